This is an optimization exercise on Yosys and OpenROAD, whose aim is small area, a short achievable clock period and few clock cycles, not a production implementation.
Where RTL was checked, it was by simulation tests only, not by an equivalence proof against the original.
Order is by start time. A run may have started before the one above it ended, and the first run may already hold edits.
Not every run is shown, and edits may drop behaviour that the tests do not exercise.
Function not checked in runs 6, 9 and 10: the RTL went through the layout flow alone.

--- design/flow/run.sh ---
#!/bin/bash
# synth_recipe.tcl (not shown) runs the flow's synth.tcl, then flattens the netlist and writes it again
# the make line also repeats each setting of config.mk as NAME=value (left out here)
make -C /OpenROAD-flow-scripts/flow DESIGN_CONFIG=/design/flow/config.mk WORK_HOME=/design/flow/orfs CLKGATE_MAP_FILE= SYNTH_SCRIPT=/design/flow/synth_recipe.tcl finish
--- design/flow/config.mk ---
export PLATFORM = sky130hd
export DESIGN_NAME = sw_align_top
export DESIGN_NICKNAME = sw_align_top
export VERILOG_FILES = /design/flow/design.v
export SDC_FILE = /design/flow/constraint.sdc
export NUM_CORES = 4
export LEC_CHECK = 0
export CAP_MARGIN = 20
export CORE_MARGIN = 2
export CORE_UTILIZATION = 40
export SLEW_MARGIN = 20
--- design/flow/constraint.sdc ---
create_clock -name core_clock -period 10.0 [get_ports {clk}]
set_input_delay 2.0000 -clock core_clock [delete_from_list [all_inputs] [get_ports {clk}]]
set_output_delay 2.0000 -clock core_clock [all_outputs]
set_load 0.01 [all_outputs]
--- design/flow/design.v ---
package sw_seq_pkg;
    typedef enum logic [1:0] {
        BASE_A = 2'd0,
        BASE_C = 2'd1,
        BASE_G = 2'd2,
        BASE_T = 2'd3
    } base_t;
    localparam int SCORE_W_DEF = 10;
    localparam int NUM_CELLS_DEF = 16;
endpackage
package sw_ctrl_pkg;
    typedef enum logic [1:0] {
        IDLE  = 2'd0,   
        RUN   = 2'd1,   
        DRAIN = 2'd2,   
        DONE  = 2'd3    
    } sw_state_t;
endpackage
`timescale 1ns/1ps
module sw_step_counter #(
    parameter int CNT_W = 5
) (
    input  logic             clk,
    input  logic             load,    
    input  logic [CNT_W-1:0] value,
    input  logic             dec,
    output logic             zero     
);
    logic [CNT_W-1:0] count;
    assign zero = (count == '0);
    always_ff @(posedge clk) begin
        if (load) begin
            count <= value;
        end else if (dec) begin
            count <= count - CNT_W'(1);
        end
    end
endmodule
`timescale 1ns/1ps
module sw_array_fsm #(
    parameter int   CNT_W = 5
) (
    input  logic             clk,
    input  logic             rst,
    input  logic             start,          
    input  logic             target_valid,
    input  logic             target_last,
    input  logic             drain_zero,     
    output logic             drain_load,     
    output logic             drain_dec,
    output logic             run,            
    output logic             clr,            
    output logic             busy,
    output logic             done
);
    sw_ctrl_pkg::sw_state_t state;
    always_ff @(posedge clk) begin
        if (rst) begin
            state <= sw_ctrl_pkg::IDLE;
        end else begin
            case (state)
                sw_ctrl_pkg::IDLE:  if (start) state <= sw_ctrl_pkg::RUN;
                sw_ctrl_pkg::RUN:   if (target_valid && target_last) state <= sw_ctrl_pkg::DRAIN;
                sw_ctrl_pkg::DRAIN: if (drain_zero) state <= sw_ctrl_pkg::DONE;
                default:            state <= sw_ctrl_pkg::IDLE;   
            endcase
        end
    end
    assign run        = (state == sw_ctrl_pkg::RUN);
    assign clr        = (state == sw_ctrl_pkg::IDLE);
    assign drain_load = run;                               
    assign drain_dec  = (state == sw_ctrl_pkg::DRAIN);
    assign busy       = run || drain_dec;
    assign done       = (state == sw_ctrl_pkg::DONE);
endmodule
`timescale 1ns/1ps
module sw_query_bank #(
    parameter int   NUM_CELLS = 8,
    localparam int  CNT_W     = $clog2(NUM_CELLS + 1)
) (
    input  logic                                clk,
    input  logic                                start,    
    input  logic [CNT_W-1:0]                    len,
    input  logic                                wr,
    input  sw_seq_pkg::base_t                   base,
    output logic [CNT_W-1:0]                    len_q,    
    output sw_seq_pkg::base_t [NUM_CELLS-1:0]   bases,    
    output logic [NUM_CELLS-1:0]                head      
);
    always_ff @(posedge clk) begin
        if (wr) begin
            bases <= {base, bases[NUM_CELLS-1:1]};
        end
    end
    always_ff @(posedge clk) begin
        if (start) begin
            len_q <= len;
        end
    end
    for (genvar c = 0; c < NUM_CELLS; c++) begin : g_head
        assign head[c] = (len_q == CNT_W'(NUM_CELLS - c));
    end
endmodule
`timescale 1ns/1ps
module sw_cell #(
    parameter int   SCORE_W   = 10,
    parameter int   NUM_CELLS = 8,
    parameter int   INDEX     = 0,   
    localparam int  H_W       = SCORE_W - 1,   
    localparam int  IDX_W     = (NUM_CELLS > 1) ? $clog2(NUM_CELLS) : 1
) (
    input  logic                      clk,
    input  logic                      rst,
    input  logic                      clr,            
    input  logic                      head,           
    input  sw_seq_pkg::base_t         query,
    input  logic signed [SCORE_W-1:0] match_score,
    input  logic signed [SCORE_W-1:0] mismatch_score,
    input  logic signed [SCORE_W-1:0] gap_open,
    input  logic                      col_valid,      
    input  sw_seq_pkg::base_t         col_base,
    input  logic                      valid_in,       
    input  sw_seq_pkg::base_t         target_in,
    input  logic        [H_W-1:0]     h_in,           
    input  logic        [H_W-1:0]     h_max_in,       
    input  logic        [IDX_W-1:0]   h_max_idx_in,
    output logic                      valid_out,      
    output sw_seq_pkg::base_t         target_out,
    output logic        [H_W-1:0]     h_out,          
    output logic        [H_W-1:0]     h_max_out,
    output logic        [IDX_W-1:0]   h_max_idx_out
);
    logic        [H_W-1:0]     h_diag;       
    logic signed [SCORE_W-1:0] sub, s_diag, s_gap, next_h;
    logic signed [SCORE_W-1:0] diag_w, hv_w;    
    logic        [H_W-1:0]     hv;
    logic        [H_W-1:0]     keep_max;
    logic        [IDX_W-1:0]   keep_idx;
    always_ff @(posedge clk) begin
        if (rst) begin
            valid_out <= 1'b0;
        end else begin
            valid_out <= head ? col_valid : valid_in;
        end
    end
    always_ff @(posedge clk) begin
        target_out <= head ? col_base : target_in;
        h_diag     <= h_in;   
    end
    assign hv     = (h_out > h_in) ? h_out : h_in;
    assign sub    = (query == target_out) ? match_score : mismatch_score;
    assign diag_w = {1'b0, h_diag};
    assign hv_w   = {1'b0, hv};
    assign s_diag = diag_w + sub;
    assign s_gap  = hv_w + gap_open;    
    assign next_h = (s_gap > s_diag) ? s_gap : s_diag;
    always_ff @(posedge clk) begin
        if (clr) begin
            h_out <= '0;
        end else if (valid_out) begin
            h_out <= next_h[SCORE_W-1] ? '0 : next_h[H_W-1:0];   
        end
    end
    assign keep_max = (h_max_out >= h_out) ? h_max_out : h_out;
    assign keep_idx = (h_max_out >= h_out) ? h_max_idx_out : IDX_W'(INDEX);
    always_ff @(posedge clk) begin
        if (clr) begin
            h_max_out     <= '0;
            h_max_idx_out <= '0;
        end else if (h_max_in >= keep_max) begin
            h_max_out     <= h_max_in;
            h_max_idx_out <= h_max_idx_in;
        end else begin
            h_max_out     <= keep_max;
            h_max_idx_out <= keep_idx;
        end
    end
endmodule
`timescale 1ns/1ps
module sw_align_top #(
    parameter int   NUM_CELLS = sw_seq_pkg::NUM_CELLS_DEF,
    parameter int   SCORE_W   = sw_seq_pkg::SCORE_W_DEF,
    localparam int  CNT_W     = $clog2(NUM_CELLS + 1),   
    localparam int  IDX_W     = (NUM_CELLS > 1) ? $clog2(NUM_CELLS) : 1,
    localparam int  H_W       = SCORE_W - 1
) (
    input  logic                      clk,
    input  logic                      rst,
    input  logic                      start,
    input  logic        [CNT_W-1:0]   query_len,
    input  logic                      query_wr,
    input  logic        [1:0]         query_base,
    input  logic                      target_valid,
    input  logic        [1:0]         target_base,
    input  logic                      target_last,
    input  logic signed [SCORE_W-1:0] match_score,
    input  logic signed [SCORE_W-1:0] mismatch_score,
    input  logic signed [SCORE_W-1:0] gap_open,
    output logic                      busy,
    output logic                      done,
    output logic signed [SCORE_W-1:0] best_score,
    output logic        [IDX_W-1:0]   best_query_idx
);
    logic run, clr, drain_load, drain_dec, drain_zero;
    logic [CNT_W-1:0] len_q;
    sw_seq_pkg::base_t [NUM_CELLS-1:0] bases;
    logic [NUM_CELLS-1:0] head;
    logic signed [SCORE_W-1:0] match_q, mismatch_q, gap_q;
    always_ff @(posedge clk) begin
        match_q    <= match_score;
        mismatch_q <= mismatch_score;
        gap_q      <= gap_open;
    end
    sw_array_fsm #(.CNT_W(CNT_W)) fsm_i (
        .clk, .rst, .start, .target_valid, .target_last, .drain_zero,
        .drain_load, .drain_dec, .run, .clr, .busy, .done
    );
    sw_step_counter #(.CNT_W(CNT_W)) cnt_i (
        .clk, .load(drain_load), .value(len_q), .dec(drain_dec), .zero(drain_zero)
    );
    sw_query_bank #(.NUM_CELLS(NUM_CELLS)) bank_i (
        .clk, .start(clr && start), .len(query_len), .wr(run && query_wr),
        .base(sw_seq_pkg::base_t'(query_base)), .len_q, .bases, .head
    );
    logic                      valid_c  [NUM_CELLS+1];
    sw_seq_pkg::base_t         target_c [NUM_CELLS+1];
    logic        [H_W-1:0]     h_c      [NUM_CELLS+1];
    logic        [H_W-1:0]     hmax_c   [NUM_CELLS+1];
    logic        [IDX_W-1:0]   hidx_c   [NUM_CELLS+1];
    assign valid_c[0]  = 1'b0;
    assign target_c[0] = sw_seq_pkg::BASE_A;
    assign h_c[0]      = '0;
    assign hmax_c[0]   = '0;
    assign hidx_c[0]   = '0;
    for (genvar k = 0; k < NUM_CELLS; k++) begin : g_cell
        sw_cell #(.SCORE_W(SCORE_W), .NUM_CELLS(NUM_CELLS), .INDEX(k)) cell_i (
            .clk, .rst, .clr, .head(head[k]), .query(bases[k]),
            .match_score(match_q), .mismatch_score(mismatch_q), .gap_open(gap_q),
            .col_valid(run && target_valid), .col_base(sw_seq_pkg::base_t'(target_base)),
            .valid_in(valid_c[k]), .target_in(target_c[k]),
            .h_in(h_c[k]), .h_max_in(hmax_c[k]), .h_max_idx_in(hidx_c[k]),
            .valid_out(valid_c[k+1]), .target_out(target_c[k+1]),
            .h_out(h_c[k+1]), .h_max_out(hmax_c[k+1]), .h_max_idx_out(hidx_c[k+1])
        );
    end
    assign best_score     = SCORE_W'(hmax_c[NUM_CELLS]);
    assign best_query_idx = (hmax_c[NUM_CELLS] == '0) ? '0
                          : IDX_W'(hidx_c[NUM_CELLS] + IDX_W'(len_q));
endmodule
==> reports/metrics.yaml, run 1 <==
postRouteWirelength_um: 155100
tritoncts_clock_tree: "built"
htree_num_levels: 3
mappedNetlistArea_um2: 49940
drt_pre_antenna_iters: 5
synth_sequential_area_ratio_pct: 24.65
rows: 129
report.final.setup_viol: 0
crit_path_start: "g_cell[9].cell_i.h_out[1]"
timing.setup.critical_path_class: "flip-flop to flip-flop"
first_global_vias: 40190
worstPathMaxFanout: 10
timing.setup.tns_ns: 0
post-route-period-util_pct: 70.21
regToRegEndpoint: "g_cell[10].cell_i.h_out[2]"
max_slew_violation_count: 0
cts.root.buffer_cell: "clkbuf_16"
gp_congestion: 0.9187
rsz_0062_raised_after_global_routing: "false"
grt_remaining_overflow: 0
fin_worst_skew_ns: 0.03614
grt_util_all_layers_pct: 23.81
syn2layout_area_growth_pct: 10.28
critPathLaunchType: "flip-flop"
max-clock-path-buffers: 3
status: "timing/DRC/antenna clean"
final_core_utilization_pct: 44.49
cts_hold_buffers: 0
place_hpwl_um: 114200
dieWidth_um: 357.4
layout-drive-gt1-share_pct: 8.809
crit_required_ns: 10.53
worst_r2r_startpoint: "g_cell[9].cell_i.h_out[1]"
post-route-cell-area_um2: 55080
final_antenna_net_count: 0
critPathArrivalTime_ns: 7.56
ctsResizeCount: 0
timing.fmax_ghz: 0.1424
grt_antenna_before_repair: 2
routedWlPerCell_um: 21.47
clock_latency_of_the_later_clocked_register_in_the_worst_skew_pair_ns: 0.66
crit_path_end_kind: "flip-flop"
cts_inserted_buffers: 77
timing_worst_slew_pin_value_ns: 1.128
grt_start_max_net_pins: 132
worst_slew_margin_rel_pct: 24.56
drt_iter0_markers: 2959
warnings_from_yosys: 30
die_area_um2: 127700
postCtsSetupRepairBufs: 0
ys_dominant_reg_cell: "dfxtp_1"
nFillCells: 11980
core_region_area_um2: 123800
synth-async-reset-ratio_pct: 0
synth-edff-count: 42
setup.worst_path.end: "g_cell[10].cell_i.h_out[2]"
grt_first_pass_wirelength_um: 238000
max_cap_violations: 0
post-route-drc-count: 0
synth_fp_nets: 6417
postPlaceCellArea_um2: 52480
cts.reportedPaths.clkPinSlew_ns: 0.06
ys_seq_elements: 594
final_nets: 6451
finalHoldViolCount: 0
ios: 61
setup.reg_to_reg.worst_slack_ns: 2.98
yosys.cell_types.count: 95
route.detailed.vias_per_inst: 5.755
port-buffer-count: 59
starting_density_of_the_core_pct: 40.34
clock_sink_count: 594
via_total_after_detailed_routing: 41570
rr_worst_depth: 27
syn_avg_cell_area_um2: 9.099
die_y_um: 357.4
timing.hold.worst.class: "flip-flop to flip-flop"
post_synth_inst_count: 5489
timing.final.crit_period_ns: 7.021
[layer usage]
metal | vias up | share of wire, % | GRT usage [%]
li1 | 20400 | - | -
met1 | 19790 | 47 | 32.86
met2 | 1123 | 45 | 38.77
met3 | 256 | 5.2 | 2.852
met4 | 0 | 3.2 | 7.092
met5 | - | 0 | 0
[cell usage after synthesis, drive strengths merged, types with 43 or more instances]
cell | n | area (um^2)
ha | 851 | 10650
dfxtp | 552 | 11050
inv | 439 | 1648
a21oi | 380 | 1906
mux2i | 355 | 3570
a21o | 282 | 2117
nand2 | 247 | 929.7
o21ai | 213 | 1066
o31ai | 197 | 1489
nor2 | 190 | 720.7
mux2 | 189 | 2128
xnor2 | 175 | 1533
o21a | 143 | 1074
nor3 | 138 | 690.7
clkbuf | 130 | 488.0
xor2 | 79 | 691.9
nand2b | 74 | 470.5
a211oi | 67 | 553.0
nand3 | 66 | 330.3
nor2b | 55 | 344.1
a31oi | 49 | 325.3
or3 | 47 | 294.0
buf | 43 | 193.9
[critical path, stage by stage (launching register included)]
cell and delay [ns]:
dfxtp_1 0.51, inv_1 0.24, ha_1 0.36, nor2b_1 0.13, o21a_1 0.12, o21a_1 0.13
o21a_1 0.11, o21a_1 0.10, o21a_1 0.10, o21ai_0 0.09, a21oi_2 0.63, mux2i_1 0.37
ha_1 0.30, a211oi_1 0.32, o21a_1 0.20, o21bai_1 0.09, a21oi_1 0.24, o21ai_0 0.17
xnor2_1 0.20, inv_1 0.07, ha_1 0.35, nand4_1 0.16, or2_2 0.33, o31ai_1 0.29
nor2_1 0.08, a21oi_1 0.42, mux2_2 0.49, o31ai_1 0.31
[cells by family after synthesis]
| logic type | after synthesis | synth area share [%] |
|---|---|---|
| AOI/OAI and AO/OA | 1611 | 22.16 |
| muxes | 544 | 11.41 |
| DFF | 594 | 24.65 |
| adders and majority gates | 894 | 22.82 |
| and+or+nand+nor | 978 | 9.788 |
| buffers and inverters | 612 | 4.665 |
| other | 1 | 0.007508 |
| xor gates and xnor gates | 255 | 4.499 |
[stage by stage]
step | hold WS (ns) | setup slack [ns] | instances
after floorplan | 0.3667 | 3.815 | 5489
after global placement | 0.4029 | 2.758 | 7080
after detailed placement | 0.4045 | 2.709 | 7080
after CTS | 0.4127 | 2.657 | 7221
after global routing | 0.4226 | 2.523 | 7222
final | 0.4142 | 2.979 | 7223
[sequential cells by signal, summed over array words and instances, names as in the netlist]
| signal | flops |
|---|---|
| match_q | 10 |
| g_cell.cell_i.h_diag | 135 |
| g_cell.cell_i.target_out | 32 |
| bank_i.len_q | 5 |
| g_cell.cell_i.h_out | 144 |
| cnt_i.count | 5 |
| g_cell.cell_i.h_max_out | 144 |
| g_cell.cell_i.valid_out | 16 |
| bank_i.bases | 32 |
| fsm_i.state | 2 |
| g_cell.cell_i.h_max_idx_out | 49 |
| mismatch_q | 10 |
| gap_q | 10 |
[worst min path at each step]
stage                               start  cells after the start  slack [ns]                          end
3_3_place_gp   g_cell[12].cell_i.h_out[0]                      0        0.40  g_cell[13].cell_i.h_diag[0]
5_1_grt         g_cell[6].cell_i.h_out[0]                      0        0.42   g_cell[7].cell_i.h_diag[0]
3_5_place_dp   g_cell[10].cell_i.h_out[4]                      0        0.40  g_cell[11].cell_i.h_diag[4]
2_1_floorplan   g_cell[2].cell_i.h_out[5]                      0        0.37   g_cell[3].cell_i.h_diag[5]
6_report       g_cell[10].cell_i.h_out[4]                      0        0.41  g_cell[11].cell_i.h_diag[4]
4_1_cts         g_cell[6].cell_i.h_out[0]                      0        0.41   g_cell[7].cell_i.h_diag[0]
[cell type report]
type | instances | area [um^2] | area share [%]
antenna | 1 | 2.502 | 0.004543
clock buffer | 100 | 2123 | 3.855
tap | 1637 | 2048 | 3.719
sequential | 594 | 12310 | 22.36
timing repair buffer | 128 | 1121 | 2.035
inverter | 439 | 1653 | 3.001
multi-input combinational | 4283 | 35410 | 64.28
clock inverter | 41 | 411.6 | 0.7474
[layout by cell type (no fill, tap or decap), drive strengths merged, types with 138 or more instances in the layout]
master,Yosys,final
a21oi,380,380
mux2i,355,355
mux2,189,189
nand2,247,247
o21ai,213,213
xnor2,175,175
o21a,143,143
a21o,282,282
nor3,138,138
ha,851,851
inv,439,448
dfxtp,552,552
nor2,190,190
o31ai,197,197
Testbench counts, summed over its fixed seeds: cycles 23,613.
Power of run 1 is not shown: the default activity estimate is doubtful for this run.
==> run 2, diff against run 1 <==
--- a/design/flow/design.v
+++ b/design/flow/design.v
@@ -133,8 +133,21 @@
     logic        [H_W-1:0]     h_diag;       
     logic signed [SCORE_W-1:0] sub, s_diag, s_gap, next_h;
-    logic signed [SCORE_W-1:0] diag_w, hv_w;    
-    logic        [H_W-1:0]     hv;
-    logic        [H_W-1:0]     keep_max;
-    logic        [IDX_W-1:0]   keep_idx;
+    logic signed [SCORE_W-1:0] diag_w;    
+    function automatic logic ge_u(input logic [H_W-1:0] a, input logic [H_W-1:0] b);
+        logic r;
+        r = 1'b1;
+        for (int i = 0; i < H_W; i++) begin
+            r = (a[i] & ~b[i]) | (~(a[i] ^ b[i]) & r);
+        end
+        ge_u = r;
+    endfunction
+    function automatic logic gt_s(input logic [SCORE_W-1:0] a, input logic [SCORE_W-1:0] b);
+        logic r;
+        r = 1'b0;
+        for (int i = 0; i < SCORE_W - 1; i++) begin
+            r = (a[i] & ~b[i]) | (~(a[i] ^ b[i]) & r);
+        end
+        gt_s = (~a[SCORE_W-1] & b[SCORE_W-1]) | (~(a[SCORE_W-1] ^ b[SCORE_W-1]) & r);
+    endfunction
     always_ff @(posedge clk) begin
         if (rst) begin
@@ -148,11 +161,16 @@
         h_diag     <= h_in;   
     end
-    assign hv     = (h_out > h_in) ? h_out : h_in;
+    logic signed [SCORE_W-1:0] left_w, up_w, s_left, s_up;
+    logic left_ge;
+    assign left_ge = ge_u(h_out, h_in);
     assign sub    = (query == target_out) ? match_score : mismatch_score;
     assign diag_w = {1'b0, h_diag};
-    assign hv_w   = {1'b0, hv};
+    assign left_w = {1'b0, h_out};
+    assign up_w   = {1'b0, h_in};
     assign s_diag = diag_w + sub;
-    assign s_gap  = hv_w + gap_open;    
-    assign next_h = (s_gap > s_diag) ? s_gap : s_diag;
+    assign s_left = left_w + gap_open;   
+    assign s_up   = up_w + gap_open;
+    assign s_gap  = left_ge ? s_left : s_up;
+    assign next_h = gt_s(s_gap, s_diag) ? s_gap : s_diag;
     always_ff @(posedge clk) begin
         if (clr) begin
@@ -162,17 +180,19 @@
         end
     end
-    assign keep_max = (h_max_out >= h_out) ? h_max_out : h_out;
-    assign keep_idx = (h_max_out >= h_out) ? h_max_idx_out : IDX_W'(INDEX);
+    logic                      take_in;
+    logic        [H_W-1:0]     wave_max;
+    logic        [IDX_W-1:0]   wave_idx;
+    assign take_in  = ge_u(h_max_in, h_out);
+    assign wave_max = take_in ? h_max_in : h_out;
+    assign wave_idx = take_in ? h_max_idx_in : IDX_W'(INDEX);
     always_ff @(posedge clk) begin
         if (clr) begin
-            h_max_out     <= '0;
-            h_max_idx_out <= '0;
-        end else if (h_max_in >= keep_max) begin
-            h_max_out     <= h_max_in;
-            h_max_idx_out <= h_max_idx_in;
-        end else begin
-            h_max_out     <= keep_max;
-            h_max_idx_out <= keep_idx;
-        end
+            h_max_out <= '0;
+        end else begin
+            h_max_out <= wave_max;
+        end
+    end
+    always_ff @(posedge clk) begin
+        h_max_idx_out <= wave_idx;   
     end
 endmodule
@@ -217,5 +237,5 @@
     );
     sw_step_counter #(.CNT_W(CNT_W)) cnt_i (
-        .clk, .load(drain_load), .value(len_q), .dec(drain_dec), .zero(drain_zero)
+        .clk, .load(drain_load), .value(len_q - CNT_W'(1)), .dec(drain_dec), .zero(drain_zero)
     );
     sw_query_bank #(.NUM_CELLS(NUM_CELLS)) bank_i (
@@ -244,6 +264,51 @@
         );
     end
-    assign best_score     = SCORE_W'(hmax_c[NUM_CELLS]);
-    assign best_query_idx = (hmax_c[NUM_CELLS] == '0) ? '0
-                          : IDX_W'(hidx_c[NUM_CELLS] + IDX_W'(len_q));
-endmodule
+    logic [H_W-1:0]   acc_max, wave_max, last_h, best;
+    logic [IDX_W-1:0] acc_row, wave_row, last_row, best_row;
+    logic [IDX_W-1:0] acc_cell, best_cell;   
+    logic             acc_ge_wave, acc_ge_last, wave_ge_last;
+    function automatic logic ge_u(input logic [H_W-1:0] a, input logic [H_W-1:0] b);
+        logic r;
+        r = 1'b1;
+        for (int i = 0; i < H_W; i++) begin
+            r = (a[i] & ~b[i]) | (~(a[i] ^ b[i]) & r);
+        end
+        ge_u = r;
+    endfunction
+    assign wave_max = hmax_c[NUM_CELLS-1];
+    assign wave_row = IDX_W'(hidx_c[NUM_CELLS-1] + IDX_W'(len_q));
+    assign last_h   = h_c[NUM_CELLS];
+    assign last_row = IDX_W'(len_q - CNT_W'(1));
+    assign acc_ge_wave  = ge_u(acc_max, wave_max) &&
+                          ((acc_max != wave_max) || (acc_cell <= hidx_c[NUM_CELLS-1]));
+    assign acc_ge_last  = ge_u(acc_max, last_h);
+    assign wave_ge_last = ge_u(wave_max, last_h);
+    always_comb begin
+        if (acc_ge_wave && acc_ge_last) begin
+            best      = acc_max;
+            best_row  = acc_row;
+            best_cell = acc_cell;
+        end else if (!acc_ge_wave && wave_ge_last) begin
+            best      = wave_max;
+            best_row  = wave_row;
+            best_cell = hidx_c[NUM_CELLS-1];
+        end else begin
+            best      = last_h;
+            best_row  = last_row;
+            best_cell = IDX_W'(NUM_CELLS - 1);
+        end
+    end
+    always_ff @(posedge clk) begin
+        if (clr) begin
+            acc_max  <= '0;
+            acc_row  <= '0;
+            acc_cell <= '0;
+        end else begin
+            acc_max  <= best;
+            acc_row  <= best_row;
+            acc_cell <= best_cell;
+        end
+    end
+    assign best_score     = SCORE_W'(best);
+    assign best_query_idx = best_row;
+endmodule
==> reports/metrics.yaml, run 2 <==
timing.hold.worst.class: "flip-flop to flip-flop"  # unchanged
mappedNetlistArea_um2: 43820  # was 49,940 um^2
rr_worst_depth: 18  # was 27
grt_util_all_layers_pct: 23.20  # was 23.81%
nFillCells: 10530  # was 11,980
cts_hold_buffers: 0  # unchanged
max-clock-path-buffers: 3  # unchanged
largest_register_ffs: 144
cts_inserted_buffers: 74  # was 77
timing.fmax_ghz: 0.1653  # was 0.1424 GHz
max_cap_violations: 0  # unchanged
report.final.setup_viol: 0  # unchanged
fin_worst_skew_ns: 0.02781  # was 0.03614 ns
largest_family_of_logic_cells_by_synthesized_area: "adder cells"  # unchanged
syn2layout_area_growth_pct: 11.28  # was 10.28%
final_nets: 5615  # was 6,451
most-common-layout-cells: "ha_1, dfxtp_1, nor2_1"  # was ha_1, dfxtp_1, inv_1
grt_first_pass_wirelength_um: 200900  # was 238,000 um
final_core_utilization_pct: 44.86  # was 44.49%
timing_worst_slew_pin_value_ns: 1.139  # was 1.128 ns
first_global_vias: 33810  # was 40,190
worst_slew_margin_rel_pct: 23.84  # was 24.56%
yosys.cell_types.count: 90  # was 95
tritoncts_clock_tree: "built"  # unchanged
postPlaceCellArea_um2: 46280  # was 52,480 um^2
worstPathMaxFanout: 10  # unchanged
timing.setup.tns_ns: 0  # unchanged
postCtsSetupRepairBufs: 0  # unchanged
crit_path_end_kind: "output pin"  # was flip-flop
syn_avg_cell_area_um2: 9.276  # was 9.099 um^2
yosysTopAreaCellShare_pct: 25.40  # was 22.13%
port-buffer-count: 59  # unchanged
synth.most_common_cell: "ha_1"  # unchanged
critPathArrivalTime_ns: 4.05  # was 7.56 ns
ios: 61  # unchanged
post-route-period-util_pct: 60.49  # was 70.21%
synth-async-reset-ratio_pct: 0  # unchanged
via_total_after_detailed_routing: 34590  # was 41,570
synth-edff-count: 42  # unchanged
synth_sequential_area_ratio_pct: 28.28  # was 24.65%
synth_fp_nets: 5529  # was 6,417
yosys-top-cells-area: "dfxtp_1, ha_1, mux2_2"  # was dfxtp_1, ha_1, mux2i_1
post-route-cell-area_um2: 48760  # was 55,080 um^2
htree_num_levels: 3  # unchanged
dieWidth_um: 335.0  # was 357.4 um
status: "timing/DRC/antenna clean"  # unchanged
cts.root.buffer_cell: "clkbuf_16"  # unchanged
timing.setup.critical_path_class: "flip-flop to output pin"  # was flip-flop to flip-flop
largest_register: "g_cell.cell_i.h_out"
postRouteWirelength_um: 131700  # was 155,100 um
rsz_0062_raised_after_global_routing: "false"  # unchanged
core_region_area_um2: 108700  # was 123,800 um^2
netlist.top_cell.by_area: "dfxtp_1"  # unchanged
ys_dominant_reg_cell: "dfxtp_1"  # unchanged
critPathLaunchType: "flip-flop"  # unchanged
post-route-drc-count: 0  # unchanged
synth-simple-area-share_pct: 13.58  # was 9.788%
place_hpwl_um: 98520  # was 114,200 um
crit_required_ns: 8.00  # was 10.53 ns
clock_sink_count: 598  # was 594
drt_iter0_markers: 2341  # was 2,959
synth_xor_xnor_area_share_pct: 5.537  # was 4.499%
timing.hold.worst_path_depth: 1  # was 0
yosys-mux-area-fraction_pct: 12.22  # was 11.41%
synth_compound_area_share_pct: 14.44  # was 22.16%
warnings_from_yosys: 30  # unchanged
finalHoldViolCount: 0  # unchanged
final_antenna_net_count: 0  # unchanged
clock_latency_of_the_later_clocked_register_in_the_worst_skew_pair_ns: 0.65  # was 0.66 ns
die_area_um2: 112200  # was 127,700 um^2
routedWlPerCell_um: 20.96  # was 21.47 um
yosys-top-cells-count: "ha_1, dfxtp_1, nor2_1"  # was ha_1, dfxtp_1, inv_1
most_common_cell_after_layout_fill_and_taps_aside: "ha_1"  # unchanged
layout-drive-gt1-share_pct: 11.38  # was 8.809%
drt_pre_antenna_iters: 5  # unchanged
grt_antenna_before_repair: 2  # unchanged
die_y_um: 335.0  # was 357.4 um
post_synth_inst_count: 4724  # was 5,489
cts.reportedPaths.clkPinSlew_ns: 0.06  # about the same
route.detailed.vias_per_inst: 5.504  # was 5.755
rows: 121  # was 129
ys_seq_elements: 598  # was 594
starting_density_of_the_core_pct: 40.31  # was 40.34%
grt_start_max_net_pins: 157  # was 132
ctsResizeCount: 0  # unchanged
grt_remaining_overflow: 0  # unchanged
max_slew_violation_count: 0  # unchanged
largest_registers: "g_cell.cell_i.h_out (144), g_cell.cell_i.h_max_out (135), g_cell.cell_i.h_diag (135)"  # was g_cell.cell_i.h_max_out (144), g_cell.cell_i.h_out (144), g_cell.cell_i.h_diag (135)
timing.final.crit_period_ns: 6.049  # was 7.021 ns
synthAdderAreaFrac_pct: 22.25  # was 22.82%
gp_congestion: 0.9081  # was 0.9187
==> run 2: area by class of cell <==
class	count	area [um^2]	share of cell area (%)
Clock inverter	38	434.2	0.8904
Sequential cell	598	12390	25.42
Inverter	301	1130	2.317
Antenna cell	2	5.005	0.01026
Clock buffer	97	2019	4.141
Multi-Input combinational cell	3716	29960	61.44
Tap cell	1414	1769	3.628
Timing Repair Buffer	119	1054	2.161
==> run 2: through the flow <==
step | hold WS, ns | setup slack (ns) | std cells
after floorplan | 0.3674 | 5.332 | 4724
after global placement | 0.3992 | 4.706 | 6148
after detailed placement | 0.4046 | 4.663 | 6148
after CTS | 0.4200 | 3.951 | 6283
after global routing | 0.4238 | 3.560 | 6283
final | 0.4203 | 3.951 | 6285
==> run 2: critical path: stages, from the launching register on <==
cell and delay [ns]:
dfxtp_1 0.51, inv_1 0.11, ha_1 0.31, a2111oi_0 0.40
o21ai_0 0.18, o22ai_2 0.43, a21oi_2 0.20, a21oi_2 0.48
a221o_1 0.26, clkdlybuf4s50_1 0.54
==> run 2: cell families after synthesis <==
logic type / count (synthesis)
other: 1
muxes: 502
adders and majority gates: 760
and+or+nand+nor: 1248
DFF: 598
xor gates and xnor gates: 277
buffers and inverters: 410
AOI/OAI and AO/OA: 928
==> run 2: worst paths after layout <==
check	slack (ns)	start	to
worst min register to register	0.42	g_cell[5].cell_i.h_max_idx_out[1]	g_cell[6].cell_i.h_max_idx_out[1]
worst min-delay path	0.42	g_cell[5].cell_i.h_max_idx_out[1]	g_cell[6].cell_i.h_max_idx_out[1]
worst max register to register	4.63	bank_i.bases[23]	g_cell[11].cell_i.h_out[4]
worst max-delay path	3.95	g_cell[15].cell_i.h_out[6]	best_score[7]
==> run 2: metal layers <==
| layer | up-vias | track usage [%] | part of all wire (%) |
|---|---|---|---|
| li1 | 17160 | - | - |
| met4 | 0 | 6.612 | 2.9 |
| met2 | 831 | 38.29 | 46 |
| met1 | 16380 | 31.51 | 47 |
| met3 | 216 | 3.105 | 5.0 |
| met5 | - | 0 | 0 |
Testbench counts for the RTL of run 2, summed over its fixed seeds: cycles 23,229.
Power of run 2 is not shown: the default activity estimate is doubtful for this run.
==> run 3, diff against run 2 <==
--- a/design/flow/config.mk
+++ b/design/flow/config.mk
@@ -8,4 +8,5 @@
 export CAP_MARGIN = 20
 export CORE_MARGIN = 2
-export CORE_UTILIZATION = 40
+export CORE_UTILIZATION = 60
+export SETUP_SLACK_MARGIN = 5
 export SLEW_MARGIN = 20
==> reports/metrics.yaml, run 3 <==
die_area_um2: 75210  # was 112,200 um^2
largest_register_ffs: 144  # unchanged
htree_num_levels: 3  # unchanged
core_region_area_um2: 72590  # was 108,700 um^2
largest_register: "g_cell.cell_i.h_out"  # unchanged
status: "timing/DRC/antenna clean"  # unchanged
dieWidth_um: 274.2  # was 335.0 um
report.final.setup_viol: 0  # unchanged
largest_registers: "g_cell.cell_i.h_out (144), g_cell.cell_i.h_max_out (135), g_cell.cell_i.h_diag (135)"  # unchanged
timing_worst_slew_pin_value_ns: 0.9915  # was 1.139 ns
critical_path.n_buffers_inverters: 5  # was 2
rows: 99  # was 121
starting_density_of_the_core_pct: 60.37  # was 40.31%
yosys.cell_types.count: 90  # unchanged
most-common-layout-cells: "ha_1, dfxtp_1, nor2_1"  # unchanged
cp_slowest_stage_delay_ns: 0.35  # was 0.54 ns
clock_latency_of_the_later_clocked_register_in_the_worst_skew_pair_ns: 0.63  # was 0.65 ns
synth_sequential_area_ratio_pct: 28.28  # unchanged
netlist.top_cell.by_area: "dfxtp_1"  # unchanged
final_antenna_net_count: 0  # unchanged
final_nets: 5652  # was 5,615
crit_path_end_kind: "output pin"  # unchanged
grt_util_all_layers_pct: 34.13  # was 23.20%
rsz_0062_raised_after_global_routing: "true"  # was false
via_total_after_detailed_routing: 35160  # was 34,590
max_slew_violation_count: 0  # unchanged
crit_slowest_cell: "dfxtp_2"  # was clkdlybuf4s50_1
regToRegEndpoint: "g_cell[15].cell_i.h_out[1]"  # was g_cell[11].cell_i.h_out[4]
synth.most_common_cell: "ha_1"  # unchanged
most_common_cell_after_layout_fill_and_taps_aside: "ha_1"  # unchanged
yosys-top-cells-count: "ha_1, dfxtp_1, nor2_1"  # unchanged
worst_r2r_startpoint: "bank_i.bases[30]"  # was bank_i.bases[23]
min_to: "g_cell[6].cell_i.h_max_idx_out[2]"  # was g_cell[6].cell_i.h_max_idx_out[1]
crit_required_ns: 8.00  # about the same
max_cap_violations: 0  # unchanged
cts.root.buffer_cell: "clkbuf_16"  # unchanged
tritoncts_clock_tree: "built"  # unchanged
ys_seq_elements: 598  # unchanged
setup.reg_to_reg.worst_slack_ns: 5.31  # was 4.63 ns
post_synth_inst_count: 4724  # unchanged
timing.setup.tns_ns: 0  # unchanged
fin_worst_skew_ns: 0.03317  # was 0.02781 ns
timing.critical_path.cells: "inv_4 -> ha_4 -> nor2b_4 -> o211ai_1 -> a2111oi_4 -> nor2_2 -> and2_4 -> buf_12 -> buf_6 -> a21oi_4 -> buf_4 -> a221o_1 -> buf_2"  # was inv_1 -> ha_1 -> a2111oi_0 -> o21ai_0 -> o22ai_2 -> a21oi_2 -> a21oi_2 -> a221o_1 -> clkdlybuf4s50_1
grt_antenna_before_repair: 2  # unchanged
ys_dominant_reg_cell: "dfxtp_1"  # unchanged
finalHoldViolCount: 0  # unchanged
mappedNetlistArea_um2: 43820  # unchanged
grt_start_max_net_pins: 71  # was 157
post-route-drc-count: 0  # unchanged
worst_slew_margin_rel_pct: 33.66  # was 23.84%
hold_path_startpoint: "g_cell[5].cell_i.h_max_idx_out[2]"  # was g_cell[5].cell_i.h_max_idx_out[1]
warnings_from_yosys: 30  # unchanged
postRouteWirelength_um: 130400  # was 131,700 um
critPathArrivalTime_ns: 3.05  # was 4.05 ns
timing.setup.critical_path_class: "flip-flop to output pin"  # unchanged
layout-drive-gt1-share_pct: 13.33  # was 11.38%
yosys-top-cells-area: "dfxtp_1, ha_1, mux2_2"  # unchanged
timing.hold.worst_path_depth: 1  # unchanged
clock_sink_count: 598  # unchanged
cts_inserted_buffers: 73  # was 74
ios: 61  # unchanged
drt_iter0_markers: 2515  # was 2,341
port-buffer-count: 59  # unchanged
timing.hold.worst.class: "flip-flop to flip-flop"  # unchanged
drt_pre_antenna_iters: 5  # unchanged
first_global_vias: 34030  # was 33,810
worstPathMaxFanout: 4  # was 10
grt_remaining_overflow: 0  # unchanged
grt_first_pass_wirelength_um: 197100  # was 200,900 um
routedWlPerCell_um: 22.22  # was 20.96 um
timing.final.crit_period_ns: 5.053  # was 6.049 ns
synth_fp_nets: 5529  # unchanged
critPathLaunchType: "flip-flop"  # unchanged
syn2layout_area_growth_pct: 12.08  # was 11.28%
gp_congestion: 0.9371  # was 0.9081
rr_worst_depth: 17  # was 18
yosysTopAreaCellShare_pct: 25.40  # unchanged
die_y_um: 274.2  # was 335.0 um
max-clock-path-buffers: 3  # unchanged
cts.reportedPaths.clkPinSlew_ns: 0.06  # about the same
syn_avg_cell_area_um2: 9.276  # unchanged
route.detailed.vias_per_inst: 5.992  # was 5.504
synth-async-reset-ratio_pct: 0  # unchanged
synth-edff-count: 42  # unchanged
post-route-period-util_pct: 50.53  # was 60.49%
cpLargestDelayFamily: "compound AO/OA/AOI/OAI gates"  # unchanged
timing.fmax_ghz: 0.1979  # was 0.1653 GHz
place_hpwl_um: 95210  # was 98,520 um
## run 3: worst reg2reg max path, delay by kind of cell (launching register included)
family,cells,cell delay (ns)
xor gates and xnor gates,2,0.47
DFF,1,0.44
muxes,1,0.39
and+or+nand+nor,4,0.98
AOI/OAI and AO/OA,8,1.75
adders and majority gates,2,0.56
## run 3: worst max-delay path by stage
stage                                            start                         end  slack (ns)  depth (start not counted)
detailed placement                    bank_i.bases[22]  g_cell[11].cell_i.h_out[8]        4.79                         18
finish              g_cell[14].cell_i.h_max_idx_out[1]               best_score[2]        4.95                         13
global route        g_cell[14].cell_i.h_max_idx_out[1]               best_score[7]        4.84                         13
global placement                      bank_i.bases[23]  g_cell[11].cell_i.h_out[8]        4.84                         18
floorplan                                     gap_q[1]   g_cell[9].cell_i.h_out[8]        5.33                         16
CTS                 g_cell[14].cell_i.h_max_idx_out[1]               best_score[7]        4.88                         11
## run 3: routing by layer
layer | track usage, % | vias to the layer above | part of all wire, %
met1 | 46.64 | 16670 | 46
met5 | 0 | - | 0
met2 | 56.05 | 978 | 45
li1 | - | 17240 | -
met4 | 10.80 | 0 | 3.5
met3 | 4.133 | 271 | 5.4
## run 3: cell families after synthesis
family	after synthesis	synth area share (%)
simple gates	1248	13.58
mux	502	12.22
fa+ha+maj	760	22.25
buf+inv	410	3.692
compound gates	928	14.44
other cells	1	0.008558
xor+xnor	277	5.537
flops	598	28.28
## run 3: per-stage QoR
step	worst slack (ns)	util, %	instances	hold slack (ns)	instance area [um^2]
finish	4.947	67.66	5867	0.4131	49110
detailed placement	4.788	62.92	5690	0.3996	45670
CTS	4.876	66.96	5841	0.4136	48610
floorplan	5.332	-	4724	0.3674	43820
global route	4.844	67.65	5865	0.4184	49110
global placement	4.844	62.92	5690	0.3942	45670
## run 3: timing repair
item | CTS | global route
hold buffers | 0 | 0
gates cloned | 1 | 1
pin swaps | 14 | 24
setup endpoints to repair | 34 | 122
resized for setup | 74 | 63
setup buffers | 16 | 23
## run 3: cell type report
cell class	count	area, um^2
inverters	301	1132
diodes	2	5.005
clock inverters	36	603.1
repair buffers	155	1381
clock buffers	98	2136
fillers	5997	23470
multi-input cells	3718	30240
well taps	959	1200
flip-flops and latches	598	12410
Power of run 3 is not shown: the default activity estimate is doubtful for this run.
==> run 4, diff against run 3 <==
--- a/design/flow/config.mk
+++ b/design/flow/config.mk
@@ -8,5 +8,5 @@
 export CAP_MARGIN = 20
 export CORE_MARGIN = 2
-export CORE_UTILIZATION = 60
+export CORE_UTILIZATION = 40
 export SETUP_SLACK_MARGIN = 5
 export SLEW_MARGIN = 20
==> reports/metrics.yaml, run 4 <==
routedWlPerCell_um: 21.10  # was 22.22 um
worstPathMaxFanout: 5  # was 4
first_global_vias: 33960  # was 34,030
synth-async-reset-ratio_pct: 0  # unchanged
yosys-top-cells-area: "dfxtp_1, ha_1, mux2_2"  # unchanged
timing.setup.critical_path_class: "flip-flop to output pin"  # unchanged
rows: 121  # was 99
grt_remaining_overflow: 0  # unchanged
gr-max-usage-layer: "met2"  # unchanged
timing_worst_slew_pin_value_ns: 1.144  # was 0.9915 ns
layout-drive-gt1-share_pct: 13.79  # was 13.33%
diodes: 0  # was 2
clock_latency_of_the_later_clocked_register_in_the_worst_skew_pair_ns: 0.65  # was 0.63 ns
post-route-drc-count: 0  # unchanged
htree_num_levels: 3  # unchanged
cts.root.buffer_cell: "clkbuf_16"  # unchanged
cts_hold_buffers: 0  # unchanged
yosys.cell_types.count: 90  # unchanged
drt_pre_antenna_iters: 6  # was 5
most_common_cell_after_layout_fill_and_taps_aside: "ha_1"  # unchanged
syn2layout_area_growth_pct: 13.11  # was 12.08%
final_core_utilization_pct: 45.60  # was 67.66%
crit_path_end_kind: "output pin"  # unchanged
worst_slew_margin_rel_pct: 23.71  # was 33.66%
ios: 61  # unchanged
post-route-period-util_pct: 50.26  # was 50.53%
max_slew_violation_count: 0  # unchanged
syn_avg_cell_area_um2: 9.276  # unchanged
critPathLaunchType: "flip-flop"  # unchanged
critPathArrivalTime_ns: 3.03  # was 3.05 ns
report.final.setup_viol: 0  # unchanged
footprint_of_the_multi_input_gates_um2: 30380  # was 30,240 um^2
place_hpwl_um: 98520  # was 95,210 um
cts.reportedPaths.clkPinSlew_ns: 0.06  # about the same
die_area_um2: 112200  # was 75,210 um^2
timing.fmax_ghz: 0.1989  # was 0.1979 GHz
gr_met1_demand_resource_pct: 31.69  # was 46.64%
grt.met3_usage_pct: 3.175  # was 4.133%
largest_registers: "g_cell.cell_i.h_out (144), g_cell.cell_i.h_max_out (135), g_cell.cell_i.h_diag (135)"  # unchanged
cts_inserted_buffers: 74  # was 73
yosys-top-cells-count: "ha_1, dfxtp_1, nor2_1"  # unchanged
timing.hold.worst.class: "flip-flop to flip-flop"  # unchanged
grt_start_max_net_pins: 157  # was 71
post-route-cell-area_um2: 49560  # was 49,110 um^2
warnings_from_yosys: 30  # unchanged
pre_cts_slack_ns: 4.663  # was 4.788 ns
die_y_um: 335.0  # was 274.2 um
yosysTopAreaCellShare_pct: 25.40  # unchanged
synth.most_common_cell: "ha_1"  # unchanged
drt_iter0_markers: 2361  # was 2,515
ys_dominant_reg_cell: "dfxtp_1"  # unchanged
max_cap_violations: 0  # unchanged
final_antenna_net_count: 0  # unchanged
fin_worst_skew_ns: 0.02704  # was 0.03317 ns
via_total_after_detailed_routing: 34920  # was 35,160
postRouteWirelength_um: 133400  # was 130,400 um
timing.final.crit_period_ns: 5.026  # was 5.053 ns
most-common-layout-cells: "ha_1, dfxtp_1, nor2_1"  # unchanged
route.detailed.vias_per_inst: 5.522  # was 5.992
core_region_area_um2: 108700  # was 72,590 um^2
ys_seq_elements: 598  # unchanged
post_synth_inst_count: 4724  # unchanged
grt_first_pass_wirelength_um: 202000  # was 197,100 um
largest_register_ffs: 144  # unchanged
mappedNetlistArea_um2: 43820  # unchanged
dieWidth_um: 335.0  # was 274.2 um
netlist.top_cell.by_area: "dfxtp_1"  # unchanged
synth_sequential_area_ratio_pct: 28.28  # unchanged
postPlaceCellArea_um2: 46280  # was 45,670 um^2
grt_antenna_before_repair: 2  # unchanged
synth-edff-count: 42  # unchanged
max-clock-path-buffers: 3  # unchanged
grt_util_all_layers_pct: 23.33  # was 34.13%
final.setup.worst_slack_ns: 4.974  # was 4.947 ns
gp_congestion: 0.9081  # was 0.9371
rsz_0062_raised_after_global_routing: "true"  # unchanged
status: "timing/DRC/antenna clean"  # unchanged
port-buffer-count: 59  # unchanged
tritoncts_clock_tree: "built"  # unchanged
area.sequential_um2: 12430  # was 12,410 um^2
final_nets: 5656  # was 5,652
clock_sink_count: 598  # unchanged
grt_util_met2_pct: 38.47  # was 56.05%
crit_required_ns: 8.00  # about the same
synth_fp_nets: 5529  # unchanged
starting_density_of_the_core_pct: 40.31  # was 60.37%
finalHoldViolCount: 0  # unchanged
largest_register: "g_cell.cell_i.h_out"  # unchanged
timing.setup.tns_ns: 0  # unchanged
nFillCells: 10450  # was 5,997
==> run 4: cell counts after synthesis <==
No cell type changed its count.
==> run 4: layout make-up <==
cell class | count | share of cell area [%]
Inverter | 301 | 2.285
Sequential cell | 598 | 25.07
Clock buffer | 97 | 4.075
Timing Repair Buffer | 158 | 2.838
Tap cell | 1414 | 3.570
Clock inverter | 38 | 0.8760
Multi-Input combinational cell | 3718 | 61.29
==> run 4: timing repair <==
item / CTS / global route
cloned: 2 / 1
setup buffers: 15 / 23
hold endpoints to repair: 0 / 0
setup endpoints to repair: 35 / 139
pin swaps: 15 / 28
gates resized for setup: 95 / 68
==> run 4: logic make-up after synthesis <==
family	after synthesis	share of synthesized area, %
AOI/OAI and AO/OA	928	14.44
xor gates and xnor gates	277	5.537
adders and majority gates	760	22.25
buffers and inverters	410	3.692
DFF	598	28.28
muxes	502	12.22
other	1	0.008558
and+or+nand+nor	1248	13.58
==> run 4: final timing paths <==
| kind | start | endpoint | slack [ns] | cells past startpoint |
|---|---|---|---|---|
| worst max-delay path | g_cell[14].cell_i.h_max_out[1] | best_query_idx[0] | 4.97 | 12 |
| worst min-delay path | g_cell[5].cell_i.h_max_idx_out[1] | g_cell[6].cell_i.h_max_idx_out[1] | 0.42 | 1 |
| worst max register to register | bank_i.bases[23] | g_cell[11].cell_i.h_out[1] | 5.24 | 20 |
| worst min register to register | g_cell[5].cell_i.h_max_idx_out[1] | g_cell[6].cell_i.h_max_idx_out[1] | 0.42 | 1 |
==> run 4: worst max-delay path, stage by stage, from the launching register on <==
cell and delay, ns:
dfxtp_2 0.33, inv_1 0.08, ha_4 0.27, nor2b_4 0.13
nor3_2 0.04, o21a_1 0.21, o31ai_4 0.29, and2_4 0.22
buf_6 0.11, a21oi_4 0.07, clkbuf_16 0.16, a221o_1 0.33
buf_2 0.14
==> run 4: stage by stage <==
stage / std cells / hold WS [ns]
floorplan: 4724 / 0.3674
global placement: 6148 / 0.3992
finish: 6324 / 0.4203
detailed placement: 6148 / 0.4046
global route: 6324 / 0.4238
CTS: 6300 / 0.4200
==> run 4: per-layer routing <==
metal  part of all wire (%)  wire length (um)
met1                     46             61790
met2                     46             60960
met3                    5.1              6853
met4                    2.9              3826
met5                      0                 0
Power of run 4 is not shown: the default activity estimate is doubtful for this run.
==> run 5, diff against run 4 <==
--- a/design/flow/design.v
+++ b/design/flow/design.v
@@ -150,4 +150,24 @@
         gt_s = (~a[SCORE_W-1] & b[SCORE_W-1]) | (~(a[SCORE_W-1] ^ b[SCORE_W-1]) & r);
     endfunction
+    function automatic logic [SCORE_W-1:0] add_bk(input logic [SCORE_W-1:0] a,
+                                                  input logic [SCORE_W-1:0] b);
+        logic [SCORE_W-1:0] p, g, p0;
+        p0 = a ^ b;
+        p  = p0;
+        g  = a & b;
+        for (int d = 1; d < SCORE_W; d = d * 2) begin
+            for (int j = 2 * d - 1; j < SCORE_W; j = j + 2 * d) begin
+                g[j] = g[j] | (p[j] & g[j-d]);
+                p[j] = p[j] & p[j-d];
+            end
+        end
+        for (int d = 2 ** ($clog2(SCORE_W) - 1); d >= 1; d = d / 2) begin
+            for (int j = 3 * d - 1; j < SCORE_W; j = j + 2 * d) begin
+                g[j] = g[j] | (p[j] & g[j-d]);
+                p[j] = p[j] & p[j-d];
+            end
+        end
+        add_bk = p0 ^ {g[SCORE_W-2:0], 1'b0};
+    endfunction
     always_ff @(posedge clk) begin
         if (rst) begin
@@ -168,7 +188,7 @@
     assign left_w = {1'b0, h_out};
     assign up_w   = {1'b0, h_in};
-    assign s_diag = diag_w + sub;
-    assign s_left = left_w + gap_open;   
-    assign s_up   = up_w + gap_open;
+    assign s_diag = add_bk(diag_w, sub);
+    assign s_left = add_bk(left_w, gap_open);   
+    assign s_up   = add_bk(up_w, gap_open);
     assign s_gap  = left_ge ? s_left : s_up;
     assign next_h = gt_s(s_gap, s_diag) ? s_gap : s_diag;
==> reports/metrics.yaml, run 5 <==
layout-drive-gt1-share_pct: 13.38  # was 13.79%
netlist.top_cell.by_area: "dfxtp_1"  # unchanged
timing.critical_path.cells: "inv_2 -> ha_1 -> a2111oi_1 -> o21ai_1 -> buf_4 -> nand3_4 -> buf_6 -> nand3_1 -> nand2_1 -> dlygate4sd2_1"  # was inv_1 -> ha_4 -> nor2b_4 -> nor3_2 -> o21a_1 -> o31ai_4 -> and2_4 -> buf_6 -> a21oi_4 -> clkbuf_16 -> a221o_1 -> buf_2
cpLargestDelayFamily: "buffers and inverters"  # was compound AO/OA/AOI/OAI gates
final_core_utilization_pct: 46.27  # was 45.60%
crit_path_end_kind: "output pin"  # unchanged
drt_pre_antenna_iters: 5  # was 6
timing.final.crit_period_ns: 4.895  # was 5.026 ns
synth_fp_nets: 5086  # was 5,529
yosysTopAreaCellShare_pct: 26.53  # was 25.40%
core_region_area_um2: 103800  # was 108,700 um^2
most-common-layout-cells: "ha_1, dfxtp_1, inv_1"  # was ha_1, dfxtp_1, nor2_1
timing.setup.critical_path_class: "flip-flop to output pin"  # unchanged
ios: 61  # unchanged
port-buffer-count: 59  # unchanged
cts.reportedPaths.clkPinSlew_ns: 0.06  # about the same
tritoncts_clock_tree: "built"  # unchanged
yosys-top-cells-area: "dfxtp_1, ha_1, fa_1"  # was dfxtp_1, ha_1, mux2_2
final_antenna_net_count: 0  # unchanged
syn_avg_cell_area_um2: 9.943  # was 9.276 um^2
drt_iter0_markers: 2696  # was 2,361
grt_util_all_layers_pct: 24.36  # was 23.33%
min_to: "g_cell[2].cell_i.h_diag[8]"  # was g_cell[6].cell_i.h_max_idx_out[1]
rsz_0062_raised_after_global_routing: "false"  # was true
most_common_cell_after_layout_fill_and_taps_aside: "ha_1"  # unchanged
postPlaceCellArea_um2: 44140  # was 46,280 um^2
rows: 118  # was 121
nFillCells: 9743  # was 10,450
max_slew_violation_count: 0  # unchanged
worstPathMaxFanout: 5  # unchanged
worst_r2r_startpoint: "bank_i.bases[30]"  # was bank_i.bases[23]
post_synth_inst_count: 4219  # was 4,724
crit_required_ns: 8.00  # about the same
report.final.setup_viol: 0  # unchanged
max-clock-path-buffers: 3  # unchanged
max_cap_violations: 0  # unchanged
cp_slowest_stage_delay_ns: 0.40  # was 0.33 ns
clock_sink_count: 598  # unchanged
htree_num_levels: 3  # unchanged
syn2layout_area_growth_pct: 14.49  # was 13.11%
timing.fmax_ghz: 0.2043  # was 0.1989 GHz
fin_worst_skew_ns: 0.03192  # was 0.02704 ns
instances_no_fill: 5807  # was 6,324
yosys.cell_types.count: 67  # was 90
setup.reg_to_reg.worst_slack_ns: 5.17  # was 5.24 ns
largest_register_ffs: 144  # unchanged
synth_sequential_area_ratio_pct: 29.54  # was 28.28%
largest_registers: "g_cell.cell_i.h_out (144), g_cell.cell_i.h_max_out (135), g_cell.cell_i.h_diag (135)"  # unchanged
worst_slew_margin_rel_pct: 26.43  # was 23.71%
dieWidth_um: 327.8  # was 335.0 um
status: "timing/DRC/antenna clean"  # unchanged
cts_inserted_buffers: 72  # was 74
die_y_um: 327.8  # was 335.0 um
finalHoldViolCount: 0  # unchanged
cts.root.buffer_cell: "clkbuf_16"  # unchanged
ys_dominant_reg_cell: "dfxtp_1"  # unchanged
crit_slowest_cell: "a2111oi_1"  # was dfxtp_2
critPathArrivalTime_ns: 2.90  # was 3.03 ns
yosys-top-cells-count: "ha_1, dfxtp_1, inv_1"  # was ha_1, dfxtp_1, nor2_1
place_hpwl_um: 95010  # was 98,520 um
final_nets: 5237  # was 5,656
via_total_after_detailed_routing: 32110  # was 34,920
clock_latency_of_the_later_clocked_register_in_the_worst_skew_pair_ns: 0.65  # about the same
ys_seq_elements: 598  # unchanged
timing.hold.worst_path_depth: 0  # was 1
largest_register: "g_cell.cell_i.h_out"  # unchanged
gp_congestion: 0.9297  # was 0.9081
critical_path.n_buffers_inverters: 4  # unchanged
postRouteWirelength_um: 132600  # was 133,400 um
timing_worst_slew_pin_value_ns: 1.104  # was 1.144 ns
post-route-period-util_pct: 48.95  # was 50.26%
starting_density_of_the_core_pct: 40.42  # was 40.31%
route.detailed.vias_per_inst: 5.529  # was 5.522
warnings_from_yosys: 30  # unchanged
post-route-drc-count: 0  # unchanged
synth.most_common_cell: "ha_1"  # unchanged
grt_first_pass_wirelength_um: 197100  # was 202,000 um
synth-async-reset-ratio_pct: 0  # unchanged
mappedNetlistArea_um2: 41950  # was 43,820 um^2
grt_remaining_overflow: 0  # unchanged
timing.setup.tns_ns: 0  # unchanged
timing.hold.worst.class: "flip-flop to flip-flop"  # unchanged
grt_antenna_before_repair: 6  # was 2
hold_path_startpoint: "g_cell[1].cell_i.h_out[8]"  # was g_cell[5].cell_i.h_max_idx_out[1]
first_global_vias: 31160  # was 33,960
dp_cells: 5583  # was 6,148
rr_worst_depth: 23  # was 20
post-route-cell-area_um2: 48030  # was 49,560 um^2
grt_start_max_net_pins: 56  # was 157
regToRegEndpoint: "g_cell[15].cell_i.h_out[3]"  # was g_cell[11].cell_i.h_out[1]
critPathLaunchType: "flip-flop"  # unchanged
synth-edff-count: 42  # unchanged
die_area_um2: 107500  # was 112,200 um^2
crit_path_start: "g_cell[15].cell_i.h_out[6]"  # was g_cell[14].cell_i.h_max_out[1]
routedWlPerCell_um: 22.84  # was 21.10 um
==> run 5: what timing repair did <==
action	CTS	global route
endpoints found under the setup margin	136	148
gates resized for setup	82	93
pin swaps	22	37
cloned	3	0
hold buffers	0	0
setup buffers	50	40
==> run 5: layout make-up <==
type / count / area [um^2] / area share, %
clock inverter: 36 / 525.5 / 1.094
inverter: 395 / 1483 / 3.087
tap: 1380 / 1727 / 3.595
multi-input combinational: 3112 / 28190 / 58.70
timing repair buffer: 191 / 1617 / 3.366
sequential: 598 / 12430 / 25.89
clock buffer: 94 / 2051 / 4.270
antenna: 1 / 2.502 / 0.005210
==> run 5: cell families after synthesis <==
kind of cell	share of synthesized area, %
AO/OA/AOI/OAI	11.92
buffers and inverters	4.811
flip-flops	29.54
AND/OR/NAND/NOR	11.02
adder cells (fa/ha/maj)	27.31
multiplexers	11.95
other	0.008939
XOR/XNOR	3.445
==> run 5: per-stage QoR <==
stage / hold slack, ns / setup WS [ns]
floorplan: 0.3647 / 5.143
global placement: 0.3954 / 4.551
detailed placement: 0.3939 / 4.406
CTS: 0.4064 / 4.939
global route: 0.4173 / 4.960
finish: 0.4019 / 5.105
==> run 5: layer usage <==
layer / track usage (%) / share of wire [%] / vias to the layer above
met5: 0 / 0 / -
met4: 7.868 / 3.3 / 0
met3: 3.219 / 7.2 / 211
met2: 36.73 / 42 / 1073
met1: 35.76 / 47 / 15520
li1: - / - / 15300
==> run 5: worst max-delay path by stage <==
stage / endpoint / depth (start not counted)
4_1_cts: best_query_idx[1] / 13
3_3_place_gp: g_cell[15].cell_i.h_out[6] / 22
6_report: best_query_idx[2] / 10
5_1_grt: g_cell[1].cell_i.h_out[5] / 23
3_5_place_dp: g_cell[15].cell_i.h_out[8] / 22
2_1_floorplan: g_cell[15].cell_i.h_out[4] / 24
==> run 5: worst reg2reg max path: cells and delay by family, from the launching register on <==
family          cells  cell delay [ns]
compound gates      8             1.44
simple gates        7             1.21
fa+ha+maj           4             1.07
flops               1             0.43
mux                 1             0.34
xor+xnor            1             0.17
buf+inv             2             0.11
Testbench counts for the RTL of run 5, summed over its fixed seeds: cycles 23,229.
Power of run 5 is not shown: the default activity estimate is doubtful for this run.
==> run 6, diff against run 5 <==
--- a/design/flow/design.v
+++ b/design/flow/design.v
@@ -129,5 +129,7 @@
     output logic        [H_W-1:0]     h_out,          
     output logic        [H_W-1:0]     h_max_out,
-    output logic        [IDX_W-1:0]   h_max_idx_out
+    output logic        [IDX_W-1:0]   h_max_idx_out,
+    output logic        [H_W-1:0]     wave_max,       
+    output logic        [IDX_W-1:0]   wave_idx
 );
     logic        [H_W-1:0]     h_diag;       
@@ -201,6 +203,4 @@
     end
     logic                      take_in;
-    logic        [H_W-1:0]     wave_max;
-    logic        [IDX_W-1:0]   wave_idx;
     assign take_in  = ge_u(h_max_in, h_out);
     assign wave_max = take_in ? h_max_in : h_out;
@@ -268,4 +268,6 @@
     logic        [H_W-1:0]     hmax_c   [NUM_CELLS+1];
     logic        [IDX_W-1:0]   hidx_c   [NUM_CELLS+1];
+    logic        [H_W-1:0]     wnext_c  [NUM_CELLS];   
+    logic        [IDX_W-1:0]   wnidx_c  [NUM_CELLS];
     assign valid_c[0]  = 1'b0;
     assign target_c[0] = sw_seq_pkg::BASE_A;
@@ -281,11 +283,12 @@
             .h_in(h_c[k]), .h_max_in(hmax_c[k]), .h_max_idx_in(hidx_c[k]),
             .valid_out(valid_c[k+1]), .target_out(target_c[k+1]),
-            .h_out(h_c[k+1]), .h_max_out(hmax_c[k+1]), .h_max_idx_out(hidx_c[k+1])
+            .h_out(h_c[k+1]), .h_max_out(hmax_c[k+1]), .h_max_idx_out(hidx_c[k+1]),
+            .wave_max(wnext_c[k]), .wave_idx(wnidx_c[k])
         );
     end
-    logic [H_W-1:0]   acc_max, wave_max, last_h, best;
-    logic [IDX_W-1:0] acc_row, wave_row, last_row, best_row;
-    logic [IDX_W-1:0] acc_cell, best_cell;   
-    logic             acc_ge_wave, acc_ge_last, wave_ge_last;
+    logic [H_W-1:0]   acc_max, wave_max, last_h, keep;
+    logic [IDX_W-1:0] acc_row, wave_row, last_row, keep_row;
+    logic [IDX_W-1:0] acc_cell, wave_cell, keep_cell;   
+    logic             acc_ge_wave, acc_ge_last, wave_ge_last, acc_ge_now;
     function automatic logic ge_u(input logic [H_W-1:0] a, input logic [H_W-1:0] b);
         logic r;
@@ -296,25 +299,26 @@
         ge_u = r;
     endfunction
-    assign wave_max = hmax_c[NUM_CELLS-1];
-    assign wave_row = IDX_W'(hidx_c[NUM_CELLS-1] + IDX_W'(len_q));
-    assign last_h   = h_c[NUM_CELLS];
-    assign last_row = IDX_W'(len_q - CNT_W'(1));
+    assign wave_max  = wnext_c[NUM_CELLS-2];
+    assign wave_cell = wnidx_c[NUM_CELLS-2];
+    assign wave_row  = IDX_W'(wave_cell + IDX_W'(len_q));
+    assign last_h    = h_c[NUM_CELLS];
+    assign last_row  = IDX_W'(len_q - CNT_W'(1));
     assign acc_ge_wave  = ge_u(acc_max, wave_max) &&
-                          ((acc_max != wave_max) || (acc_cell <= hidx_c[NUM_CELLS-1]));
+                          ((acc_max != wave_max) || (acc_cell <= wave_cell));
     assign acc_ge_last  = ge_u(acc_max, last_h);
     assign wave_ge_last = ge_u(wave_max, last_h);
     always_comb begin
         if (acc_ge_wave && acc_ge_last) begin
-            best      = acc_max;
-            best_row  = acc_row;
-            best_cell = acc_cell;
+            keep      = acc_max;
+            keep_row  = acc_row;
+            keep_cell = acc_cell;
         end else if (!acc_ge_wave && wave_ge_last) begin
-            best      = wave_max;
-            best_row  = wave_row;
-            best_cell = hidx_c[NUM_CELLS-1];
+            keep      = wave_max;
+            keep_row  = wave_row;
+            keep_cell = wave_cell;
         end else begin
-            best      = last_h;
-            best_row  = last_row;
-            best_cell = IDX_W'(NUM_CELLS - 1);
+            keep      = last_h;
+            keep_row  = last_row;
+            keep_cell = IDX_W'(NUM_CELLS - 1);
         end
     end
@@ -325,10 +329,11 @@
             acc_cell <= '0;
         end else begin
-            acc_max  <= best;
-            acc_row  <= best_row;
-            acc_cell <= best_cell;
+            acc_max  <= keep;
+            acc_row  <= keep_row;
+            acc_cell <= keep_cell;
         end
     end
-    assign best_score     = SCORE_W'(best);
-    assign best_query_idx = best_row;
+    assign acc_ge_now     = ge_u(acc_max, last_h);
+    assign best_score     = SCORE_W'(acc_ge_now ? acc_max : last_h);
+    assign best_query_idx = acc_ge_now ? acc_row : last_row;
 endmodule
==> reports/metrics.yaml, run 6 <==
crit_path_start: "g_cell[15].cell_i.h_out[6]"  # unchanged
syn2layout_area_growth_pct: 15.48  # was 14.49%
cts_hold_buffers: 0  # unchanged
yosys-top-cells-count: "ha_1, dfxtp_1, inv_1"  # unchanged
ys_seq_elements: 585  # was 598
report.final.setup_viol: 0  # unchanged
die_y_um: 329.3  # was 327.8 um
worst_slew_margin_rel_pct: 23.43  # was 26.43%
largest_register: "g_cell.cell_i.h_out"  # unchanged
mappedNetlistArea_um2: 42320  # was 41,950 um^2
setup.worst_path.end: "best_query_idx[1]"  # was best_query_idx[2]
yosys-top-cells-area: "dfxtp_1, ha_1, mux2i_1"  # was dfxtp_1, ha_1, fa_1
finalHoldViolCount: 0  # unchanged
timing.setup.tns_ns: 0  # unchanged
die_area_um2: 108400  # was 107,500 um^2
synth-edff-count: 42  # unchanged
gp_congestion: 0.9151  # was 0.9297
grt_antenna_before_repair: 4  # was 6
crit_slowest_cell: "clkdlybuf4s50_1"  # was a2111oi_1
synth-simple-area-share_pct: 9.030  # was 11.02%
grt_first_pass_wirelength_um: 199100  # was 197,100 um
timing.setup.critical_path_class: "flip-flop to output pin"  # unchanged
drt_iter0_markers: 2276  # was 2,696
yosysTopAreaCellShare_pct: 25.69  # was 26.53%
grt_util_all_layers_pct: 24.38  # was 24.36%
tritoncts_clock_tree: "built"  # unchanged
rows: 119  # was 118
port-buffer-count: 59  # unchanged
regToRegEndpoint: "g_cell[11].cell_i.h_out[5]"  # was g_cell[15].cell_i.h_out[3]
dieWidth_um: 329.3  # was 327.8 um
hold_path_startpoint: "g_cell[11].cell_i.h_out[8]"  # was g_cell[1].cell_i.h_out[8]
critical_path.n_buffers_inverters: 2  # was 4
synthAdderAreaFrac_pct: 27.10  # was 27.31%
timing.fmax_ghz: 0.2018  # was 0.2043 GHz
post-route-period-util_pct: 49.56  # was 48.95%
nFillCells: 9980  # was 9,743
route.detailed.vias_per_inst: 5.465  # was 5.529
post_synth_inst_count: 4234  # was 4,219
first_global_vias: 31820  # was 31,160
final_nets: 5293  # was 5,237
postRouteWirelength_um: 133900  # was 132,600 um
place_hpwl_um: 96690  # was 95,010 um
synth_xor_xnor_area_share_pct: 3.436  # was 3.445%
worstPathMaxFanout: 6  # was 5
timing.final.crit_period_ns: 4.956  # was 4.895 ns
rr_worst_depth: 23  # unchanged
max_cap_violations: 0  # unchanged
timing_worst_slew_pin_value_ns: 1.149  # was 1.104 ns
drt_pre_antenna_iters: 5  # unchanged
via_total_after_detailed_routing: 32070  # was 32,110
cpLargestDelayFamily: "buffers and inverters"  # unchanged
diodes: 0  # was 1
crit_required_ns: 8.00  # about the same
syn_avg_cell_area_um2: 9.994  # was 9.943 um^2
cts.root.buffer_cell: "clkbuf_16"  # unchanged
worst_r2r_startpoint: "bank_i.bases[22]"  # was bank_i.bases[30]
timing.critical_path.cells: "inv_2 -> ha_1 -> nor4_1 -> o21ai_1 -> o22a_4 -> mux2_2 -> clkdlybuf4s50_1"  # was inv_2 -> ha_1 -> a2111oi_1 -> o21ai_1 -> buf_4 -> nand3_4 -> buf_6 -> nand3_1 -> nand2_1 -> dlygate4sd2_1
yosys.cell_types.count: 74  # was 67
most-common-layout-cells: "ha_1, dfxtp_1, inv_1"  # unchanged
largest_registers: "g_cell.cell_i.h_out (144), g_cell.cell_i.h_diag (135), g_cell.cell_i.h_max_out (126)"  # was g_cell.cell_i.h_out (144), g_cell.cell_i.h_max_out (135), g_cell.cell_i.h_diag (135)
starting_density_of_the_core_pct: 40.26  # was 40.42%
most_common_cell_after_layout_fill_and_taps_aside: "ha_1"  # unchanged
synth_fp_nets: 5102  # was 5,086
largest_family_of_logic_cells_by_synthesized_area: "adder cells"  # unchanged
ys_dominant_reg_cell: "dfxtp_1"  # unchanged
crit_cells: 7  # was 10
cts_inserted_buffers: 71  # was 72
post-route-drc-count: 0  # unchanged
layout-drive-gt1-share_pct: 16.66  # was 13.38%
routedWlPerCell_um: 22.82  # was 22.84 um
synth.most_common_cell: "ha_1"  # unchanged
warnings_from_yosys: 32  # was 30
ios: 61  # unchanged
core_region_area_um2: 105100  # was 103,800 um^2
critPathLaunchType: "flip-flop"  # unchanged
synth_compound_area_share_pct: 12.22  # was 11.92%
fin_worst_skew_ns: 0.02984  # was 0.03192 ns
crit_path_end_kind: "output pin"  # unchanged
status: "timing/DRC/antenna clean"  # unchanged
largest_register_ffs: 144  # unchanged
rsz_0062_raised_after_global_routing: "true"  # was false
final_antenna_net_count: 0  # unchanged
synth_sequential_area_ratio_pct: 28.67  # was 29.54%
timing.hold.worst.class: "flip-flop to flip-flop"  # unchanged
clock_sink_count: 585  # was 598
yosys-mux-area-fraction_pct: 14.62  # was 11.95%
clock_latency_of_the_later_clocked_register_in_the_worst_skew_pair_ns: 0.63  # was 0.65 ns
setup.reg_to_reg.worst_slack_ns: 5.07  # was 5.17 ns
netlist.top_cell.by_area: "dfxtp_1"  # unchanged
htree_num_levels: 3  # unchanged
max_slew_violation_count: 0  # unchanged
cts.reportedPaths.clkPinSlew_ns: 0.06  # about the same
max-clock-path-buffers: 3  # unchanged
cp_slowest_stage_delay_ns: 0.56  # was 0.40 ns
synth-async-reset-ratio_pct: 0  # unchanged
grt_remaining_overflow: 0  # unchanged
grt_start_max_net_pins: 75  # was 56
critPathArrivalTime_ns: 2.96  # was 2.90 ns
-- run 6: worst min path at each step --
stage	endpoint	slack, ns	cells after the start
CTS	g_cell[12].cell_i.h_diag[8]	0.42	0
floorplan	g_cell[12].cell_i.h_diag[8]	0.35	0
global route	g_cell[14].cell_i.h_diag[8]	0.42	0
global placement	g_cell[12].cell_i.h_max_idx_out[3]	0.40	1
detailed placement	g_cell[12].cell_i.h_diag[8]	0.41	0
finish	g_cell[12].cell_i.h_diag[8]	0.42	0
-- run 6: cell families after synthesis --
family                     count (synthesis)
adders and majority gates                823
AOI/OAI and AO/OA                        732
buffers and inverters                    542
xor gates and xnor gates                 166
and+or+nand+nor                          795
other                                      1
muxes                                    590
DFF                                      585
-- run 6: layout make-up --
type	instances	area, um^2	share of cell area, %
clock inverters	24	300.3	0.6145
clock buffers	102	2016	4.125
repair buffers	204	1732	3.544
flip-flops and latches	585	12160	24.88
well taps	1391	1740	3.562
multi-input cells	3108	29210	59.78
inverters	455	1708	3.495
-- run 6: worst reg2reg max path, cell delays in order, from the launching register on --
cell and delay [ns]:
edfxtp_1 0.46, xnor2_2 0.25, nand2_4 0.14, mux2_4 0.34
ha_4 0.16, inv_2 0.05, fa_2 0.19, nor2b_1 0.05
o21a_1 0.19, o21a_1 0.16, o21ai_1 0.13, nand2b_1 0.10
a21o_1 0.18, a21o_1 0.17, fa_2 0.40, xnor2_2 0.15
ha_2 0.21, nor3_2 0.21, o21ai_2 0.12, o211a_4 0.27
a221oi_4 0.27, o21ai_2 0.13, and2_4 0.19, a221o_1 0.31
-- run 6: through the flow --
stage / instances / area (um^2) / worst slack, ns / hold slack, ns / utilization, %
after floorplan: 4234 / 42320 / 5.062 / 0.3546 / -
after global placement: 5629 / 44530 / 4.216 / 0.4040 / 42.36
after detailed placement: 5629 / 44530 / 4.164 / 0.4061 / 42.36
after global routing: 5869 / 48860 / 4.896 / 0.4183 / 46.49
after CTS: 5809 / 47570 / 4.963 / 0.4178 / 45.25
final: 5869 / 48860 / 5.045 / 0.4179 / 46.49
-- run 6: routing by layer --
layer | global-route usage [%] | part of all wire, %
met1 | 34.07 | 46
met2 | 38.46 | 44
met3 | 4.113 | 6.8
met4 | 7.253 | 3.2
met5 | 0 | 0.017
-- run 6: timing repair --
item,4_1_cts,5_1_grt
setup buffers,53,60
gates cloned,1,0
pin swaps,14,99
setup endpoints to repair,147,147
resized for setup,84,212
Power of run 6 is not shown: the default activity estimate is doubtful for this run.
==> run 7, diff against run 6 <==
==> design/flow/design.v: back to that of run 5 <==
--- a/design/flow/config.mk
+++ b/design/flow/config.mk
@@ -9,4 +9,7 @@
 export CORE_MARGIN = 2
 export CORE_UTILIZATION = 40
+export CTS_BUF_LIST = sky130_fd_sc_hd__clkbuf_16
+export CTS_CLUSTER_DIAMETER = 100
+export CTS_CLUSTER_SIZE = 28
 export SETUP_SLACK_MARGIN = 5
 export SLEW_MARGIN = 20
==> reports/metrics.yaml, run 7 <==
nFillCells: 9847  # was 9,980
post-route-drc-count: 0  # unchanged
htree_num_levels: 2  # was 3
post_synth_inst_count: 4219  # was 4,234
die_y_um: 327.8  # was 329.3 um
place_hpwl_um: 95010  # was 96,690 um
netlist.top_cell.by_area: "dfxtp_1"  # unchanged
report.final.setup_viol: 0  # unchanged
first_global_vias: 30600  # was 31,820
most-common-layout-cells: "ha_1, dfxtp_1, inv_1"  # unchanged
route.detailed.vias_per_inst: 5.549  # was 5.465
grt_remaining_overflow: 0  # unchanged
max_cap_violations: 0  # unchanged
core_region_area_um2: 103800  # was 105,100 um^2
die_area_um2: 107500  # was 108,400 um^2
most_common_cell_after_layout_fill_and_taps_aside: "ha_1"  # unchanged
timing.hold.worst.class: "flip-flop to flip-flop"  # unchanged
clock_sink_count: 598  # was 585
cts.root.buffer_cell: "clkbuf_16"  # unchanged
largest_register: "g_cell.cell_i.h_out"  # unchanged
max_slew_violation_count: 0  # unchanged
timing_worst_slew_pin_value_ns: 1.120  # was 1.149 ns
gp_congestion: 0.9297  # was 0.9151
fin_worst_skew_ns: 0.03292  # was 0.02984 ns
cts_inserted_buffers: 34  # was 71
rsz_0062_raised_after_global_routing: "true"  # unchanged
worstPathMaxFanout: 4  # was 6
tritoncts_clock_tree: "built"  # unchanged
yosys-top-cells-count: "ha_1, dfxtp_1, inv_1"  # unchanged
rows: 118  # was 119
synth_sequential_area_ratio_pct: 29.54  # was 28.67%
largest_register_ffs: 144  # unchanged
ys_seq_elements: 598  # was 585
port-buffer-count: 59  # unchanged
ios: 61  # unchanged
synth-edff-count: 42  # unchanged
yosys.cell_types.count: 67  # was 74
critPathLaunchType: "flip-flop"  # unchanged
max-clock-path-buffers: 3  # unchanged
final_antenna_net_count: 0  # unchanged
grt_antenna_before_repair: 5  # was 4
synth.most_common_cell: "ha_1"  # unchanged
timing.setup.tns_ns: 0  # unchanged
routedWlPerCell_um: 22.91  # was 22.82 um
crit_required_ns: 8.00  # about the same
largest_registers: "g_cell.cell_i.h_out (144), g_cell.cell_i.h_max_out (135), g_cell.cell_i.h_diag (135)"  # was g_cell.cell_i.h_out (144), g_cell.cell_i.h_diag (135), g_cell.cell_i.h_max_out (126)
cts.reportedPaths.clkPinSlew_ns: 0.10  # was 0.06 ns
warnings_from_yosys: 30  # was 32
drt_pre_antenna_iters: 6  # was 5
dieWidth_um: 327.8  # was 329.3 um
status: "timing/DRC/antenna clean"  # unchanged
cts_hold_buffers: 0  # unchanged
clock_latency_of_the_later_clocked_register_in_the_worst_skew_pair_ns: 0.61  # was 0.63 ns
grt_first_pass_wirelength_um: 195000  # was 199,100 um
layout-drive-gt1-share_pct: 12.34  # was 16.66%
critPathArrivalTime_ns: 2.93  # was 2.96 ns
final_nets: 5195  # was 5,293
crit_path_end_kind: "output pin"  # unchanged
starting_density_of_the_core_pct: 40.42  # was 40.26%
timing.fmax_ghz: 0.2030  # was 0.2018 GHz
grt_util_all_layers_pct: 24.05  # was 24.38%
grt_start_max_net_pins: 56  # was 75
worst_slew_margin_rel_pct: 25.35  # was 23.43%
syn2layout_area_growth_pct: 11.61  # was 15.48%
yosysTopAreaCellShare_pct: 26.53  # was 25.69%
mappedNetlistArea_um2: 41950  # was 42,320 um^2
synth-async-reset-ratio_pct: 0  # unchanged
via_total_after_detailed_routing: 31840  # was 32,070
drt_iter0_markers: 2712  # was 2,276
post-route-period-util_pct: 49.25  # was 49.56%
syn_avg_cell_area_um2: 9.943  # was 9.994 um^2
yosys-top-cells-area: "dfxtp_1, ha_1, fa_1"  # was dfxtp_1, ha_1, mux2i_1
synth_fp_nets: 5086  # was 5,102
timing.final.crit_period_ns: 4.925  # was 4.956 ns
finalHoldViolCount: 0  # unchanged
postRouteWirelength_um: 131400  # was 133,900 um
ys_dominant_reg_cell: "dfxtp_1"  # unchanged
timing.setup.critical_path_class: "flip-flop to output pin"  # unchanged
run 7: cell count changes in the layout (fill, tap and decap cells not counted), moves of 30 or more:
cell       delta
inv_1        -51
clkbuf_16    -36
or3_1        +47
o311ai_0     +33
nand2_1      +34
mux2i_1      -55
o21ai_0      -47
nor2_1       -42
mux2_2       -30
nand3_1     +189
run 7: cell type report:
type	count	area [um^2]	area share (%)
repair buffers	186	1600	3.418
inverters	395	1486	3.175
multi-input cells	3113	28360	60.58
clock buffers	37	925.9	1.977
well taps	1380	1727	3.688
clock inverters	24	281.5	0.6013
flip-flops and latches	598	12430	26.54
diodes	4	10.01	0.02138
run 7: kinds of logic after synthesis:
logic type | share of synthesized area (%)
compound gates | 11.92
simple gates | 11.02
xor+xnor | 3.445
fa+ha+maj | 27.31
buf+inv | 4.811
flops | 29.54
mux | 11.95
other cells | 0.008939
run 7: path summary, 6_finish.rpt:
path	startpoint	endpoint	slack [ns]	cells after the start
max reg2reg	bank_i.bases[2]	g_cell[1].cell_i.h_out[5]	5.17	23
min	g_cell[13].cell_i.h_max_idx_out[2]	g_cell[14].cell_i.h_max_idx_out[2]	0.42	1
max	g_cell[15].cell_i.h_out[6]	best_score[6]	5.07	10
min reg2reg	g_cell[13].cell_i.h_max_idx_out[2]	g_cell[14].cell_i.h_max_idx_out[2]	0.42	1
run 7: through the flow:
stage	utilization (%)	setup WS, ns	instance area (um^2)	std cells	hold slack [ns]
2_1_floorplan	-	5.143	41950	4219	0.3647
3_3_place_gp	42.52	4.551	44140	5583	0.3954
3_5_place_dp	42.52	4.406	44140	5583	0.3939
4_1_cts	44.20	4.874	45880	5688	0.4139
5_1_grt	45.10	4.901	46810	5733	0.4204
6_report	45.11	5.075	46820	5737	0.4161
run 7: per-layer routing:
metal | global-route usage, % | part of all wire [%] | wire (um)
met2 | 36.25 | 42 | 55610
met4 | 7.000 | 3.2 | 4162
met1 | 35.91 | 48 | 62610
met5 | 0 | 0 | 0
met3 | 2.645 | 6.9 | 9061
run 7: timing repair:
item,in CTS,in global routing
pin swaps,19,43
endpoints found under the setup margin,138,148
gates resized for setup,64,121
setup buffers,40,45
cloned,4,0
run 7: critical path, cell delays in order (launching register included):
cell and delay (ns):
dfxtp_4 0.40, clkinvlp_4 0.11, ha_1 0.28, o21a_1 0.18, o21a_1 0.18, o22a_4 0.27, nor2b_4 0.15, buf_4 0.15
a22oi_1 0.19, nand2_1 0.12, dlygate4sd2_1 0.30
Testbench counts for the RTL of run 7, summed over its fixed seeds: cycles 23,229.
Power of run 7 is not shown: the default activity estimate is doubtful for this run.
==> run 8, diff against run 7 <==
--- a/design/flow/config.mk
+++ b/design/flow/config.mk
@@ -10,6 +10,6 @@
 export CORE_UTILIZATION = 40
 export CTS_BUF_LIST = sky130_fd_sc_hd__clkbuf_16
-export CTS_CLUSTER_DIAMETER = 100
-export CTS_CLUSTER_SIZE = 28
+export CTS_CLUSTER_DIAMETER = 80
+export CTS_CLUSTER_SIZE = 20
 export SETUP_SLACK_MARGIN = 5
 export SLEW_MARGIN = 20
==> reports/metrics.yaml, run 8 <==
regToRegEndpoint: "g_cell[15].cell_i.h_out[3]"  # was g_cell[1].cell_i.h_out[5]
largest_register: "g_cell.cell_i.h_out"  # unchanged
hold_path_startpoint: "g_cell[1].cell_i.h_out[8]"  # was g_cell[13].cell_i.h_max_idx_out[2]
timing_worst_slew_pin_value_ns: 1.134  # was 1.120 ns
max_cap_violations: 0  # unchanged
grt_first_pass_wirelength_um: 196000  # was 195,000 um
max_slew_violation_count: 0  # unchanged
cp_slowest_stage_delay_ns: 0.43  # was 0.40 ns
core_region_area_um2: 103800  # unchanged
timing.fmax_ghz: 0.2033  # was 0.2030 GHz
timing.final.crit_period_ns: 4.920  # was 4.925 ns
synth.most_common_cell: "ha_1"  # unchanged
cts_inserted_buffers: 45  # was 34
starting_density_of_the_core_pct: 40.42  # unchanged
timing.setup.tns_ns: 0  # unchanged
worst_slew_margin_rel_pct: 24.43  # was 25.35%
place_hpwl_um: 95010  # unchanged
synth-async-reset-ratio_pct: 0  # unchanged
status: "timing/DRC/antenna clean"  # unchanged
route.detailed.vias_per_inst: 5.535  # was 5.549
synth_fp_nets: 5086  # unchanged
drt_pre_antenna_iters: 5  # was 6
crit_cells: 8  # was 10
syn_avg_cell_area_um2: 9.943  # unchanged
cts.root.buffer_cell: "clkbuf_16"  # unchanged
largest_registers: "g_cell.cell_i.h_out (144), g_cell.cell_i.h_max_out (135), g_cell.cell_i.h_diag (135)"  # unchanged
die_area_um2: 107500  # unchanged
synth-edff-count: 42  # unchanged
grt_remaining_overflow: 0  # unchanged
timing.setup.critical_path_class: "flip-flop to output pin"  # unchanged
yosys.cell_types.count: 67  # unchanged
max-clock-path-buffers: 3  # unchanged
critical_path.n_buffers_inverters: 2  # was 3
timing.hold.worst_path_depth: 0  # was 1
worst_r2r_startpoint: "bank_i.bases[31]"  # was bank_i.bases[2]
port-buffer-count: 59  # unchanged
ios: 61  # unchanged
post_synth_inst_count: 4219  # unchanged
via_total_after_detailed_routing: 31850  # was 31,840
setup.reg_to_reg.worst_slack_ns: 5.16  # was 5.17 ns
timing.hold.worst.class: "flip-flop to flip-flop"  # unchanged
final_antenna_net_count: 0  # unchanged
ys_dominant_reg_cell: "dfxtp_1"  # unchanged
post-route-period-util_pct: 49.20  # was 49.25%
warnings_from_yosys: 30  # unchanged
tritoncts_clock_tree: "built"  # unchanged
ys_seq_elements: 598  # unchanged
yosys-top-cells-count: "ha_1, dfxtp_1, inv_1"  # unchanged
dieWidth_um: 327.8  # unchanged
largest_register_ffs: 144  # unchanged
final_nets: 5207  # was 5,195
yosys-top-cells-area: "dfxtp_1, ha_1, fa_1"  # unchanged
rsz_0062_raised_after_global_routing: "true"  # unchanged
rr_worst_depth: 23  # unchanged
postRouteWirelength_um: 132200  # was 131,400 um
synth_sequential_area_ratio_pct: 29.54  # unchanged
drt_iter0_markers: 2697  # was 2,712
grt_util_all_layers_pct: 24.24  # was 24.05%
crit_path_end_kind: "output pin"  # unchanged
layout-drive-gt1-share_pct: 12.85  # was 12.34%
crit_required_ns: 8.00  # about the same
report.final.setup_viol: 0  # unchanged
critPathLaunchType: "flip-flop"  # unchanged
timing.critical_path.cells: "inv_2 -> ha_1 -> a2111oi_2 -> o21ai_2 -> and3_4 -> a22oi_1 -> nand2_1 -> dlygate4sd2_1"  # was clkinvlp_4 -> ha_1 -> o21a_1 -> o21a_1 -> o22a_4 -> nor2b_4 -> buf_4 -> a22oi_1 -> nand2_1 -> dlygate4sd2_1
finalHoldViolCount: 0  # unchanged
critPathArrivalTime_ns: 2.92  # was 2.93 ns
first_global_vias: 30660  # was 30,600
netlist.top_cell.by_area: "dfxtp_1"  # unchanged
gp_congestion: 0.9297  # unchanged
crit_slowest_cell: "a2111oi_2"  # was dfxtp_4
die_y_um: 327.8  # unchanged
post-route-drc-count: 0  # unchanged
rows: 118  # unchanged
most-common-layout-cells: "ha_1, dfxtp_1, inv_1"  # unchanged
grt_antenna_before_repair: 5  # unchanged
clock_sink_count: 598  # unchanged
worstPathMaxFanout: 7  # was 4
routedWlPerCell_um: 22.98  # was 22.91 um
yosysTopAreaCellShare_pct: 26.53  # unchanged
fin_worst_skew_ns: 0.04053  # was 0.03292 ns
mappedNetlistArea_um2: 41950  # unchanged
syn2layout_area_growth_pct: 12.30  # was 11.61%
most_common_cell_after_layout_fill_and_taps_aside: "ha_1"  # unchanged
cts.reportedPaths.clkPinSlew_ns: 0.09  # was 0.10 ns
grt_start_max_net_pins: 56  # unchanged
htree_num_levels: 2  # unchanged
cpLargestDelayFamily: "compound AO/OA/AOI/OAI gates"  # unchanged
clock_latency_of_the_later_clocked_register_in_the_worst_skew_pair_ns: 0.66  # was 0.61 ns
min_to: "g_cell[2].cell_i.h_diag[8]"  # was g_cell[14].cell_i.h_max_idx_out[2]
## run 8: cell counts after synthesis
Identical to the previous run, type by type.
## run 8: area by class of cell
class                   instances  area (um^2)
fillers                      9834        56680
diodes                          1        2.502
flip-flops and latches        598        12430
clock inverters                32        287.8
well taps                    1380         1727
inverters                     395         1483
clock buffers                  49         1226
multi-input cells            3114        28360
repair buffers                186         1584
## run 8: cell families (layout without fill, tap and decap cells)
family                   count (synthesis)  after routing  share of synthesized area, %
other                                    1              2                      0.008939
adder cells (fa/ha/maj)                822            822                         27.31
XOR/XNOR                               165            165                         3.445
buffers and inverters                  512            662                         4.811
multiplexers                           479            479                         11.95
AND/OR/NAND/NOR                        962            966                         11.02
flip-flops                             598            598                         29.54
AO/OA/AOI/OAI                          680            681                         11.92
## run 8: through the flow
| step | setup WS, ns | util (%) | hold slack (ns) | cells | cell area, um^2 |
|---|---|---|---|---|---|
| after floorplan | 5.143 | - | 0.3647 | 4219 | 41950 |
| after global placement | 4.551 | 42.52 | 0.3954 | 5583 | 44140 |
| after detailed placement | 4.406 | 42.52 | 0.3939 | 5583 | 44140 |
| after CTS | 4.889 | 44.58 | 0.3939 | 5710 | 46270 |
| after global routing | 4.923 | 45.38 | 0.4089 | 5754 | 47110 |
| final | 5.080 | 45.39 | 0.3961 | 5755 | 47110 |
## run 8: timing repair
item	4_1_cts	5_1_grt
setup buffers	41	44
hold buffers	0	0
pin swaps	19	43
gates resized for setup	85	124
setup endpoints to repair	140	149
gates cloned	5	0
## run 8: worst max-delay path by stage
stage / start / endpoint
2_1_floorplan: bank_i.bases[30] / g_cell[15].cell_i.h_out[4]
3_3_place_gp: bank_i.bases[30] / g_cell[15].cell_i.h_out[6]
3_5_place_dp: bank_i.bases[31] / g_cell[15].cell_i.h_out[8]
4_1_cts: g_cell[14].cell_i.h_max_out[2] / best_query_idx[1]
5_1_grt: g_cell[15].cell_i.h_out[5] / best_score[3]
6_report: g_cell[15].cell_i.h_out[6] / best_score[6]
## run 8: worst reg2reg max path: stages (launching register included)
cell      delay (ns)
edfxtp_1        0.44
xnor2_2         0.17
nand2_2         0.10
mux2_2          0.34
ha_1            0.19
inv_1           0.07
fa_2            0.20
nor2b_1         0.05
o21a_1          0.17
o21a_1          0.17
o21ai_1         0.11
nand2b_1        0.11
a21o_1          0.17
a21o_1          0.19
fa_1            0.50
inv_1           0.05
ha_2            0.18
a211oi_2        0.21
nand2_2         0.11
a221oi_4        0.35
or3_4           0.21
a31oi_2         0.07
or4_1           0.54
nand3_1         0.08
## run 8: metal layers
metal	track usage (%)	share of wire (%)	vias up	wire length, um
li1	-	-	15230	-
met1	35.97	47	15410	62740
met2	36.48	42	1026	55680
met3	3.146	7.1	193	9448
met4	7.040	3.3	0	4379
met5	0	0	-	0
Power of run 8 is not shown: the default activity estimate is doubtful for this run.
==> run 9, diff against run 8 <==
--- a/design/flow/design.v
+++ b/design/flow/design.v
@@ -107,4 +107,5 @@
     parameter int   NUM_CELLS = 8,
     parameter int   INDEX     = 0,   
+    parameter bit   WAVE_REG  = 1'b1,   
     localparam int  H_W       = SCORE_W - 1,   
     localparam int  IDX_W     = (NUM_CELLS > 1) ? $clog2(NUM_CELLS) : 1
@@ -129,5 +130,7 @@
     output logic        [H_W-1:0]     h_out,          
     output logic        [H_W-1:0]     h_max_out,
-    output logic        [IDX_W-1:0]   h_max_idx_out
+    output logic        [IDX_W-1:0]   h_max_idx_out,
+    output logic        [H_W-1:0]     wave_max,       
+    output logic        [IDX_W-1:0]   wave_idx
 );
     logic        [H_W-1:0]     h_diag;       
@@ -201,18 +204,21 @@
     end
     logic                      take_in;
-    logic        [H_W-1:0]     wave_max;
-    logic        [IDX_W-1:0]   wave_idx;
     assign take_in  = ge_u(h_max_in, h_out);
     assign wave_max = take_in ? h_max_in : h_out;
     assign wave_idx = take_in ? h_max_idx_in : IDX_W'(INDEX);
-    always_ff @(posedge clk) begin
-        if (clr) begin
-            h_max_out <= '0;
-        end else begin
-            h_max_out <= wave_max;
+    if (WAVE_REG) begin : g_wave_reg
+        always_ff @(posedge clk) begin
+            if (clr) begin
+                h_max_out <= '0;
+            end else begin
+                h_max_out <= wave_max;
+            end
         end
-    end
-    always_ff @(posedge clk) begin
-        h_max_idx_out <= wave_idx;   
+        always_ff @(posedge clk) begin
+            h_max_idx_out <= wave_idx;   
+        end
+    end else begin : g_wave_pass
+        assign h_max_out     = wave_max;
+        assign h_max_idx_out = wave_idx;
     end
 endmodule
@@ -268,4 +274,6 @@
     logic        [H_W-1:0]     hmax_c   [NUM_CELLS+1];
     logic        [IDX_W-1:0]   hidx_c   [NUM_CELLS+1];
+    logic        [H_W-1:0]     wnext_c  [NUM_CELLS];   
+    logic        [IDX_W-1:0]   wnidx_c  [NUM_CELLS];
     assign valid_c[0]  = 1'b0;
     assign target_c[0] = sw_seq_pkg::BASE_A;
@@ -274,5 +282,5 @@
     assign hidx_c[0]   = '0;
     for (genvar k = 0; k < NUM_CELLS; k++) begin : g_cell
-        sw_cell #(.SCORE_W(SCORE_W), .NUM_CELLS(NUM_CELLS), .INDEX(k)) cell_i (
+        sw_cell #(.SCORE_W(SCORE_W), .NUM_CELLS(NUM_CELLS), .INDEX(k), .WAVE_REG(k % 2 == 1)) cell_i (
             .clk, .rst, .clr, .head(head[k]), .query(bases[k]),
             .match_score(match_q), .mismatch_score(mismatch_q), .gap_open(gap_q),
@@ -281,11 +289,12 @@
             .h_in(h_c[k]), .h_max_in(hmax_c[k]), .h_max_idx_in(hidx_c[k]),
             .valid_out(valid_c[k+1]), .target_out(target_c[k+1]),
-            .h_out(h_c[k+1]), .h_max_out(hmax_c[k+1]), .h_max_idx_out(hidx_c[k+1])
+            .h_out(h_c[k+1]), .h_max_out(hmax_c[k+1]), .h_max_idx_out(hidx_c[k+1]),
+            .wave_max(wnext_c[k]), .wave_idx(wnidx_c[k])
         );
     end
-    logic [H_W-1:0]   acc_max, wave_max, last_h, best;
-    logic [IDX_W-1:0] acc_row, wave_row, last_row, best_row;
-    logic [IDX_W-1:0] acc_cell, best_cell;   
-    logic             acc_ge_wave, acc_ge_last, wave_ge_last;
+    logic [H_W-1:0]   acc_max, wave_max, last_h, keep;
+    logic [IDX_W-1:0] acc_row, wave_row, last_row, keep_row;
+    logic [IDX_W-1:0] acc_cell, wave_cell, keep_cell;   
+    logic             acc_ge_wave, acc_ge_last, wave_ge_last, acc_ge_now;
     function automatic logic ge_u(input logic [H_W-1:0] a, input logic [H_W-1:0] b);
         logic r;
@@ -296,25 +305,26 @@
         ge_u = r;
     endfunction
-    assign wave_max = hmax_c[NUM_CELLS-1];
-    assign wave_row = IDX_W'(hidx_c[NUM_CELLS-1] + IDX_W'(len_q));
-    assign last_h   = h_c[NUM_CELLS];
-    assign last_row = IDX_W'(len_q - CNT_W'(1));
+    assign wave_max  = wnext_c[NUM_CELLS-2];
+    assign wave_cell = wnidx_c[NUM_CELLS-2];
+    assign wave_row  = IDX_W'(wave_cell + IDX_W'(len_q));
+    assign last_h    = h_c[NUM_CELLS];
+    assign last_row  = IDX_W'(len_q - CNT_W'(1));
     assign acc_ge_wave  = ge_u(acc_max, wave_max) &&
-                          ((acc_max != wave_max) || (acc_cell <= hidx_c[NUM_CELLS-1]));
+                          ((acc_max != wave_max) || (acc_cell <= wave_cell));
     assign acc_ge_last  = ge_u(acc_max, last_h);
     assign wave_ge_last = ge_u(wave_max, last_h);
     always_comb begin
         if (acc_ge_wave && acc_ge_last) begin
-            best      = acc_max;
-            best_row  = acc_row;
-            best_cell = acc_cell;
+            keep      = acc_max;
+            keep_row  = acc_row;
+            keep_cell = acc_cell;
         end else if (!acc_ge_wave && wave_ge_last) begin
-            best      = wave_max;
-            best_row  = wave_row;
-            best_cell = hidx_c[NUM_CELLS-1];
+            keep      = wave_max;
+            keep_row  = wave_row;
+            keep_cell = wave_cell;
         end else begin
-            best      = last_h;
-            best_row  = last_row;
-            best_cell = IDX_W'(NUM_CELLS - 1);
+            keep      = last_h;
+            keep_row  = last_row;
+            keep_cell = IDX_W'(NUM_CELLS - 1);
         end
     end
@@ -325,10 +335,11 @@
             acc_cell <= '0;
         end else begin
-            acc_max  <= best;
-            acc_row  <= best_row;
-            acc_cell <= best_cell;
+            acc_max  <= keep;
+            acc_row  <= keep_row;
+            acc_cell <= keep_cell;
         end
     end
-    assign best_score     = SCORE_W'(best);
-    assign best_query_idx = best_row;
+    assign acc_ge_now     = ge_u(acc_max, last_h);
+    assign best_score     = SCORE_W'(acc_ge_now ? acc_max : last_h);
+    assign best_query_idx = acc_ge_now ? acc_row : last_row;
 endmodule
==> reports/metrics.yaml, run 9 <==
status: "timing/DRC/antenna clean"  # unchanged
post-route-period-util_pct: 48.95  # was 49.20%
post-route-drc-count: 0  # unchanged
timing.fmax_ghz: 0.2043  # was 0.2033 GHz
most-common-layout-cells: "ha_1, dfxtp_1, inv_1"  # unchanged
critPathArrivalTime_ns: 2.90  # was 2.92 ns
grt_util_all_layers_pct: 24.19  # was 24.24%
clock_latency_of_the_later_clocked_register_in_the_worst_skew_pair_ns: 0.62  # was 0.66 ns
timing.hold.worst.class: "flip-flop to flip-flop"  # unchanged
via_total_after_detailed_routing: 31300  # was 31,850
warnings_from_yosys: 32  # was 30
finalHoldViolCount: 0  # unchanged
ios: 61  # unchanged
netlist.top_cell.by_area: "dfxtp_1"  # unchanged
cts.reportedPaths.clkPinSlew_ns: 0.09  # about the same
timing_worst_slew_pin_value_ns: 1.272  # was 1.134 ns
synth.most_common_cell: "ha_1"  # unchanged
core_region_area_um2: 100300  # was 103,800 um^2
wl_met2_um: 55200  # was 55,680 um
final_nets: 5174  # was 5,207
grt_first_pass_wirelength_um: 188500  # was 196,000 um
synth-async-reset-ratio_pct: 0  # unchanged
area.sequential_um2: 10490  # was 12,430 um^2
crit_path_end_kind: "output pin"  # unchanged
gp_congestion: 0.9303  # was 0.9297
cts.root.buffer_cell: "clkbuf_16"  # unchanged
rsz_0062_raised_after_global_routing: "true"  # unchanged
die_y_um: 322.3  # was 327.8 um
syn_avg_cell_area_um2: 9.811  # was 9.943 um^2
yosys-top-cells-count: "ha_1, dfxtp_1, inv_1"  # unchanged
grt_start_max_net_pins: 49  # was 56
yosys.cell_types.count: 72  # was 67
rows: 116  # was 118
largest_register_ffs: 144  # unchanged
clock_sink_count: 502  # was 598
ys_dominant_reg_cell: "dfxtp_1"  # unchanged
htree_num_levels: 2  # unchanged
cts_inserted_buffers: 40  # was 45
starting_density_of_the_core_pct: 40.40  # was 40.42%
route.detailed.vias_per_inst: 5.495  # was 5.535
worst_slew_margin_rel_pct: 15.10  # was 24.43%
dr_wl_met3_um: 8533  # was 9448 um
maxUsedRoutingLayer: "met5"  # was met4
synth_fp_nets: 4998  # was 5,086
timing.setup.critical_path_class: "flip-flop to output pin"  # unchanged
ys_seq_elements: 502  # was 598
routedWlPerCell_um: 22.50  # was 22.98 um
grt_antenna_before_repair: 7  # was 5
postRouteWirelength_um: 128200  # was 132,200 um
timing.setup.tns_ns: 0  # unchanged
nFillCells: 9442  # was 9,834
cp_slowest_stage_delay_ns: 0.48  # was 0.43 ns
mappedNetlistArea_um2: 40520  # was 41,950 um^2
dieWidth_um: 322.3  # was 327.8 um
timing.critical_path.cells: "inv_1 -> ha_1 -> o2111ai_1 -> a21oi_2 -> o22a_4 -> mux2_2 -> clkdlybuf4s50_1"  # was inv_2 -> ha_1 -> a2111oi_2 -> o21ai_2 -> and3_4 -> a22oi_1 -> nand2_1 -> dlygate4sd2_1
yosysTopAreaCellShare_pct: 22.73  # was 26.53%
max_cap_violations: 0  # unchanged
most_common_cell_after_layout_fill_and_taps_aside: "ha_1"  # unchanged
yosys-top-cells-area: "dfxtp_1, ha_1, fa_1"  # unchanged
drt_iter0_markers: 2169  # was 2,697
post_synth_inst_count: 4130  # was 4,219
syn2layout_area_growth_pct: 14.00  # was 12.30%
largest_registers: "g_cell.cell_i.h_out (144), g_cell.cell_i.h_diag (135), g_cell.cell_i.h_max_out (63)"  # was g_cell.cell_i.h_out (144), g_cell.cell_i.h_max_out (135), g_cell.cell_i.h_diag (135)
tritoncts_clock_tree: "built"  # unchanged
wl_met1_um: 58750  # was 62,740 um
grt_remaining_overflow: 0  # unchanged
max_slew_violation_count: 0  # unchanged
timing.final.crit_period_ns: 4.895  # was 4.920 ns
drt_pre_antenna_iters: 6  # was 5
critPathLaunchType: "flip-flop"  # unchanged
max-clock-path-buffers: 3  # unchanged
cts_hold_buffers: 0  # unchanged
port-buffer-count: 59  # unchanged
final_antenna_net_count: 0  # unchanged
die_area_um2: 103900  # was 107,500 um^2
place_hpwl_um: 93260  # was 95,010 um
crit_required_ns: 8.00  # about the same
largest_register: "g_cell.cell_i.h_out"  # unchanged
synth_sequential_area_ratio_pct: 25.84  # was 29.54%
layout-drive-gt1-share_pct: 16.87  # was 12.85%
fin_worst_skew_ns: 0.03010  # was 0.04053 ns
synth-edff-count: 42  # unchanged
first_global_vias: 30400  # was 30,660
worstPathMaxFanout: 6  # was 7
report.final.setup_viol: 0  # unchanged
footprint_of_the_multi_input_gates_um2: 29090  # was 28,360 um^2
crit_slowest_cell: "clkdlybuf4s50_1"  # was a2111oi_2
[run 9: cell types whose count changed after synthesis, moves of 33 or more]
cell / previous run / this run
or3_1: 65 / 21
o21ai_0: 73 / 160
inv_1: 395 / 444
nand2b_1: 85 / 48
o211a_1: 2 / 35
mux2_2: 174 / 257
o311ai_0: 36 / 0
o31ai_1: 6 / 40
dfxtp_1: 556 / 460
nand3_1: 215 / 22
[run 9: layout make-up]
| class | instances | area share [%] |
|---|---|---|
| diodes | 1 | 0.005417 |
| repair buffers | 216 | 4.063 |
| inverters | 444 | 3.608 |
| multi-input cells | 3102 | 62.97 |
| well taps | 1357 | 3.676 |
| clock inverters | 33 | 0.7557 |
| clock buffers | 41 | 2.221 |
| flip-flops and latches | 502 | 22.70 |
[run 9: final timing paths]
kind | to | slack, ns | startpoint | cells after the start
worst max-delay path | best_query_idx[2] | 5.10 | g_cell[15].cell_i.h_out[2] | 7
worst min-delay path | g_cell[7].cell_i.h_max_idx_out[2] | 0.42 | g_cell[5].cell_i.h_max_idx_out[2] | 1
worst max register to register | g_cell[4].cell_i.h_out[1] | 5.14 | gap_q[0] | 19
worst min register to register | g_cell[7].cell_i.h_max_idx_out[2] | 0.42 | g_cell[5].cell_i.h_max_idx_out[2] | 1
[run 9: critical path, delay by kind of cell, from the launching register on]
family,cells,cell delay (ns)
buf+inv,2,0.62
compound gates,3,0.57
flops,1,0.41
mux,1,0.36
fa+ha+maj,1,0.30
[run 9: metal layers]
metal	global-route usage (%)	vias to the layer above
met1	33.78	15040
met4	9.886	4
li1	-	15020
met5	0	-
met3	4.194	267
met2	36.82	973
[run 9: cell families (layout without fill, tap and decap cells)]
| kind of cell | after synthesis | in the layout | share of synthesized area, % |
|---|---|---|---|
| mux | 542 | 542 | 14.19 |
| simple gates | 765 | 766 | 9.134 |
| buf+inv | 530 | 734 | 5.030 |
| other cells | 1 | 2 | 0.009255 |
| compound gates | 802 | 805 | 13.93 |
| xor+xnor | 165 | 165 | 3.567 |
| fa+ha+maj | 823 | 823 | 28.30 |
| flops | 502 | 502 | 25.84 |
[run 9: stage by stage]
stage	worst slack (ns)	area, um^2	util, %	hold slack, ns	std cells
final	5.105	46190	46.06	0.4169	5696
after global routing	4.867	46190	46.06	0.4227	5695
after CTS	4.955	44740	44.61	0.4139	5618
after detailed placement	4.178	42730	42.61	0.4061	5497
after global placement	4.233	42730	42.61	0.4114	5497
after floorplan	5.187	40520	-	0.3676	4130
[run 9: repair_timing]
action / CTS / global route
pin swaps: 10 / 91
resized for setup: 60 / 219
cloned: 1 / 5
setup buffers: 46 / 72
endpoints found under the setup margin: 153 / 147
Power of run 9 is not shown: the default activity estimate is doubtful for this run.
==> run 10, diff against run 9 <==
--- a/design/flow/design.v
+++ b/design/flow/design.v
@@ -105,9 +105,5 @@
 module sw_cell #(
     parameter int   SCORE_W   = 10,
-    parameter int   NUM_CELLS = 8,
-    parameter int   INDEX     = 0,   
-    parameter bit   WAVE_REG  = 1'b1,   
-    localparam int  H_W       = SCORE_W - 1,   
-    localparam int  IDX_W     = (NUM_CELLS > 1) ? $clog2(NUM_CELLS) : 1
+    localparam int  H_W       = SCORE_W - 1    
 ) (
     input  logic                      clk,
@@ -124,13 +120,7 @@
     input  sw_seq_pkg::base_t         target_in,
     input  logic        [H_W-1:0]     h_in,           
-    input  logic        [H_W-1:0]     h_max_in,       
-    input  logic        [IDX_W-1:0]   h_max_idx_in,
     output logic                      valid_out,      
     output sw_seq_pkg::base_t         target_out,
-    output logic        [H_W-1:0]     h_out,          
-    output logic        [H_W-1:0]     h_max_out,
-    output logic        [IDX_W-1:0]   h_max_idx_out,
-    output logic        [H_W-1:0]     wave_max,       
-    output logic        [IDX_W-1:0]   wave_idx
+    output logic        [H_W-1:0]     h_out           
 );
     logic        [H_W-1:0]     h_diag;       
@@ -203,23 +193,4 @@
         end
     end
-    logic                      take_in;
-    assign take_in  = ge_u(h_max_in, h_out);
-    assign wave_max = take_in ? h_max_in : h_out;
-    assign wave_idx = take_in ? h_max_idx_in : IDX_W'(INDEX);
-    if (WAVE_REG) begin : g_wave_reg
-        always_ff @(posedge clk) begin
-            if (clr) begin
-                h_max_out <= '0;
-            end else begin
-                h_max_out <= wave_max;
-            end
-        end
-        always_ff @(posedge clk) begin
-            h_max_idx_out <= wave_idx;   
-        end
-    end else begin : g_wave_pass
-        assign h_max_out     = wave_max;
-        assign h_max_idx_out = wave_idx;
-    end
 endmodule
 `timescale 1ns/1ps
@@ -272,29 +243,16 @@
     sw_seq_pkg::base_t         target_c [NUM_CELLS+1];
     logic        [H_W-1:0]     h_c      [NUM_CELLS+1];
-    logic        [H_W-1:0]     hmax_c   [NUM_CELLS+1];
-    logic        [IDX_W-1:0]   hidx_c   [NUM_CELLS+1];
-    logic        [H_W-1:0]     wnext_c  [NUM_CELLS];   
-    logic        [IDX_W-1:0]   wnidx_c  [NUM_CELLS];
     assign valid_c[0]  = 1'b0;
     assign target_c[0] = sw_seq_pkg::BASE_A;
     assign h_c[0]      = '0;
-    assign hmax_c[0]   = '0;
-    assign hidx_c[0]   = '0;
     for (genvar k = 0; k < NUM_CELLS; k++) begin : g_cell
-        sw_cell #(.SCORE_W(SCORE_W), .NUM_CELLS(NUM_CELLS), .INDEX(k), .WAVE_REG(k % 2 == 1)) cell_i (
+        sw_cell #(.SCORE_W(SCORE_W)) cell_i (
             .clk, .rst, .clr, .head(head[k]), .query(bases[k]),
             .match_score(match_q), .mismatch_score(mismatch_q), .gap_open(gap_q),
             .col_valid(run && target_valid), .col_base(sw_seq_pkg::base_t'(target_base)),
-            .valid_in(valid_c[k]), .target_in(target_c[k]),
-            .h_in(h_c[k]), .h_max_in(hmax_c[k]), .h_max_idx_in(hidx_c[k]),
-            .valid_out(valid_c[k+1]), .target_out(target_c[k+1]),
-            .h_out(h_c[k+1]), .h_max_out(hmax_c[k+1]), .h_max_idx_out(hidx_c[k+1]),
-            .wave_max(wnext_c[k]), .wave_idx(wnidx_c[k])
+            .valid_in(valid_c[k]), .target_in(target_c[k]), .h_in(h_c[k]),
+            .valid_out(valid_c[k+1]), .target_out(target_c[k+1]), .h_out(h_c[k+1])
         );
     end
-    logic [H_W-1:0]   acc_max, wave_max, last_h, keep;
-    logic [IDX_W-1:0] acc_row, wave_row, last_row, keep_row;
-    logic [IDX_W-1:0] acc_cell, wave_cell, keep_cell;   
-    logic             acc_ge_wave, acc_ge_last, wave_ge_last, acc_ge_now;
     function automatic logic ge_u(input logic [H_W-1:0] a, input logic [H_W-1:0] b);
         logic r;
@@ -305,6 +263,52 @@
         ge_u = r;
     endfunction
-    assign wave_max  = wnext_c[NUM_CELLS-2];
-    assign wave_cell = wnidx_c[NUM_CELLS-2];
+    localparam int B_W = H_W + IDX_W;
+    function automatic logic [B_W-1:0] join2(input logic [B_W-1:0] upper,
+                                             input logic [B_W-1:0] lower);
+        join2 = ge_u(upper[B_W-1:IDX_W], lower[B_W-1:IDX_W]) ? upper : lower;
+    endfunction
+    logic [B_W-1:0] row_c [NUM_CELLS];
+    for (genvar k = 0; k < NUM_CELLS; k++) begin : g_row
+        assign row_c[k] = {h_c[k+1], IDX_W'(k)};
+    end
+    localparam int SPAN       = 7;
+    localparam int NUM_STAGES = (NUM_CELLS - 3) / SPAN + 1;
+    localparam logic [B_W-1:0] NONE = '0;
+    function automatic logic [B_W-1:0] row_at(input int k);
+        row_at = NONE;
+        for (int c = 0; c < NUM_CELLS; c++) begin
+            if (c == k) row_at = row_c[c];
+        end
+    endfunction
+    logic [H_W-1:0]   stage_score [NUM_STAGES];
+    logic [IDX_W-1:0] stage_from  [NUM_STAGES];
+    for (genvar st = 0; st < NUM_STAGES; st++) begin : g_stage
+        localparam int LAST = NUM_CELLS - 3 - SPAN * (NUM_STAGES - 1 - st);
+        logic [B_W-1:0] prev, next;
+        assign prev = (st == 0) ? NONE : {stage_score[(st == 0) ? 0 : st - 1],
+                                          stage_from[(st == 0) ? 0 : st - 1]};
+        assign next = join2(join2(join2(prev, row_at(LAST - 6)),
+                                  join2(row_at(LAST - 5), row_at(LAST - 4))),
+                            join2(join2(row_at(LAST - 3), row_at(LAST - 2)),
+                                  join2(row_at(LAST - 1), row_at(LAST))));
+        always_ff @(posedge clk) begin
+            if (clr) begin
+                stage_score[st] <= '0;
+            end else begin
+                stage_score[st] <= next[B_W-1:IDX_W];
+            end
+        end
+        always_ff @(posedge clk) begin
+            stage_from[st] <= next[IDX_W-1:0];   
+        end
+    end
+    logic [B_W-1:0] wave_out;
+    assign wave_out = join2({stage_score[NUM_STAGES-1], stage_from[NUM_STAGES-1]}, row_c[NUM_CELLS-2]);
+    logic [H_W-1:0]   acc_max, wave_max, last_h, keep;
+    logic [IDX_W-1:0] acc_row, wave_row, last_row, keep_row;
+    logic [IDX_W-1:0] acc_cell, wave_cell, keep_cell;   
+    logic             acc_ge_wave, acc_ge_last, wave_ge_last, acc_ge_now;
+    assign wave_max  = wave_out[B_W-1:IDX_W];
+    assign wave_cell = wave_out[IDX_W-1:0];
     assign wave_row  = IDX_W'(wave_cell + IDX_W'(len_q));
     assign last_h    = h_c[NUM_CELLS];
==> reports/metrics.yaml, run 10 <==
postRouteWirelength_um: 137800  # was 128,200 um
max_slew_violation_count: 0  # unchanged
timing_worst_slew_pin_value_ns: 1.073  # was 1.272 ns
yosys-top-cells-count: "ha_1, inv_1, dfxtp_1"  # was ha_1, dfxtp_1, inv_1
route.detailed.vias_per_inst: 5.742  # was 5.495
grt_antenna_before_repair: 9  # was 7
final_antenna_net_count: 0  # unchanged
grt_util_all_layers_pct: 26.91  # was 24.19%
via_total_after_detailed_routing: 32900  # was 31,300
mappedNetlistArea_um2: 38940  # was 40,520 um^2
most_frequent_cell_on_the_critical_path: "inv_1"
post_synth_inst_count: 4108  # was 4,130
timing.final.crit_period_ns: 5.282  # was 4.895 ns
crit_slowest_cell: "o31a_4"  # was clkdlybuf4s50_1
largest_register: "g_cell.cell_i.h_out"  # unchanged
syn2layout_area_growth_pct: 21.79  # was 14.00%
wl_met1_um: 61850  # was 58,750 um
worst_r2r_startpoint: "g_cell[7].cell_i.h_out[4]"  # was gap_q[0]
port-buffer-count: 59  # unchanged
rows: 114  # was 116
drt_pre_antenna_iters: 5  # was 6
post-route-drc-count: 0  # unchanged
routedWlPerCell_um: 24.05  # was 22.50 um
max-clock-path-buffers: 3  # unchanged
most-common-layout-cells: "ha_1, inv_1, dfxtp_1"  # was ha_1, dfxtp_1, inv_1
clock_latency_of_the_later_clocked_register_in_the_worst_skew_pair_ns: 0.61  # was 0.62 ns
fin_worst_skew_ns: 0.03576  # was 0.03010 ns
warnings_from_yosys: 17  # was 32
timing.hold.worst_path_depth: 0  # was 1
die_y_um: 316.0  # was 322.3 um
tritoncts_clock_tree: "built"  # unchanged
synth-edff-count: 42  # unchanged
synth-async-reset-ratio_pct: 0  # unchanged
setup.reg_to_reg.worst_slack_ns: 4.72  # was 5.14 ns
wl_met2_um: 59840  # was 55,200 um
synth.most_common_cell: "ha_1"  # unchanged
cts_inserted_buffers: 39  # was 40
drt_iter0_markers: 2851  # was 2,169
min_to: "g_cell[12].cell_i.h_diag[8]"  # was g_cell[7].cell_i.h_max_idx_out[2]
timing.fmax_ghz: 0.1893  # was 0.2043 GHz
rsz_0062_raised_after_global_routing: "true"  # unchanged
yosys.cell_types.count: 82  # was 72
core_region_area_um2: 96570  # was 100,300 um^2
crit_cells: 23  # was 7
cts.root.buffer_cell: "clkbuf_16"  # unchanged
status: "timing/DRC/antenna clean"  # unchanged
netlist.top_cell.by_area: "ha_1"  # was dfxtp_1
largest_register_ffs: 144  # unchanged
worst_slew_margin_rel_pct: 28.34  # was 15.10%
syn_avg_cell_area_um2: 9.479  # was 9.811 um^2
cts_hold_buffers: 0  # unchanged
grt_start_max_net_pins: 43  # was 49
hold_path_startpoint: "g_cell[11].cell_i.h_out[8]"  # was g_cell[5].cell_i.h_max_idx_out[2]
die_area_um2: 99860  # was 103,900 um^2
cts.reportedPaths.clkPinSlew_ns: 0.09  # about the same
largest_registers: "g_cell.cell_i.h_out (144), g_cell.cell_i.h_diag (135)"  # was g_cell.cell_i.h_out (144), g_cell.cell_i.h_diag (135), g_cell.cell_i.h_max_out (63)
grt_remaining_overflow: 0  # unchanged
finalHoldViolCount: 0  # unchanged
most_common_cell_after_layout_fill_and_taps_aside: "ha_1"  # unchanged
rr_worst_depth: 23  # was 19
report.final.setup_viol: 0  # unchanged
timing.critical_path.cells: "inv_1 -> ha_1 -> and3_4 -> a311oi_4 -> nand3_2 -> o21a_4 -> mux2i_4 -> inv_1 -> ha_1 -> a21o_1 -> a21oi_2 -> o211ai_1 -> buf_4 -> o31a_4 -> mux2i_4 -> ha_4 -> or3_4 -> a221oi_4 -> inv_1 -> a211o_4 -> and2_4 -> buf_6 -> o31ai_2"  # was inv_1 -> ha_1 -> o2111ai_1 -> a21oi_2 -> o22a_4 -> mux2_2 -> clkdlybuf4s50_1
gp_congestion: 0.9150  # was 0.9303
timing.hold.worst.class: "flip-flop to flip-flop"  # unchanged
crit_required_ns: 10.51  # was 8.00 ns
post-route-period-util_pct: 52.82  # was 48.95%
ios: 61  # unchanged
cp_slowest_stage_delay_ns: 0.44  # was 0.48 ns
max_cap_violations: 0  # unchanged
cpLargestDelayFamily: "compound AO/OA/AOI/OAI gates"  # was buffers and inverters
grt_first_pass_wirelength_um: 201800  # was 188,500 um
critical_path.n_buffers_inverters: 5  # was 2
starting_density_of_the_core_pct: 40.32  # was 40.40%
synth_sequential_area_ratio_pct: 23.86  # was 25.84%
first_global_vias: 31710  # was 30,400
worstPathMaxFanout: 8  # was 6
timing.setup.tns_ns: 0  # unchanged
maxUsedRoutingLayer: "met5"  # unchanged
regToRegEndpoint: "stage_score[1][7]"  # was g_cell[4].cell_i.h_out[1]
layout-drive-gt1-share_pct: 24.65  # was 16.87%
crit_path_end_kind: "flip-flop"  # was output pin
htree_num_levels: 2  # unchanged
ys_seq_elements: 443  # was 502
critPathArrivalTime_ns: 5.80  # was 2.90 ns
dr_wl_met3_um: 10610  # was 8533 um
timing.setup.critical_path_class: "flip-flop to flip-flop"  # was flip-flop to output pin
ys_dominant_reg_cell: "dfxtp_1"  # unchanged
final_nets: 5284  # was 5,174
yosys-top-cells-area: "ha_1, dfxtp_1, fa_1"  # was dfxtp_1, ha_1, fa_1
dieWidth_um: 316.0  # was 322.3 um
place_hpwl_um: 94770  # was 93,260 um
yosysTopAreaCellShare_pct: 21.43  # was 22.73%
critPathLaunchType: "flip-flop"  # unchanged
synth_fp_nets: 4976  # was 4,998
clock_sink_count: 443  # was 502
==> run 10: repair_timing <==
| item | CTS | global route |
|---|---|---|
| gates cloned | 9 | 1 |
| pin swaps | 59 | 103 |
| gates resized for setup | 384 | 334 |
| setup buffers | 144 | 113 |
| endpoints found under the setup margin | 166 | 182 |
==> run 10: area by class of cell <==
class	instances	area, um^2
diodes	6	15.01
clock buffers	40	1001
clock inverters	32	377.9
fillers	8908	49140
inverters	477	1824
multi-input cells	3096	30050
flip-flops and latches	443	9580
well taps	1276	1597
repair buffers	359	2982
==> run 10: logic make-up (layout without fill, tap and decap cells) <==
kind of cell / count (synthesis) / in the layout / synth area share [%]
DFF: 443 / 443 / 23.86
and+or+nand+nor: 729 / 731 / 8.991
buffers and inverters: 576 / 908 / 5.623
xor gates and xnor gates: 166 / 166 / 3.734
AOI/OAI and AO/OA: 961 / 966 / 17.20
muxes: 409 / 409 / 11.14
other: 1 / 7 / 0.009631
adders and majority gates: 823 / 823 / 29.45
==> run 10: layer usage <==
| metal | GRT usage [%] | vias up |
|---|---|---|
| met5 | 0 | - |
| met4 | 9.586 | 2 |
| met3 | 3.876 | 274 |
| met2 | 41.15 | 1222 |
| met1 | 38.48 | 16060 |
| li1 | - | 15330 |
==> run 10: through the flow <==
stage                     hold WS [ns]  instance area (um^2)  worst slack, ns  util [%]  std cells
after CTS                       0.3939                 44960            4.869     46.56       5609
after global placement          0.3841                 41210            3.632     42.68       5384
after detailed placement        0.3808                 41220            3.501     42.69       5384
after floorplan                 0.3546                 39140            5.002         -       4108
final                           0.4013                 47420            4.718     49.11       5729
after global routing            0.4010                 47410            4.531     49.09       5723
==> run 10: worst max path at each step <==
stage                             end  slack [ns]                       start
floorplan           stage_score[0][0]        5.00   g_cell[1].cell_i.h_out[2]
detailed placement  stage_score[0][1]        3.50   g_cell[1].cell_i.h_out[5]
CTS                  stage_from[1][1]        4.87  g_cell[12].cell_i.h_out[7]
global route        stage_score[1][7]        4.53  g_cell[12].cell_i.h_out[6]
global placement    stage_score[0][6]        3.63   g_cell[1].cell_i.h_out[5]
finish              stage_score[1][7]        4.72   g_cell[7].cell_i.h_out[4]
Power of run 10 is not shown: the default activity estimate is doubtful for this run.
==> run 11, diff against run 10 <==
--- a/design/flow/design.v
+++ b/design/flow/design.v
@@ -272,24 +272,15 @@
         assign row_c[k] = {h_c[k+1], IDX_W'(k)};
     end
-    localparam int SPAN       = 7;
-    localparam int NUM_STAGES = (NUM_CELLS - 3) / SPAN + 1;
+    localparam int NUM_STAGES = (NUM_CELLS - 3) / 3 + 1;
     localparam logic [B_W-1:0] NONE = '0;
-    function automatic logic [B_W-1:0] row_at(input int k);
-        row_at = NONE;
-        for (int c = 0; c < NUM_CELLS; c++) begin
-            if (c == k) row_at = row_c[c];
-        end
-    endfunction
     logic [H_W-1:0]   stage_score [NUM_STAGES];
     logic [IDX_W-1:0] stage_from  [NUM_STAGES];
     for (genvar st = 0; st < NUM_STAGES; st++) begin : g_stage
-        localparam int LAST = NUM_CELLS - 3 - SPAN * (NUM_STAGES - 1 - st);
-        logic [B_W-1:0] prev, next;
-        assign prev = (st == 0) ? NONE : {stage_score[(st == 0) ? 0 : st - 1],
-                                          stage_from[(st == 0) ? 0 : st - 1]};
-        assign next = join2(join2(join2(prev, row_at(LAST - 6)),
-                                  join2(row_at(LAST - 5), row_at(LAST - 4))),
-                            join2(join2(row_at(LAST - 3), row_at(LAST - 2)),
-                                  join2(row_at(LAST - 1), row_at(LAST))));
+        localparam int LAST = NUM_CELLS - 3 - 3 * (NUM_STAGES - 1 - st);
+        logic [B_W-1:0] prev, first, next;
+        assign prev  = (st == 0) ? NONE : {stage_score[(st == 0) ? 0 : st - 1],
+                                           stage_from[(st == 0) ? 0 : st - 1]};
+        assign first = (LAST >= 2) ? row_c[(LAST >= 2) ? LAST - 2 : 0] : NONE;
+        assign next  = join2(join2(prev, first), join2(row_c[LAST - 1], row_c[LAST]));
         always_ff @(posedge clk) begin
             if (clr) begin
==> reports/metrics.yaml, run 11 <==
post-route-cell-area_um2: 45510  # was 47,420 um^2
synth_compound_area_share_pct: 13.90  # was 17.20%
crit_path_end_kind: "flip-flop"  # unchanged
clock_sink_count: 478  # was 443
max_cap_violations: 0  # unchanged
grt_util_all_layers_pct: 24.17  # was 26.91%
timing.final.crit_period_ns: 4.925  # was 5.282 ns
yosys-top-cells-area: "dfxtp_1, ha_1, fa_1"  # was ha_1, dfxtp_1, fa_1
cts.root.buffer_cell: "clkbuf_16"  # unchanged
diodes: 0  # was 6
yosys-mux-area-fraction_pct: 14.24  # was 11.14%
gp_congestion: 0.9035  # was 0.9150
clock_latency_of_the_later_clocked_register_in_the_worst_skew_pair_ns: 0.60  # was 0.61 ns
netlist.top_cell.by_area: "dfxtp_1"  # was ha_1
footprint_of_the_multi_input_gates_um2: 29120  # was 30,050 um^2
largest_register: "g_cell.cell_i.h_out"  # unchanged
grt_remaining_overflow: 0  # unchanged
yosys.cell_types.count: 81  # was 82
grt.met3_usage_pct: 2.932  # was 3.876%
rows: 115  # was 114
nFillCells: 9278  # was 8,908
report.final.setup_viol: 0  # unchanged
warnings_from_yosys: 17  # unchanged
syn2layout_area_growth_pct: 14.18  # was 21.79%
synth-simple-area-share_pct: 9.514  # was 8.991%
cts_hold_buffers: 0  # unchanged
route.detailed.vias_per_inst: 5.568  # was 5.742
drt_iter0_markers: 1982  # was 2,851
final.setup.worst_slack_ns: 5.075  # was 4.718 ns
critPathLaunchType: "flip-flop"  # unchanged
cts_inserted_buffers: 38  # was 39
grt_antenna_before_repair: 4  # was 9
synthAdderAreaFrac_pct: 28.80  # was 29.45%
core_region_area_um2: 98560  # was 96,570 um^2
fin_worst_skew_ns: 0.02826  # was 0.03576 ns
max-clock-path-buffers: 3  # unchanged
synth_fp_nets: 4964  # was 4,976
die_y_um: 319.7  # was 316.0 um
timing.fmax_ghz: 0.2030  # was 0.1893 GHz
post-route-period-util_pct: 49.25  # was 52.82%
starting_density_of_the_core_pct: 40.44  # was 40.32%
grt_first_pass_wirelength_um: 188500  # was 201,800 um
layout-drive-gt1-share_pct: 17.00  # was 24.65%
grt_start_max_net_pins: 64  # was 43
critPathArrivalTime_ns: 5.34  # was 5.80 ns
timing.setup.tns_ns: 0  # unchanged
synth-async-reset-ratio_pct: 0  # unchanged
crit_slowest_cell: "a211oi_1"  # was o31a_4
post-route-drc-count: 0  # unchanged
gr_met1_demand_resource_pct: 32.24  # was 38.48%
place_hpwl_um: 94050  # was 94,770 um
dieWidth_um: 319.7  # was 316.0 um
via_total_after_detailed_routing: 31200  # was 32,900
most-common-layout-cells: "ha_1, dfxtp_1, inv_1"  # was ha_1, inv_1, dfxtp_1
timing.setup.critical_path_class: "flip-flop to flip-flop"  # unchanged
crit_required_ns: 10.41  # was 10.51 ns
pre_cts_slack_ns: 4.077  # was 3.501 ns
rsz_0062_raised_after_global_routing: "true"  # unchanged
postPlaceCellArea_um2: 41980  # was 41,220 um^2
tritoncts_clock_tree: "built"  # unchanged
finalHoldViolCount: 0  # unchanged
grt_util_met2_pct: 40.06  # was 41.15%
first_global_vias: 30640  # was 31,710
cpLargestDelayFamily: "compound AO/OA/AOI/OAI gates"  # unchanged
max_slew_violation_count: 0  # unchanged
postRouteWirelength_um: 127000  # was 137,800 um
critical_path.n_buffers_inverters: 2  # was 5
synth.most_common_cell: "ha_1"  # unchanged
syn_avg_cell_area_um2: 9.734  # was 9.479 um^2
largest_registers: "g_cell.cell_i.h_out (144), g_cell.cell_i.h_diag (135), stage_score (45)"  # was g_cell.cell_i.h_out (144), g_cell.cell_i.h_diag (135)
gr-max-usage-layer: "met2"  # unchanged
ys_dominant_reg_cell: "dfxtp_1"  # unchanged
worst_slew_margin_rel_pct: 19.65  # was 28.34%
yosys-top-cells-count: "ha_1, dfxtp_1, inv_1"  # was ha_1, inv_1, dfxtp_1
most_common_cell_after_layout_fill_and_taps_aside: "ha_1"  # unchanged
drt_pre_antenna_iters: 6  # was 5
cp_slowest_stage_delay_ns: 0.60  # was 0.44 ns
cts.reportedPaths.clkPinSlew_ns: 0.09  # about the same
status: "timing/DRC/antenna clean"  # unchanged
ios: 61  # unchanged
synth_xor_xnor_area_share_pct: 3.603  # was 3.734%
htree_num_levels: 2  # unchanged
timing_worst_slew_pin_value_ns: 1.204  # was 1.073 ns
timing.hold.worst.class: "flip-flop to flip-flop"  # unchanged
largest_register_ffs: 144  # unchanged
synth-edff-count: 42  # unchanged
largest_family_of_logic_cells_by_synthesized_area: "adder cells"  # unchanged
ys_seq_elements: 478  # was 443
final_antenna_net_count: 0  # unchanged
synth_sequential_area_ratio_pct: 25.06  # was 23.86%
die_area_um2: 102200  # was 99,860 um^2
yosysTopAreaCellShare_pct: 21.90  # was 21.43%
mappedNetlistArea_um2: 39860  # was 38,940 um^2
port-buffer-count: 59  # unchanged
final_nets: 5159  # was 5,284
routedWlPerCell_um: 22.66  # was 24.05 um
area.sequential_um2: 10010  # was 9580 um^2
post_synth_inst_count: 4095  # was 4,108
worstPathMaxFanout: 9  # was 8
timing.critical_path.cells: "inv_1 -> ha_1 -> nand4_1 -> nor2_1 -> a211oi_2 -> o21ai_2 -> mux2_2 -> ha_1 -> a21o_1 -> a211oi_1 -> nor4b_1 -> inv_1 -> a211oi_2 -> nor3b_1 -> a211oi_1"  # was inv_1 -> ha_1 -> and3_4 -> a311oi_4 -> nand3_2 -> o21a_4 -> mux2i_4 -> inv_1 -> ha_1 -> a21o_1 -> a21oi_2 -> o211ai_1 -> buf_4 -> o31a_4 -> mux2i_4 -> ha_4 -> or3_4 -> a221oi_4 -> inv_1 -> a211o_4 -> and2_4 -> buf_6 -> o31ai_2
run 11: per-stage QoR:
stage	hold WS (ns)	instances	util, %
global placement	0.4218	5394	42.58
CTS	0.4242	5516	44.62
floorplan	0.3676	4095	-
global route	0.4348	5604	46.18
finish	0.4251	5604	46.18
detailed placement	0.4145	5394	42.59
run 11: final cells by class:
type | count | share of cell area, %
clock inverter | 26 | 0.5718
tap | 1287 | 3.538
multi-input combinational | 3118 | 63.98
clock buffer | 41 | 2.254
timing repair buffer | 228 | 4.148
inverter | 426 | 3.522
sequential | 478 | 21.98
run 11: kinds of logic (layout without fill, tap and decap cells):
group,Yosys count,in the layout
flip-flops,478,478
XOR/XNOR,164,164
multiplexers,536,536
buffers and inverters,504,721
AO/OA/AOI/OAI,804,807
adder cells (fa/ha/maj),824,824
other,1,1
AND/OR/NAND/NOR,784,786
run 11: metal layers:
layer  part of all wire [%]  vias to the layer above
met5                 0.0094                        -
met4                    4.1                        2
met3                    5.7                      250
met2                     46                      920
met1                     44                    15100
li1                       -                    14930
run 11: worst register-to-register path, stage by stage (launching register included):
cell and delay (ns):
dfxtp_1 0.54, inv_1 0.21, ha_1 0.35, nand4_1 0.09, nor2_1 0.13, a211oi_2 0.10
o21ai_2 0.45, mux2_2 0.43, ha_1 0.31, a21o_1 0.18, a211oi_1 0.32, nor4b_1 0.39
inv_1 0.16, a211oi_2 0.39, nor3b_1 0.10, a211oi_1 0.60
run 11: path summary, 6_finish.rpt:
path,start,endpoint,slack (ns),cells after the start
worst max-delay path,g_cell[2].cell_i.h_out[6],stage_score[1][5],5.07,15
worst min-delay path,g_cell[10].cell_i.h_out[8],g_cell[11].cell_i.h_diag[8],0.43,0
worst max register to register,g_cell[2].cell_i.h_out[6],stage_score[1][5],5.07,15
worst min register to register,g_cell[10].cell_i.h_out[8],g_cell[11].cell_i.h_diag[8],0.43,0
run 11: what timing repair did:
| item | in CTS | in global routing |
|---|---|---|
| gates cloned | 3 | 6 |
| setup buffers | 52 | 82 |
| pin swaps | 12 | 91 |
| endpoints found under the hold margin | 0 | 0 |
| endpoints found under the setup margin | 161 | 184 |
| gates resized for setup | 82 | 228 |
Testbench counts for the RTL of run 11, summed over its fixed seeds: cycles 23,229.
Power of run 11 is not shown: the default activity estimate is doubtful for this run.
==> run 12, diff against run 11 <==
--- a/design/flow/config.mk
+++ b/design/flow/config.mk
@@ -6,5 +6,5 @@
 export NUM_CORES = 4
 export LEC_CHECK = 0
-export CAP_MARGIN = 20
+export CAP_MARGIN = 10
 export CORE_MARGIN = 2
 export CORE_UTILIZATION = 40
@@ -13,3 +13,4 @@
 export CTS_CLUSTER_SIZE = 20
 export SETUP_SLACK_MARGIN = 5
-export SLEW_MARGIN = 20
+export SLEW_MARGIN = 10
+export TNS_END_PERCENT = 10
==> reports/metrics.yaml, run 12 <==
clock_sink_count: 478  # unchanged
max-clock-path-buffers: 3  # unchanged
drt_iter0_markers: 2183  # was 1,982
warnings_from_yosys: 17  # unchanged
pre_cts_slack_ns: 4.087  # was 4.077 ns
dieWidth_um: 319.7  # unchanged
largest_register: "g_cell.cell_i.h_out"  # unchanged
timing.hold.worst_path_depth: 0  # unchanged
max_cap_violations: 0  # unchanged
clock_latency_of_the_later_clocked_register_in_the_worst_skew_pair_ns: 0.59  # was 0.60 ns
core_region_area_um2: 98560  # unchanged
report.final.setup_viol: 0  # unchanged
cts.root.buffer_cell: "clkbuf_16"  # unchanged
worstPathMaxFanout: 5  # was 9
grt_antenna_before_repair: 5  # was 4
cts_hold_buffers: 0  # unchanged
die_area_um2: 102200  # unchanged
crit_required_ns: 8.00  # was 10.41 ns
layout-drive-gt1-share_pct: 14.52  # was 17.00%
worst_slew_margin_rel_pct: 9.842  # was 19.65%
post-route-period-util_pct: 51.63  # was 49.25%
ios: 61  # unchanged
timing.fmax_ghz: 0.1937  # was 0.2030 GHz
yosys-top-cells-area: "dfxtp_1, ha_1, fa_1"  # unchanged
via_total_after_detailed_routing: 30990  # was 31,200
largest_registers: "g_cell.cell_i.h_out (144), g_cell.cell_i.h_diag (135), stage_score (45)"  # unchanged
grt_util_all_layers_pct: 24.07  # was 24.17%
netlist.top_cell.by_area: "dfxtp_1"  # unchanged
tritoncts_clock_tree: "built"  # unchanged
postRouteWirelength_um: 126200  # was 127,000 um
status: "timing/DRC/antenna clean"  # unchanged
ys_seq_elements: 478  # unchanged
port-buffer-count: 59  # unchanged
syn_avg_cell_area_um2: 9.734  # unchanged
timing.setup.tns_ns: 0  # unchanged
fin_worst_skew_ns: 0.02666  # was 0.02826 ns
critPathArrivalTime_ns: 3.16  # was 5.34 ns
ys_dominant_reg_cell: "dfxtp_1"  # unchanged
grt_first_pass_wirelength_um: 186500  # was 188,500 um
synth-async-reset-ratio_pct: 0  # unchanged
max_slew_violation_count: 0  # unchanged
timing_worst_slew_pin_value_ns: 1.351  # was 1.204 ns
route.detailed.vias_per_inst: 5.560  # was 5.568
post_synth_inst_count: 4095  # unchanged
syn2layout_area_growth_pct: 12.54  # was 14.18%
yosysTopAreaCellShare_pct: 21.90  # unchanged
mappedNetlistArea_um2: 39860  # unchanged
largest_register_ffs: 144  # unchanged
place_hpwl_um: 94020  # was 94,050 um
cts.reportedPaths.clkPinSlew_ns: 0.09  # about the same
synth-edff-count: 42  # unchanged
critPathLaunchType: "flip-flop"  # unchanged
synth.most_common_cell: "ha_1"  # unchanged
rr_worst_depth: 15  # unchanged
final_nets: 5131  # was 5,159
most_common_cell_after_layout_fill_and_taps_aside: "ha_1"  # unchanged
gp_congestion: 0.9035  # unchanged
first_global_vias: 30200  # was 30,640
final.setup.worst_slack_ns: 4.837  # was 5.075 ns
crit_path_end_kind: "output pin"  # was flip-flop
yosys-top-cells-count: "ha_1, dfxtp_1, inv_1"  # unchanged
drt_pre_antenna_iters: 5  # was 6
timing.final.crit_period_ns: 5.163  # was 4.925 ns
die_y_um: 319.7  # unchanged
grt_remaining_overflow: 0  # unchanged
rsz_0062_raised_after_global_routing: "true"  # unchanged
timing.setup.critical_path_class: "flip-flop to output pin"  # was flip-flop to flip-flop
synth_sequential_area_ratio_pct: 25.06  # unchanged
htree_num_levels: 2  # unchanged
most-common-layout-cells: "ha_1, dfxtp_1, inv_1"  # unchanged
post-route-drc-count: 0  # unchanged
routedWlPerCell_um: 22.63  # was 22.66 um
grt_start_max_net_pins: 64  # unchanged
rows: 115  # unchanged
final_antenna_net_count: 0  # unchanged
timing.hold.worst.class: "flip-flop to flip-flop"  # unchanged
yosys.cell_types.count: 81  # unchanged
finalHoldViolCount: 0  # unchanged
synth_fp_nets: 4964  # unchanged
starting_density_of_the_core_pct: 40.44  # unchanged
cts_inserted_buffers: 37  # was 38
[run 12: cell families (layout without fill, tap and decap cells)]
group,after synthesis,count (layout),synth area share [%]
simple gates,784,785,9.514
flops,478,478,25.06
mux,536,536,14.24
fa+ha+maj,824,824,28.80
xor+xnor,164,164,3.603
buf+inv,504,688,4.871
compound gates,804,809,13.90
other cells,1,3,0.009407
[run 12: path summary, 6_finish.rpt]
path	startpoint	end	slack [ns]
worst max-delay path	g_cell[15].cell_i.h_out[4]	best_query_idx[0]	4.84
worst min-delay path	g_cell[10].cell_i.h_out[8]	g_cell[11].cell_i.h_diag[8]	0.42
worst min register to register	g_cell[10].cell_i.h_out[8]	g_cell[11].cell_i.h_diag[8]	0.42
worst max register to register	g_cell[3].cell_i.h_out[6]	stage_score[1][4]	4.88
[run 12: layer usage]
layer | part of all wire (%) | vias to the layer above | routed length (um) | track usage (%)
li1 | - | 14890 | - | -
met2 | 46 | 972 | 57510 | 39.26
met1 | 44 | 14880 | 55100 | 32.05
met4 | 4.3 | 0 | 5472 | 9.340
met5 | 0 | - | 0 | 0
met3 | 6.4 | 247 | 8075 | 3.502
[run 12: area by class of cell]
type                    count  area (um^2)
well taps                1287         1610
inverters                 426         1603
multi-input cells        3119        28800
diodes                      2        5.005
fillers                  9319        53700
flip-flops and latches    478        10000
clock buffers              37        925.9
repair buffers            200         1662
clock inverters            25        251.5
[run 12: metrics by stage]
stage | util, % | cells | cell area (um^2) | hold WS, ns
after floorplan | - | 4095 | 39860 | 0.3676
after global placement | 42.58 | 5394 | 41970 | 0.4218
after detailed placement | 42.58 | 5394 | 41970 | 0.4161
after CTS | 44.32 | 5489 | 43690 | 0.4264
after global routing | 45.51 | 5572 | 44850 | 0.4375
final | 45.51 | 5574 | 44860 | 0.4243
[run 12: what timing repair did]
action,in CTS,in global routing
endpoints found under the setup margin,163,203
setup buffers,31,79
cloned,2,4
pin swaps,9,54
hold endpoints to repair,0,0
gates resized for setup,66,126
[run 12: worst max-delay path, stage by stage, from the launching register on]
cell and delay, ns:
dfxtp_4 0.40, clkinvlp_4 0.14, ha_4 0.24, a21o_1 0.20
a2111oi_4 0.38, o21ai_2 0.16, a21o_4 0.28, mux2_2 0.24
clkdlybuf4s50_1 0.53
Power of run 12 is not shown: the default activity estimate is doubtful for this run.
==> run 13, diff against run 12 <==
--- a/design/flow/design.v
+++ b/design/flow/design.v
@@ -175,6 +175,6 @@
     end
     logic signed [SCORE_W-1:0] left_w, up_w, s_left, s_up;
-    logic left_ge;
-    assign left_ge = ge_u(h_out, h_in);
+    logic up_ge;
+    assign up_ge = ge_u(h_in, h_out);
     assign sub    = (query == target_out) ? match_score : mismatch_score;
     assign diag_w = {1'b0, h_diag};
@@ -184,5 +184,5 @@
     assign s_left = add_bk(left_w, gap_open);   
     assign s_up   = add_bk(up_w, gap_open);
-    assign s_gap  = left_ge ? s_left : s_up;
+    assign s_gap  = up_ge ? s_up : s_left;
     assign next_h = gt_s(s_gap, s_diag) ? s_gap : s_diag;
     always_ff @(posedge clk) begin
--- a/design/flow/config.mk
+++ b/design/flow/config.mk
@@ -6,5 +6,5 @@
 export NUM_CORES = 4
 export LEC_CHECK = 0
-export CAP_MARGIN = 10
+export CAP_MARGIN = 20
 export CORE_MARGIN = 2
 export CORE_UTILIZATION = 40
@@ -13,4 +13,3 @@
 export CTS_CLUSTER_SIZE = 20
 export SETUP_SLACK_MARGIN = 5
-export SLEW_MARGIN = 10
-export TNS_END_PERCENT = 10
+export SLEW_MARGIN = 20
==> reports/metrics.yaml, run 13 <==
grt_remaining_overflow: 0  # unchanged
instances_no_fill: 5608  # was 5,574
pre_cts_slack_ns: 4.136  # was 4.087 ns
syn_avg_cell_area_um2: 9.465  # was 9.734 um^2
finalHoldViolCount: 0  # unchanged
drt_pre_antenna_iters: 6  # was 5
rows: 114  # was 115
timing.fmax_ghz: 0.2024  # was 0.1937 GHz
postRouteWirelength_um: 132300  # was 126,200 um
postPlaceCellArea_um2: 41220  # was 41,970 um^2
clock_sink_count: 478  # unchanged
max-clock-path-buffers: 3  # unchanged
most_common_cell_after_layout_fill_and_taps_aside: "ha_1"  # unchanged
cts.root.buffer_cell: "clkbuf_16"  # unchanged
yosys.cell_types.count: 87  # was 81
crit_path_end_kind: "output pin"  # unchanged
final_nets: 5129  # was 5,131
post_synth_inst_count: 4148  # was 4,095
most-common-layout-cells: "ha_1, dfxtp_1, inv_1"  # unchanged
final_antenna_net_count: 0  # unchanged
port-buffer-count: 59  # unchanged
cts_hold_buffers: 0  # unchanged
cts.reportedPaths.clkPinSlew_ns: 0.09  # about the same
grt_util_all_layers_pct: 25.83  # was 24.07%
largest_register: "g_cell.cell_i.h_out"  # unchanged
via_total_after_detailed_routing: 32240  # was 30,990
yosys-top-cells-count: "ha_1, dfxtp_1, inv_1"  # unchanged
report.final.setup_viol: 0  # unchanged
largest_family_of_logic_cells_by_synthesized_area: "adder cells"  # unchanged
synth_fp_nets: 4977  # was 4,964
drt_iter0_markers: 2792  # was 2,183
largest_registers: "g_cell.cell_i.h_out (144), g_cell.cell_i.h_diag (135), stage_score (45)"  # unchanged
dp_cells: 5396  # was 5,394
syn2layout_area_growth_pct: 14.12  # was 12.54%
post-route-period-util_pct: 49.40  # was 51.63%
netlist.top_cell.by_area: "dfxtp_1"  # unchanged
warnings_from_yosys: 17  # unchanged
grt_first_pass_wirelength_um: 195700  # was 186,500 um
max_slew_violation_count: 0  # unchanged
timing.setup.tns_ns: 0  # unchanged
clock_latency_of_the_later_clocked_register_in_the_worst_skew_pair_ns: 0.63  # was 0.59 ns
htree_num_levels: 2  # unchanged
synth-simple-area-share_pct: 11.22  # was 9.514%
core_region_area_um2: 96990  # was 98,560 um^2
timing_worst_slew_pin_value_ns: 1.119  # was 1.351 ns
mappedNetlistArea_um2: 39260  # was 39,860 um^2
timing.hold.worst.class: "flip-flop to flip-flop"  # unchanged
status: "timing/DRC/antenna clean"  # unchanged
first_global_vias: 31020  # was 30,200
routedWlPerCell_um: 23.59  # was 22.63 um
rsz_0062_raised_after_global_routing: "true"  # unchanged
ys_dominant_reg_cell: "dfxtp_1"  # unchanged
worstPathMaxFanout: 4  # was 5
critPathArrivalTime_ns: 2.94  # was 3.16 ns
grt_start_max_net_pins: 54  # was 64
layout-drive-gt1-share_pct: 16.47  # was 14.52%
yosysTopAreaCellShare_pct: 22.23  # was 21.90%
die_area_um2: 100700  # was 102,200 um^2
starting_density_of_the_core_pct: 40.48  # was 40.44%
synth_xor_xnor_area_share_pct: 3.681  # was 3.603%
post-route-drc-count: 0  # unchanged
yosys-mux-area-fraction_pct: 10.59  # was 14.24%
synth_compound_area_share_pct: 15.69  # was 13.90%
route.detailed.vias_per_inst: 5.749  # was 5.560
synth-edff-count: 42  # unchanged
grt_antenna_before_repair: 4  # was 5
fin_worst_skew_ns: 0.03376  # was 0.02666 ns
synth-async-reset-ratio_pct: 0  # unchanged
max_cap_violations: 0  # unchanged
critPathLaunchType: "flip-flop"  # unchanged
synthAdderAreaFrac_pct: 27.97  # was 28.80%
ios: 61  # unchanged
gp_congestion: 0.9232  # was 0.9035
timing.final.crit_period_ns: 4.940  # was 5.163 ns
nFillCells: 9232  # was 9,319
yosys-top-cells-area: "dfxtp_1, ha_1, fa_1"  # unchanged
crit_required_ns: 8.00  # about the same
post-route-cell-area_um2: 44800  # was 44,860 um^2
timing.setup.critical_path_class: "flip-flop to output pin"  # unchanged
tritoncts_clock_tree: "built"  # unchanged
worst_slew_margin_rel_pct: 25.19  # was 9.842%
synth_sequential_area_ratio_pct: 25.44  # was 25.06%
cts_inserted_buffers: 40  # was 37
dieWidth_um: 317.3  # was 319.7 um
final.setup.worst_slack_ns: 5.060  # was 4.837 ns
largest_register_ffs: 144  # unchanged
ys_seq_elements: 478  # unchanged
synth.most_common_cell: "ha_1"  # unchanged
place_hpwl_um: 93310  # was 94,020 um
die_y_um: 317.3  # was 319.7 um
==> run 13: cell count changes in the layout (fill, tap and decap cells not counted), moves of 39 or more <==
cell / change
a21o_1: +39
o211ai_1: +80
or3_1: +49
nand2_1: +97
nor2_1: -73
o21ai_0: -43
nand3_1: +138
mux2i_1: -129
ha_1: -50
==> run 13: cell families (layout without fill, tap and decap cells) <==
group	count (synthesis)	after routing
compound gates	878	882
xor+xnor	165	165
fa+ha+maj	784	784
buf+inv	540	718
flops	478	478
mux	388	388
other cells	1	3
simple gates	914	914
==> run 13: layout make-up <==
type / instances / area, um^2 / area share (%)
Inverter: 412 / 1553 / 3.466
Multi-Input combinational cell: 3134 / 28270 / 63.10
Timing Repair Buffer: 234 / 2002 / 4.468
Sequential cell: 478 / 10010 / 22.35
Antenna cell: 2 / 5.005 / 0.01117
Tap cell: 1276 / 1597 / 3.563
Clock buffer: 41 / 1026 / 2.290
Clock inverter: 31 / 336.6 / 0.7512
==> run 13: metal layers <==
layer	vias to the layer above	wire [um]	GRT usage [%]
li1	15190	-	-
met1	15590	58990	36.28
met2	1198	58220	40.66
met3	259	10270	4.050
met4	4	4787	7.885
met5	-	23	0
==> run 13: what timing repair did <==
item | in CTS | in global routing
setup buffers | 79 | 53
setup endpoints to repair | 147 | 189
cloned | 3 | 3
pin swaps | 35 | 114
resized for setup | 124 | 196
==> run 13: critical path, stage by stage (launching register included) <==
cell and delay [ns]:
dfxtp_4 0.38, inv_2 0.07, ha_1 0.27, a21o_1 0.18
a21oi_2 0.17, o21ai_2 0.11, a311o_2 0.40, buf_4 0.16
mux2_2 0.27, dlygate4sd2_1 0.28
==> run 13: worst paths after layout <==
check                                  start                         end  slack (ns)  cells after the start
hold / removal     g_cell[7].cell_i.h_out[8]  g_cell[8].cell_i.h_diag[8]        0.40                      0
setup reg to reg            bank_i.bases[14]   g_cell[7].cell_i.h_out[1]        5.09                     22
setup / recovery  g_cell[15].cell_i.h_out[1]               best_score[0]        5.06                      9
hold reg to reg    g_cell[7].cell_i.h_out[8]  g_cell[8].cell_i.h_diag[8]        0.40                      0
==> run 13: through the flow <==
step,utilization [%],hold WS [ns]
floorplan,-,0.3552
global placement,42.49,0.3909
detailed placement,42.50,0.3977
CTS,45.02,0.4011
global route,46.19,0.4117
finish,46.19,0.4007
Testbench counts for the RTL of run 13, summed over its fixed seeds: cycles 23,229.
Power of run 13 is not shown: the default activity estimate is doubtful for this run.
==> run 14, diff against run 13 <==
--- a/design/flow/design.v
+++ b/design/flow/design.v
@@ -298,5 +298,5 @@
     logic [H_W-1:0]   acc_max, wave_max, last_h, keep;
     logic [IDX_W-1:0] acc_row, wave_row, last_row, keep_row;
-    logic [IDX_W-1:0] acc_cell, wave_cell, keep_cell;   
+    logic [IDX_W-1:0] wave_cell;
     logic             acc_ge_wave, acc_ge_last, wave_ge_last, acc_ge_now;
     assign wave_max  = wave_out[B_W-1:IDX_W];
@@ -306,5 +306,5 @@
     assign last_row  = IDX_W'(len_q - CNT_W'(1));
     assign acc_ge_wave  = ge_u(acc_max, wave_max) &&
-                          ((acc_max != wave_max) || (acc_cell <= wave_cell));
+                          ((acc_max != wave_max) || (acc_row <= wave_row));
     assign acc_ge_last  = ge_u(acc_max, last_h);
     assign wave_ge_last = ge_u(wave_max, last_h);
@@ -313,24 +313,19 @@
             keep      = acc_max;
             keep_row  = acc_row;
-            keep_cell = acc_cell;
         end else if (!acc_ge_wave && wave_ge_last) begin
             keep      = wave_max;
             keep_row  = wave_row;
-            keep_cell = wave_cell;
         end else begin
             keep      = last_h;
             keep_row  = last_row;
-            keep_cell = IDX_W'(NUM_CELLS - 1);
         end
     end
     always_ff @(posedge clk) begin
         if (clr) begin
-            acc_max  <= '0;
-            acc_row  <= '0;
-            acc_cell <= '0;
+            acc_max <= '0;
+            acc_row <= '0;
         end else begin
-            acc_max  <= keep;
-            acc_row  <= keep_row;
-            acc_cell <= keep_cell;
+            acc_max <= keep;
+            acc_row <= keep_row;
         end
     end
--- a/design/flow/config.mk
+++ b/design/flow/config.mk
@@ -6,4 +6,5 @@
 export NUM_CORES = 4
 export LEC_CHECK = 0
+export ABC_AREA = 1
 export CAP_MARGIN = 20
 export CORE_MARGIN = 2
==> reports/metrics.yaml, run 14 <==
status: "timing/DRC/antenna clean"  # unchanged
final_antenna_net_count: 0  # unchanged
crit_path_start: "g_cell[15].cell_i.h_out[1]"  # unchanged
timing.final.crit_period_ns: 4.947  # was 4.940 ns
rows: 116  # was 114
synth-async-reset-ratio_pct: 0  # unchanged
final.setup.worst_slack_ns: 5.053  # was 5.060 ns
worst_slew_margin_rel_pct: 23.15  # was 25.19%
core_region_area_um2: 99710  # was 96,990 um^2
pre_cts_slack_ns: 4.250  # was 4.136 ns
cts.reportedPaths.clkPinSlew_ns: 0.09  # about the same
fin_worst_skew_ns: 0.05806  # was 0.03376 ns
instances_no_fill: 6948  # was 5,608
finalHoldViolCount: 0  # unchanged
netlist.top_cell.by_area: "dfxtp_1"  # unchanged
dp_cells: 6852  # was 5,396
max-clock-path-buffers: 3  # unchanged
worst_r2r_startpoint: "bank_i.bases[4]"  # was bank_i.bases[14]
hold_path_startpoint: "g_cell[11].cell_i.h_out[5]"  # was g_cell[7].cell_i.h_out[8]
clock_latency_of_the_later_clocked_register_in_the_worst_skew_pair_ns: 0.65  # was 0.63 ns
place_hpwl_um: 94410  # was 93,310 um
synth.most_common_cell: "nand2_1"  # was ha_1
syn_avg_cell_area_um2: 7.157  # was 9.465 um^2
die_y_um: 320.5  # was 317.3 um
port-buffer-count: 59  # unchanged
synth-edff-count: 42  # unchanged
via_total_after_detailed_routing: 35190  # was 32,240
critPathLaunchType: "flip-flop"  # unchanged
gp_congestion: 0.9010  # was 0.9232
first_global_vias: 32540  # was 31,020
starting_density_of_the_core_pct: 40.18  # was 40.48%
timing.hold.worst_path_depth: 0  # unchanged
ys_seq_elements: 474  # was 478
route.detailed.vias_per_inst: 5.065  # was 5.749
grt_antenna_before_repair: 7  # was 4
tritoncts_clock_tree: "built"  # unchanged
critPathArrivalTime_ns: 2.95  # was 2.94 ns
dieWidth_um: 320.5  # was 317.3 um
cts_hold_buffers: 0  # unchanged
worstPathMaxFanout: 6  # was 4
die_area_um2: 102700  # was 100,700 um^2
crit_path_end_kind: "output pin"  # unchanged
max_slew_violation_count: 0  # unchanged
report.final.setup_viol: 0  # unchanged
yosys-top-cells-area: "dfxtp_1, ha_1, nand2_1"  # was dfxtp_1, ha_1, fa_1
drt_iter0_markers: 3196  # was 2,792
cts.root.buffer_cell: "clkbuf_16"  # unchanged
syn2layout_area_growth_pct: 9.579  # was 14.12%
largest_registers: "g_cell.cell_i.h_out (144), g_cell.cell_i.h_diag (135), stage_score (45)"  # unchanged
yosys-top-cells-count: "nand2_1, inv_1, ha_1"  # was ha_1, dfxtp_1, inv_1
timing.fmax_ghz: 0.2021  # was 0.2024 GHz
largest_register: "g_cell.cell_i.h_out"  # unchanged
crit_required_ns: 8.00  # about the same
final_nets: 6444  # was 5,129
max_cap_violations: 0  # unchanged
timing.setup.critical_path_class: "flip-flop to output pin"  # unchanged
yosysTopAreaCellShare_pct: 21.59  # was 22.23%
timing.setup.tns_ns: 0  # unchanged
ios: 61  # unchanged
rr_worst_depth: 21  # was 22
ys_dominant_reg_cell: "dfxtp_1"  # unchanged
rsz_0062_raised_after_global_routing: "true"  # unchanged
yosys.cell_types.count: 47  # was 87
nFillCells: 10170  # was 9,232
fin_hold_ws_ns: 0.3975  # was 0.4007 ns
htree_num_levels: 2  # unchanged
warnings_from_yosys: 17  # unchanged
timing.hold.worst.class: "flip-flop to flip-flop"  # unchanged
routedWlPerCell_um: 18.80  # was 23.59 um
largest_register_ffs: 144  # unchanged
post_synth_inst_count: 5597  # was 4,148
grt_start_max_net_pins: 87  # was 54
most_common_cell_after_layout_fill_and_taps_aside: "nand2_1"  # was ha_1
drt_pre_antenna_iters: 6  # unchanged
post-route-drc-count: 0  # unchanged
postRouteWirelength_um: 130600  # was 132,300 um
grt_util_all_layers_pct: 25.28  # was 25.83%
post-route-period-util_pct: 49.47  # was 49.40%
synth_sequential_area_ratio_pct: 24.74  # was 25.44%
grt_remaining_overflow: 0  # unchanged
most-common-layout-cells: "nand2_1, inv_1, ha_1"  # was ha_1, dfxtp_1, inv_1
mappedNetlistArea_um2: 40060  # was 39,260 um^2
synth_fp_nets: 6425  # was 4,977
grt_first_pass_wirelength_um: 197800  # was 195,700 um
timing_worst_slew_pin_value_ns: 1.153  # was 1.119 ns
clock_sink_count: 474  # was 478
cts_inserted_buffers: 41  # was 40
layout-drive-gt1-share_pct: 5.328  # was 16.47%
run 14: cell count changes in the layout (fill, tap and decap cells not counted), sizes merged, moves of 174 or more:
| cell | delta |
|---|---|
| nand3 | +198 |
| inv | +657 |
| mux2i | -174 |
| nand2 | +1243 |
| o21ai | +323 |
| mux2 | -212 |
run 14: cell type report:
class | instances | area, um^2 | share of cell area, %
clock inverters | 34 | 405.4 | 0.9235
diodes | 1 | 2.502 | 0.005701
flip-flops and latches | 474 | 9941 | 22.65
well taps | 1298 | 1624 | 3.700
repair buffers | 105 | 902.1 | 2.055
inverters | 1100 | 4144 | 9.440
multi-input cells | 3894 | 25830 | 58.84
clock buffers | 42 | 1051 | 2.394
run 14: metrics by stage:
step                      area [um^2]  util [%]
after floorplan                 40060         -
after global placement          42020     42.14
after detailed placement        42020     42.14
after CTS                       43560     43.68
after global routing            43890     44.02
final                           43900     44.02
run 14: cells by family (layout without fill, tap and decap cells):
kind of cell	count (synthesis)	count (layout)	synth area share [%]
DFF	474	474	24.74
adders and majority gates	783	783	27.38
buffers and inverters	1232	1281	11.59
muxes	2	2	0.05310
other	1	2	0.009361
and+or+nand+nor	2108	2111	21.46
xor gates and xnor gates	165	165	3.607
AOI/OAI and AO/OA	832	832	11.16
run 14: worst paths after layout:
check,to,slack [ns]
min,g_cell[12].cell_i.h_diag[5],0.40
min reg2reg,g_cell[12].cell_i.h_diag[5],0.40
max reg2reg,g_cell[2].cell_i.h_out[6],5.35
max,best_query_idx[0],5.05
run 14: worst max-delay path, cell delays in order, from the launching register on:
cell and delay [ns]:
dfxtp_2 0.36, inv_4 0.06, ha_4 0.20, a21boi_1 0.12
o21a_1 0.17, o21ai_1 0.12, nand2_1 0.08, a21oi_2 0.11
o21bai_1 0.06, a21o_1 0.17, a21oi_2 0.11, or2_4 0.24
buf_12 0.14, nand2_8 0.08, o21ai_2 0.16, buf_2 0.14
run 14: what timing repair did:
item                                   in CTS  in global routing
resized for setup                          54                101
setup endpoints to repair                  25                146
endpoints found under the hold margin       0                  0
gates cloned                                0                  3
pin swaps                                   2                 14
setup buffers                               5                 11
run 14: layer usage:
layer,track usage [%],vias up,share of wire [%]
met2,39.92,1054,44
met4,7.668,0,3.1
met3,3.100,182,7.1
met5,0,-,0
met1,35.89,16290,46
li1,-,17670,-
Testbench counts for the RTL of run 14, summed over its fixed seeds: cycles 23,229.
Power of run 14 is not shown: the default activity estimate is doubtful for this run.
==> run 15, diff against run 14 <==
--- a/design/flow/config.mk
+++ b/design/flow/config.mk
@@ -6,5 +6,4 @@
 export NUM_CORES = 4
 export LEC_CHECK = 0
-export ABC_AREA = 1
 export CAP_MARGIN = 20
 export CORE_MARGIN = 2
==> reports/metrics.yaml, run 15 <==
drt_pre_antenna_iters: 5  # was 6
core_region_area_um2: 95150  # was 99,710 um^2
route.detailed.vias_per_inst: 5.606  # was 5.065
most_common_cell_after_layout_fill_and_taps_aside: "ha_1"  # was nand2_1
timing.fmax_ghz: 0.2048  # was 0.2021 GHz
gp_congestion: 0.9316  # was 0.9010
report.final.setup_viol: 0  # unchanged
ys_dominant_reg_cell: "dfxtp_1"  # unchanged
status: "timing/DRC/antenna clean"  # unchanged
cts.reportedPaths.clkPinSlew_ns: 0.09  # about the same
max-clock-path-buffers: 3  # unchanged
tritoncts_clock_tree: "built"  # unchanged
synth-async-reset-ratio_pct: 0  # unchanged
timing.critical_path.cells: "inv_1 -> ha_1 -> a21boi_1 -> o21ai_1 -> a21oi_1 -> o22a_1 -> buf_12 -> mux2_2 -> dlygate4sd2_1"  # was inv_4 -> ha_4 -> a21boi_1 -> o21a_1 -> o21ai_1 -> nand2_1 -> a21oi_2 -> o21bai_1 -> a21o_1 -> a21oi_2 -> or2_4 -> buf_12 -> nand2_8 -> o21ai_2 -> buf_2
grt_antenna_before_repair: 4  # was 7
netlist.top_cell.by_area: "dfxtp_1"  # unchanged
critPathLaunchType: "flip-flop"  # unchanged
htree_num_levels: 2  # unchanged
die_area_um2: 98730  # was 102,700 um^2
rsz_0062_raised_after_global_routing: "true"  # unchanged
max_cap_violations: 0  # unchanged
cts_inserted_buffers: 40  # was 41
starting_density_of_the_core_pct: 40.45  # was 40.18%
min_to: "g_cell[5].cell_i.h_diag[8]"  # was g_cell[12].cell_i.h_diag[5]
timing.setup.critical_path_class: "flip-flop to output pin"  # unchanged
timing.hold.worst.class: "flip-flop to flip-flop"  # unchanged
cp_slowest_stage_delay_ns: 0.40  # was 0.36 ns
most-common-layout-cells: "ha_1, dfxtp_1, inv_1"  # was nand2_1, inv_1, ha_1
final_antenna_net_count: 0  # unchanged
port-buffer-count: 59  # unchanged
syn_avg_cell_area_um2: 9.561  # was 7.157 um^2
largest_register: "g_cell.cell_i.h_out"  # unchanged
yosysTopAreaCellShare_pct: 22.47  # was 21.59%
clock_latency_of_the_later_clocked_register_in_the_worst_skew_pair_ns: 0.62  # was 0.65 ns
routedWlPerCell_um: 23.37  # was 18.80 um
post-route-period-util_pct: 48.84  # was 49.47%
setup.reg_to_reg.worst_slack_ns: 5.14  # was 5.35 ns
max_slew_violation_count: 0  # unchanged
synth.most_common_cell: "ha_1"  # was nand2_1
largest_register_ffs: 144  # unchanged
worstPathMaxFanout: 24  # was 6
die_y_um: 314.2  # was 320.5 um
grt_start_max_net_pins: 48  # was 87
first_global_vias: 29570  # was 32,540
largest_registers: "g_cell.cell_i.h_out (144), g_cell.cell_i.h_diag (135), stage_score (45)"  # unchanged
critPathArrivalTime_ns: 2.88  # was 2.95 ns
rr_worst_depth: 20  # was 21
layout-drive-gt1-share_pct: 14.22  # was 5.328%
rows: 113  # was 116
synth_sequential_area_ratio_pct: 25.74  # was 24.74%
crit_required_ns: 8.00  # about the same
synth-edff-count: 42  # unchanged
timing.hold.worst_path_depth: 0  # unchanged
yosys.cell_types.count: 84  # was 47
worst_slew_margin_rel_pct: 27.42  # was 23.15%
fin_worst_skew_ns: 0.03236  # was 0.05806 ns
timing.setup.tns_ns: 0  # unchanged
timing_worst_slew_pin_value_ns: 1.085  # was 1.153 ns
nFillCells: 9040  # was 10,170
yosys-top-cells-area: "dfxtp_1, ha_1, fa_1"  # was dfxtp_1, ha_1, nand2_1
cts.root.buffer_cell: "clkbuf_16"  # unchanged
ys_seq_elements: 474  # unchanged
regToRegEndpoint: "g_cell[4].cell_i.h_out[1]"  # was g_cell[2].cell_i.h_out[6]
grt_util_all_layers_pct: 25.23  # was 25.28%
post-route-drc-count: 0  # unchanged
crit_path_end_kind: "output pin"  # unchanged
warnings_from_yosys: 17  # unchanged
timing.final.crit_period_ns: 4.884  # was 4.947 ns
dieWidth_um: 314.2  # was 320.5 um
mappedNetlistArea_um2: 38490  # was 40,060 um^2
clock_sink_count: 474  # unchanged
synth_fp_nets: 4854  # was 6,425
grt_remaining_overflow: 0  # unchanged
hold_path_startpoint: "g_cell[4].cell_i.h_out[8]"  # was g_cell[11].cell_i.h_out[5]
syn2layout_area_growth_pct: 13.68  # was 9.579%
ios: 61  # unchanged
finalHoldViolCount: 0  # unchanged
post_synth_inst_count: 4026  # was 5,597
via_total_after_detailed_routing: 30710  # was 35,190
yosys-top-cells-count: "ha_1, dfxtp_1, inv_1"  # was nand2_1, inv_1, ha_1
final_nets: 5007  # was 6,444
postRouteWirelength_um: 128100  # was 130,600 um
worst_r2r_startpoint: "gap_q[0]"  # was bank_i.bases[4]
grt_first_pass_wirelength_um: 187400  # was 197,800 um
crit_slowest_cell: "mux2_2"  # was dfxtp_2
drt_iter0_markers: 2381  # was 3,196
place_hpwl_um: 90900  # was 94,410 um
## run 15: cell count changes in the layout (fill, tap and decap cells not counted), sizes merged, moves of 32 or more
cell / change
inv: -687
nand4: +32
and2: +50
mux2i: +240
nand2: -1257
nand3: -278
buf: +94
nand2b: +32
o21ai: -297
a21oi: -86
a21o: +129
nor2: +41
mux2: +214
## run 15: area by class of cell
cell class	count	area [um^2]	share of cell area, %
clock buffers	41	1026	2.345
flip-flops and latches	474	9918	22.67
well taps	1265	1583	3.617
multi-input cells	3071	27670	63.24
diodes	3	7.507	0.01716
repair buffers	209	1785	4.080
inverters	383	1438	3.285
clock inverters	33	329.1	0.7520
## run 15: timing repair
action,in CTS,in global routing
setup endpoints to repair,169,177
gates resized for setup,71,146
setup buffers,26,75
cloned,0,7
hold buffers,0,0
pin swaps,12,45
endpoints found under the hold margin,0,0
## run 15: metal layers
layer	part of all wire, %	vias to the layer above	GRT usage (%)
met1	46	14920	35.85
li1	-	14600	-
met4	3.2	2	8.003
met5	0.0086	-	0
met2	44	985	39.52
met3	6.8	203	3.340
## run 15: worst max-delay path, delay by kind of cell, from the launching register on
kind | cells | cell delay [ns]
buf+inv | 3 | 0.63
mux | 1 | 0.40
compound gates | 4 | 0.58
flops | 1 | 0.39
fa+ha+maj | 1 | 0.28
## run 15: cells by family after synthesis
logic type | share of synthesized area (%)
and+or+nand+nor | 11.02
adders and majority gates | 28.49
AOI/OAI and AO/OA | 13.50
buffers and inverters | 4.892
DFF | 25.74
muxes | 12.56
xor gates and xnor gates | 3.777
other | 0.009742
## run 15: worst max path at each step
stage | end | depth (start not counted) | start | slack [ns]
3_3_place_gp | g_cell[4].cell_i.h_out[3] | 23 | bank_i.bases[8] | 4.58
6_report | best_query_idx[2] | 9 | g_cell[15].cell_i.h_out[1] | 5.12
2_1_floorplan | g_cell[4].cell_i.h_out[7] | 23 | bank_i.bases[8] | 5.22
5_1_grt | g_cell[4].cell_i.h_out[2] | 23 | bank_i.bases[9] | 4.91
3_5_place_dp | g_cell[4].cell_i.h_out[3] | 23 | bank_i.bases[9] | 4.46
4_1_cts | g_cell[6].cell_i.h_out[3] | 23 | bank_i.bases[12] | 5.01
## run 15: stage by stage
stage | std cells | worst slack [ns] | area [um^2] | hold slack (ns) | util [%]
after detailed placement | 5293 | 4.462 | 40600 | 0.3984 | 42.67
after global placement | 5293 | 4.583 | 40600 | 0.3931 | 42.66
after global routing | 5478 | 4.915 | 43760 | 0.4130 | 45.99
after CTS | 5393 | 5.007 | 42370 | 0.4036 | 44.53
after floorplan | 4026 | 5.217 | 38490 | 0.3676 | -
final | 5479 | 5.116 | 43760 | 0.4078 | 45.99
Power of run 15 is not shown: the default activity estimate is doubtful for this run.
==> run 16, diff against run 15 <==
==> design/flow/config.mk (replaced) <==
export PLATFORM = sky130hd
export DESIGN_NAME = sw_align_top
export DESIGN_NICKNAME = sw_align_top
export VERILOG_FILES = /design/flow/design.v
export SDC_FILE = /design/flow/constraint.sdc
export NUM_CORES = 4
export LEC_CHECK = 0
export CAP_MARGIN = 10
export CORE_MARGIN = 2
export CORE_UTILIZATION = 40
export CTS_BUF_LIST = sky130_fd_sc_hd__clkbuf_16
export CTS_CLUSTER_DIAMETER = 90
export CTS_CLUSTER_SIZE = 24
export SETUP_SLACK_MARGIN = 5
export SLEW_MARGIN = 10
==> reports/metrics.yaml, run 16 <==
worstPathMaxFanout: 24  # unchanged
drt_iter0_markers: 2391  # was 2,381
post_synth_inst_count: 4026  # unchanged
max_cap_violations: 0  # unchanged
grt_first_pass_wirelength_um: 186200  # was 187,400 um
yosys.cell_types.count: 84  # unchanged
footprint_of_the_multi_input_gates_um2: 27630  # was 27,670 um^2
crit_required_ns: 8.00  # about the same
fin_worst_skew_ns: 0.04941  # was 0.03236 ns
timing.critical_path.cells: "inv_2 -> ha_1 -> o2111ai_1 -> a21oi_1 -> o22a_1 -> buf_12 -> mux2_2 -> dlygate4sd2_1"  # was inv_1 -> ha_1 -> a21boi_1 -> o21ai_1 -> a21oi_1 -> o22a_1 -> buf_12 -> mux2_2 -> dlygate4sd2_1
clock_latency_of_the_later_clocked_register_in_the_worst_skew_pair_ns: 0.67  # was 0.62 ns
max_slew_violation_count: 0  # unchanged
timing.fmax_ghz: 0.2040  # was 0.2048 GHz
ys_seq_elements: 474  # unchanged
post-route-period-util_pct: 49.01  # was 48.84%
largest_registers: "g_cell.cell_i.h_out (144), g_cell.cell_i.h_diag (135), stage_score (45)"  # unchanged
port-buffer-count: 59  # unchanged
drt_pre_antenna_iters: 7  # was 5
via_total_after_detailed_routing: 30640  # was 30,710
synth_fp_nets: 4854  # unchanged
critPathArrivalTime_ns: 2.90  # was 2.88 ns
cts.root.buffer_cell: "clkbuf_16"  # unchanged
most_common_cell_after_layout_fill_and_taps_aside: "ha_1"  # unchanged
timing_worst_slew_pin_value_ns: 1.228  # was 1.085 ns
die_area_um2: 98730  # unchanged
final_antenna_net_count: 0  # unchanged
grt_remaining_overflow: 0  # unchanged
route.detailed.vias_per_inst: 5.604  # was 5.606
timing.hold.worst.class: "flip-flop to flip-flop"  # unchanged
die_y_um: 314.2  # unchanged
timing.setup.critical_path_class: "flip-flop to output pin"  # unchanged
htree_num_levels: 1  # was 2
final_nets: 5000  # was 5,007
largest_register_ffs: 144  # unchanged
largest_register: "g_cell.cell_i.h_out"  # unchanged
nFillCells: 9082  # was 9,040
place_hpwl_um: 90860  # was 90,900 um
ios: 61  # unchanged
clock_sink_count: 474  # unchanged
crit_path_end_kind: "output pin"  # unchanged
dieWidth_um: 314.2  # unchanged
grt_util_all_layers_pct: 24.99  # was 25.23%
ys_dominant_reg_cell: "dfxtp_1"  # unchanged
crit_slowest_cell: "dfxtp_1"  # was mux2_2
report.final.setup_viol: 0  # unchanged
rows: 113  # unchanged
grt_antenna_before_repair: 8  # was 4
syn_avg_cell_area_um2: 9.561  # unchanged
timing.final.crit_period_ns: 4.901  # was 4.884 ns
synth.most_common_cell: "ha_1"  # unchanged
rsz_0062_raised_after_global_routing: "true"  # unchanged
yosysTopAreaCellShare_pct: 22.47  # unchanged
syn2layout_area_growth_pct: 12.80  # was 13.68%
status: "timing/DRC/antenna clean"  # unchanged
worst_slew_margin_rel_pct: 18.10  # was 27.42%
starting_density_of_the_core_pct: 40.45  # unchanged
cts_inserted_buffers: 31  # was 40
gp_congestion: 0.9316  # unchanged
core_region_area_um2: 95150  # unchanged
synth_sequential_area_ratio_pct: 25.74  # unchanged
area.sequential_um2: 9921  # was 9918 um^2
mappedNetlistArea_um2: 38490  # unchanged
post-route-drc-count: 0  # unchanged
most-common-layout-cells: "ha_1, dfxtp_1, inv_1"  # unchanged
yosys-top-cells-count: "ha_1, dfxtp_1, inv_1"  # unchanged
synth-edff-count: 42  # unchanged
cts.reportedPaths.clkPinSlew_ns: 0.08  # was 0.09 ns
tritoncts_clock_tree: "built"  # unchanged
timing.setup.tns_ns: 0  # unchanged
postRouteWirelength_um: 127400  # was 128,100 um
fin_hold_ws_ns: 0.4075  # was 0.4078 ns
synth-async-reset-ratio_pct: 0  # unchanged
warnings_from_yosys: 17  # unchanged
critPathLaunchType: "flip-flop"  # unchanged
final_core_utilization_pct: 45.63  # was 45.99%
layout-drive-gt1-share_pct: 13.63  # was 14.22%
max-clock-path-buffers: 3  # unchanged
netlist.top_cell.by_area: "dfxtp_1"  # unchanged
first_global_vias: 29360  # was 29,570
finalHoldViolCount: 0  # unchanged
cp_slowest_stage_delay_ns: 0.44  # was 0.40 ns
routedWlPerCell_um: 23.30  # was 23.37 um
grt_start_max_net_pins: 48  # unchanged
yosys-top-cells-area: "dfxtp_1, ha_1, fa_1"  # unchanged
==> run 16: cell counts after synthesis <==
Identical to the previous run, type by type.
==> run 16: worst max-delay path, delay by kind of cell (launching register included) <==
kind / cells / cell delay [ns]
compound gates: 3 / 0.44
fa+ha+maj: 1 / 0.32
buf+inv: 3 / 0.66
flops: 1 / 0.44
mux: 1 / 0.39
==> run 16: final cells by class <==
class / count / share of cell area (%)
Antenna cell: 6 / 0.03458
Clock buffer: 32 / 1.844
Clock inverter: 26 / 0.6397
Inverter: 383 / 3.311
Multi-Input combinational cell: 3072 / 63.64
Sequential cell: 474 / 22.85
Tap cell: 1265 / 3.645
Timing Repair Buffer: 210 / 4.040
==> run 16: what timing repair did <==
item	CTS	global route
setup endpoints to repair	168	194
hold buffers	0	0
pin swaps	10	42
setup buffers	26	77
gates cloned	0	8
resized for setup	67	136
==> run 16: per-layer routing <==
layer  GRT usage, %  up-vias  wire [um]
met2          39.56     1030      56710
met3          3.129      223       8549
met5              0        -         13
li1               -    14610          -
met4          7.656        2       4424
met1          35.40    14780      57700
==> run 16: worst paths after layout <==
check / slack (ns) / cells past startpoint / endpoint / start
max: 5.10 / 8 / best_query_idx[2] / g_cell[15].cell_i.h_out[6]
min: 0.41 / 0 / g_cell[8].cell_i.h_diag[8] / g_cell[7].cell_i.h_out[8]
max reg2reg: 5.13 / 21 / g_cell[5].cell_i.h_out[0] / bank_i.bases[11]
min reg2reg: 0.41 / 0 / g_cell[8].cell_i.h_diag[8] / g_cell[7].cell_i.h_out[8]
==> run 16: logic make-up after synthesis <==
logic type                 share of synthesized area, %
and+or+nand+nor                                   11.02
adders and majority gates                         28.49
AOI/OAI and AO/OA                                 13.50
buffers and inverters                             4.892
DFF                                               25.74
muxes                                             12.56
xor gates and xnor gates                          3.777
other                                          0.009742
==> run 16: metrics by stage <==
stage	cell area (um^2)	setup slack (ns)	std cells
finish	43420	5.099	5468
global route	43410	4.915	5464
CTS	42050	4.863	5377
detailed placement	40600	4.443	5293
global placement	40600	4.583	5293
floorplan	38490	5.217	4026
Power of run 16 is not shown: the default activity estimate is doubtful for this run.
==> run 17, diff against run 16 <==
--- a/design/flow/config.mk
+++ b/design/flow/config.mk
@@ -12,4 +12,5 @@
 export CTS_CLUSTER_DIAMETER = 90
 export CTS_CLUSTER_SIZE = 24
+export PLACE_DENSITY = 0.8
 export SETUP_SLACK_MARGIN = 5
 export SLEW_MARGIN = 10
==> reports/metrics.yaml, run 17 <==
warnings_from_yosys: 17  # unchanged
die_area_um2: 98730  # unchanged
finalHoldViolCount: 0  # unchanged
first_global_vias: 31120  # was 29,360
layout-drive-gt1-share_pct: 13.26  # was 13.63%
gr-max-usage-layer: "met2"  # unchanged
largest_registers: "g_cell.cell_i.h_out (144), g_cell.cell_i.h_diag (135), stage_score (45)"  # unchanged
largest_register: "g_cell.cell_i.h_out"  # unchanged
drt_iter0_markers: 2990  # was 2,391
yosys.cell_types.count: 84  # unchanged
drt_pre_antenna_iters: 6  # was 7
die_y_um: 314.2  # unchanged
crit_required_ns: 10.53  # was 8.00 ns
rows: 113  # unchanged
grt.met3_usage_pct: 4.710  # was 3.129%
netlist.top_cell.by_area: "dfxtp_1"  # unchanged
largest_register_ffs: 144  # unchanged
crit_path_end_kind: "flip-flop"  # was output pin
grt_util_all_layers_pct: 23.94  # was 24.99%
grt_remaining_overflow: 0  # unchanged
routedWlPerCell_um: 22.64  # was 23.30 um
max_cap_violations: 0  # unchanged
grt_start_max_net_pins: 50  # was 48
worst_slew_margin_rel_pct: 19.90  # was 18.10%
synth_fp_nets: 4854  # unchanged
timing.fmax_ghz: 0.1964  # was 0.2040 GHz
postRouteWirelength_um: 122700  # was 127,400 um
yosysTopAreaCellShare_pct: 22.47  # unchanged
clock_latency_of_the_later_clocked_register_in_the_worst_skew_pair_ns: 0.64  # was 0.67 ns
grt_first_pass_wirelength_um: 182700  # was 186,200 um
dieWidth_um: 314.2  # unchanged
route.detailed.vias_per_inst: 5.844  # was 5.604
ys_dominant_reg_cell: "dfxtp_1"  # unchanged
rsz_0062_raised_after_global_routing: "true"  # unchanged
cts_hold_buffers: 0  # unchanged
clock_sink_count: 474  # unchanged
grt_util_met2_pct: 36.91  # was 39.56%
most_common_cell_after_layout_fill_and_taps_aside: "ha_1"  # unchanged
area.sequential_um2: 9930  # was 9921 um^2
timing.setup.tns_ns: 0  # unchanged
timing.hold.worst.class: "flip-flop to flip-flop"  # unchanged
timing.setup.critical_path_class: "flip-flop to flip-flop"  # was flip-flop to output pin
max_slew_violation_count: 0  # unchanged
cts.root.buffer_cell: "clkbuf_16"  # unchanged
instances_no_fill: 5419  # was 5,468
worstPathMaxFanout: 6  # was 24
syn_avg_cell_area_um2: 9.561  # unchanged
final_nets: 4958  # was 5,000
htree_num_levels: 1  # unchanged
postPlaceCellArea_um2: 40530  # was 40,600 um^2
critPathArrivalTime_ns: 5.62  # was 2.90 ns
mappedNetlistArea_um2: 38490  # unchanged
fin_worst_skew_ns: 0.04230  # was 0.04941 ns
tritoncts_clock_tree: "built"  # unchanged
via_total_after_detailed_routing: 31670  # was 30,640
place_hpwl_um: 87960  # was 90,860 um
core_region_area_um2: 95150  # unchanged
synth_sequential_area_ratio_pct: 25.74  # unchanged
final_antenna_net_count: 0  # unchanged
syn2layout_area_growth_pct: 12.08  # was 12.80%
timing.final.crit_period_ns: 5.092  # was 4.901 ns
critPathLaunchType: "flip-flop"  # unchanged
ys_seq_elements: 474  # unchanged
status: "timing/DRC/antenna clean"  # unchanged
footprint_of_the_multi_input_gates_um2: 27740  # was 27,630 um^2
dp_cells: 5283  # was 5,293
cts_inserted_buffers: 29  # was 31
max-clock-path-buffers: 3  # unchanged
yosys-top-cells-count: "ha_1, dfxtp_1, inv_1"  # unchanged
grt_antenna_before_repair: 10  # was 8
yosys-top-cells-area: "dfxtp_1, ha_1, fa_1"  # unchanged
ios: 61  # unchanged
gr_met1_demand_resource_pct: 31.95  # was 35.40%
port-buffer-count: 59  # unchanged
synth.most_common_cell: "ha_1"  # unchanged
post-route-cell-area_um2: 43140  # was 43,420 um^2
post-route-period-util_pct: 50.92  # was 49.01%
starting_density_of_the_core_pct: 40.45  # unchanged
timing_worst_slew_pin_value_ns: 1.202  # was 1.228 ns
post-route-drc-count: 0  # unchanged
synth-async-reset-ratio_pct: 0  # unchanged
synth-edff-count: 42  # unchanged
gp_congestion: 0.9445  # was 0.9316
nFillCells: 8741  # was 9,082
report.final.setup_viol: 0  # unchanged
post_synth_inst_count: 4026  # unchanged
most-common-layout-cells: "ha_1, dfxtp_1, inv_1"  # unchanged
cts.reportedPaths.clkPinSlew_ns: 0.10  # was 0.08 ns
final_core_utilization_pct: 45.34  # was 45.63%
[run 17: critical path: stages, from the launching register on]
cell and delay (ns):
edfxtp_1 0.45, xnor2_2 0.24, nand2_4 0.13, mux2_4 0.33
ha_4 0.16, inv_2 0.05, fa_2 0.18, inv_2 0.04
a21o_1 0.20, a21oi_4 0.19, o21bai_1 0.10, a21o_1 0.19
a21o_1 0.16, a21o_1 0.17, fa_1 0.57, inv_2 0.07
ha_4 0.22, a21oi_2 0.15, o21bai_2 0.11, or4_4 0.50
o31ai_4 0.29, buf_6 0.19, mux2i_1 0.23, o21ai_1 0.09
[run 17: through the flow]
stage,hold WS (ns),worst slack [ns]
after global routing,0.4200,4.796
after detailed placement,0.3914,4.282
final,0.4099,4.908
after global placement,0.3909,4.351
after floorplan,0.3676,5.217
after CTS,0.4047,4.912
[run 17: cell families (layout without fill, tap and decap cells)]
kind of cell	count (synthesis)	after routing	share of synthesized area, %
AO/OA/AOI/OAI	776	780	13.50
XOR/XNOR	166	166	3.777
adder cells (fa/ha/maj)	783	783	28.49
buffers and inverters	486	605	4.892
flip-flops	474	474	25.74
multiplexers	456	456	12.56
other	1	6	0.009742
AND/OR/NAND/NOR	884	884	11.02
[run 17: what timing repair did]
| item | 4_1_cts | 5_1_grt |
|---|---|---|
| resized for setup | 83 | 138 |
| endpoints found under the setup margin | 196 | 203 |
| pin swaps | 10 | 44 |
| cloned | 3 | 3 |
| setup buffers | 18 | 57 |
[run 17: worst paths after layout]
| kind | start | end | slack, ns | cells past startpoint |
|---|---|---|---|---|
| max | bank_i.bases[8] | g_cell[4].cell_i.h_out[0] | 4.91 | 23 |
| min | g_cell[7].cell_i.h_out[8] | g_cell[8].cell_i.h_diag[8] | 0.41 | 0 |
| max reg2reg | bank_i.bases[8] | g_cell[4].cell_i.h_out[0] | 4.91 | 23 |
| min reg2reg | g_cell[7].cell_i.h_out[8] | g_cell[8].cell_i.h_diag[8] | 0.41 | 0 |
[run 17: cell type report]
class | count | share of cell area, %
inverter | 383 | 3.332
clock inverter | 21 | 0.5220
multi-input combinational | 3070 | 64.29
tap | 1265 | 3.669
clock buffer | 29 | 1.682
timing repair buffer | 172 | 3.460
antenna | 5 | 0.02900
sequential | 474 | 23.02
[run 17: per-layer routing]
| metal | wire length, um | part of all wire [%] | vias to the layer above |
|---|---|---|---|
| met5 | 73 | 0.060 | - |
| met4 | 7190 | 5.9 | 10 |
| met3 | 12180 | 9.9 | 436 |
| met2 | 52980 | 43 | 1588 |
| met1 | 50240 | 41 | 15160 |
| li1 | - | - | 14480 |
Power of run 17 is not shown: the default activity estimate is doubtful for this run.

static timing again, ports no longer ideal:
Ports are ideal in the flow. The routed layouts listed here were re-timed in OpenROAD.
Step 1 assumes that a clkbuf_16 drives the clock port and a buf_2 every other input.
Step 2, shift: input delay + t, output delay - t, t = (earliest + latest rising clock arrival at the registers) / 2. This alone moves slack from input paths to output paths.
Slacks: no drivers / after step 1 / after step 2; pairs: no drivers / after step 1.
| run | shift t [ns] | setup slack, ns | worst register clock-pin slew, ns |
|---|---|---|---|
| run 1 | 0.722 | 2.979 / 2.979 / 2.979 | 0.06 / 0.06 |
| run 2 | 0.701 | 3.951 / 3.887 / 4.587 | 0.07 / 0.07 |
| run 3 | 0.684 | 4.947 / 4.876 / 5.308 | 0.07 / 0.07 |
| run 4 | 0.701 | 4.974 / 4.909 / 5.242 | 0.07 / 0.07 |
| run 5 | 0.706 | 5.105 / 5.031 / 5.171 | 0.07 / 0.07 |
| run 6 | 0.684 | 5.045 / 4.976 / 5.070 | 0.07 / 0.07 |
| run 7 | 0.673 | 5.075 / 4.999 / 5.170 | 0.12 / 0.12 |
| run 8 | 0.720 | 5.080 / 5.008 / 5.156 | 0.10 / 0.10 |
| run 9 | 0.670 | 5.105 / 5.038 / 5.138 | 0.09 / 0.09 |
| run 10 | 0.669 | 4.718 / 4.718 / 4.718 | 0.09 / 0.09 |
| run 11 | 0.653 | 5.075 / 5.019 / 5.075 | 0.09 / 0.09 |
| run 12 | 0.653 | 4.837 / 4.765 / 4.877 | 0.09 / 0.09 |
| run 13 | 0.688 | 5.060 / 4.988 / 5.086 | 0.09 / 0.09 |
| run 14 | 0.691 | 5.053 / 4.984 / 5.348 | 0.09 / 0.09 |
| run 15 | 0.669 | 5.116 / 5.048 / 5.139 | 0.10 / 0.10 |
| run 16 | 0.709 | 5.099 / 5.034 / 5.132 | 0.10 / 0.10 |
| run 17 | 0.689 | 4.908 / 4.908 / 4.908 | 0.10 / 0.10 |
After both steps setup and hold are still met in every run listed.
